Source: an optimization exercise on an open RTL-to-GDS flow (aim: small area). Production flows keep margins and buffers that such runs may drop.
Only simulation tests tie the RTL to the original design; equivalence was not proved.
Runs are listed by start time; runs that overlapped did not see each other's results, and the first one shown may already differ from the original design.
Not every run is shown, and edits may drop behaviour that the tests do not exercise.

===== flow/config.mk =====
export PLATFORM = sky130hd
export DESIGN_NAME = fma_unit
export DESIGN_NICKNAME = fma_unit
export VERILOG_FILES = /design/flow/design.v
export SDC_FILE = /design/flow/constraint.sdc
export NUM_CORES = 4
export LEC_CHECK = 0
export CAP_MARGIN = 20
export CORE_MARGIN = 2
export CORE_UTILIZATION = 40
export SLEW_MARGIN = 20

===== flow/constraint.sdc =====
create_clock -name core_clock -period 13.0 [get_ports {clk_i}]
set_input_delay 2.6000 -clock core_clock [delete_from_list [all_inputs] [get_ports {clk_i}]]
set_output_delay 2.6000 -clock core_clock [all_outputs]
set_load 0.01 [all_outputs]

===== flow/design.v =====
package fma_pkg;
    localparam int EXP_W = 8;
    localparam int MANT_W = 23;
    localparam int BIAS = 127;
    localparam int EXP_ALL_ONES = (1 << EXP_W) - 1;
    typedef logic [EXP_W-1:0] exp_t;
    typedef logic [MANT_W-1:0] mant_t;
    typedef struct packed {
        logic  sign;
        exp_t  exp;
        mant_t mant;
    } fp_t;
    typedef struct packed {
        logic is_zero;
        logic is_inf;
        logic is_nan;
        logic is_snan;
        logic is_normal;
    } fp_class_t;
    typedef enum logic [2:0] {
        RNE = 3'b000,
        RTZ = 3'b001,
        RDN = 3'b010,
        RUP = 3'b011,
        RMM = 3'b100
    } round_mode_e;
    localparam fp_t QNAN_DEFAULT = 32'hFFC0_0000;
    function automatic fp_class_t classify(input fp_t x);
        logic exp_max;
        logic is_zero;
        logic is_inf;
        logic is_nan;
        logic is_snan;
        logic is_normal;
        exp_max = (x.exp == exp_t'(EXP_ALL_ONES));
        is_zero = (x.exp == '0);
        is_inf = exp_max && (x.mant == '0);
        is_nan = exp_max && (x.mant != '0);
        is_snan = is_nan && !x.mant[MANT_W-1];
        is_normal = !is_zero && !exp_max;
        classify = {is_zero, is_inf, is_nan, is_snan, is_normal};
    endfunction
    localparam int PROD_W = 2 * (MANT_W + 1);
    localparam int SUM_W = PROD_W + 3;
    localparam int RND_POS = SUM_W - 2 - MANT_W;
    localparam int PROD_LZ_W = $clog2(PROD_W + 1);
    localparam int SUM_LZ_W = $clog2(SUM_W + 1);
    localparam int ALIGN_SH_W = $clog2(PROD_W + 2);
    typedef logic signed [9:0] wide_exp_t;
    typedef logic [PROD_W-1:0] prod_t;
    typedef logic [SUM_W-1:0] sum_t;
    typedef struct packed {
        logic               is_special;
        logic               invalid;
        fp_t value;
    } special_t;
    typedef struct packed {
        logic                       sign;
        wide_exp_t                  exp;
        prod_t                      prod;
        special_t                   special;
        fp_t         c;
        fp_class_t   c_class;
        logic                       sub;
        round_mode_e rnd;
    } mul_stage_t;
    typedef struct packed {
        logic                       sign;
        wide_exp_t                  exp;
        sum_t                       sum;
        logic                       sticky;
        special_t                   special;
        round_mode_e rnd;
    } add_stage_t;
    typedef struct packed {
        fp_t result;
        logic [1:0]         rs;
        logic               round_en;
        logic               invalid;
        logic               ovf;
        logic               uf;
    } fma_result_t;
endpackage
`timescale 1ns/100ps
module lzc #(
    parameter int WIDTH = 32
) (
    input  logic [WIDTH-1:0]               in_i,
    output logic [$clog2(WIDTH+1)-1:0]     cnt_o
);
    localparam int CNT_W = $clog2(WIDTH + 1);
    always_comb
    begin
        cnt_o = CNT_W'(WIDTH);
        for (int i = 0; i < WIDTH; i++)
        begin
            if (in_i[i])
            begin
                cnt_o = CNT_W'(WIDTH - 1 - i);
            end
        end
    end
endmodule
`timescale 1ns/100ps
module fma_mul_stage (
    input  logic                       clk_i,
    input  logic                       rst_i,
    input  logic                       start_i,
    input  fma_pkg::fp_t         a_i,
    input  fma_pkg::fp_t         b_i,
    input  fma_pkg::fp_t         c_i,
    input  logic                       sub_i,
    input  fma_pkg::round_mode_e rnd_i,
    output logic                       valid_o,
    output fma_pkg::mul_stage_t        stage_o
);
    fma_pkg::fp_class_t        a_cls;
    fma_pkg::fp_class_t        b_cls;
    fma_pkg::fp_class_t        c_cls;
    logic [fma_pkg::MANT_W:0]  a_sig;
    logic [fma_pkg::MANT_W:0]  b_sig;
    fma_pkg::prod_t                  prod_raw;
    logic [fma_pkg::PROD_LZ_W-1:0]   prod_lz;
    logic                            prod_sign;
    logic                            c_sign_eff;
    fma_pkg::special_t               special;
    fma_pkg::mul_stage_t             stage_d;
    assign a_cls = fma_pkg::classify(a_i);
    assign b_cls = fma_pkg::classify(b_i);
    assign c_cls = fma_pkg::classify(c_i);
    assign prod_sign = a_i.sign ^ b_i.sign;
    assign c_sign_eff = c_i.sign ^ sub_i;
    assign a_sig = a_cls.is_normal ? {1'b1, a_i.mant} : '0;
    assign b_sig = b_cls.is_normal ? {1'b1, b_i.mant} : '0;
    assign prod_raw = a_sig * b_sig;
    lzc #(.WIDTH(fma_pkg::PROD_W)) u_prod_lzc (
        .in_i  (prod_raw),
        .cnt_o (prod_lz)
    );
    always_comb
    begin
        special = '0;
        special.invalid = a_cls.is_snan | b_cls.is_snan | c_cls.is_snan;
        if (a_cls.is_nan | b_cls.is_nan | c_cls.is_nan)
        begin
            special.is_special = 1'b1;
            special.value = a_cls.is_nan ? a_i : (b_cls.is_nan ? b_i : c_i);
            special.value.mant[fma_pkg::MANT_W-1] = 1'b1;
        end
        else if ((a_cls.is_inf & b_cls.is_zero) | (a_cls.is_zero & b_cls.is_inf))
        begin
            special.is_special = 1'b1;
            special.invalid = 1'b1;
            special.value = fma_pkg::QNAN_DEFAULT;
        end
        else if (a_cls.is_inf | b_cls.is_inf)
        begin
            special.is_special = 1'b1;
            if (c_cls.is_inf && (prod_sign != c_sign_eff))
            begin
                special.invalid = 1'b1;
                special.value = fma_pkg::QNAN_DEFAULT;
            end
            else
            begin
                special.value.sign = prod_sign;
                special.value.exp = '1;
            end
        end
        else if (c_cls.is_inf)
        begin
            special.is_special = 1'b1;
            special.value.sign = c_sign_eff;
            special.value.exp = '1;
        end
        else if ((a_cls.is_zero | b_cls.is_zero) & c_cls.is_zero)
        begin
            special.is_special = 1'b1;
            special.value.sign = (prod_sign == c_sign_eff) ? prod_sign
                                                           : (rnd_i == fma_pkg::RDN);
        end
    end
    always_comb
    begin
        stage_d.sign = prod_sign;
        stage_d.exp = fma_pkg::wide_exp_t'(a_i.exp) + fma_pkg::wide_exp_t'(b_i.exp)
                    - fma_pkg::wide_exp_t'(fma_pkg::BIAS - 1)
                    - fma_pkg::wide_exp_t'(prod_lz);
        stage_d.prod = prod_raw << prod_lz;
        stage_d.special = special;
        stage_d.c = c_i;
        stage_d.c_class = c_cls;
        stage_d.sub = sub_i;
        stage_d.rnd = rnd_i;
    end
    always_ff @(posedge clk_i)
    begin
        if (rst_i)
            valid_o <= 1'b0;
        else
            valid_o <= start_i;
    end
    always_ff @(posedge clk_i)
    begin
        if (start_i)
            stage_o <= stage_d;
    end
endmodule
`timescale 1ns/100ps
module fma_add_stage (
    input  logic                clk_i,
    input  logic                rst_i,
    input  logic                valid_i,
    input  fma_pkg::mul_stage_t stage_i,
    output logic                valid_o,
    output fma_pkg::add_stage_t stage_o
);
    logic                           c_sign_eff;
    logic                           p_zero;
    logic                           c_zero;
    logic                           p_big;
    logic                           eff_sub;
    logic                           lost;
    fma_pkg::wide_exp_t             c_exp;
    fma_pkg::wide_exp_t             diff;
    fma_pkg::prod_t                 c_sig;
    fma_pkg::prod_t                 big_sig;
    fma_pkg::prod_t                 small_sig;
    logic [fma_pkg::ALIGN_SH_W-1:0] sh;
    logic [fma_pkg::PROD_W:0]       small_ext;
    logic [fma_pkg::PROD_W:0]       small_shr;
    fma_pkg::sum_t                  big_f;
    fma_pkg::sum_t                  small_f;
    fma_pkg::add_stage_t            stage_d;
    assign c_sign_eff = stage_i.c.sign ^ stage_i.sub;
    assign eff_sub = stage_i.sign ^ c_sign_eff;
    assign c_zero = !stage_i.c_class.is_normal;
    assign c_sig = c_zero ? '0 : {1'b1, stage_i.c.mant, {(fma_pkg::PROD_W/2){1'b0}}};
    assign c_exp = fma_pkg::wide_exp_t'(stage_i.c.exp);
    assign p_zero = (stage_i.prod == '0);
    always_comb
    begin
        if (c_zero)
            p_big = 1'b1;
        else if (p_zero)
            p_big = 1'b0;
        else
            p_big = (stage_i.exp > c_exp) ||
                    ((stage_i.exp == c_exp) && (stage_i.prod >= c_sig));
    end
    assign big_sig = p_big ? stage_i.prod : c_sig;
    assign small_sig = p_big ? c_sig : stage_i.prod;
    assign diff = p_big ? (stage_i.exp - c_exp) : (c_exp - stage_i.exp);
    always_comb
    begin
        if ((diff < 0) || (diff > fma_pkg::PROD_W + 1))
            sh = fma_pkg::ALIGN_SH_W'(fma_pkg::PROD_W + 1);
        else
            sh = diff[fma_pkg::ALIGN_SH_W-1:0];
    end
    assign small_ext = {small_sig, 1'b0};
    assign small_shr = small_ext >> sh;
    assign lost = |(small_ext & ~({(fma_pkg::PROD_W+1){1'b1}} << sh));
    assign big_f = {1'b0, big_sig, 2'b00};
    assign small_f = {1'b0, small_shr, lost};
    always_comb
    begin
        stage_d.sign = p_big ? stage_i.sign : c_sign_eff;
        stage_d.exp = p_big ? stage_i.exp : c_exp;
        stage_d.sum = eff_sub ? (big_f - small_f) : (big_f + small_f);
        stage_d.sticky = lost;
        stage_d.special = stage_i.special;
        stage_d.rnd = stage_i.rnd;
    end
    always_ff @(posedge clk_i)
    begin
        if (rst_i)
            valid_o <= 1'b0;
        else
            valid_o <= valid_i;
    end
    always_ff @(posedge clk_i)
    begin
        if (valid_i)
            stage_o <= stage_d;
    end
endmodule
`timescale 1ns/100ps
module fma_norm_stage (
    input  logic                 clk_i,
    input  logic                 rst_i,
    input  logic                 valid_i,
    input  fma_pkg::add_stage_t  stage_i,
    output logic                 done_o,
    output fma_pkg::fma_result_t res_o
);
    logic [fma_pkg::SUM_LZ_W-1:0] lz;
    fma_pkg::sum_t                norm;
    fma_pkg::wide_exp_t           exp_n;
    fma_pkg::fma_result_t         res_d;
    lzc #(.WIDTH(fma_pkg::SUM_W)) u_sum_lzc (
        .in_i  (stage_i.sum),
        .cnt_o (lz)
    );
    assign norm = stage_i.sum << lz;
    assign exp_n = stage_i.exp + fma_pkg::wide_exp_t'(1) - fma_pkg::wide_exp_t'(lz);
    always_comb
    begin
        res_d = '0;
        if (stage_i.special.is_special)
        begin
            res_d.result = stage_i.special.value;
            res_d.invalid = stage_i.special.invalid;
        end
        else if (stage_i.sum == '0)
        begin
            res_d.result.sign = (stage_i.rnd == fma_pkg::RDN);
        end
        else if (exp_n >= fma_pkg::EXP_ALL_ONES)
        begin
            res_d.result.sign = stage_i.sign;
            res_d.result.exp = '1;
            res_d.ovf = 1'b1;
        end
        else if (exp_n <= 0)
        begin
            res_d.result.sign = stage_i.sign;
            res_d.uf = 1'b1;
        end
        else
        begin
            res_d.result.sign = stage_i.sign;
            res_d.result.exp = exp_n[fma_pkg::EXP_W-1:0];
            res_d.result.mant = norm[fma_pkg::RND_POS+1 +: fma_pkg::MANT_W];
            res_d.rs[1] = norm[fma_pkg::RND_POS];
            res_d.rs[0] = (|norm[fma_pkg::RND_POS-1:0]) | stage_i.sticky;
            res_d.round_en = 1'b1;
        end
    end
    always_ff @(posedge clk_i)
    begin
        if (rst_i)
            done_o <= 1'b0;
        else
            done_o <= valid_i;
    end
    always_ff @(posedge clk_i)
    begin
        if (valid_i)
            res_o <= res_d;
    end
endmodule
`timescale 1ns/100ps
module fma_unit (
    input  logic                       clk_i,
    input  logic                       rst_i,
    input  logic                       start_i,
    input  logic [31:0]                a_i,
    input  logic [31:0]                b_i,
    input  logic [31:0]                c_i,
    input  logic                       sub_i,
    input  logic [2:0]                 rnd_i,
    output logic                       done_o,
    output logic [37:0]                res_o
);
    fma_pkg::fp_t         a_t;
    fma_pkg::fp_t         b_t;
    fma_pkg::fp_t         c_t;
    fma_pkg::round_mode_e rnd_t;
    fma_pkg::fma_result_t       res_t;
    assign a_t = fma_pkg::fp_t'(a_i);
    assign b_t = fma_pkg::fp_t'(b_i);
    assign c_t = fma_pkg::fp_t'(c_i);
    assign rnd_t = fma_pkg::round_mode_e'(rnd_i);
    assign res_o = res_t;
    logic                mul_valid;
    fma_pkg::mul_stage_t mul_stage;
    logic                add_valid;
    fma_pkg::add_stage_t add_stage;
    fma_mul_stage u_mul_stage (
        .clk_i   (clk_i),
        .rst_i   (rst_i),
        .start_i (start_i),
        .a_i     (a_t),
        .b_i     (b_t),
        .c_i     (c_t),
        .sub_i   (sub_i),
        .rnd_i   (rnd_t),
        .valid_o (mul_valid),
        .stage_o (mul_stage)
    );
    fma_add_stage u_add_stage (
        .clk_i   (clk_i),
        .rst_i   (rst_i),
        .valid_i (mul_valid),
        .stage_i (mul_stage),
        .valid_o (add_valid),
        .stage_o (add_stage)
    );
    fma_norm_stage u_norm_stage (
        .clk_i   (clk_i),
        .rst_i   (rst_i),
        .valid_i (add_valid),
        .stage_i (add_stage),
        .done_o  (done_o),
        .res_o   (res_t)
    );
endmodule

===== flow/run.sh =====
#!/bin/bash
# synth_recipe.tcl (not shown) runs the flow's synth.tcl, then flattens the netlist and writes it again
# the make line also repeats each setting of config.mk as NAME=value (left out here)
make -C /OpenROAD-flow-scripts/flow DESIGN_CONFIG=/design/flow/config.mk WORK_HOME=/design/flow/orfs CLKGATE_MAP_FILE= SYNTH_SCRIPT=/design/flow/synth_recipe.tcl finish

==> results of run 1 <==
## registers in the layout, summed over array words and instances, names as in the netlist
name	flops
u_norm_stage.done_o	1
u_norm_stage.res_o	38
u_add_stage.valid_o	1
u_mul_stage.valid_o	1
u_mul_stage.stage_o	130
u_add_stage.stage_o	99
## cells in the final DEF, fill, tap and decap left out, types with 59 or more instances in the layout
cell type / synthesis / routed
sky130_fd_sc_hd__nor3_1: 86 / 82
sky130_fd_sc_hd__and3_1: 516 / 516
sky130_fd_sc_hd__mux2_2: 59 / 59
sky130_fd_sc_hd__a21oi_1: 328 / 322
sky130_fd_sc_hd__nand2_1: 485 / 482
sky130_fd_sc_hd__nor2_1: 385 / 377
sky130_fd_sc_hd__inv_1: 729 / 727
sky130_fd_sc_hd__xnor2_1: 89 / 87
sky130_fd_sc_hd__nand3_1: 76 / 76
sky130_fd_sc_hd__fa_1: 488 / 487
sky130_fd_sc_hd__mux2i_1: 300 / 296
sky130_fd_sc_hd__o21ai_0: 226 / 219
sky130_fd_sc_hd__a21o_1: 62 / 62
sky130_fd_sc_hd__clkdlybuf4s50_1: 0 / 140
sky130_fd_sc_hd__and2_1: 74 / 71
sky130_fd_sc_hd__ha_1: 346 / 344
sky130_fd_sc_hd__buf_4: 1 / 510
sky130_fd_sc_hd__edfxtp_1: 267 / 267
## metal layers
metal  GRT usage [%]  wire length (um)
met1            36.6             72300
met2            46.6             81300
met3            4.41             13600
met4            14.0             10200
met5               0                57
## cells in the mapped netlist (59+ instances only)
| cell | instances | share of area, % |
|---|---|---|
| sky130_fd_sc_hd__a21o_1 | 62 | 0.97 |
| sky130_fd_sc_hd__a21oi_1 | 328 | 3.4 |
| sky130_fd_sc_hd__and2_1 | 74 | 0.96 |
| sky130_fd_sc_hd__and3_1 | 516 | 6.7 |
| sky130_fd_sc_hd__clkbuf_1 | 332 | 2.6 |
| sky130_fd_sc_hd__edfxtp_1 | 267 | 17 |
| sky130_fd_sc_hd__fa_1 | 488 | 20 |
| sky130_fd_sc_hd__ha_1 | 346 | 9.0 |
| sky130_fd_sc_hd__inv_1 | 729 | 5.7 |
| sky130_fd_sc_hd__mux2_2 | 59 | 1.4 |
| sky130_fd_sc_hd__mux2i_1 | 300 | 6.2 |
| sky130_fd_sc_hd__nand2_1 | 485 | 3.8 |
| sky130_fd_sc_hd__nand3_1 | 76 | 0.79 |
| sky130_fd_sc_hd__nor2_1 | 385 | 3.0 |
| sky130_fd_sc_hd__nor3_1 | 86 | 0.89 |
| sky130_fd_sc_hd__nor4_1 | 59 | 0.77 |
| sky130_fd_sc_hd__o21ai_0 | 226 | 2.3 |
| sky130_fd_sc_hd__xnor2_1 | 89 | 1.6 |
## worst register-to-register path: cells and delay by family (launching register included)
kind	cells	cell delay, ns
compound gates	27	6.76
buf+inv	4	1.09
fa+ha+maj	2	0.51
mux	1	0.14
flops	1	0.71
simple gates	7	2.54
## kinds of logic (layout without fill, tap and decap cells)
kind of cell | Yosys count | count (layout)
muxes | 360 | 360
buffers and inverters | 1110 | 1454
AOI/OAI and AO/OA | 1136 | 1136
xor gates and xnor gates | 125 | 125
and+or+nand+nor | 1880 | 1880
DFF | 270 | 270
adders and majority gates | 835 | 835
## final timing paths
check / cells after the start / startpoint / end / slack [ns]
hold reg to reg: 0 / u_mul_stage.stage_o[69] / u_add_stage.stage_o[31] / 0.41
hold / removal: 0 / u_mul_stage.stage_o[69] / u_add_stage.stage_o[31] / 0.41
setup / recovery: 39 / b_i[29] / u_mul_stage.stage_o[116] / 0.38
setup reg to reg: 41 / u_mul_stage.stage_o[4] / u_add_stage.stage_o[87] / 1.02
## layout make-up
type                    instances  share of cell area [%]
flip-flops and latches        270                    14.5
clock inverters                19                   0.407
clock buffers                  32                    1.29
well taps                    1612                    3.62
multi-input cells            4336                    65.2
repair buffers                670                    10.1
inverters                     733                    4.95
## through the flow
stage	hold slack (ns)	TNS (ns)	utilization [%]	instance area, um2
2_1_floorplan	0.400	0	-	48300
3_3_place_gp	0.403	-14.13	45.5	54500
3_5_place_dp	0.405	-14.59	45.5	54500
4_1_cts	0.415	0	46.3	55400
5_1_grt	0.423	-0.840	46.5	55700
6_report	0.413	0	46.5	55700
## repair_timing
item / in CTS / in global routing
resized for setup: 0 / 51
hold endpoints to repair: 0 / 0
setup buffers: 0 / 3
setup endpoints to repair: 0 / 49
==> metrics list, run 1 <==
* Max Clock Skew: 0.0331 ns
- For this run, the number of Yosys warnings is 5.
- After floorplanning, the core was divided into 127 placement rows.
- Final Slew Violations: 0
* Clk Latency, worst-skew pair: 0.60 ns
* Largest stage delay, worst path: 0.56 ns
- Share of flip-flops with an asynchronous set or reset: 0%
* Vertical extent of the die: 351 um
- Across the whole layout, storage elements account for 0.00808 mm2.
* CP dominant cell by count: sky130_fd_sc_hd__fa_1
* Combinational family with the most area after synthesis: adder cells
- The slowest stage of the critical path belongs to the cell sky130_fd_sc_hd__or4_4.
- For the pin with the worst max-slew slack, the measured transition is 1.09 ns.
- For this block, the initial DRC count from the detailed router was 3890.
- EDFF count, synth: 267
- The first global-routing pass estimated 270000 um of wire.
- Adder-Cell Fraction of Synth Area: 29.3%
- Count of distinct cell types in the synthesized netlist: 102
* Maximum net fanout on the critical path: 21
- Drt wl/cell: 23.1 um
* DRC violation count after routing: 0
- Area share of and/or/nand/nor cells after synthesis: 19.9%
- Subtracting the final worst setup slack from the clock period gives 12.62 ns.
* Average size of a mapped cell: 8.43 um2
* Family of cells with the greatest summed delay on the critical path: adder cells
* Launching element type of the critical path: input port
- The initial utilization of the core area, before any placement, comes to 40.3%.
* Total CTS buffers: 28
* Clock Path Buffers: 3
* Post-route clock period utilization: 97.1%
- Summed over all layers, the global routing overflow is 0.
* Via count: 44400
- Area of the core: 0.120 mm2
- After technology mapping, the gate count stands at 5716.
- DRT Pass-1 Iters: 6
- Die Footprint: 0.123 mm2
- Final non-filler cell total: 7672
- Via count of the first global-routing pass: 44400
* Number of endpoints failing setup at the final stage: 0
* Post-DRT Antenna Nets: 0
- Total buffers and inverters traversed by the critical path: 8
- Register area share after synthesis: 16.8%
* Gr usage total: 28.4%
- From synthesis to final layout, the design area changed by 15.6%.
* Number of filler cells placed in the layout: 11800
* Number of primary I/O pins: 142
- Once detailed placement completed, the half-perimeter wirelength came to 143000 um.
* Share of post-route cells with drive strength above 1: 12.5%
- Clock-pin slew was measured on the worst setup and hold paths at 0.07 ns.
- The tool flagged a number of max-cap violations equal to 0.
- During placement, the flow inserted port buffers numbering 141.
- The cell area that synthesis handed to floorplanning was 0.0482 mm2.
* Ratio of routed vias to standard cells: 5.79
- N_diodes: 0
- The number of hold violations in the final report came to 0.
- In the final design database the tool counted 6976 nets.
* Mux share of post-synthesis cell area: 7.64%
* Clock Tree Root: sky130_fd_sc_hd__clkbuf_16
- XOR/XNOR share of the synthesized area: 2.29%
* Status: no timing/DRC/antenna violations
- The die is 351 um wide.
- Classification of the worst setup path: in -> reg
- At the end of routability-driven placement, the weighted congestion stood at 1.02.
* Arrival time reported for the critical path endpoint: 12.94 ns
* Worst Path Required: 13.33 ns
- Worst slew margin relative to its limit: 27.4%
- Counting flops and latches in the post-synthesis netlist gives 270.
- Hold repair after CTS inserted 0 buffers.
- Summing the areas of all compound-gate instances in the mapped netlist gives 15.4% of the synthesized area.
- Final Routed Wirelength: 177000 um
* Unrepaired setup endpoints after global routing: true
- Nature of the critical path endpoint: flip-flop
* Setup slack at placement: -0.506 ns
- Entering global routing, the biggest net connects 71 pins.
- After layout, the worst setup slack is 0.383 ns.
- Clock tree sinks: 270
* # H-tree levels: 1
* Worst hold path class: reg -> reg
- In this run, placement finished with an instance count of 7617.
- Among all flip-flop cells after synthesis, the most frequent one is sky130_fd_sc_hd__edfxtp_1.
- Area occupied by multi-input gates: 0.0363 mm2
- Highest Clock Rate: 79.3 MHz
- TritonCTS clock tree: built
* Number of antenna violations at the first check in global routing: 6
Power of run 1 is not shown: default switching activity piles up to over one toggle a cycle in this logic, so the estimate is an artifact.
==> run 2: too many edits to list; what changed since run 1 <==
flow/design.v: 408 -> 6165 lines; modules unchanged: 0
  fma_unit: edited, 55 -> 6164 lines, shown in part
  removed: lzc, fma_mul_stage, fma_add_stage, fma_norm_stage
  code outside the modules changed too, not shown
==> module fma_unit, changes in run 2, first 53 of 6217 lines <==
@@ -1,55 +1,6164 @@
 module fma_unit (
-    input  logic                       clk_i,
-    input  logic                       rst_i,
-    input  logic                       start_i,
-    input  logic [31:0]                a_i,
-    input  logic [31:0]                b_i,
-    input  logic [31:0]                c_i,
-    input  logic                       sub_i,
-    input  logic [2:0]                 rnd_i,
-    output logic                       done_o,
-    output logic [37:0]                res_o
+    input  logic        clk_i,
+    input  logic        rst_i,
+    input  logic        start_i,
+    input  logic [31:0] a_i,
+    input  logic [31:0] b_i,
+    input  logic [31:0] c_i,
+    input  logic        sub_i,
+    input  logic [2:0]  rnd_i,
+    output logic        done_o,
+    output logic [37:0] res_o
 );
-    fma_pkg::fp_t         a_t;
-    fma_pkg::fp_t         b_t;
-    fma_pkg::fp_t         c_t;
-    fma_pkg::round_mode_e rnd_t;
-    fma_pkg::fma_result_t       res_t;
-    assign a_t = fma_pkg::fp_t'(a_i);
-    assign b_t = fma_pkg::fp_t'(b_i);
-    assign c_t = fma_pkg::fp_t'(c_i);
-    assign rnd_t = fma_pkg::round_mode_e'(rnd_i);
-    assign res_o = res_t;
-    logic                mul_valid;
-    fma_pkg::mul_stage_t mul_stage;
-    logic                add_valid;
-    fma_pkg::add_stage_t add_stage;
-    fma_mul_stage u_mul_stage (
-        .clk_i   (clk_i),
-        .rst_i   (rst_i),
-        .start_i (start_i),
-        .a_i     (a_t),
-        .b_i     (b_t),
-        .c_i     (c_t),
-        .sub_i   (sub_i),
-        .rnd_i   (rnd_t),
-        .valid_o (mul_valid),
-        .stage_o (mul_stage)
-    );
-    fma_add_stage u_add_stage (
-        .clk_i   (clk_i),
-        .rst_i   (rst_i),
-        .valid_i (mul_valid),
--- a/flow/config.mk
+++ b/flow/config.mk
@@ -5,6 +5,7 @@
 export SDC_FILE = /design/flow/constraint.sdc
 export NUM_CORES = 4
 export LEC_CHECK = 0
+export ABC_AREA = 1
 export CAP_MARGIN = 20
 export CORE_MARGIN = 2
 export CORE_UTILIZATION = 40
==> metrics list, run 2 <==
* Transition time of the tightest slew-check pin: 1.03 ns
* Worst Hold Endpoint: done_o
- Cells fill 44.2% of the core in the end.
* Placed cell count: 5359
- Across every metal layer, demand over resource in global routing totals 29.0%.
- Worst Path Required: 13.32 ns
* Post-DRT Antenna Nets: 0
* Flip-flop and latch count after synthesis: 133
* Share of post-route cells with drive strength above 1: 4.73%
* Top cells by area in the synthesized netlist: sky130_fd_sc_hd__fa_1 (19%), sky130_fd_sc_hd__nand2_1 (12%), sky130_fd_sc_hd__xor2_1 (10%), sky130_fd_sc_hd__dfxtp_1 (8.9%), sky130_fd_sc_hd__ha_1 (8.3%)
- The die is 278 um wide.
* Final Slew Violations: 0
- Worst slew margin relative to its limit: 31.1%
- Ratio of routed vias to standard cells: 5.57
- The via count of the first global-routing pass is 29000.
* Clock tree sinks: 133
* Startpoint of the lowest-slack register-to-register path: r_pbig
* Number of endpoints failing setup at the final stage: 0
* First-pass GRT wire length: 174000 um
- The final layout contains 5003 nets.
* Count of distinct cell types in the synthesized netlist: 62
* Drt wl/cell: 21.2 um
- Effective utilization at floorplan: 40.4%
* Arrival time reported for the critical path endpoint: 12.13 ns
- Final Hold Fails: 0
- Largest stage delay, worst path: 0.92 ns
- Once the clock tree was built, the setup fixing pass inserted 0 buffers.
* HPWL reported at the end of detailed placement: 94300 um
* Congestion Overflow GR: 0
- Maximum net fanout on the critical path: 24
- Counting the buffers created by CTS gives 17.
- Most used standard cell by instance count after synthesis: sky130_fd_sc_hd__nand2_1
* Biggest area consumer among synthesized cells: sky130_fd_sc_hd__fa_1
- Post-cts resize count: 0
* Status: no timing/DRC/antenna violations
- Cell Rows: 100
- In this run the standard cell core region covers 0.0744 mm2.
* Vertical extent of the die: 278 um
- Clock Tree Root: sky130_fd_sc_hd__clkbuf_16
* Capture instance of the worst register-to-register path: res_o[27]
- Average size of a mapped cell: 6.81 um2
* Via count: 30000
- DRT Pass-1 Iters: 6
- Minimum clock period: 11.81 ns
* Placer Congestion: 0.995
- Launching element type of the critical path: input port
- The clock tree synthesis step divided the H-tree into 4 levels.
- The library cells used most frequently in the layout, excluding fill and tap cells, are sky130_fd_sc_hd__nand2_1 (935), sky130_fd_sc_hd__inv_1 (637), sky130_fd_sc_hd__o21ai_0 (367).
- The worst register-to-register path has a setup slack of 1.33 ns.
- For the final routed database, the setup TNS stands at 0 ns.
- Number of warning messages in the yosys log: 1
* Worst hold path class: reg -> reg
- TritonCTS clock tree: built
- Register area share after synthesis: 8.86%
* EDFF count, synth: 0
- The most used flip-flop cell after synthesis is sky130_fd_sc_hd__dfxtp_1.
* Number of primary I/O pins: 142
* Pin count of the biggest net entering global routing: 86
* Setup slack at placement: 0.832 ns
- Counting instances, the worst hold path has a depth of 2.
- Share of the synthesized area in the top cell type: 19.4%
* Slack of the critical path: 1.19 ns
* Final non-filler cell total: 5390
* Worst-path cell with the longest stage delay: sky130_fd_sc_hd__clkdlybuf4s50_1
- The register with the most flip-flops in the layout has 47 of them.
* Post-synthesis instance area: 0.0301 mm2
- Highest Clock Rate: 84.7 MHz
- Number of antenna violations at the first check in global routing: 2
* Share of flip-flops with an asynchronous set or reset: 0%
- Setup repair after global routing left no endpoint under its margin.
- Final Routed Wirelength: 114000 um
* Worst Reg2Reg Path Length in Cells: 54
* N_diodes: 0
- Max Clock Skew: 0.0117 ns
- Number of instances in the synthesized netlist: 4414
- The commonest cells after synthesis are sky130_fd_sc_hd__nand2_1 (936), sky130_fd_sc_hd__inv_1 (638), sky130_fd_sc_hd__o21ai_0 (367).
- Number of hold-repair buffers added at the cts stage: 0
* Count of buffers inserted at the top-level ports: 141
- Relative to the synthesized area, the layout overhead comes to 9.48%.
* Clock transition at the register clock pins on the worst setup and hold paths after CTS: 0.06 ns
- The tool flagged a number of max-cap violations equal to 0.
* Clk Latency, worst-skew pair: 0.44 ns
* Clock Path Buffers: 2
* Top reg by flops: r_p
* Post-route clock period utilization: 90.9%
- Classification of the worst setup path: in -> reg
- In this run, the number of DRC markers left after iteration 0 of detailed routing was 2856.
* Die Footprint: 0.0774 mm2
- In the routed design, unresolved DRC markers number 0.
- STA classifies the critical path endpoint as a flip-flop.
- The library cell used most frequently in the layout, excluding fill and tap cells, is sky130_fd_sc_hd__nand2_1.
- The worst hold path begins at r_valid.
- CP dominant cell by count: sky130_fd_sc_hd__nand2_1
- Largest registers in the final layout: r_p: 47 flops, res_o: 38 flops, r_m: 23 flops
[run 2: cell type report]
| cell class | instances | area [um2] |
|---|---|---|
| fill | 7828 | 41500 |
| tap | 969 | 1210 |
| multi-input combinational | 3342 | 23800 |
| sequential | 133 | 2670 |
| timing repair buffer | 236 | 2120 |
| inverter | 679 | 2550 |
| clock inverter | 12 | 95.1 |
| clock buffer | 19 | 453 |
[run 2: worst max-delay path: cells and delay by family]
| kind | cells | cell delay [ns] |
|---|---|---|
| AO/OA/AOI/OAI | 8 | 1.68 |
| XOR/XNOR | 1 | 0.21 |
| adder cells (fa/ha/maj) | 9 | 3.82 |
| buffers and inverters | 8 | 1.87 |
| AND/OR/NAND/NOR | 18 | 1.92 |
[run 2: cells by family (layout without fill, tap and decap cells)]
| kind of cell | count (synthesis) | after routing | share of synthesized area [%] |
|---|---|---|---|
| muxes | 14 | 14 | 0.466 |
| and+or+nand+nor | 1569 | 1569 | 22.5 |
| AOI/OAI and AO/OA | 869 | 869 | 16.8 |
| buffers and inverters | 939 | 946 | 12.0 |
| adders and majority gates | 491 | 491 | 27.7 |
| DFF | 133 | 133 | 8.86 |
| xor gates and xnor gates | 399 | 399 | 11.6 |
[run 2: how the worst max path moves through the flow]
| stage | start | end | slack [ns] | cells past startpoint |
|---|---|---|---|---|
| finish | b_i[5] | r_sign | 1.19 | 44 |
| global route | r_pbig | res_o[27] | 0.32 | 56 |
| CTS | b_i[5] | r_sign | 1.28 | 44 |
| detailed placement | b_i[5] | r_sign | 0.83 | 44 |
| global placement | b_i[3] | r_sign | 0.94 | 41 |
| floorplan | b_i[5] | r_sign | 2.09 | 46 |
[run 2: through the flow]
| stage | hold slack, ns | instance area [um2] |
|---|---|---|
| final | 0.401 | 32900 |
| after global routing | 0.429 | 32900 |
| after CTS | 0.402 | 32900 |
| after detailed placement | 0.399 | 32400 |
| after global placement | 0.390 | 32400 |
| after floorplan | 0.388 | 30100 |
[run 2: routing by layer]
metal  vias up  GRT usage (%)  routed length, um
met5         -              0                 23
met4         4           13.9               5810
met3       252           5.59               9980
met2      1341           46.5              51000
met1     14100           37.6              47300
li1      14400              -                  -
Power of run 2 is left out for the same reason.
==> inputs of run 3 (changes only) <==
--- a/flow/design.v
+++ b/flow/design.v
@@ -1818,694 +1818,361 @@
     assign pp357 = a_sig[21] & b_sig[23];
     assign pp358 = a_sig[22] & b_sig[23];
     assign pp359 = a_sig[23] & b_sig[23];
-    assign n360 = n27 ^ pp53;
-    assign n361 = n27 & pp53;
-    assign n362 = pp54 ^ pp80;
-    assign n363 = pp54 & pp80;
-    assign n364 = pp18 ^ pp44;
-    assign n365 = pp18 & pp44;
-    assign n366 = pp19 ^ pp45;
-    assign n367 = pp19 & pp45;
-    assign n368 = pp20 ^ pp46 ^ pp72;
-    assign n369 = (pp20 & pp46) | (pp20 & pp72) | (pp46 & pp72);
-    assign n370 = pp98 ^ pp124;
-    assign n371 = pp98 & pp124;
-    assign n372 = pp21 ^ pp47 ^ pp73;
-    assign n373 = (pp21 & pp47) | (pp21 & pp73) | (pp47 & pp73);
-    assign n374 = pp99 ^ pp125;
-    assign n375 = pp99 & pp125;
-    assign n376 = pp22 ^ pp48 ^ pp74;
-    assign n377 = (pp22 & pp48) | (pp22 & pp74) | (pp48 & pp74);
-    assign n378 = pp100 ^ pp126 ^ pp152;
-    assign n379 = (pp100 & pp126) | (pp100 & pp152) | (pp126 & pp152);
-    assign n380 = pp178 ^ pp204;
-    assign n381 = pp178 & pp204;
-    assign n382 = pp23 ^ pp49 ^ pp75;
-    assign n383 = (pp23 & pp49) | (pp23 & pp75) | (pp49 & pp75);
-    assign n384 = pp101 ^ pp127 ^ pp153;
-    assign n385 = (pp101 & pp127) | (pp101 & pp153) | (pp127 & pp153);
-    assign n386 = pp179 ^ pp205;
-    assign n387 = pp179 & pp205;
-    assign n388 = pp24 ^ pp50 ^ pp76;
-    assign n389 = (pp24 & pp50) | (pp24 & pp76) | (pp50 & pp76);
-    assign n390 = pp102 ^ pp128 ^ pp154;
-    assign n391 = (pp102 & pp128) | (pp102 & pp154) | (pp128 & pp154);
-    assign n392 = pp180 ^ pp206 ^ pp232;
-    assign n393 = (pp180 & pp206) | (pp180 & pp232) | (pp206 & pp232);
-    assign n394 = pp258 ^ pp284;
-    assign n395 = pp258 & pp284;
-    assign n396 = pp25 ^ pp51 ^ pp77;
-    assign n397 = (pp25 & pp51) | (pp25 & pp77) | (pp51 & pp77);
-    assign n398 = pp103 ^ pp129 ^ pp155;
-    assign n399 = (pp103 & pp129) | (pp103 & pp155) | (pp129 & pp155);
-    assign n400 = pp181 ^ pp207 ^ pp233;
-    assign n401 = (pp181 & pp207) | (pp181 & pp233) | (pp207 & pp233);
-    assign n402 = pp259 ^ pp285;
-    assign n403 = pp259 & pp285;
-    assign n404 = pp26 ^ pp52 ^ pp78;
-    assign n405 = (pp26 & pp52) | (pp26 & pp78) | (pp52 & pp78);
-    assign n406 = pp104 ^ pp130 ^ pp156;
-    assign n407 = (pp104 & pp130) | (pp104 & pp156) | (pp130 & pp156);
-    assign n408 = pp182 ^ pp208 ^ pp234;
-    assign n409 = (pp182 & pp208) | (pp182 & pp234) | (pp208 & pp234);
-    assign n410 = pp260 ^ pp286 ^ pp312;
-    assign n411 = (pp260 & pp286) | (pp260 & pp312) | (pp286 & pp312);
-    assign n412 = n360 ^ pp79 ^ pp105;
-    assign n413 = (n360 & pp79) | (n360 & pp105) | (pp79 & pp105);
-    assign n414 = pp131 ^ pp157 ^ pp183;
-    assign n415 = (pp131 & pp157) | (pp131 & pp183) | (pp157 & pp183);
-    assign n416 = pp209 ^ pp235 ^ pp261;
-    assign n417 = (pp209 & pp235) | (pp209 & pp261) | (pp235 & pp261);
-    assign n418 = pp287 ^ pp313 ^ pp337;
-    assign n419 = (pp287 & pp313) | (pp287 & pp337) | (pp313 & pp337);
-    assign n420 = n361 ^ n362 ^ pp106;
-    assign n421 = (n361 & n362) | (n361 & pp106) | (n362 & pp106);
-    assign n422 = pp132 ^ pp158 ^ pp184;
-    assign n423 = (pp132 & pp158) | (pp132 & pp184) | (pp158 & pp184);
-    assign n424 = pp210 ^ pp236 ^ pp262;
-    assign n425 = (pp210 & pp236) | (pp210 & pp262) | (pp236 & pp262);
-    assign n426 = pp288 ^ pp314 ^ pp338;
-    assign n427 = (pp288 & pp314) | (pp288 & pp338) | (pp314 & pp338);
-    assign n428 = n363 ^ n55 ^ pp81;
-    assign n429 = (n363 & n55) | (n363 & pp81) | (n55 & pp81);
-    assign n430 = pp107 ^ pp133 ^ pp159;
-    assign n431 = (pp107 & pp133) | (pp107 & pp159) | (pp133 & pp159);
-    assign n432 = pp185 ^ pp211 ^ pp237;
-    assign n433 = (pp185 & pp211) | (pp185 & pp237) | (pp211 & pp237);
-    assign n434 = pp263 ^ pp289 ^ pp315;
-    assign n435 = (pp263 & pp289) | (pp263 & pp315) | (pp289 & pp315);
-    assign n436 = pp82 ^ pp108 ^ pp134;
-    assign n437 = (pp82 & pp108) | (pp82 & pp134) | (pp108 & pp134);
-    assign n438 = pp160 ^ pp186 ^ pp212;
-    assign n439 = (pp160 & pp186) | (pp160 & pp212) | (pp186 & pp212);
-    assign n440 = pp238 ^ pp264 ^ pp290;
-    assign n441 = (pp238 & pp264) | (pp238 & pp290) | (pp264 & pp290);
-    assign n442 = pp316 ^ pp340;
-    assign n443 = pp316 & pp340;
-    assign n444 = n83 ^ pp109 ^ pp135;
-    assign n445 = (n83 & pp109) | (n83 & pp135) | (pp109 & pp135);
-    assign n446 = pp161 ^ pp187 ^ pp213;
-    assign n447 = (pp161 & pp187) | (pp161 & pp213) | (pp187 & pp213);
-    assign n448 = pp239 ^ pp265 ^ pp291;
-    assign n449 = (pp239 & pp265) | (pp239 & pp291) | (pp265 & pp291);
-    assign n450 = pp110 ^ pp136 ^ pp162;
-    assign n451 = (pp110 & pp136) | (pp110 & pp162) | (pp136 & pp162);
-    assign n452 = pp188 ^ pp214 ^ pp240;
-    assign n453 = (pp188 & pp214) | (pp188 & pp240) | (pp214 & pp240);
-    assign n454 = pp266 ^ pp292;
-    assign n455 = pp266 & pp292;
-    assign n456 = n111 ^ pp137 ^ pp163;
-    assign n457 = (n111 & pp137) | (n111 & pp163) | (pp137 & pp163);
-    assign n458 = pp189 ^ pp215 ^ pp241;
-    assign n459 = (pp189 & pp215) | (pp189 & pp241) | (pp215 & pp241);
-    assign n460 = pp138 ^ pp164 ^ pp190;
-    assign n461 = (pp138 & pp164) | (pp138 & pp190) | (pp164 & pp190);
-    assign n462 = pp216 ^ pp242;
-    assign n463 = pp216 & pp242;
-    assign n464 = n139 ^ pp165 ^ pp191;
-    assign n465 = (n139 & pp165) | (n139 & pp191) | (pp165 & pp191);
-    assign n466 = pp166 ^ pp192;
-    assign n467 = pp166 & pp192;
-    assign n468 = pp12 ^ pp38;
-    assign n469 = pp12 & pp38;
-    assign n470 = pp13 ^ pp39;
-    assign n471 = pp13 & pp39;
-    assign n472 = pp14 ^ pp40 ^ pp66;
-    assign n473 = (pp14 & pp40) | (pp14 & pp66) | (pp40 & pp66);
-    assign n474 = pp92 ^ pp118;
-    assign n475 = pp92 & pp118;
-    assign n476 = pp15 ^ pp41 ^ pp67;
-    assign n477 = (pp15 & pp41) | (pp15 & pp67) | (pp41 & pp67);
-    assign n478 = pp93 ^ pp119;
-    assign n479 = pp93 & pp119;
-    assign n480 = pp16 ^ pp42 ^ pp68;
-    assign n481 = (pp16 & pp42) | (pp16 & pp68) | (pp42 & pp68);
-    assign n482 = pp94 ^ pp120 ^ pp146;
-    assign n483 = (pp94 & pp120) | (pp94 & pp146) | (pp120 & pp146);
-    assign n484 = pp172 ^ pp198;
-    assign n485 = pp172 & pp198;
-    assign n486 = pp17 ^ pp43 ^ pp69;
-    assign n487 = (pp17 & pp43) | (pp17 & pp69) | (pp43 & pp69);
-    assign n488 = pp95 ^ pp121 ^ pp147;
-    assign n489 = (pp95 & pp121) | (pp95 & pp147) | (pp121 & pp147);
-    assign n490 = pp173 ^ pp199;
-    assign n491 = pp173 & pp199;
-    assign n492 = n364 ^ pp70 ^ pp96;
-    assign n493 = (n364 & pp70) | (n364 & pp96) | (pp70 & pp96);
-    assign n494 = pp122 ^ pp148 ^ pp174;
-    assign n495 = (pp122 & pp148) | (pp122 & pp174) | (pp148 & pp174);
-    assign n496 = pp200 ^ pp226 ^ b_sig[17];
-    assign n497 = (pp200 & pp226) | (pp200 & b_sig[17]) | (pp226 & b_sig[17]);
-    assign n498 = n365 ^ n366 ^ pp71;
-    assign n499 = (n365 & n366) | (n365 & pp71) | (n366 & pp71);
-    assign n500 = pp97 ^ pp123 ^ pp149;
-    assign n501 = (pp97 & pp123) | (pp97 & pp149) | (pp123 & pp149);
-    assign n502 = pp175 ^ pp201 ^ pp227;
-    assign n503 = (pp175 & pp201) | (pp175 & pp227) | (pp201 & pp227);
-    assign n504 = n367 ^ n368 ^ n370;
-    assign n505 = (n367 & n368) | (n367 & n370) | (n368 & n370);
-    assign n506 = pp150 ^ pp176 ^ pp202;
-    assign n507 = (pp150 & pp176) | (pp150 & pp202) | (pp176 & pp202);
-    assign n508 = pp228 ^ pp254 ^ b_sig[19];
-    assign n509 = (pp228 & pp254) | (pp228 & b_sig[19]) | (pp254 & b_sig[19]);
-    assign n510 = n369 ^ n371 ^ n372;
-    assign n511 = (n369 & n371) | (n369 & n372) | (n371 & n372);
-    assign n512 = n374 ^ pp151 ^ pp177;
-    assign n513 = (n374 & pp151) | (n374 & pp177) | (pp151 & pp177);
-    assign n514 = pp203 ^ pp229 ^ pp255;
-    assign n515 = (pp203 & pp229) | (pp203 & pp255) | (pp229 & pp255);
-    assign n516 = n373 ^ n375 ^ n376;
-    assign n517 = (n373 & n375) | (n373 & n376) | (n375 & n376);
-    assign n518 = n378 ^ n380 ^ pp230;
-    assign n519 = (n378 & n380) | (n378 & pp230) | (n380 & pp230);
-    assign n520 = pp256 ^ pp282 ^ b_sig[21];
-    assign n521 = (pp256 & pp282) | (pp256 & b_sig[21]) | (pp282 & b_sig[21]);
-    assign n522 = n377 ^ n379 ^ n381;
-    assign n523 = (n377 & n379) | (n377 & n381) | (n379 & n381);
-    assign n524 = n382 ^ n384 ^ n386;
-    assign n525 = (n382 & n384) | (n382 & n386) | (n384 & n386);
-    assign n526 = pp231 ^ pp257 ^ pp283;
-    assign n527 = (pp231 & pp257) | (pp231 & pp283) | (pp257 & pp283);
-    assign n528 = n383 ^ n385 ^ n387;
-    assign n529 = (n383 & n385) | (n383 & n387) | (n385 & n387);
-    assign n530 = n388 ^ n390 ^ n392;
-    assign n531 = (n388 & n390) | (n388 & n392) | (n390 & n392);
-    assign n532 = n394 ^ pp310 ^ b_sig[23];
-    assign n533 = (n394 & pp310) | (n394 & b_sig[23]) | (pp310 & b_sig[23]);
-    assign n534 = n389 ^ n391 ^ n393;
-    assign n535 = (n389 & n391) | (n389 & n393) | (n391 & n393);
-    assign n536 = n395 ^ n396 ^ n398;
-    assign n537 = (n395 & n396) | (n395 & n398) | (n396 & n398);
-    assign n538 = n400 ^ n402 ^ pp311;
-    assign n539 = (n400 & n402) | (n400 & pp311) | (n402 & pp311);
-    assign n540 = n397 ^ n399 ^ n401;
-    assign n541 = (n397 & n399) | (n397 & n401) | (n399 & n401);
-    assign n542 = n403 ^ n404 ^ n406;
-    assign n543 = (n403 & n404) | (n403 & n406) | (n404 & n406);
-    assign n544 = n408 ^ n410 ^ pp336;
-    assign n545 = (n408 & n410) | (n408 & pp336) | (n410 & pp336);
-    assign n546 = n405 ^ n407 ^ n409;
-    assign n547 = (n405 & n407) | (n405 & n409) | (n407 & n409);
-    assign n548 = n411 ^ n412 ^ n414;
-    assign n549 = (n411 & n412) | (n411 & n414) | (n412 & n414);
+    ha u_n360 (n27, pp53, n360, n361);
+    ha u_n362 (pp54, pp80, n362, n363);
+    ha u_n364 (pp18, pp44, n364, n365);
+    ha u_n366 (pp19, pp45, n366, n367);
+    fa u_n368 (pp20, pp46, pp72, n368, n369);
+    ha u_n370 (pp98, pp124, n370, n371);
+    fa u_n372 (pp21, pp47, pp73, n372, n373);
+    ha u_n374 (pp99, pp125, n374, n375);
+    fa u_n376 (pp22, pp48, pp74, n376, n377);
+    fa u_n378 (pp100, pp126, pp152, n378, n379);
+    ha u_n380 (pp178, pp204, n380, n381);
+    fa u_n382 (pp23, pp49, pp75, n382, n383);
+    fa u_n384 (pp101, pp127, pp153, n384, n385);
+    ha u_n386 (pp179, pp205, n386, n387);
+    fa u_n388 (pp24, pp50, pp76, n388, n389);
+    fa u_n390 (pp102, pp128, pp154, n390, n391);
+    fa u_n392 (pp180, pp206, pp232, n392, n393);
+    ha u_n394 (pp258, pp284, n394, n395);
+    fa u_n396 (pp25, pp51, pp77, n396, n397);
+    fa u_n398 (pp103, pp129, pp155, n398, n399);
+    fa u_n400 (pp181, pp207, pp233, n400, n401);
+    ha u_n402 (pp259, pp285, n402, n403);
+    fa u_n404 (pp26, pp52, pp78, n404, n405);
+    fa u_n406 (pp104, pp130, pp156, n406, n407);
+    fa u_n408 (pp182, pp208, pp234, n408, n409);
+    fa u_n410 (pp260, pp286, pp312, n410, n411);
+    fa u_n412 (n360, pp79, pp105, n412, n413);
+    fa u_n414 (pp131, pp157, pp183, n414, n415);
+    fa u_n416 (pp209, pp235, pp261, n416, n417);
+    fa u_n418 (pp287, pp313, pp337, n418, n419);
+    fa u_n420 (n361, n362, pp106, n420, n421);
+    fa u_n422 (pp132, pp158, pp184, n422, n423);
+    fa u_n424 (pp210, pp236, pp262, n424, n425);
+    fa u_n426 (pp288, pp314, pp338, n426, n427);
+    fa u_n428 (n363, n55, pp81, n428, n429);
+    fa u_n430 (pp107, pp133, pp159, n430, n431);
+    fa u_n432 (pp185, pp211, pp237, n432, n433);
+    fa u_n434 (pp263, pp289, pp315, n434, n435);
+    fa u_n436 (pp82, pp108, pp134, n436, n437);
+    fa u_n438 (pp160, pp186, pp212, n438, n439);
+    fa u_n440 (pp238, pp264, pp290, n440, n441);
+    ha u_n442 (pp316, pp340, n442, n443);
+    fa u_n444 (n83, pp109, pp135, n444, n445);
+    fa u_n446 (pp161, pp187, pp213, n446, n447);
+    fa u_n448 (pp239, pp265, pp291, n448, n449);
+    fa u_n450 (pp110, pp136, pp162, n450, n451);
+    fa u_n452 (pp188, pp214, pp240, n452, n453);
+    ha u_n454 (pp266, pp292, n454, n455);
+    fa u_n456 (n111, pp137, pp163, n456, n457);
+    fa u_n458 (pp189, pp215, pp241, n458, n459);
+    fa u_n460 (pp138, pp164, pp190, n460, n461);
+    ha u_n462 (pp216, pp242, n462, n463);
+    fa u_n464 (n139, pp165, pp191, n464, n465);
+    ha u_n466 (pp166, pp192, n466, n467);
+    ha u_n468 (pp12, pp38, n468, n469);
+    ha u_n470 (pp13, pp39, n470, n471);
+    fa u_n472 (pp14, pp40, pp66, n472, n473);
+    ha u_n474 (pp92, pp118, n474, n475);
+    fa u_n476 (pp15, pp41, pp67, n476, n477);
+    ha u_n478 (pp93, pp119, n478, n479);
+    fa u_n480 (pp16, pp42, pp68, n480, n481);
+    fa u_n482 (pp94, pp120, pp146, n482, n483);
+    ha u_n484 (pp172, pp198, n484, n485);
+    fa u_n486 (pp17, pp43, pp69, n486, n487);
+    fa u_n488 (pp95, pp121, pp147, n488, n489);
+    ha u_n490 (pp173, pp199, n490, n491);
+    fa u_n492 (n364, pp70, pp96, n492, n493);
+    fa u_n494 (pp122, pp148, pp174, n494, n495);
+    fa u_n496 (pp200, pp226, b_sig[17], n496, n497);
+    fa u_n498 (n365, n366, pp71, n498, n499);
+    fa u_n500 (pp97, pp123, pp149, n500, n501);
+    fa u_n502 (pp175, pp201, pp227, n502, n503);
+    fa u_n504 (n367, n368, n370, n504, n505);
+    fa u_n506 (pp150, pp176, pp202, n506, n507);
+    fa u_n508 (pp228, pp254, b_sig[19], n508, n509);
+    fa u_n510 (n369, n371, n372, n510, n511);
+    fa u_n512 (n374, pp151, pp177, n512, n513);
+    fa u_n514 (pp203, pp229, pp255, n514, n515);
+    fa u_n516 (n373, n375, n376, n516, n517);
+    fa u_n518 (n378, n380, pp230, n518, n519);
+    fa u_n520 (pp256, pp282, b_sig[21], n520, n521);
+    fa u_n522 (n377, n379, n381, n522, n523);
+    fa u_n524 (n382, n384, n386, n524, n525);
+    fa u_n526 (pp231, pp257, pp283, n526, n527);
+    fa u_n528 (n383, n385, n387, n528, n529);
+    fa u_n530 (n388, n390, n392, n530, n531);
+    fa u_n532 (n394, pp310, b_sig[23], n532, n533);
+    fa u_n534 (n389, n391, n393, n534, n535);
+    fa u_n536 (n395, n396, n398, n536, n537);
+    fa u_n538 (n400, n402, pp311, n538, n539);
+    fa u_n540 (n397, n399, n401, n540, n541);
+    fa u_n542 (n403, n404, n406, n542, n543);
+    fa u_n544 (n408, n410, pp336, n544, n545);
+    fa u_n546 (n405, n407, n409, n546, n547);
+    fa u_n548 (n411, n412, n414, n548, n549);
     assign n550 = ~(n416 ^ n418);
     assign n551 = n416 | n418;
-    assign n552 = n413 ^ n415 ^ n417;
-    assign n553 = (n413 & n415) | (n413 & n417) | (n415 & n417);
-    assign n554 = n419 ^ n420 ^ n422;
-    assign n555 = (n419 & n420) | (n419 & n422) | (n420 & n422);
+    fa u_n552 (n413, n415, n417, n552, n553);
+    fa u_n554 (n419, n420, n422, n554, n555);
     assign n556 = ~(n424 ^ n426);
     assign n557 = n424 | n426;
-    assign n558 = n421 ^ n423 ^ n425;
-    assign n559 = (n421 & n423) | (n421 & n425) | (n423 & n425);
-    assign n560 = n427 ^ n428 ^ n430;
-    assign n561 = (n427 & n428) | (n427 & n430) | (n428 & n430);
-    assign n562 = n432 ^ n434 ^ pp339;
-    assign n563 = (n432 & n434) | (n432 & pp339) | (n434 & pp339);
-    assign n564 = n429 ^ n431 ^ n433;
-    assign n565 = (n429 & n431) | (n429 & n433) | (n431 & n433);
-    assign n566 = n435 ^ n436 ^ n438;
-    assign n567 = (n435 & n436) | (n435 & n438) | (n436 & n438);
+    fa u_n558 (n421, n423, n425, n558, n559);
+    fa u_n560 (n427, n428, n430, n560, n561);
+    fa u_n562 (n432, n434, pp339, n562, n563);
+    fa u_n564 (n429, n431, n433, n564, n565);
+    fa u_n566 (n435, n436, n438, n566, n567);
     assign n568 = ~(n440 ^ n442);
     assign n569 = n440 | n442;
-    assign n570 = n437 ^ n439 ^ n441;
-    assign n571 = (n437 & n439) | (n437 & n441) | (n439 & n441);
-    assign n572 = n443 ^ n444 ^ n446;
-    assign n573 = (n443 & n444) | (n443 & n446) | (n444 & n446);
-    assign n574 = n448 ^ pp317 ^ pp341;
-    assign n575 = (n448 & pp317) | (n448 & pp341) | (pp317 & pp341);
-    assign n576 = n445 ^ n447 ^ n449;
-    assign n577 = (n445 & n447) | (n445 & n449) | (n447 & n449);
-    assign n578 = n450 ^ n452 ^ n454;
-    assign n579 = (n450 & n452) | (n450 & n454) | (n452 & n454);
+    fa u_n570 (n437, n439, n441, n570, n571);
+    fa u_n572 (n443, n444, n446, n572, n573);
+    fa u_n574 (n448, pp317, pp341, n574, n575);
+    fa u_n576 (n445, n447, n449, n576, n577);
+    fa u_n578 (n450, n452, n454, n578, n579);
     assign n580 = ~(pp318 ^ pp342);
     assign n581 = pp318 | pp342;
-    assign n582 = n451 ^ n453 ^ n455;
-    assign n583 = (n451 & n453) | (n451 & n455) | (n453 & n455);
-    assign n584 = n456 ^ n458 ^ pp267;
-    assign n585 = (n456 & n458) | (n456 & pp267) | (n458 & pp267);
-    assign n586 = pp293 ^ pp319 ^ pp343;
-    assign n587 = (pp293 & pp319) | (pp293 & pp343) | (pp319 & pp343);
-    assign n588 = n457 ^ n459 ^ n460;
-    assign n589 = (n457 & n459) | (n457 & n460) | (n459 & n460);
-    assign n590 = n462 ^ pp268 ^ pp294;
-    assign n591 = (n462 & pp268) | (n462 & pp294) | (pp268 & pp294);
+    fa u_n582 (n451, n453, n455, n582, n583);
+    fa u_n584 (n456, n458, pp267, n584, n585);
+    fa u_n586 (pp293, pp319, pp343, n586, n587);
+    fa u_n588 (n457, n459, n460, n588, n589);
+    fa u_n590 (n462, pp268, pp294, n590, n591);
     assign n592 = ~(pp320 ^ pp344);
     assign n593 = pp320 | pp344;
-    assign n594 = n461 ^ n463 ^ n464;
-    assign n595 = (n461 & n463) | (n461 & n464) | (n463 & n464);
-    assign n596 = pp217 ^ pp243 ^ pp269;
-    assign n597 = (pp217 & pp243) | (pp217 & pp269) | (pp243 & pp269);
-    assign n598 = pp295 ^ pp321 ^ pp345;
-    assign n599 = (pp295 & pp321) | (pp295 & pp345) | (pp321 & pp345);
-    assign n600 = n465 ^ n466 ^ pp218;
-    assign n601 = (n465 & n466) | (n465 & pp218) | (n466 & pp218);
-    assign n602 = pp244 ^ pp270 ^ pp296;
-    assign n603 = (pp244 & pp270) | (pp244 & pp296) | (pp270 & pp296);
+    fa u_n594 (n461, n463, n464, n594, n595);
+    fa u_n596 (pp217, pp243, pp269, n596, n597);
+    fa u_n598 (pp295, pp321, pp345, n598, n599);
+    fa u_n600 (n465, n466, pp218, n600, n601);
+    fa u_n602 (pp244, pp270, pp296, n602, n603);
     assign n604 = ~(pp322 ^ pp346);
     assign n605 = pp322 | pp346;
-    assign n606 = n467 ^ n167 ^ pp193;
-    assign n607 = (n467 & n167) | (n467 & pp193) | (n167 & pp193);
-    assign n608 = pp219 ^ pp245 ^ pp271;
-    assign n609 = (pp219 & pp245) | (pp219 & pp271) | (pp245 & pp271);
-    assign n610 = pp297 ^ pp323 ^ pp347;
-    assign n611 = (pp297 & pp323) | (pp297 & pp347) | (pp323 & pp347);
-    assign n612 = pp194 ^ pp220 ^ pp246;
-    assign n613 = (pp194 & pp220) | (pp194 & pp246) | (pp220 & pp246);
-    assign n614 = pp272 ^ pp298 ^ pp324;
-    assign n615 = (pp272 & pp298) | (pp272 & pp324) | (pp298 & pp324);
+    fa u_n606 (n467, n167, pp193, n606, n607);
+    fa u_n608 (pp219, pp245, pp271, n608, n609);
+    fa u_n610 (pp297, pp323, pp347, n610, n611);
+    fa u_n612 (pp194, pp220, pp246, n612, n613);
+    fa u_n614 (pp272, pp298, pp324, n614, n615);
     assign n616 = ~pp348;
-    assign n617 = n195 ^ pp221 ^ pp247;
-    assign n618 = (n195 & pp221) | (n195 & pp247) | (pp221 & pp247);
-    assign n619 = pp273 ^ pp299 ^ pp325;
-    assign n620 = (pp273 & pp299) | (pp273 & pp325) | (pp299 & pp325);
-    assign n621 = pp222 ^ pp248 ^ pp274;
-    assign n622 = (pp222 & pp248) | (pp222 & pp274) | (pp248 & pp274);
-    assign n623 = pp300 ^ pp326;
-    assign n624 = pp300 & pp326;
-    assign n625 = n223 ^ pp249 ^ pp275;
-    assign n626 = (n223 & pp249) | (n223 & pp275) | (pp249 & pp275);
-    assign n627 = pp250 ^ pp276;
-    assign n628 = pp250 & pp276;
-    assign n629 = pp8 ^ pp34;
-    assign n630 = pp8 & pp34;
-    assign n631 = pp9 ^ pp35;
-    assign n632 = pp9 & pp35;
-    assign n633 = pp10 ^ pp36 ^ pp62;
-    assign n634 = (pp10 & pp36) | (pp10 & pp62) | (pp36 & pp62);
-    assign n635 = pp88 ^ pp114;
-    assign n636 = pp88 & pp114;
-    assign n637 = pp11 ^ pp37 ^ pp63;
-    assign n638 = (pp11 & pp37) | (pp11 & pp63) | (pp37 & pp63);
-    assign n639 = pp89 ^ pp115;
-    assign n640 = pp89 & pp115;
-    assign n641 = n468 ^ pp64 ^ pp90;
-    assign n642 = (n468 & pp64) | (n468 & pp90) | (pp64 & pp90);
-    assign n643 = pp116 ^ pp142 ^ b_sig[11];
-    assign n644 = (pp116 & pp142) | (pp116 & b_sig[11]) | (pp142 & b_sig[11]);
-    assign n645 = n469 ^ n470 ^ pp65;
-    assign n646 = (n469 & n470) | (n469 & pp65) | (n470 & pp65);
-    assign n647 = pp91 ^ pp117 ^ pp143;
-    assign n648 = (pp91 & pp117) | (pp91 & pp143) | (pp117 & pp143);
-    assign n649 = n471 ^ n472 ^ n474;
-    assign n650 = (n471 & n472) | (n471 & n474) | (n472 & n474);
-    assign n651 = pp144 ^ pp170 ^ b_sig[13];
-    assign n652 = (pp144 & pp170) | (pp144 & b_sig[13]) | (pp170 & b_sig[13]);
-    assign n653 = n473 ^ n475 ^ n476;
-    assign n654 = (n473 & n475) | (n473 & n476) | (n475 & n476);
-    assign n655 = n478 ^ pp145 ^ pp171;
-    assign n656 = (n478 & pp145) | (n478 & pp171) | (pp145 & pp171);
-    assign n657 = n477 ^ n479 ^ n480;
-    assign n658 = (n477 & n479) | (n477 & n480) | (n479 & n480);
-    assign n659 = n482 ^ n484 ^ b_sig[15];
-    assign n660 = (n482 & n484) | (n482 & b_sig[15]) | (n484 & b_sig[15]);
-    assign n661 = n481 ^ n483 ^ n485;
-    assign n662 = (n481 & n483) | (n481 & n485) | (n483 & n485);
-    assign n663 = n486 ^ n488 ^ n490;
-    assign n664 = (n486 & n488) | (n486 & n490) | (n488 & n490);
-    assign n665 = n487 ^ n489 ^ n491;
-    assign n666 = (n487 & n489) | (n487 & n491) | (n489 & n491);
-    assign n667 = n492 ^ n494 ^ n496;
-    assign n668 = (n492 & n494) | (n492 & n496) | (n494 & n496);
-    assign n669 = n493 ^ n495 ^ n497;
-    assign n670 = (n493 & n495) | (n493 & n497) | (n495 & n497);
-    assign n671 = n498 ^ n500 ^ n502;
-    assign n672 = (n498 & n500) | (n498 & n502) | (n500 & n502);
-    assign n673 = n499 ^ n501 ^ n503;
-    assign n674 = (n499 & n501) | (n499 & n503) | (n501 & n503);
-    assign n675 = n504 ^ n506 ^ n508;
-    assign n676 = (n504 & n506) | (n504 & n508) | (n506 & n508);
-    assign n677 = n505 ^ n507 ^ n509;
-    assign n678 = (n505 & n507) | (n505 & n509) | (n507 & n509);
-    assign n679 = n510 ^ n512 ^ n514;
-    assign n680 = (n510 & n512) | (n510 & n514) | (n512 & n514);
-    assign n681 = n511 ^ n513 ^ n515;
-    assign n682 = (n511 & n513) | (n511 & n515) | (n513 & n515);
-    assign n683 = n516 ^ n518 ^ n520;
-    assign n684 = (n516 & n518) | (n516 & n520) | (n518 & n520);
-    assign n685 = n517 ^ n519 ^ n521;
-    assign n686 = (n517 & n519) | (n517 & n521) | (n519 & n521);
-    assign n687 = n522 ^ n524 ^ n526;
-    assign n688 = (n522 & n524) | (n522 & n526) | (n524 & n526);
-    assign n689 = n523 ^ n525 ^ n527;
-    assign n690 = (n523 & n525) | (n523 & n527) | (n525 & n527);
-    assign n691 = n528 ^ n530 ^ n532;
-    assign n692 = (n528 & n530) | (n528 & n532) | (n530 & n532);
-    assign n693 = n529 ^ n531 ^ n533;
-    assign n694 = (n529 & n531) | (n529 & n533) | (n531 & n533);
-    assign n695 = n534 ^ n536 ^ n538;
-    assign n696 = (n534 & n536) | (n534 & n538) | (n536 & n538);
-    assign n697 = n535 ^ n537 ^ n539;
-    assign n698 = (n535 & n537) | (n535 & n539) | (n537 & n539);
-    assign n699 = n540 ^ n542 ^ n544;
-    assign n700 = (n540 & n542) | (n540 & n544) | (n542 & n544);
-    assign n701 = n541 ^ n543 ^ n545;
-    assign n702 = (n541 & n543) | (n541 & n545) | (n543 & n545);
-    assign n703 = n546 ^ n548 ^ n550;
-    assign n704 = (n546 & n548) | (n546 & n550) | (n548 & n550);
-    assign n705 = n547 ^ n549 ^ n551;
-    assign n706 = (n547 & n549) | (n547 & n551) | (n549 & n551);
-    assign n707 = n552 ^ n554 ^ n556;
-    assign n708 = (n552 & n554) | (n552 & n556) | (n554 & n556);
-    assign n709 = n553 ^ n555 ^ n557;
-    assign n710 = (n553 & n555) | (n553 & n557) | (n555 & n557);
-    assign n711 = n558 ^ n560 ^ n562;
-    assign n712 = (n558 & n560) | (n558 & n562) | (n560 & n562);
-    assign n713 = n559 ^ n561 ^ n563;
-    assign n714 = (n559 & n561) | (n559 & n563) | (n561 & n563);
-    assign n715 = n564 ^ n566 ^ n568;
-    assign n716 = (n564 & n566) | (n564 & n568) | (n566 & n568);
-    assign n717 = n565 ^ n567 ^ n569;
-    assign n718 = (n565 & n567) | (n565 & n569) | (n567 & n569);
-    assign n719 = n570 ^ n572 ^ n574;
-    assign n720 = (n570 & n572) | (n570 & n574) | (n572 & n574);
-    assign n721 = n571 ^ n573 ^ n575;
-    assign n722 = (n571 & n573) | (n571 & n575) | (n573 & n575);
-    assign n723 = n576 ^ n578 ^ n580;
-    assign n724 = (n576 & n578) | (n576 & n580) | (n578 & n580);
-    assign n725 = n577 ^ n579 ^ n581;
-    assign n726 = (n577 & n579) | (n577 & n581) | (n579 & n581);
-    assign n727 = n582 ^ n584 ^ n586;
-    assign n728 = (n582 & n584) | (n582 & n586) | (n584 & n586);
-    assign n729 = n583 ^ n585 ^ n587;
-    assign n730 = (n583 & n585) | (n583 & n587) | (n585 & n587);
-    assign n731 = n588 ^ n590 ^ n592;
-    assign n732 = (n588 & n590) | (n588 & n592) | (n590 & n592);
-    assign n733 = n589 ^ n591 ^ n593;
-    assign n734 = (n589 & n591) | (n589 & n593) | (n591 & n593);
-    assign n735 = n594 ^ n596 ^ n598;
-    assign n736 = (n594 & n596) | (n594 & n598) | (n596 & n598);
-    assign n737 = n595 ^ n597 ^ n599;
-    assign n738 = (n595 & n597) | (n595 & n599) | (n597 & n599);
-    assign n739 = n600 ^ n602 ^ n604;
-    assign n740 = (n600 & n602) | (n600 & n604) | (n602 & n604);
-    assign n741 = n601 ^ n603 ^ n605;
-    assign n742 = (n601 & n603) | (n601 & n605) | (n603 & n605);
-    assign n743 = n606 ^ n608 ^ n610;
-    assign n744 = (n606 & n608) | (n606 & n610) | (n608 & n610);
-    assign n745 = n607 ^ n609 ^ n611;
-    assign n746 = (n607 & n609) | (n607 & n611) | (n609 & n611);
-    assign n747 = n612 ^ n614 ^ n616;
-    assign n748 = (n612 & n614) | (n612 & n616) | (n614 & n616);
-    assign n749 = n613 ^ n615 ^ pp348;
-    assign n750 = (n613 & n615) | (n613 & pp348) | (n615 & pp348);
-    assign n751 = n617 ^ n619 ^ pp349;
-    assign n752 = (n617 & n619) | (n617 & pp349) | (n619 & pp349);
-    assign n753 = n618 ^ n620 ^ n621;
-    assign n754 = (n618 & n620) | (n618 & n621) | (n620 & n621);
+    fa u_n617 (n195, pp221, pp247, n617, n618);
+    fa u_n619 (pp273, pp299, pp325, n619, n620);
+    fa u_n621 (pp222, pp248, pp274, n621, n622);
+    ha u_n623 (pp300, pp326, n623, n624);
+    fa u_n625 (n223, pp249, pp275, n625, n626);
+    ha u_n627 (pp250, pp276, n627, n628);
+    ha u_n629 (pp8, pp34, n629, n630);
+    ha u_n631 (pp9, pp35, n631, n632);
+    fa u_n633 (pp10, pp36, pp62, n633, n634);
+    ha u_n635 (pp88, pp114, n635, n636);
+    fa u_n637 (pp11, pp37, pp63, n637, n638);
+    ha u_n639 (pp89, pp115, n639, n640);
+    fa u_n641 (n468, pp64, pp90, n641, n642);
+    fa u_n643 (pp116, pp142, b_sig[11], n643, n644);
+    fa u_n645 (n469, n470, pp65, n645, n646);
+    fa u_n647 (pp91, pp117, pp143, n647, n648);
+    fa u_n649 (n471, n472, n474, n649, n650);
+    fa u_n651 (pp144, pp170, b_sig[13], n651, n652);
+    fa u_n653 (n473, n475, n476, n653, n654);
+    fa u_n655 (n478, pp145, pp171, n655, n656);
+    fa u_n657 (n477, n479, n480, n657, n658);
+    fa u_n659 (n482, n484, b_sig[15], n659, n660);
+    fa u_n661 (n481, n483, n485, n661, n662);
+    fa u_n663 (n486, n488, n490, n663, n664);
+    fa u_n665 (n487, n489, n491, n665, n666);
+    fa u_n667 (n492, n494, n496, n667, n668);
+    fa u_n669 (n493, n495, n497, n669, n670);
+    fa u_n671 (n498, n500, n502, n671, n672);
+    fa u_n673 (n499, n501, n503, n673, n674);
+    fa u_n675 (n504, n506, n508, n675, n676);
+    fa u_n677 (n505, n507, n509, n677, n678);
+    fa u_n679 (n510, n512, n514, n679, n680);
+    fa u_n681 (n511, n513, n515, n681, n682);
+    fa u_n683 (n516, n518, n520, n683, n684);
+    fa u_n685 (n517, n519, n521, n685, n686);
+    fa u_n687 (n522, n524, n526, n687, n688);
+    fa u_n689 (n523, n525, n527, n689, n690);
+    fa u_n691 (n528, n530, n532, n691, n692);
+    fa u_n693 (n529, n531, n533, n693, n694);
+    fa u_n695 (n534, n536, n538, n695, n696);
+    fa u_n697 (n535, n537, n539, n697, n698);
+    fa u_n699 (n540, n542, n544, n699, n700);
+    fa u_n701 (n541, n543, n545, n701, n702);
+    fa u_n703 (n546, n548, n550, n703, n704);
+    fa u_n705 (n547, n549, n551, n705, n706);
+    fa u_n707 (n552, n554, n556, n707, n708);
+    fa u_n709 (n553, n555, n557, n709, n710);
+    fa u_n711 (n558, n560, n562, n711, n712);
+    fa u_n713 (n559, n561, n563, n713, n714);
+    fa u_n715 (n564, n566, n568, n715, n716);
+    fa u_n717 (n565, n567, n569, n717, n718);
+    fa u_n719 (n570, n572, n574, n719, n720);
+    fa u_n721 (n571, n573, n575, n721, n722);
+    fa u_n723 (n576, n578, n580, n723, n724);
+    fa u_n725 (n577, n579, n581, n725, n726);
+    fa u_n727 (n582, n584, n586, n727, n728);
+    fa u_n729 (n583, n585, n587, n729, n730);
+    fa u_n731 (n588, n590, n592, n731, n732);
+    fa u_n733 (n589, n591, n593, n733, n734);
+    fa u_n735 (n594, n596, n598, n735, n736);
+    fa u_n737 (n595, n597, n599, n737, n738);
+    fa u_n739 (n600, n602, n604, n739, n740);
+    fa u_n741 (n601, n603, n605, n741, n742);
+    fa u_n743 (n606, n608, n610, n743, n744);
+    fa u_n745 (n607, n609, n611, n745, n746);
+    fa u_n747 (n612, n614, n616, n747, n748);
+    fa u_n749 (n613, n615, pp348, n749, n750);
+    fa u_n751 (n617, n619, pp349, n751, n752);
+    fa u_n753 (n618, n620, n621, n753, n754);
     assign n755 = ~(n623 ^ pp350);
     assign n756 = n623 | pp350;
-    assign n757 = n622 ^ n624 ^ n625;
-    assign n758 = (n622 & n624) | (n622 & n625) | (n624 & n625);
-    assign n759 = pp301 ^ pp327 ^ pp351;
-    assign n760 = (pp301 & pp327) | (pp301 & pp351) | (pp327 & pp351);
-    assign n761 = n626 ^ n627 ^ pp302;
-    assign n762 = (n626 & n627) | (n626 & pp302) | (n627 & pp302);
+    fa u_n757 (n622, n624, n625, n757, n758);
+    fa u_n759 (pp301, pp327, pp351, n759, n760);
+    fa u_n761 (n626, n627, pp302, n761, n762);
     assign n763 = ~(pp328 ^ pp352);
     assign n764 = pp328 | pp352;
-    assign n765 = n628 ^ n251 ^ pp277;
-    assign n766 = (n628 & n251) | (n628 & pp277) | (n251 & pp277);
-    assign n767 = pp303 ^ pp329 ^ pp353;
-    assign n768 = (pp303 & pp329) | (pp303 & pp353) | (pp329 & pp353);
-    assign n769 = pp278 ^ pp304 ^ pp330;
-    assign n770 = (pp278 & pp304) | (pp278 & pp330) | (pp304 & pp330);
+    fa u_n765 (n628, n251, pp277, n765, n766);
+    fa u_n767 (pp303, pp329, pp353, n767, n768);
+    fa u_n769 (pp278, pp304, pp330, n769, n770);
     assign n771 = ~pp354;
-    assign n772 = n279 ^ pp305 ^ pp331;
-    assign n773 = (n279 & pp305) | (n279 & pp331) | (pp305 & pp331);
-    assign n774 = pp306 ^ pp332;
-    assign n775 = pp306 & pp332;
-    assign n776 = pp6 ^ pp32;
-    assign n777 = pp6 & pp32;
-    assign n778 = pp7 ^ pp33;
-    assign n779 = pp7 & pp33;
-    assign n780 = n629 ^ pp60 ^ pp86;
-    assign n781 = (n629 & pp60) | (n629 & pp86) | (pp60 & pp86);
-    assign n782 = n630 ^ n631 ^ pp61;
-    assign n783 = (n630 & n631) | (n630 & pp61) | (n631 & pp61);
-    assign n784 = n632 ^ n633 ^ n635;
-    assign n785 = (n632 & n633) | (n632 & n635) | (n633 & n635);
-    assign n786 = n634 ^ n636 ^ n637;
-    assign n787 = (n634 & n636) | (n634 & n637) | (n636 & n637);
-    assign n788 = n638 ^ n640 ^ n641;
-    assign n789 = (n638 & n640) | (n638 & n641) | (n640 & n641);
-    assign n790 = n642 ^ n644 ^ n645;
-    assign n791 = (n642 & n644) | (n642 & n645) | (n644 & n645);
-    assign n792 = n646 ^ n648 ^ n649;
-    assign n793 = (n646 & n648) | (n646 & n649) | (n648 & n649);
-    assign n794 = n650 ^ n652 ^ n653;
-    assign n795 = (n650 & n652) | (n650 & n653) | (n652 & n653);
-    assign n796 = n654 ^ n656 ^ n657;
-    assign n797 = (n654 & n656) | (n654 & n657) | (n656 & n657);
-    assign n798 = n658 ^ n660 ^ n661;
-    assign n799 = (n658 & n660) | (n658 & n661) | (n660 & n661);
-    assign n800 = n662 ^ n664 ^ n665;
-    assign n801 = (n662 & n664) | (n662 & n665) | (n664 & n665);
-    assign n802 = n666 ^ n668 ^ n669;
-    assign n803 = (n666 & n668) | (n666 & n669) | (n668 & n669);
-    assign n804 = n670 ^ n672 ^ n673;
-    assign n805 = (n670 & n672) | (n670 & n673) | (n672 & n673);
-    assign n806 = n674 ^ n676 ^ n677;
-    assign n807 = (n674 & n676) | (n674 & n677) | (n676 & n677);
-    assign n808 = n678 ^ n680 ^ n681;
-    assign n809 = (n678 & n680) | (n678 & n681) | (n680 & n681);
-    assign n810 = n682 ^ n684 ^ n685;
-    assign n811 = (n682 & n684) | (n682 & n685) | (n684 & n685);
-    assign n812 = n686 ^ n688 ^ n689;
-    assign n813 = (n686 & n688) | (n686 & n689) | (n688 & n689);
-    assign n814 = n690 ^ n692 ^ n693;
-    assign n815 = (n690 & n692) | (n690 & n693) | (n692 & n693);
-    assign n816 = n694 ^ n696 ^ n697;
-    assign n817 = (n694 & n696) | (n694 & n697) | (n696 & n697);
-    assign n818 = n698 ^ n700 ^ n701;
-    assign n819 = (n698 & n700) | (n698 & n701) | (n700 & n701);
-    assign n820 = n702 ^ n704 ^ n705;
-    assign n821 = (n702 & n704) | (n702 & n705) | (n704 & n705);
-    assign n822 = n706 ^ n708 ^ n709;
-    assign n823 = (n706 & n708) | (n706 & n709) | (n708 & n709);
-    assign n824 = n710 ^ n712 ^ n713;
-    assign n825 = (n710 & n712) | (n710 & n713) | (n712 & n713);
-    assign n826 = n714 ^ n716 ^ n717;
-    assign n827 = (n714 & n716) | (n714 & n717) | (n716 & n717);
-    assign n828 = n718 ^ n720 ^ n721;
-    assign n829 = (n718 & n720) | (n718 & n721) | (n720 & n721);
-    assign n830 = n722 ^ n724 ^ n725;
-    assign n831 = (n722 & n724) | (n722 & n725) | (n724 & n725);
-    assign n832 = n726 ^ n728 ^ n729;
-    assign n833 = (n726 & n728) | (n726 & n729) | (n728 & n729);
-    assign n834 = n730 ^ n732 ^ n733;
-    assign n835 = (n730 & n732) | (n730 & n733) | (n732 & n733);
-    assign n836 = n734 ^ n736 ^ n737;
-    assign n837 = (n734 & n736) | (n734 & n737) | (n736 & n737);
-    assign n838 = n738 ^ n740 ^ n741;
-    assign n839 = (n738 & n740) | (n738 & n741) | (n740 & n741);
-    assign n840 = n742 ^ n744 ^ n745;
-    assign n841 = (n742 & n744) | (n742 & n745) | (n744 & n745);
-    assign n842 = n746 ^ n748 ^ n749;
-    assign n843 = (n746 & n748) | (n746 & n749) | (n748 & n749);
-    assign n844 = n750 ^ n752 ^ n753;
-    assign n845 = (n750 & n752) | (n750 & n753) | (n752 & n753);
-    assign n846 = n754 ^ n756 ^ n757;
-    assign n847 = (n754 & n756) | (n754 & n757) | (n756 & n757);
-    assign n848 = n758 ^ n760 ^ n761;
-    assign n849 = (n758 & n760) | (n758 & n761) | (n760 & n761);
-    assign n850 = n762 ^ n764 ^ n765;
-    assign n851 = (n762 & n764) | (n762 & n765) | (n764 & n765);
-    assign n852 = n766 ^ n768 ^ n769;
-    assign n853 = (n766 & n768) | (n766 & n769) | (n768 & n769);
-    assign n854 = n770 ^ pp354 ^ n772;
-    assign n855 = (n770 & pp354) | (n770 & n772) | (pp354 & n772);
-    assign n856 = n773 ^ n774 ^ pp356;
-    assign n857 = (n773 & n774) | (n773 & pp356) | (n774 & pp356);
-    assign n858 = n775 ^ n307 ^ pp333;
-    assign n859 = (n775 & n307) | (n775 & pp333) | (n307 & pp333);
-    assign n860 = pp334 ^ pp358;
-    assign n861 = pp334 & pp358;
-    assign n862 = pp4 ^ pp30;
-    assign n863 = pp4 & pp30;
-    assign n864 = pp5 ^ pp31;
-    assign n865 = pp5 & pp31;
-    assign n866 = n776 ^ pp58 ^ b_sig[5];
-    assign n867 = (n776 & pp58) | (n776 & b_sig[5]) | (pp58 & b_sig[5]);
-    assign n868 = n777 ^ n778 ^ pp59;
-    assign n869 = (n777 & n778) | (n777 & pp59) | (n778 & pp59);
-    assign n870 = n779 ^ n780 ^ b_sig[7];
-    assign n871 = (n779 & n780) | (n779 & b_sig[7]) | (n780 & b_sig[7]);
-    assign n872 = n781 ^ n782 ^ pp87;
-    assign n873 = (n781 & n782) | (n781 & pp87) | (n782 & pp87);
-    assign n874 = n783 ^ n784 ^ b_sig[9];
-    assign n875 = (n783 & n784) | (n783 & b_sig[9]) | (n784 & b_sig[9]);
-    assign n876 = n785 ^ n786 ^ n639;
-    assign n877 = (n785 & n786) | (n785 & n639) | (n786 & n639);
-    assign n878 = n787 ^ n788 ^ n643;
-    assign n879 = (n787 & n788) | (n787 & n643) | (n788 & n643);
-    assign n880 = n789 ^ n790 ^ n647;
-    assign n881 = (n789 & n790) | (n789 & n647) | (n790 & n647);
-    assign n882 = n791 ^ n792 ^ n651;
-    assign n883 = (n791 & n792) | (n791 & n651) | (n792 & n651);
-    assign n884 = n793 ^ n794 ^ n655;
-    assign n885 = (n793 & n794) | (n793 & n655) | (n794 & n655);
-    assign n886 = n795 ^ n796 ^ n659;
-    assign n887 = (n795 & n796) | (n795 & n659) | (n796 & n659);
-    assign n888 = n797 ^ n798 ^ n663;
-    assign n889 = (n797 & n798) | (n797 & n663) | (n798 & n663);
-    assign n890 = n799 ^ n800 ^ n667;
-    assign n891 = (n799 & n800) | (n799 & n667) | (n800 & n667);
-    assign n892 = n801 ^ n802 ^ n671;
-    assign n893 = (n801 & n802) | (n801 & n671) | (n802 & n671);
-    assign n894 = n803 ^ n804 ^ n675;
-    assign n895 = (n803 & n804) | (n803 & n675) | (n804 & n675);
-    assign n896 = n805 ^ n806 ^ n679;
-    assign n897 = (n805 & n806) | (n805 & n679) | (n806 & n679);
-    assign n898 = n807 ^ n808 ^ n683;
-    assign n899 = (n807 & n808) | (n807 & n683) | (n808 & n683);
-    assign n900 = n809 ^ n810 ^ n687;
-    assign n901 = (n809 & n810) | (n809 & n687) | (n810 & n687);
-    assign n902 = n811 ^ n812 ^ n691;
-    assign n903 = (n811 & n812) | (n811 & n691) | (n812 & n691);
-    assign n904 = n813 ^ n814 ^ n695;
-    assign n905 = (n813 & n814) | (n813 & n695) | (n814 & n695);
-    assign n906 = n815 ^ n816 ^ n699;
-    assign n907 = (n815 & n816) | (n815 & n699) | (n816 & n699);
-    assign n908 = n817 ^ n818 ^ n703;
-    assign n909 = (n817 & n818) | (n817 & n703) | (n818 & n703);
-    assign n910 = n819 ^ n820 ^ n707;
-    assign n911 = (n819 & n820) | (n819 & n707) | (n820 & n707);
-    assign n912 = n821 ^ n822 ^ n711;
-    assign n913 = (n821 & n822) | (n821 & n711) | (n822 & n711);
-    assign n914 = n823 ^ n824 ^ n715;
-    assign n915 = (n823 & n824) | (n823 & n715) | (n824 & n715);
-    assign n916 = n825 ^ n826 ^ n719;
-    assign n917 = (n825 & n826) | (n825 & n719) | (n826 & n719);
-    assign n918 = n827 ^ n828 ^ n723;
-    assign n919 = (n827 & n828) | (n827 & n723) | (n828 & n723);
-    assign n920 = n829 ^ n830 ^ n727;
-    assign n921 = (n829 & n830) | (n829 & n727) | (n830 & n727);
-    assign n922 = n831 ^ n832 ^ n731;
-    assign n923 = (n831 & n832) | (n831 & n731) | (n832 & n731);
-    assign n924 = n833 ^ n834 ^ n735;
-    assign n925 = (n833 & n834) | (n833 & n735) | (n834 & n735);
-    assign n926 = n835 ^ n836 ^ n739;
-    assign n927 = (n835 & n836) | (n835 & n739) | (n836 & n739);
-    assign n928 = n837 ^ n838 ^ n743;
-    assign n929 = (n837 & n838) | (n837 & n743) | (n838 & n743);
-    assign n930 = n839 ^ n840 ^ n747;
-    assign n931 = (n839 & n840) | (n839 & n747) | (n840 & n747);
-    assign n932 = n841 ^ n842 ^ n751;
-    assign n933 = (n841 & n842) | (n841 & n751) | (n842 & n751);
-    assign n934 = n843 ^ n844 ^ n755;
-    assign n935 = (n843 & n844) | (n843 & n755) | (n844 & n755);
-    assign n936 = n845 ^ n846 ^ n759;
-    assign n937 = (n845 & n846) | (n845 & n759) | (n846 & n759);
-    assign n938 = n847 ^ n848 ^ n763;
-    assign n939 = (n847 & n848) | (n847 & n763) | (n848 & n763);
-    assign n940 = n849 ^ n850 ^ n767;
-    assign n941 = (n849 & n850) | (n849 & n767) | (n850 & n767);
-    assign n942 = n851 ^ n852 ^ n771;
-    assign n943 = (n851 & n852) | (n851 & n771) | (n852 & n771);
-    assign n944 = n853 ^ n854 ^ pp355;
-    assign n945 = (n853 & n854) | (n853 & pp355) | (n854 & pp355);
+    fa u_n772 (n279, pp305, pp331, n772, n773);
+    ha u_n774 (pp306, pp332, n774, n775);
+    ha u_n776 (pp6, pp32, n776, n777);
+    ha u_n778 (pp7, pp33, n778, n779);
+    fa u_n780 (n629, pp60, pp86, n780, n781);
+    fa u_n782 (n630, n631, pp61, n782, n783);
+    fa u_n784 (n632, n633, n635, n784, n785);
+    fa u_n786 (n634, n636, n637, n786, n787);
+    fa u_n788 (n638, n640, n641, n788, n789);
+    fa u_n790 (n642, n644, n645, n790, n791);
+    fa u_n792 (n646, n648, n649, n792, n793);
+    fa u_n794 (n650, n652, n653, n794, n795);
+    fa u_n796 (n654, n656, n657, n796, n797);
+    fa u_n798 (n658, n660, n661, n798, n799);
+    fa u_n800 (n662, n664, n665, n800, n801);
+    fa u_n802 (n666, n668, n669, n802, n803);
+    fa u_n804 (n670, n672, n673, n804, n805);
+    fa u_n806 (n674, n676, n677, n806, n807);
+    fa u_n808 (n678, n680, n681, n808, n809);
+    fa u_n810 (n682, n684, n685, n810, n811);
+    fa u_n812 (n686, n688, n689, n812, n813);
+    fa u_n814 (n690, n692, n693, n814, n815);
+    fa u_n816 (n694, n696, n697, n816, n817);
+    fa u_n818 (n698, n700, n701, n818, n819);
+    fa u_n820 (n702, n704, n705, n820, n821);
+    fa u_n822 (n706, n708, n709, n822, n823);
+    fa u_n824 (n710, n712, n713, n824, n825);
+    fa u_n826 (n714, n716, n717, n826, n827);
+    fa u_n828 (n718, n720, n721, n828, n829);
+    fa u_n830 (n722, n724, n725, n830, n831);
+    fa u_n832 (n726, n728, n729, n832, n833);
+    fa u_n834 (n730, n732, n733, n834, n835);
+    fa u_n836 (n734, n736, n737, n836, n837);
+    fa u_n838 (n738, n740, n741, n838, n839);
+    fa u_n840 (n742, n744, n745, n840, n841);
+    fa u_n842 (n746, n748, n749, n842, n843);
+    fa u_n844 (n750, n752, n753, n844, n845);
+    fa u_n846 (n754, n756, n757, n846, n847);
+    fa u_n848 (n758, n760, n761, n848, n849);
+    fa u_n850 (n762, n764, n765, n850, n851);
+    fa u_n852 (n766, n768, n769, n852, n853);
+    fa u_n854 (n770, pp354, n772, n854, n855);
+    fa u_n856 (n773, n774, pp356, n856, n857);
+    fa u_n858 (n775, n307, pp333, n858, n859);
+    ha u_n860 (pp334, pp358, n860, n861);
+    ha u_n862 (pp4, pp30, n862, n863);
+    ha u_n864 (pp5, pp31, n864, n865);
+    fa u_n866 (n776, pp58, b_sig[5], n866, n867);
+    fa u_n868 (n777, n778, pp59, n868, n869);
+    fa u_n870 (n779, n780, b_sig[7], n870, n871);
+    fa u_n872 (n781, n782, pp87, n872, n873);
+    fa u_n874 (n783, n784, b_sig[9], n874, n875);
+    fa u_n876 (n785, n786, n639, n876, n877);
+    fa u_n878 (n787, n788, n643, n878, n879);
+    fa u_n880 (n789, n790, n647, n880, n881);
+    fa u_n882 (n791, n792, n651, n882, n883);
+    fa u_n884 (n793, n794, n655, n884, n885);
+    fa u_n886 (n795, n796, n659, n886, n887);
+    fa u_n888 (n797, n798, n663, n888, n889);
+    fa u_n890 (n799, n800, n667, n890, n891);
+    fa u_n892 (n801, n802, n671, n892, n893);
+    fa u_n894 (n803, n804, n675, n894, n895);
+    fa u_n896 (n805, n806, n679, n896, n897);
+    fa u_n898 (n807, n808, n683, n898, n899);
+    fa u_n900 (n809, n810, n687, n900, n901);
+    fa u_n902 (n811, n812, n691, n902, n903);
+    fa u_n904 (n813, n814, n695, n904, n905);
+    fa u_n906 (n815, n816, n699, n906, n907);
+    fa u_n908 (n817, n818, n703, n908, n909);
+    fa u_n910 (n819, n820, n707, n910, n911);
+    fa u_n912 (n821, n822, n711, n912, n913);
+    fa u_n914 (n823, n824, n715, n914, n915);
+    fa u_n916 (n825, n826, n719, n916, n917);
+    fa u_n918 (n827, n828, n723, n918, n919);
+    fa u_n920 (n829, n830, n727, n920, n921);
+    fa u_n922 (n831, n832, n731, n922, n923);
+    fa u_n924 (n833, n834, n735, n924, n925);
+    fa u_n926 (n835, n836, n739, n926, n927);
+    fa u_n928 (n837, n838, n743, n928, n929);
+    fa u_n930 (n839, n840, n747, n930, n931);
+    fa u_n932 (n841, n842, n751, n932, n933);
+    fa u_n934 (n843, n844, n755, n934, n935);
+    fa u_n936 (n845, n846, n759, n936, n937);
+    fa u_n938 (n847, n848, n763, n938, n939);
+    fa u_n940 (n849, n850, n767, n940, n941);
+    fa u_n942 (n851, n852, n771, n942, n943);
+    fa u_n944 (n853, n854, pp355, n944, n945);
     assign n946 = ~(n855 ^ n856);
     assign n947 = n855 | n856;
-    assign n948 = n857 ^ n858 ^ pp357;
-    assign n949 = (n857 & n858) | (n857 & pp357) | (n858 & pp357);
+    fa u_n948 (n857, n858, pp357, n948, n949);
     assign n950 = ~(n859 ^ n860);
     assign n951 = n859 | n860;
-    assign n952 = n861 ^ n335 ^ pp359;
-    assign n953 = (n861 & n335) | (n861 & pp359) | (n335 & pp359);
-    assign n954 = pp2 ^ b_sig[1];
-    assign n955 = pp2 & b_sig[1];
-    assign n956 = n862 ^ b_sig[3];
-    assign n957 = n862 & b_sig[3];
-    assign n958 = n863 ^ n864;
-    assign n959 = n863 & n864;
-    assign n960 = n865 ^ n866;
-    assign n961 = n865 & n866;
-    assign n962 = n867 ^ n868;
-    assign n963 = n867 & n868;
-    assign n964 = n869 ^ n870;
-    assign n965 = n869 & n870;
-    assign n966 = n871 ^ n872;
-    assign n967 = n871 & n872;
-    assign n968 = n873 ^ n874;
-    assign n969 = n873 & n874;
-    assign n970 = n875 ^ n876;
-    assign n971 = n875 & n876;
-    assign n972 = n877 ^ n878;
-    assign n973 = n877 & n878;
-    assign n974 = n879 ^ n880;
-    assign n975 = n879 & n880;
-    assign n976 = n881 ^ n882;
-    assign n977 = n881 & n882;
-    assign n978 = n883 ^ n884;
-    assign n979 = n883 & n884;
-    assign n980 = n885 ^ n886;
-    assign n981 = n885 & n886;
-    assign n982 = n887 ^ n888;
-    assign n983 = n887 & n888;
-    assign n984 = n889 ^ n890;
-    assign n985 = n889 & n890;
-    assign n986 = n891 ^ n892;
-    assign n987 = n891 & n892;
-    assign n988 = n893 ^ n894;
-    assign n989 = n893 & n894;
-    assign n990 = n895 ^ n896;
-    assign n991 = n895 & n896;
-    assign n992 = n897 ^ n898;
-    assign n993 = n897 & n898;
-    assign n994 = n899 ^ n900;
-    assign n995 = n899 & n900;
-    assign n996 = n901 ^ n902;
-    assign n997 = n901 & n902;
-    assign n998 = n903 ^ n904;
-    assign n999 = n903 & n904;
-    assign n1000 = n905 ^ n906;
-    assign n1001 = n905 & n906;
-    assign n1002 = n907 ^ n908;
-    assign n1003 = n907 & n908;
-    assign n1004 = n909 ^ n910;
-    assign n1005 = n909 & n910;
-    assign n1006 = n911 ^ n912;
-    assign n1007 = n911 & n912;
-    assign n1008 = n913 ^ n914;
-    assign n1009 = n913 & n914;
-    assign n1010 = n915 ^ n916;
-    assign n1011 = n915 & n916;
-    assign n1012 = n917 ^ n918;
-    assign n1013 = n917 & n918;
-    assign n1014 = n919 ^ n920;
-    assign n1015 = n919 & n920;
-    assign n1016 = n921 ^ n922;
-    assign n1017 = n921 & n922;
-    assign n1018 = n923 ^ n924;
-    assign n1019 = n923 & n924;
-    assign n1020 = n925 ^ n926;
-    assign n1021 = n925 & n926;
-    assign n1022 = n927 ^ n928;
-    assign n1023 = n927 & n928;
-    assign n1024 = n929 ^ n930;
-    assign n1025 = n929 & n930;
-    assign n1026 = n931 ^ n932;
-    assign n1027 = n931 & n932;
-    assign n1028 = n933 ^ n934;
-    assign n1029 = n933 & n934;
-    assign n1030 = n935 ^ n936;
-    assign n1031 = n935 & n936;
-    assign n1032 = n937 ^ n938;
-    assign n1033 = n937 & n938;
-    assign n1034 = n939 ^ n940;
-    assign n1035 = n939 & n940;
-    assign n1036 = n941 ^ n942;
-    assign n1037 = n941 & n942;
-    assign n1038 = n943 ^ n944;
-    assign n1039 = n943 & n944;
-    assign n1040 = n945 ^ n946;
-    assign n1041 = n945 & n946;
-    assign n1042 = n947 ^ n948;
-    assign n1043 = n947 & n948;
-    assign n1044 = n949 ^ n950;
-    assign n1045 = n949 & n950;
-    assign n1046 = n951 ^ n952;
-    assign n1047 = n951 & n952;
+    fa u_n952 (n861, n335, pp359, n952, n953);
+    ha u_n954 (pp2, b_sig[1], n954, n955);
+    ha u_n956 (n862, b_sig[3], n956, n957);
+    ha u_n958 (n863, n864, n958, n959);
+    ha u_n960 (n865, n866, n960, n961);
+    ha u_n962 (n867, n868, n962, n963);
+    ha u_n964 (n869, n870, n964, n965);
+    ha u_n966 (n871, n872, n966, n967);
+    ha u_n968 (n873, n874, n968, n969);
+    ha u_n970 (n875, n876, n970, n971);
+    ha u_n972 (n877, n878, n972, n973);
+    ha u_n974 (n879, n880, n974, n975);
+    ha u_n976 (n881, n882, n976, n977);
+    ha u_n978 (n883, n884, n978, n979);
+    ha u_n980 (n885, n886, n980, n981);
+    ha u_n982 (n887, n888, n982, n983);
+    ha u_n984 (n889, n890, n984, n985);
+    ha u_n986 (n891, n892, n986, n987);
+    ha u_n988 (n893, n894, n988, n989);
+    ha u_n990 (n895, n896, n990, n991);
+    ha u_n992 (n897, n898, n992, n993);
+    ha u_n994 (n899, n900, n994, n995);
+    ha u_n996 (n901, n902, n996, n997);
+    ha u_n998 (n903, n904, n998, n999);
+    ha u_n1000 (n905, n906, n1000, n1001);
+    ha u_n1002 (n907, n908, n1002, n1003);
+    ha u_n1004 (n909, n910, n1004, n1005);
+    ha u_n1006 (n911, n912, n1006, n1007);
+    ha u_n1008 (n913, n914, n1008, n1009);
+    ha u_n1010 (n915, n916, n1010, n1011);
+    ha u_n1012 (n917, n918, n1012, n1013);
+    ha u_n1014 (n919, n920, n1014, n1015);
+    ha u_n1016 (n921, n922, n1016, n1017);
+    ha u_n1018 (n923, n924, n1018, n1019);
+    ha u_n1020 (n925, n926, n1020, n1021);
+    ha u_n1022 (n927, n928, n1022, n1023);
+    ha u_n1024 (n929, n930, n1024, n1025);
+    ha u_n1026 (n931, n932, n1026, n1027);
+    ha u_n1028 (n933, n934, n1028, n1029);
+    ha u_n1030 (n935, n936, n1030, n1031);
+    ha u_n1032 (n937, n938, n1032, n1033);
+    ha u_n1034 (n939, n940, n1034, n1035);
+    ha u_n1036 (n941, n942, n1036, n1037);
+    ha u_n1038 (n943, n944, n1038, n1039);
+    ha u_n1040 (n945, n946, n1040, n1041);
+    ha u_n1042 (n947, n948, n1042, n1043);
+    ha u_n1044 (n949, n950, n1044, n1045);
+    ha u_n1046 (n951, n952, n1046, n1047);
     assign n1048 = pp3 & n955;
     assign n1049 = pp3 & n954;
     assign n1050 = n958 & n957;
@@ -3065,52 +2732,29 @@
     assign n1425 = ~c_m[20];
     assign n1426 = ~c_m[21];
     assign n1427 = ~c_m[22];
-    assign n1428 = n1382 ^ n1405;
-    assign n1429 = n1382 & n1405;
-    assign n1430 = n1383 ^ n1406;
-    assign n1431 = n1383 & n1406;
-    assign n1432 = n1384 ^ n1407;
-    assign n1433 = n1384 & n1407;
-    assign n1434 = n1385 ^ n1408;
-    assign n1435 = n1385 & n1408;
-    assign n1436 = n1386 ^ n1409;
-    assign n1437 = n1386 & n1409;
-    assign n1438 = n1387 ^ n1410;
-    assign n1439 = n1387 & n1410;
-    assign n1440 = n1388 ^ n1411;
-    assign n1441 = n1388 & n1411;
-    assign n1442 = n1389 ^ n1412;
-    assign n1443 = n1389 & n1412;
-    assign n1444 = n1390 ^ n1413;
-    assign n1445 = n1390 & n1413;
-    assign n1446 = n1391 ^ n1414;
-    assign n1447 = n1391 & n1414;
-    assign n1448 = n1392 ^ n1415;
-    assign n1449 = n1392 & n1415;
-    assign n1450 = n1393 ^ n1416;
-    assign n1451 = n1393 & n1416;
-    assign n1452 = n1394 ^ n1417;
-    assign n1453 = n1394 & n1417;
-    assign n1454 = n1395 ^ n1418;
-    assign n1455 = n1395 & n1418;
-    assign n1456 = n1396 ^ n1419;
-    assign n1457 = n1396 & n1419;
-    assign n1458 = n1397 ^ n1420;
-    assign n1459 = n1397 & n1420;
-    assign n1460 = n1398 ^ n1421;
-    assign n1461 = n1398 & n1421;
-    assign n1462 = n1399 ^ n1422;
-    assign n1463 = n1399 & n1422;
-    assign n1464 = n1400 ^ n1423;
-    assign n1465 = n1400 & n1423;
-    assign n1466 = n1401 ^ n1424;
-    assign n1467 = n1401 & n1424;
-    assign n1468 = n1402 ^ n1425;
-    assign n1469 = n1402 & n1425;
-    assign n1470 = n1403 ^ n1426;
-    assign n1471 = n1403 & n1426;
-    assign n1472 = n1404 ^ n1427;
-    assign n1473 = n1404 & n1427;
+    ha u_n1428 (n1382, n1405, n1428, n1429);
+    ha u_n1430 (n1383, n1406, n1430, n1431);
+    ha u_n1432 (n1384, n1407, n1432, n1433);
+    ha u_n1434 (n1385, n1408, n1434, n1435);
+    ha u_n1436 (n1386, n1409, n1436, n1437);
+    ha u_n1438 (n1387, n1410, n1438, n1439);
+    ha u_n1440 (n1388, n1411, n1440, n1441);
+    ha u_n1442 (n1389, n1412, n1442, n1443);
+    ha u_n1444 (n1390, n1413, n1444, n1445);
+    ha u_n1446 (n1391, n1414, n1446, n1447);
+    ha u_n1448 (n1392, n1415, n1448, n1449);
+    ha u_n1450 (n1393, n1416, n1450, n1451);
+    ha u_n1452 (n1394, n1417, n1452, n1453);
+    ha u_n1454 (n1395, n1418, n1454, n1455);
+    ha u_n1456 (n1396, n1419, n1456, n1457);
+    ha u_n1458 (n1397, n1420, n1458, n1459);
+    ha u_n1460 (n1398, n1421, n1460, n1461);
+    ha u_n1462 (n1399, n1422, n1462, n1463);
+    ha u_n1464 (n1400, n1423, n1464, n1465);
+    ha u_n1466 (n1401, n1424, n1466, n1467);
+    ha u_n1468 (n1402, n1425, n1468, n1469);
+    ha u_n1470 (n1403, n1426, n1470, n1471);
+    ha u_n1472 (n1404, n1427, n1472, n1473);
     assign n1474 = n1429 | n1428;
     assign n1475 = n1430 & n1474;
     assign n1476 = n1431 | n1475;
@@ -5264,100 +4908,53 @@
     assign n2125 = n2037 ^ r_esub;
     assign n2126 = n2039 ^ r_esub;
     assign n2127 = n2041 ^ r_esub;
-    assign n2128 = n1536 ^ n2080;
-    assign n2129 = n1536 & n2080;
-    assign n2130 = n1539 ^ n2081;
-    assign n2131 = n1539 & n2081;
-    assign n2132 = n1542 ^ n2082;
-    assign n2133 = n1542 & n2082;
-    assign n2134 = n1545 ^ n2083;
-    assign n2135 = n1545 & n2083;
-    assign n2136 = n1548 ^ n2084;
-    assign n2137 = n1548 & n2084;
-    assign n2138 = n1551 ^ n2085;
-    assign n2139 = n1551 & n2085;
-    assign n2140 = n1554 ^ n2086;
-    assign n2141 = n1554 & n2086;
-    assign n2142 = n1557 ^ n2087;
-    assign n2143 = n1557 & n2087;
-    assign n2144 = n1560 ^ n2088;
-    assign n2145 = n1560 & n2088;
-    assign n2146 = n1563 ^ n2089;
-    assign n2147 = n1563 & n2089;
-    assign n2148 = n1566 ^ n2090;
-    assign n2149 = n1566 & n2090;
-    assign n2150 = n1569 ^ n2091;
-    assign n2151 = n1569 & n2091;
-    assign n2152 = n1572 ^ n2092;
-    assign n2153 = n1572 & n2092;
-    assign n2154 = n1575 ^ n2093;
-    assign n2155 = n1575 & n2093;
-    assign n2156 = n1578 ^ n2094;
-    assign n2157 = n1578 & n2094;
-    assign n2158 = n1581 ^ n2095;
-    assign n2159 = n1581 & n2095;
-    assign n2160 = n1584 ^ n2096;
-    assign n2161 = n1584 & n2096;
-    assign n2162 = n1587 ^ n2097;
-    assign n2163 = n1587 & n2097;
-    assign n2164 = n1590 ^ n2098;
-    assign n2165 = n1590 & n2098;
-    assign n2166 = n1593 ^ n2099;
-    assign n2167 = n1593 & n2099;
-    assign n2168 = n1596 ^ n2100;
-    assign n2169 = n1596 & n2100;
-    assign n2170 = n1599 ^ n2101;
-    assign n2171 = n1599 & n2101;
-    assign n2172 = n1602 ^ n2102;
-    assign n2173 = n1602 & n2102;
-    assign n2174 = n1605 ^ n2103;
-    assign n2175 = n1605 & n2103;
-    assign n2176 = n1608 ^ n2104;
-    assign n2177 = n1608 & n2104;
-    assign n2178 = n1610 ^ n2105;
-    assign n2179 = n1610 & n2105;
-    assign n2180 = n1612 ^ n2106;
-    assign n2181 = n1612 & n2106;
-    assign n2182 = n1614 ^ n2107;
-    assign n2183 = n1614 & n2107;
-    assign n2184 = n1616 ^ n2108;
-    assign n2185 = n1616 & n2108;
-    assign n2186 = n1618 ^ n2109;
-    assign n2187 = n1618 & n2109;
-    assign n2188 = n1620 ^ n2110;
-    assign n2189 = n1620 & n2110;
-    assign n2190 = n1622 ^ n2111;
-    assign n2191 = n1622 & n2111;
-    assign n2192 = n1624 ^ n2112;
-    assign n2193 = n1624 & n2112;
-    assign n2194 = n1626 ^ n2113;
-    assign n2195 = n1626 & n2113;
-    assign n2196 = n1628 ^ n2114;
-    assign n2197 = n1628 & n2114;
-    assign n2198 = n1630 ^ n2115;
-    assign n2199 = n1630 & n2115;
-    assign n2200 = n1632 ^ n2116;
-    assign n2201 = n1632 & n2116;
-    assign n2202 = n1634 ^ n2117;
-    assign n2203 = n1634 & n2117;
-    assign n2204 = n1636 ^ n2118;
-    assign n2205 = n1636 & n2118;
-    assign n2206 = n1638 ^ n2119;
-    assign n2207 = n1638 & n2119;
-    assign n2208 = n1640 ^ n2120;
-    assign n2209 = n1640 & n2120;
-    assign n2210 = n1642 ^ n2121;
-    assign n2211 = n1642 & n2121;
-    assign n2212 = n1644 ^ n2122;
-    assign n2213 = n1644 & n2122;
-    assign n2214 = n1646 ^ n2123;
-    assign n2215 = n1646 & n2123;
-    assign n2216 = n1648 ^ n2124;
-    assign n2217 = n1648 & n2124;
-    assign n2218 = n1650 ^ n2125;
-    assign n2219 = n1650 & n2125;
-    assign n2220 = n1652 ^ n2126;
-    assign n2221 = n1652 & n2126;
+    ha u_n2128 (n1536, n2080, n2128, n2129);
+    ha u_n2130 (n1539, n2081, n2130, n2131);
+    ha u_n2132 (n1542, n2082, n2132, n2133);
+    ha u_n2134 (n1545, n2083, n2134, n2135);
+    ha u_n2136 (n1548, n2084, n2136, n2137);
+    ha u_n2138 (n1551, n2085, n2138, n2139);
+    ha u_n2140 (n1554, n2086, n2140, n2141);
+    ha u_n2142 (n1557, n2087, n2142, n2143);
+    ha u_n2144 (n1560, n2088, n2144, n2145);
+    ha u_n2146 (n1563, n2089, n2146, n2147);
+    ha u_n2148 (n1566, n2090, n2148, n2149);
+    ha u_n2150 (n1569, n2091, n2150, n2151);
+    ha u_n2152 (n1572, n2092, n2152, n2153);
+    ha u_n2154 (n1575, n2093, n2154, n2155);
+    ha u_n2156 (n1578, n2094, n2156, n2157);
+    ha u_n2158 (n1581, n2095, n2158, n2159);
+    ha u_n2160 (n1584, n2096, n2160, n2161);
+    ha u_n2162 (n1587, n2097, n2162, n2163);
+    ha u_n2164 (n1590, n2098, n2164, n2165);
+    ha u_n2166 (n1593, n2099, n2166, n2167);
+    ha u_n2168 (n1596, n2100, n2168, n2169);
+    ha u_n2170 (n1599, n2101, n2170, n2171);
+    ha u_n2172 (n1602, n2102, n2172, n2173);
+    ha u_n2174 (n1605, n2103, n2174, n2175);
+    ha u_n2176 (n1608, n2104, n2176, n2177);
+    ha u_n2178 (n1610, n2105, n2178, n2179);
+    ha u_n2180 (n1612, n2106, n2180, n2181);
+    ha u_n2182 (n1614, n2107, n2182, n2183);
+    ha u_n2184 (n1616, n2108, n2184, n2185);
+    ha u_n2186 (n1618, n2109, n2186, n2187);
+    ha u_n2188 (n1620, n2110, n2188, n2189);
+    ha u_n2190 (n1622, n2111, n2190, n2191);
+    ha u_n2192 (n1624, n2112, n2192, n2193);
+    ha u_n2194 (n1626, n2113, n2194, n2195);
+    ha u_n2196 (n1628, n2114, n2196, n2197);
+    ha u_n2198 (n1630, n2115, n2198, n2199);
+    ha u_n2200 (n1632, n2116, n2200, n2201);
+    ha u_n2202 (n1634, n2117, n2202, n2203);
+    ha u_n2204 (n1636, n2118, n2204, n2205);
+    ha u_n2206 (n1638, n2119, n2206, n2207);
+    ha u_n2208 (n1640, n2120, n2208, n2209);
+    ha u_n2210 (n1642, n2121, n2210, n2211);
+    ha u_n2212 (n1644, n2122, n2212, n2213);
+    ha u_n2214 (n1646, n2123, n2214, n2215);
+    ha u_n2216 (n1648, n2124, n2216, n2217);
+    ha u_n2218 (n1650, n2125, n2218, n2219);
+    ha u_n2220 (n1652, n2126, n2220, n2221);
     assign n2222 = ~n2127;
     assign n2223 = n2078 & r_esub;
     assign n2224 = n2079 & n2223;
@@ -6163,3 +5760,22 @@
         res_o <= res_d;
     end
 endmodule
+module fa (
+    input  logic a,
+    input  logic b,
+    input  logic c,
+    output logic s,
+    output logic co
+);
+    assign s = a ^ b ^ c;
+    assign co = (a & b) | (a & c) | (b & c);
+endmodule
+module ha (
+    input  logic a,
+    input  logic b,
+    output logic s,
+    output logic co
+);
+    assign s = a ^ b;
+    assign co = a & b;
+endmodule
--- a/flow/config.mk
+++ b/flow/config.mk
@@ -10,3 +10,4 @@
 export CORE_MARGIN = 2
 export CORE_UTILIZATION = 40
 export SLEW_MARGIN = 20
+export SYNTH_HIERARCHICAL = 1
==> metrics list, run 3 <==
- Biggest area consumer among synthesized cells: sky130_fd_sc_hd__fa_1
* Maximum net fanout on the critical path: 25
- Number of warning messages in the yosys log: 7
- Number of filler cells placed in the layout: 7527
- The clock arrives with 0.0169 ns of skew.
- Gr usage total: 30.6%
- Transition time of the tightest slew-check pin: 1.12 ns
- The startpoint identified for the worst register-to-register timing path is r_pbig.
* Final Slew Violations: 0
* Highest Clock Rate: 81.4 MHz
- Max-cap violations in this run came to 0.
- By startpoint and endpoint, the worst setup path is classified as in -> reg.
* Top cells by instance count after synthesis: sky130_fd_sc_hd__nand2_1 (927), sky130_fd_sc_hd__inv_1 (393), sky130_fd_sc_hd__xor2_1 (362)
- Placed cell count: 5098
- Clk Latency, worst-skew pair: 0.45 ns
- In this run the register-to-register setup slack is 1.35 ns.
* Clock tree sinks: 133
- Yosys mapped a number of flops with a built-in enable equal to 0.
- The routed layout has 29400 vias.
- Measured in cells, the most critical reg-to-reg path has a length of 58.
* Chip Width: 273 um
* Placer Congestion: 1.04
- Arrival time reported for the critical path endpoint: 12.60 ns
- Capture instance of the worst register-to-register path: res_o[8]
- For this run, asynchronously set or reset flops after synthesis account for 0%.
* Die Footprint: 0.0746 mm2
- Clock-pin slew was measured on the worst setup and hold paths at 0.06 ns.
- For the worst setup path, the data required time is 13.31 ns.
- The worst setup path is launched from an input port.
- In the post-synthesis netlist, the cell with the most instances is sky130_fd_sc_hd__nand2_1.
- # H-tree levels: 4
- Minimum clock period: 12.29 ns
- The run finished with no timing, DRC or antenna violations.
- The worst hold path begins at r_valid.
- Post-CTS setup repair buffer count: 0
* Nature of the critical path endpoint: flip-flop
* Via count of the first global-routing pass: 28700
- More flip-flops sit in one register than any other, and that register is r_p.
* TritonCTS clock tree: built
* DRT Pass-1 Iters: 6
- Congestion Overflow GR: 0
- Most common cell after layout, fill and taps aside: sky130_fd_sc_hd__nand2_1
- Post-CTS repair changed the size of 0 cells.
- Area occupied by multi-input gates: 0.0237 mm2
- The first global-routing pass estimated 175000 um of wire.
- The largest registers in the layout are r_p: 47 flops, res_o: 38 flops, r_m: 23 flops.
- In the final layout, flip-flops and latches occupy 0.00267 mm2.
- In the routed design, unresolved DRC markers number 0.
- Number of primary I/O pins: 142
- Largest stage delay, worst path: 0.57 ns
- Count of buffers inserted at the top-level ports: 141
- Worst hold path cell count: 2
- Flip-flop and latch count after synthesis: 133
- Worst slew margin relative to its limit: 25.3%
* Final Hold Fails: 0
- Drt wl/cell: 22.5 um
* Most instantiated flip-flop cell in the synthesis netlist: sky130_fd_sc_hd__dfxtp_1
- Worst Hold Endpoint: done_o
* Final Routed Wirelength: 116000 um
* Layout overhead on the synthesized area: 10.2%
- The cell that appears most often on the critical path is sky130_fd_sc_hd__nand2_1.
- Unrepaired setup endpoints after global routing: false
- Number of instances in the synthesized netlist: 4168
* Cell Rows: 98
* Average size of a mapped cell: 6.95 um2
- Worst-path cell with the longest stage delay: sky130_fd_sc_hd__clkdlybuf4s50_1
- Clock Path Buffers: 2
* Vertical extent of the die: 273 um
- Final core occ: 44.6%
- Of the post-synthesis cell area, the dominant cell type holds 17.8%.
- Number of hold-repair buffers added at the cts stage: 0
* Number of antenna violations at the first check in global routing: 1
* Worst hold path class: reg -> reg
- Summing every instance area after synthesis gives 0.0290 mm2.
- Count of distinct cell types in the synthesized netlist: 69
- Entering global routing, the biggest net connects 73 pins.
- For the final routed database, the setup TNS stands at 0 ns.
- Post-DRT Antenna Nets: 0
- Number of endpoints failing setup at the final stage: 0
* Startpoint of the worst setup timing path: b_i[14]
* Register area share after synthesis: 9.19%
* Final layout net count: 4775
* Commonest cells after routing, fill and taps aside: sky130_fd_sc_hd__nand2_1 (923), sky130_fd_sc_hd__inv_1 (393), sky130_fd_sc_hd__xor2_1 (362)
- Total CTS buffers: 17
- Number of violations reported at the end of detailed-routing iteration 0: 3120
* Top cells by area in the synthesized netlist: sky130_fd_sc_hd__fa_1 (18%), sky130_fd_sc_hd__nand2_1 (12%), sky130_fd_sc_hd__xor2_1 (11%), sky130_fd_sc_hd__ha_1 (11%), sky130_fd_sc_hd__dfxtp_1 (9.2%)
* Flip-flop count of the largest register, all copies and words added: 47
* Area of the core: 0.0716 mm2
- Once the floorplan was initialized, standard cells occupied 40.5% of the core.
* HPWL reported at the end of detailed placement: 93000 um
- After layout, the worst path uses 94.5% of the clock period.
* Final non-filler cell total: 5132
* Clock Tree Root: sky130_fd_sc_hd__clkbuf_16
- Final hold analysis gives a worst-case slack of 0.402 ns.
- Share of post-route cells with drive strength above 1: 5.48%
- Ratio of routed vias to standard cells: 5.73
run 3: cell types whose count changed in the layout (fill, tap and decap cells not counted), moves of 11 or more:
cell	change
sky130_fd_sc_hd__inv_1	-244
sky130_fd_sc_hd__nor2_1	+47
sky130_fd_sc_hd__a31oi_1	-16
sky130_fd_sc_hd__nand2_1	-12
sky130_fd_sc_hd__clkinv_1	-13
sky130_fd_sc_hd__o21ai_0	-58
sky130_fd_sc_hd__fa_1	-35
sky130_fd_sc_hd__ha_1	+48
sky130_fd_sc_hd__or2_2	-11
sky130_fd_sc_hd__o221ai_1	+17
run 3: layer usage:
| layer | track usage (%) | vias to the layer above | share of wire, % |
|---|---|---|---|
| met5 | 0 | - | 0 |
| met4 | 14.4 | 0 | 4.9 |
| met3 | 6.75 | 289 | 8.9 |
| met2 | 48.9 | 1420 | 45 |
| met1 | 39.2 | 13800 | 41 |
| li1 | - | 13900 | - |
run 3: cell type report:
class / instances / area share [%]
tap: 950 / 3.72
timing repair buffer: 239 / 6.75
sequential: 133 / 8.34
multi-input combinational: 3349 / 74.1
clock inverter: 15 / 0.615
antenna: 1 / 0.00783
clock buffer: 17 / 1.33
inverter: 428 / 5.09
run 3: worst max-delay path by stage:
| stage | slack [ns] | to |
|---|---|---|
| after CTS | 0.51 | r_sign |
| after global routing | 0.01 | r_sign |
| after floorplan | 1.91 | r_sign |
| final | 0.71 | r_sign |
| after detailed placement | 0.04 | r_sign |
| after global placement | 0.25 | r_sign |
run 3: cells by family (layout without fill, tap and decap cells):
logic type / after synthesis / after routing / share of synthesized area [%]
AND/OR/NAND/NOR: 1598 / 1598 / 23.6
AO/OA/AOI/OAI: 827 / 827 / 16.9
buffers and inverters: 687 / 699 / 9.20
adder cells (fa/ha/maj): 504 / 504 / 28.4
XOR/XNOR: 398 / 398 / 12.1
flip-flops: 133 / 133 / 9.19
multiplexers: 19 / 19 / 0.661
other: 2 / 4 / 0.0259
run 3: worst max-delay path, delay by kind of cell:
kind	cells	cell delay, ns
adders and majority gates	8	2.99
AOI/OAI and AO/OA	11	2.53
and+or+nand+nor	16	2.47
buffers and inverters	5	1.65
xor gates and xnor gates	1	0.28
run 3: metrics by stage:
stage                     setup WS [ns]  area, um2
final                             0.709      31900
after global placement            0.250      31300
after global routing            0.00994      31900
after floorplan                    1.91      29000
after detailed placement         0.0355      31300
after CTS                         0.511      31900
run 3: modules after synthesis (local to each module, per instance):
| module | area [um2] | flops+latches | copies in the design | cells inside |
|---|---|---|---|---|
| ha | 12.5 | 0 | 149 | 1 |
| fa | 20.0 | 0 | 254 | 1 |
| fma_unit | 22000 | 133 | 1 | 3765 |
Power of run 3 is left out for the same reason.
## Run 4: large edit since run 3, in outline
flow/design.v: 5781 -> 6678 lines; modules unchanged: 0
  fma_unit: edited, 5761 -> 6557 lines, shown in part
  g_a21o: new, 8 lines
  g_fa: new, 10 lines
  g_ha: new, 9 lines
  g_inv: new, 6 lines
  g_mux2i: new, 8 lines
  g_nand2: new, 7 lines
  g_nand3: new, 8 lines
  g_nand4: new, 9 lines
  g_nor2: new, 7 lines
  g_o21ai: new, 8 lines
  g_o22ai: new, 9 lines
  g_or3: new, 8 lines
  g_or4: new, 9 lines
  g_xnor2: new, 7 lines
  g_xor2: new, 7 lines
  removed: fa, ha
==> module fma_unit as of run 4, first 55 of 6557 lines <==
module fma_unit (
    input  logic        clk_i,
    input  logic        rst_i,
    input  logic        start_i,
    input  logic [31:0] a_i,
    input  logic [31:0] b_i,
    input  logic [31:0] c_i,
    input  logic        sub_i,
    input  logic [2:0]  rnd_i,
    output logic        done_o,
    output logic [37:0] res_o
);
    logic [7:0]  a_e, b_e, c_e;
    logic [22:0] a_m, b_m, c_m;
    logic a_zero, b_zero, c_zero;
    logic a_inf, b_inf, c_inf;
    logic a_nan, b_nan, c_nan;
    logic a_snan, b_snan, c_snan;
    logic p_sign, c_sign;
    assign a_e = a_i[30:23];
    assign b_e = b_i[30:23];
    assign c_e = c_i[30:23];
    assign a_m = a_i[22:0];
    assign b_m = b_i[22:0];
    assign c_m = c_i[22:0];
    assign a_zero = (a_e == 8'd0);
    assign b_zero = (b_e == 8'd0);
    assign c_zero = (c_e == 8'd0);
    assign a_inf = (a_e == 8'hff) && (a_m == 23'd0);
    assign b_inf = (b_e == 8'hff) && (b_m == 23'd0);
    assign c_inf = (c_e == 8'hff) && (c_m == 23'd0);
    assign a_nan = (a_e == 8'hff) && (a_m != 23'd0);
    assign b_nan = (b_e == 8'hff) && (b_m != 23'd0);
    assign c_nan = (c_e == 8'hff) && (c_m != 23'd0);
    assign a_snan = a_nan && !a_m[22];
    assign b_snan = b_nan && !b_m[22];
    assign c_snan = c_nan && !c_m[22];
    assign p_sign = a_i[31] ^ b_i[31];
    assign c_sign = c_i[31] ^ sub_i;
    logic        sp;
    logic [1:0]  sp_kind;
    logic        sp_sign;
    logic [7:0]  sp_exp;
    logic [22:0] sp_mant;
    always_comb
    begin
        sp = 1'b1;
        sp_kind = 2'd1;
        sp_sign = 1'b0;
        sp_exp = 8'd0;
        sp_mant = 23'd0;
        if (a_nan | b_nan | c_nan)
        begin
            sp_kind = (a_snan | b_snan | c_snan) ? 2'd2 : 2'd1;
            sp_sign = a_nan ? a_i[31] : (b_nan ? b_i[31] : c_i[31]);
==> module g_a21o as of run 4 <==
module g_a21o (
    output logic y,
    input  logic a,
    input  logic b,
    input  logic c
);
    assign y = (a & b) | c;
endmodule
==> module g_fa as of run 4 <==
module g_fa (
    output logic s,
    output logic co,
    input  logic a,
    input  logic b,
    input  logic c
);
    assign s = a ^ b ^ c;
    assign co = (a & b) | (a & c) | (b & c);
endmodule
==> module g_ha as of run 4 <==
module g_ha (
    output logic s,
    output logic co,
    input  logic a,
    input  logic b
);
    assign s = a ^ b;
    assign co = a & b;
endmodule
==> module g_inv as of run 4 <==
module g_inv (
    output logic y,
    input  logic a
);
    assign y = ~a;
endmodule
==> module g_mux2i as of run 4 <==
module g_mux2i (
    output logic y,
    input  logic s,
    input  logic a,
    input  logic b
);
    assign y = ~(s ? a : b);
endmodule
==> module g_nand2 as of run 4 <==
module g_nand2 (
    output logic y,
    input  logic a,
    input  logic b
);
    assign y = ~(a & b);
endmodule
==> module g_nand3 as of run 4 <==
module g_nand3 (
    output logic y,
    input  logic a,
    input  logic b,
    input  logic c
);
    assign y = ~(a & b & c);
endmodule
==> module g_nand4 as of run 4 <==
module g_nand4 (
    output logic y,
    input  logic a,
    input  logic b,
    input  logic c,
    input  logic d
);
    assign y = ~(a & b & c & d);
endmodule
==> module g_nor2 as of run 4 <==
module g_nor2 (
    output logic y,
    input  logic a,
    input  logic b
);
    assign y = ~(a | b);
endmodule
==> module g_o21ai as of run 4 <==
module g_o21ai (
    output logic y,
    input  logic a,
    input  logic b,
    input  logic c
);
    assign y = ~((a | b) & c);
endmodule
==> module g_o22ai as of run 4 <==
module g_o22ai (
    output logic y,
    input  logic a,
    input  logic b,
    input  logic c,
    input  logic d
);
    assign y = ~((a | b) & (c | d));
endmodule
==> module g_or3 as of run 4 <==
module g_or3 (
    output logic y,
    input  logic a,
    input  logic b,
    input  logic c
);
    assign y = a | b | c;
endmodule
==> module g_or4 as of run 4 <==
module g_or4 (
    output logic y,
    input  logic a,
    input  logic b,
    input  logic c,
    input  logic d
);
    assign y = a | b | c | d;
endmodule
==> module g_xnor2 as of run 4 <==
module g_xnor2 (
    output logic y,
    input  logic a,
    input  logic b
);
    assign y = ~(a ^ b);
endmodule
==> module g_xor2 as of run 4 <==
module g_xor2 (
    output logic y,
    input  logic a,
    input  logic b
);
    assign y = a ^ b;
endmodule
--- a/flow/config.mk
+++ b/flow/config.mk
@@ -5,7 +5,6 @@
 export SDC_FILE = /design/flow/constraint.sdc
 export NUM_CORES = 4
 export LEC_CHECK = 0
-export ABC_AREA = 1
 export CAP_MARGIN = 20
 export CORE_MARGIN = 2
 export CORE_UTILIZATION = 40
==> metrics list, run 4 <==
- Launching element type of the critical path: flip-flop
- N_diodes: 0
- The routed design uses 8100 um of met3 wire.
- The total area inside the core boundary comes to 0.0659 mm2.
* Setup slack at placement: 0.814 ns
- The register with the most flip-flops in the layout has 47 of them.
- Drt wl/cell: 22.1 um
- The detailed router put a total of 41700 um of wire on met1.
- Number of warning messages in the yosys log: 7
- Share of flip-flops with an asynchronous set or reset: 0%
* Number of filler cells placed in the layout: 6617
- Number of hold-repair buffers added at the cts stage: 0
* Placer Congestion: 1.01
* Clock Path Buffers: 2
- In this run the remaining antenna-violating nets after routing total 0.
* Count of distinct cell types in the synthesized netlist: 50
- Average size of a mapped cell: 8.46 um2
* Post-route clock period utilization: 91.7%
* Top cells by instance count after synthesis: sky130_fd_sc_hd__o22ai_1 (602), sky130_fd_sc_hd__xor2_1 (469), sky130_fd_sc_hd__inv_1 (408)
- The area growth from synthesis to layout is 14.5%.
* DRT Pass-1 Iters: 6
- In this run the worst path has a maximum fanout of 31.
- Final Hold Fails: 0
- Setup slack of the most critical reg-to-reg path: 1.08 ns
- Across the run, the number of max-cap violations was 0.
- The final layout contains 3944 nets.
* TritonCTS clock tree: built
* DRC violation count after routing: 0
- The largest single stage delay on the critical path is 0.72 ns.
* Register area share after synthesis: 9.99%
- After Yosys synthesis, and, or, nand and nor cells account for 9.03% of the synthesized area.
* Setup_tns: 0 ns
- Counting the buffers created by CTS gives 17.
* Number of endpoints failing setup at the final stage: 0
* Most common cell after layout, fill and taps aside: sky130_fd_sc_hd__o22ai_1
- Post-CTS repair changed the size of 0 cells.
- Slack of the critical path: 1.08 ns
* Compound-Gate Fraction of Synth Area: 22.8%
* Most instantiated flip-flop cell in the synthesis netlist: sky130_fd_sc_hd__dfxtp_1
- Number of instances in the synthesized netlist: 3151
- For the worst setup path, the data arrival time is 12.29 ns.
* Top reg by flops: r_p
- Pin count of the biggest net entering global routing: 50
* Final Routed Wirelength: 94600 um
- Ratio of routed vias to standard cells: 5.88
- Among all stages on the critical path, the largest delay is contributed by sky130_fd_sc_hd__nor2_4.
- Combinational family with the most area after synthesis: adder cells
- Vertical extent of the die: 262 um
- The floorplan has 94 rows.
- Clock transition at the register clock pins on the worst setup and hold paths after CTS: 0.06 ns
- Status: no timing/DRC/antenna violations
- sky130_fd_sc_hd__o22ai_1 is the most common cell in the netlist.
* Largest registers in the final layout: r_p: 47 flops, res_o: 38 flops, r_m: 23 flops
* Worst hold path class: reg -> reg
- Counting flops with a built-in enable in the synthesized netlist gives 0.
* Final Slew Violations: 0
* Number of antenna violations at the first check in global routing: 2
* Worst Path Required: 13.37 ns
* Count of buffers inserted at the top-level ports: 141
- Via count of the first global-routing pass: 24300
* Clk Latency, worst-skew pair: 0.44 ns
- First-pass GRT wire length: 143000 um
- The HPWL after detailed placement is 76100 um.
- Clock Tree Root: sky130_fd_sc_hd__clkbuf_16
- Top sig layer: met5
- Max Clock Skew: 0.0190 ns
- Sum of met2 wire segment lengths after detailed routing: 42100 um
- # H-tree levels: 4
* Share of post-route cells with drive strength above 1: 5.48%
* Via count: 25100
- Headroom to the max-slew limit came out at 26.8%.
- Unrepaired setup endpoints after global routing: false
- Counting stages on the worst path, the most repeated cell is sky130_fd_sc_hd__nand2_1.
- Summing the areas of all xor and xnor instances in the mapped netlist gives 15.8% of the synthesized area.
- Once the floorplan was initialized, standard cells occupied 40.5% of the core.
- Number of violations reported at the end of detailed-routing iteration 0: 2371
- Gr usage total: 26.9%
- Classification of the worst setup path: reg -> reg
* Biggest area consumer among synthesized cells: sky130_fd_sc_hd__fa_1
- Flip-flop and latch count after synthesis: 133
- STA classifies the critical path endpoint as a flip-flop.
- 142 I/O pins were placed.
- Mux share of post-synthesis cell area: 8.04%
* Top cells by area in the synthesized netlist: sky130_fd_sc_hd__fa_1 (20%), sky130_fd_sc_hd__xor2_1 (15%), sky130_fd_sc_hd__o22ai_1 (14%), sky130_fd_sc_hd__dfxtp_1 (10%), sky130_fd_sc_hd__ha_1 (8.1%)
- Die Footprint: 0.0687 mm2
- In the layout the commonest cells are sky130_fd_sc_hd__o22ai_1 (599), sky130_fd_sc_hd__xor2_1 (468), sky130_fd_sc_hd__inv_1 (406).
* Adder-Cell Fraction of Synth Area: 28.4%
- The mapped netlist covers 0.0267 mm2.
* Highest Clock Rate: 83.9 MHz
- Clock tree sinks: 133
- Congestion Overflow GR: 0
- Of the post-synthesis cell area, the dominant cell type holds 20.3%.
* Post-CTS setup repair buffer count: 0
- Chip Width: 262 um
- Counting I/O delays and the setup requirement, the final critical path takes 11.92 ns.
- Transition time of the tightest slew-check pin: 1.10 ns
==> run 4: cell types whose count changed after synthesis, sizes merged, moves of 25 or more <==
cell,delta
a22o,+27
o21ai,-313
mux2i,+195
nand2,-696
buf,-62
clkbuf,-182
nor3,-30
a21o,+188
nand3,-303
xor2,+106
ha,-75
o22ai,+328
a21oi,-77
nor2,-25
==> run 4: final cells by class <==
type	count	area [um2]	area share [%]
Clock inverter	15	135	0.442
Timing Repair Buffer	243	2120	6.95
Sequential cell	133	2670	8.74
Inverter	408	1530	5.01
Tap cell	864	1080	3.54
Multi-Input combinational cell	2595	22600	73.9
Clock buffer	17	425	1.39
==> run 4: Yosys stat by module (local to each module, per instance), excerpt <==
| module | area, um2 | flip-flops and latches | cells inside | times used |
|---|---|---|---|---|
| g_xnor2 | 8.76 | 0 | 1 | 11 |
| g_xor2 | 8.76 | 0 | 1 | 466 |
| g_or3 | 6.26 | 0 | 1 | 5 |
| g_nand4 | 6.26 | 0 | 1 | 13 |
| g_o21ai | 5.00 | 0 | 1 | 2 |
| g_inv | 3.75 | 0 | 1 | 399 |
| g_nand2 | 3.75 | 0 | 1 | 224 |
==> run 4: routing by layer <==
metal,vias up,GRT usage [%]
li1,11800,-
met1,11900,37.5
met2,1247,42.6
met3,184,4.93
met4,2,7.44
met5,-,0
==> run 4: logic make-up after synthesis <==
family | after synthesis
mux | 214
buf+inv | 423
fa+ha+maj | 443
compound gates | 900
flops | 133
simple gates | 557
xor+xnor | 480
other cells | 1
==> run 4: metrics by stage <==
| stage | hold slack [ns] | instance area [um2] | cells | utilization, % |
|---|---|---|---|---|
| 2_1_floorplan | 0.414 | 26700 | 3151 | - |
| 3_3_place_gp | 0.419 | 30000 | 4243 | 45.5 |
| 3_5_place_dp | 0.432 | 30000 | 4243 | 45.5 |
| 4_1_cts | 0.447 | 30500 | 4275 | 46.4 |
| 5_1_grt | 0.474 | 30500 | 4275 | 46.4 |
| 6_report | 0.444 | 30500 | 4275 | 46.4 |
==> run 4: worst max-delay path, delay by kind of cell, from the launching register on <==
kind / cells / cell delay [ns]
simple gates: 21 / 3.65
compound gates: 14 / 2.74
fa+ha+maj: 5 / 1.94
buf+inv: 8 / 1.38
mux: 3 / 0.87
flops: 1 / 0.66
xor+xnor: 3 / 0.58
==> run 4: worst paths after layout <==
path          endpoint  cells past startpoint  startpoint
max          res_o[21]                     54      r_pbig
min reg2reg     done_o                      1     r_valid
max reg2reg  res_o[21]                     54      r_pbig
min             done_o                      1     r_valid
Power of run 4 is left out for the same reason.
## Run 5: large edit since run 4, in outline
flow/design.v: 6678 -> 6291 lines; modules unchanged: 15
  fma_unit: edited, 6557 -> 6162 lines, shown in part
  g_a21oi: new, 8 lines
==> module fma_unit as of run 5, first 55 of 6162 lines <==
module fma_unit (
    input  logic        clk_i,
    input  logic        rst_i,
    input  logic        start_i,
    input  logic [31:0] a_i,
    input  logic [31:0] b_i,
    input  logic [31:0] c_i,
    input  logic        sub_i,
    input  logic [2:0]  rnd_i,
    output logic        done_o,
    output logic [37:0] res_o
);
    logic [7:0]  a_e, b_e, c_e;
    logic [22:0] a_m, b_m, c_m;
    logic a_zero, b_zero, c_zero;
    logic a_inf, b_inf, c_inf;
    logic a_nan, b_nan, c_nan;
    logic a_snan, b_snan, c_snan;
    logic p_sign, c_sign;
    assign a_e = a_i[30:23];
    assign b_e = b_i[30:23];
    assign c_e = c_i[30:23];
    assign a_m = a_i[22:0];
    assign b_m = b_i[22:0];
    assign c_m = c_i[22:0];
    assign a_zero = (a_e == 8'd0);
    assign b_zero = (b_e == 8'd0);
    assign c_zero = (c_e == 8'd0);
    assign a_inf = (a_e == 8'hff) && (a_m == 23'd0);
    assign b_inf = (b_e == 8'hff) && (b_m == 23'd0);
    assign c_inf = (c_e == 8'hff) && (c_m == 23'd0);
    assign a_nan = (a_e == 8'hff) && (a_m != 23'd0);
    assign b_nan = (b_e == 8'hff) && (b_m != 23'd0);
    assign c_nan = (c_e == 8'hff) && (c_m != 23'd0);
    assign a_snan = a_nan && !a_m[22];
    assign b_snan = b_nan && !b_m[22];
    assign c_snan = c_nan && !c_m[22];
    assign p_sign = a_i[31] ^ b_i[31];
    assign c_sign = c_i[31] ^ sub_i;
    logic        sp;
    logic [1:0]  sp_kind;
    logic        sp_sign;
    logic [7:0]  sp_exp;
    logic [22:0] sp_mant;
    always_comb
    begin
        sp = 1'b1;
        sp_kind = 2'd1;
        sp_sign = 1'b0;
        sp_exp = 8'd0;
        sp_mant = 23'd0;
        if (a_nan | b_nan | c_nan)
        begin
            sp_kind = (a_snan | b_snan | c_snan) ? 2'd2 : 2'd1;
            sp_sign = a_nan ? a_i[31] : (b_nan ? b_i[31] : c_i[31]);
==> module g_a21oi as of run 5 <==
module g_a21oi (
    output logic y,
    input  logic a,
    input  logic b,
    input  logic c
);
    assign y = ~((a & b) | c);
endmodule
==> metrics list, run 5 <==
* Status: no timing/DRC/antenna violations
- In this run the cell area of the synthesized design comes to 0.0262 mm2.
* TritonCTS clock tree: built
- At the worst endpoint, the arrival time is 12.68 ns.
- From synthesis to final layout, the design area changed by 15.5%.
* Post-DRT Antenna Nets: 0
- Port buffering added 141 buffers.
- Counting flops with an async set or reset pin after synthesis yields a share of 0%.
* Pin count of the biggest net entering global routing: 51
- The path class of the tightest hold or removal check is reg -> reg.
* Maximum net fanout on the critical path: 50
- The largest single stage delay on the critical path is 0.81 ns.
* Final Slew Violations: 0
- Static timing analysis puts the maximum clock frequency at 81.1 MHz.
- Unrepaired setup endpoints after global routing: false
- For this run, the leading register cell type out of synthesis is sky130_fd_sc_hd__dfxtp_1.
- Top cells by instance count after synthesis: sky130_fd_sc_hd__o22ai_1 (576), sky130_fd_sc_hd__xor2_1 (401), sky130_fd_sc_hd__inv_1 (310)
- Worst slew margin relative to its limit: 26.1%
- Die Footprint: 0.0675 mm2
- Number of hold-repair buffers added at the cts stage: 0
- The sequential cells in the finished layout cover a total of 0.00279 mm2.
* Number of endpoints failing setup at the final stage: 0
- Area occupied by multi-input gates: 0.0224 mm2
- Worst Path Required: 13.35 ns
- Launching element type of the critical path: input port
- After detailed routing, the total wire length is 93200 um.
- EDFF count, synth: 0
* Biggest area consumer among synthesized cells: sky130_fd_sc_hd__fa_1
- First-pass GRT wire length: 143000 um
- In this run, CTS created clock tree buffers numbering 17.
- In this run the number of H-tree levels came out at 4.
- Pin placement for this block handled 142 I/O pins.
- The via count of the first global-routing pass came to 24400.
- The cell that appears most often on the critical path is sky130_fd_sc_hd__a21o_1.
- By area the synthesized netlist is led by sky130_fd_sc_hd__fa_1 (21%), sky130_fd_sc_hd__o22ai_1 (14%), sky130_fd_sc_hd__xor2_1 (13%), sky130_fd_sc_hd__dfxtp_1 (11%), sky130_fd_sc_hd__ha_1 (8.1%).
* Share of the synthesized area in the top cell type: 20.7%
- Summed over all nets, the half-perimeter wirelength after detailed placement is 75800 um.
- Flip-flop and latch count after synthesis: 139
- Vertical extent of the die: 260 um
* DRC violation count after routing: 0
* Post-cts resize count: 0
- Number of warning messages in the yosys log: 7
- The number of antenna diodes in the final layout is 0.
- The initial antenna violation count was 0.
- For the finished layout, the period the worst path requires is 12.33 ns.
- Of the synthesized area, sequential elements account for 10.6%.
* Largest registers in the final layout: r_p: 47 flops, q_m: 23 flops, r_m: 23 flops
* Worst-path cell with the longest stage delay: sky130_fd_sc_hd__buf_2
* Count of distinct cell types in the synthesized netlist: 50
* Post-route clock period utilization: 94.8%
- The filler cells instantiated in the layout total 6339.
- Number of instances in the synthesized netlist: 3013
- Counting every sink on the clock net gives 139.
- The library cell used most frequently in the layout, excluding fill and tap cells, is sky130_fd_sc_hd__o22ai_1.
- At the end of routability-driven placement, the weighted congestion stood at 1.00.
* Ratio of routed vias to standard cells: 5.98
- After floorplanning, the core was sized to cover 0.0646 mm2.
* Most used standard cell by instance count after synthesis: sky130_fd_sc_hd__o22ai_1
* Clock Tree Root: sky130_fd_sc_hd__clkbuf_16
- Via count: 24700
* Flip-flop count of the largest register, all copies and words added: 47
- For this run, the total global-route usage over all layers was measured as 27.0%.
* Max Clock Skew: 0.0201 ns
* Nature of the critical path endpoint: flip-flop
- Number of violations reported at the end of detailed-routing iteration 0: 2862
- Clock Path Buffers: 2
- For this run, the detailed router's first-pass iteration total came to 7.
- Row generation in the floorplan step produced 93 rows.
- Final layout net count: 3811
- Clk Latency, worst-skew pair: 0.44 ns
- For the pin with the worst max-slew slack, the measured transition is 1.11 ns.
- Max-cap viol count: 0
- Area after DPL: 0.0296 mm2
* Final Hold Fails: 0
- Average size of a mapped cell: 8.69 um2
- Classification of the worst setup path: in -> reg
* Post-CTS setup repair buffer count: 0
- After routing the design area is 0.0302 mm2.
- Chip Width: 260 um
- The library cells used most frequently in the layout, excluding fill and tap cells, are sky130_fd_sc_hd__o22ai_1 (575), sky130_fd_sc_hd__xor2_1 (400), sky130_fd_sc_hd__inv_1 (306).
- After detailed routing, the average wire length per cell comes to 22.5 um.
* Congestion Overflow GR: 0
- The initial utilization of the core area, before any placement, comes to 40.5%.
* Share of post-route cells with drive strength above 1: 8.02%
- The register with the most flip-flops in the final layout is r_p.
- Clock-pin slew was measured on the worst setup and hold paths at 0.07 ns.
[run 5: Yosys stat by module (local to each module, per instance), excerpt]
module / area [um2] / cells inside
g_xor2: 8.76 / 1
g_nand2: 3.75 / 1
g_a21o: 7.51 / 1
fma_unit: 4750 / 450
g_inv: 3.75 / 1
g_or4: 7.51 / 1
g_ha: 12.5 / 1
g_fa: 20.0 / 1
g_o22ai: 6.26 / 1
g_nand4: 6.26 / 1
[run 5: routing by layer]
metal	GRT usage (%)	routed length [um]
met5	0	0
met4	8.05	2720
met3	4.07	7640
met2	43.2	41800
met1	37.6	41000
[run 5: worst max-delay path, delay by kind of cell]
family | cells | cell delay (ns)
AOI/OAI and AO/OA | 18 | 3.74
adders and majority gates | 8 | 3.38
buffers and inverters | 4 | 1.82
and+or+nand+nor | 5 | 0.54
xor gates and xnor gates | 2 | 0.39
muxes | 1 | 0.17
[run 5: path summary, 6_finish.rpt]
| check | end | slack (ns) | startpoint | cells past startpoint |
|---|---|---|---|---|
| worst max-delay path | r_sign | 0.67 | b_i[3] | 38 |
| worst min-delay path | q_e[0] | 0.32 | r_e[0] | 0 |
| worst max register to register | q_m[7] | 0.94 | r_pbig | 52 |
| worst min register to register | q_e[0] | 0.32 | r_e[0] | 0 |
[run 5: layout make-up]
| type | count | area share [%] |
|---|---|---|
| multi-input combinational | 2548 | 74.0 |
| sequential | 139 | 9.24 |
| timing repair buffer | 252 | 7.28 |
| inverter | 310 | 3.90 |
| tap | 855 | 3.54 |
| clock buffer | 19 | 1.50 |
| clock inverter | 13 | 0.517 |
[run 5: logic make-up (layout without fill, tap and decap cells)]
family	Yosys count	in the layout	synth area share, %
AO/OA/AOI/OAI	845	845	21.5
XOR/XNOR	483	483	16.2
adder cells (fa/ha/maj)	440	440	28.8
buffers and inverters	326	594	4.70
flip-flops	139	139	10.6
multiplexers	224	224	8.70
other	1	1	0.0143
AND/OR/NAND/NOR	555	555	9.53
[run 5: through the flow]
stage	cells	hold WS (ns)	TNS, ns	setup slack, ns	util [%]
2_1_floorplan	3013	0.310	-45.87	-1.96	-
3_3_place_gp	4104	0.312	0	0.404	45.8
3_5_place_dp	4104	0.314	0	0.324	45.9
4_1_cts	4136	0.320	0	0.775	46.8
5_1_grt	4136	0.321	0	0.168	46.8
6_report	4136	0.316	0	0.673	46.8
Power of run 5 is left out for the same reason.
==> inputs of run 6 (changes only) <==
==> flow/flow/run.sh (new file) <==
#!/bin/bash
# Standard layout, with the port buffers made of the smallest buffer cell.
cp standard.sh standard_sh.log
export BUFFER_PORTS_ARGS="-buffer_cell sky130_fd_sc_hd__buf_1"
bash standard.sh > standard.log 2>&1
==> flow/standard.sh (new file) <==
#!/bin/bash
# synth_recipe.tcl (not shown) runs the flow's synth.tcl, then flattens the netlist and writes it again
# the make line also repeats each setting of config.mk as NAME=value (left out here)
make -C /OpenROAD-flow-scripts/flow DESIGN_CONFIG=/design/flow/config.mk WORK_HOME=/design/flow/orfs CLKGATE_MAP_FILE= SYNTH_SCRIPT=/design/flow/synth_recipe.tcl "${@:-finish}"
--- a/flow/config.mk
+++ b/flow/config.mk
@@ -8,5 +8,6 @@
 export CAP_MARGIN = 20
 export CORE_MARGIN = 2
 export CORE_UTILIZATION = 40
+export CTS_BUF_LIST = sky130_fd_sc_hd__clkbuf_8
 export SLEW_MARGIN = 20
 export SYNTH_HIERARCHICAL = 1
removed: flow/run.sh
==> metrics list, run 6 <==
- Counting the fill cells in the layout gives 6447.
- In this run the worst hold path is classified as reg -> reg.
- STA puts the critical path data required time at 13.39 ns.
- The multi-input combinational cells in the finished layout cover a total of 0.0224 mm2.
* Ratio of routed vias to standard cells: 6.04
- Count of buffers inserted at the top-level ports: 141
- First-pass GRT wire length: 143000 um
* Largest registers in the final layout: r_p: 47 flops, q_m: 23 flops, r_m: 23 flops
- Share of post-route cells with drive strength above 1: 7.40%
- Detailed placement finished with a half-perimeter wire length of 74300 um.
- Synthesis instantiated 50 different standard cells from the library.
- Final Hold Fails: 0
- Via count of the first global-routing pass: 24100
- After routing the design area is 0.0291 mm2.
* DRT Pass-1 Iters: 6
- Area of the core: 0.0646 mm2
- In this run the core area contains 93 standard-cell rows.
- Clock Path Buffers: 2
- Drt wl/cell: 22.8 um
- DRC violation count after routing: 0
* Number of instances in the synthesized netlist: 3013
* Top cells by instance count after synthesis: sky130_fd_sc_hd__o22ai_1 (576), sky130_fd_sc_hd__xor2_1 (401), sky130_fd_sc_hd__inv_1 (310)
- Final Slew Violations: 0
* Post-CTS setup repair buffer count: 0
* Arrival time reported for the critical path endpoint: 12.70 ns
- Gr usage total: 27.0%
* Clock Tree Root: sky130_fd_sc_hd__clkbuf_8
- Worst-path cell with the longest stage delay: sky130_fd_sc_hd__a21oi_2
- Most used standard cell by instance count after synthesis: sky130_fd_sc_hd__o22ai_1
* Status: no timing/DRC/antenna violations
* Number of violations reported at the end of detailed-routing iteration 0: 2636
- Number of antenna violations at the first check in global routing: 1
* EDFF count, synth: 0
- Unrepaired setup endpoints after global routing: false
- Summed over its instances, the top area cell type makes up 20.7% of the synthesized netlist area.
- Among all flip-flop cells after synthesis, the most frequent one is sky130_fd_sc_hd__dfxtp_1.
* Congestion Overflow GR: 0
- Nature of the critical path endpoint: flip-flop
* Die Footprint: 0.0675 mm2
* # H-tree levels: 4
- The initial utilization of the core area, before any placement, comes to 40.5%.
* Largest stage delay, worst path: 0.85 ns
- Clk Latency, worst-skew pair: 0.48 ns
- Entering global routing, the biggest net connects 51 pins.
* Chip Width: 260 um
- Yosys printed 7 warnings.
* Max-cap viol count: 0
- In this run the tightest slew margin relative to its limit is 18.5%.
- The worst setup path is launched from an input port.
- Setup violations remaining at the end of the flow were counted as 0.
* Register area share after synthesis: 10.6%
- CP dominant cell by count: sky130_fd_sc_hd__a21o_1
- TritonCTS created 17 clock buffers.
* Via count: 24900
- The clock drives 139 sinks.
- Final layout net count: 3788
- The library cells used most frequently in the layout, excluding fill and tap cells, are sky130_fd_sc_hd__o22ai_1 (575), sky130_fd_sc_hd__xor2_1 (400), sky130_fd_sc_hd__inv_1 (306).
* Post-route clock period utilization: 94.7%
* Minimum clock period: 12.31 ns
* Vertical extent of the die: 260 um
- Summing all flip-flop and latch instances after layout gives 0.00280 mm2.
- Maximum net fanout on the critical path: 50
- Flip-flop count of the largest register, all copies and words added: 47
- Flip-flop and latch count after synthesis: 139
- After synthesis, the cell types taking the most area are sky130_fd_sc_hd__fa_1 (21%), sky130_fd_sc_hd__o22ai_1 (14%), sky130_fd_sc_hd__xor2_1 (13%), sky130_fd_sc_hd__dfxtp_1 (11%), sky130_fd_sc_hd__ha_1 (8.1%).
- Highest Clock Rate: 81.2 MHz
* Layout overhead on the synthesized area: 11.3%
- Across the routed clock network, the largest skew measured is 0.0197 ns.
- Biggest area consumer among synthesized cells: sky130_fd_sc_hd__fa_1
- Leaving out fill and tap cells, the most frequent cell in the layout is sky130_fd_sc_hd__o22ai_1.
* TritonCTS clock tree: built
* Share of flip-flops with an asynchronous set or reset: 0%
- Post-DRT Antenna Nets: 0
* Classification of the worst setup path: in -> reg
- Post-synthesis instance area: 0.0262 mm2
* Top reg by flops: r_p
- Clock transition at the register clock pins on the worst setup and hold paths after CTS: 0.09 ns
- Final Routed Wirelength: 93700 um
- Placer Congestion: 0.969
- Average size of a mapped cell: 8.69 um2
- Area after DPL: 0.0287 mm2
- Transition time of the tightest slew-check pin: 1.22 ns
- 142 I/O pins were placed.
## run 6: cell counts after synthesis
No cell type changed its count.
## run 6: critical path: cells and delay by family
kind            cells  cell delay (ns)
compound gates     18             4.08
fa+ha+maj           7             3.15
buf+inv             5             1.64
simple gates        5             0.53
xor+xnor            2             0.44
mux                 1             0.19
## run 6: timing repair
| item | CTS | global route |
|---|---|---|
| hold buffers | 0 | 0 |
| gates resized for setup | 0 | 3 |
| endpoints found under the setup margin | 0 | 19 |
## run 6: path summary, 6_finish.rpt
check | start | to | slack, ns | cells past startpoint
min reg2reg | r_e[8] | q_e[8] | 0.32 | 0
max reg2reg | r_pbig | q_sign | 0.80 | 50
min | r_e[8] | q_e[8] | 0.32 | 0
max | b_i[11] | r_sign | 0.69 | 38
## run 6: metrics by stage
stage / cells / util, % / worst slack, ns / hold WS (ns) / setup TNS, ns
final: 4114 / 45.1 / 0.689 / 0.322 / 0
after detailed placement: 4080 / 44.4 / 0.383 / 0.313 / 0
after floorplan: 3013 / - / -1.96 / 0.310 / -45.87
after global routing: 4113 / 45.1 / 0.0246 / 0.334 / 0
after global placement: 4080 / 44.4 / 0.332 / 0.311 / 0
after CTS: 4112 / 45.1 / 0.898 / 0.325 / 0
## run 6: cell type report
class	instances	area share [%]
Inverter	310	4.05
Timing Repair inverter	1	0.0258
Antenna cell	1	0.00859
Clock inverter	15	0.640
Sequential cell	139	9.60
Clock buffer	17	0.803
Timing Repair Buffer	228	4.25
Multi-Input combinational cell	2548	77.0
Tap cell	855	3.67
## run 6: metal layers
metal,global-route usage [%],vias up,wire [um]
met5,0,-,0
met4,6.85,0,2100
met3,4.81,164,8260
met2,43.2,1298,42500
met1,37.7,12000,40900
li1,-,11400,-
## run 6: Yosys stat by module (local to each module, per instance), a selection
module    flip-flops and latches  area, um2  cells
g_nor2                         0       3.75      1
g_mux2i                        0       10.0      1
g_a21oi                        0       8.76      1
g_a21o                         0       7.51      1
g_nand3                        0       5.00      1
fma_unit                     139       4750    450
g_or3                          0       6.26      1
g_fa                           0       20.0      1
g_ha                           0       12.5      1
g_or4                          0       7.51      1
g_xnor2                        0       8.76      1
g_o22ai                        0       6.26      1
g_nand2                        0       3.75      1
g_inv                          0       3.75      1
g_xor2                         0       8.76      1
g_o21ai                        0       5.00      1
## run 6: logic make-up after synthesis
family | synth area share, %
AO/OA/AOI/OAI | 21.5
AND/OR/NAND/NOR | 9.53
XOR/XNOR | 16.2
adder cells (fa/ha/maj) | 28.8
buffers and inverters | 4.70
multiplexers | 8.70
flip-flops | 10.6
other | 0.0143
Power of run 6 is left out for the same reason.
==> inputs of run 7 (changes only) <==
--- a/flow/config.mk
+++ b/flow/config.mk
@@ -9,5 +9,6 @@
 export CORE_MARGIN = 2
 export CORE_UTILIZATION = 40
 export CTS_BUF_LIST = sky130_fd_sc_hd__clkbuf_8
+export GPL_TIMING_DRIVEN = 0
 export SLEW_MARGIN = 20
 export SYNTH_HIERARCHICAL = 1
==> metrics list, run 7 <==
- A synthesized cell averages 8.69 um2.
- Worst-path cell with the longest stage delay: sky130_fd_sc_hd__a21oi_4
- Minimum clock period: 12.53 ns
* Die Footprint: 0.0675 mm2
- For this run, the number of Yosys warnings is 7.
* Area of the core: 0.0646 mm2
* Flip-flop count of the largest register, all copies and words added: 47
- Clk Latency, worst-skew pair: 0.48 ns
- TritonCTS clock tree: built
- Row generation in the floorplan step produced 93 rows.
- The via count of the first global-routing pass is 25100.
- The first global-routing pass estimated 145000 um of wire.
* Pin count of the biggest net entering global routing: 51
- Summed over all layers, the routed wires come to 96200 um.
- Clock tree sinks: 139
- The initial antenna violation count was 1.
- In the routed design, unresolved DRC markers number 0.
- Yosys instantiated no cell more often than sky130_fd_sc_hd__o22ai_1.
- The largest single stage delay on the critical path is 0.67 ns.
* Max-cap viol count: 0
- Transition time of the tightest slew-check pin: 1.22 ns
* Total CTS buffers: 17
- The H-tree generated during clock tree synthesis spans 4 levels.
* Post-synthesis instance area: 0.0262 mm2
* Drt wl/cell: 23.3 um
- Share of post-route cells with drive strength above 1: 7.85%
- For this configuration, the core starts out at a cell density of 40.5%.
- The kind of cell with the highest combined delay along the critical path is compound AO/OA/AOI/OAI gates.
- Clock Tree Root: sky130_fd_sc_hd__clkbuf_8
- Between clock sinks in the finished design, the worst skew comes to 0.0164 ns.
- The top cell types in the final layout, fill and taps aside, are sky130_fd_sc_hd__o22ai_1 (574), sky130_fd_sc_hd__xor2_1 (400), sky130_fd_sc_hd__inv_1 (298).
* HPWL reported at the end of detailed placement: 72800 um
- The number of hold violations in the final report came to 0.
- Placer Congestion: 0.965
- Static timing analysis puts the maximum clock frequency at 79.8 MHz.
- CP dominant cell by count: sky130_fd_sc_hd__a21o_1
- By count the netlist is led by sky130_fd_sc_hd__o22ai_1 (576), sky130_fd_sc_hd__xor2_1 (401), sky130_fd_sc_hd__inv_1 (310).
* Congestion Overflow GR: 0
* EDFF count, synth: 0
- Top cells by area in the synthesized netlist: sky130_fd_sc_hd__fa_1 (21%), sky130_fd_sc_hd__o22ai_1 (14%), sky130_fd_sc_hd__xor2_1 (13%), sky130_fd_sc_hd__dfxtp_1 (11%), sky130_fd_sc_hd__ha_1 (8.1%)
- After detailed routing, the number of vias per cell comes to 6.13.
* Most common cell after layout, fill and taps aside: sky130_fd_sc_hd__o22ai_1
- In this run the remaining antenna-violating nets after routing total 0.
- Flip-flop and latch count after synthesis: 139
* Final Slew Violations: 0
- The largest registers in the layout are r_p: 47 flops, q_m: 23 flops, r_m: 23 flops.
* Layout overhead on the synthesized area: 13.7%
- In this run the vertical extent of the chip is 260 um.
- In this run the count of I/O pins placed on the die edge is 142.
* Launching element type of the critical path: input port
- Worst Hold Slack: 0.334 ns
- The final layout contains 3803 nets.
* Nature of the critical path endpoint: flip-flop
- Number of violations reported at the end of detailed-routing iteration 0: 2815
- Worst slew margin relative to its limit: 18.7%
* Setup slack at placement: -3.97 ns
* Count of distinct cell types in the synthesized netlist: 50
- Biggest area consumer among synthesized cells: sky130_fd_sc_hd__fa_1
* Most instantiated flip-flop cell in the synthesis netlist: sky130_fd_sc_hd__dfxtp_1
- Clock Path Buffers: 2
- Share of flip-flops with an asynchronous set or reset: 0%
- In the synthesized netlist, the number of instances is 3013.
- Number of hold-repair buffers added at the cts stage: 0
- Total buffers and inverters traversed by the critical path: 4
- Via count: 25300
- Register area share after synthesis: 10.6%
* Top reg by flops: r_p
- Measured along the x axis, the die boundary spans 260 um.
- The min-delay analysis places its worst path in the category reg -> reg.
- Data arrives at the worst endpoint at 12.88 ns.
- Global routing consumed, over all layers together, 27.6% of the routing resources.
- The worst path meets setup with 0.473 ns of slack.
- Summed over its instances, the top area cell type makes up 20.7% of the synthesized netlist area.
* Classification of the worst setup path: in -> reg
* Number of endpoints failing setup at the final stage: 0
* Count of buffers inserted at the top-level ports: 141
- After clock tree synthesis, the clock-pin slew on the worst setup and hold paths is 0.10 ns.
- Unrepaired setup endpoints after global routing: false
* Maximum net fanout on the critical path: 47
* DRT Pass-1 Iters: 7
* Post-route clock period utilization: 96.4%
- The flow ran to the end and the layout has no timing, DRC or antenna violations.
- For the worst setup path, the data required time is 13.36 ns.
## run 7: final timing paths
check	to	slack, ns	start	cells after the start
worst min-delay path	q_e[7]	0.33	r_e[7]	0
worst min register to register	q_e[7]	0.33	r_e[7]	0
worst max register to register	q_sign	0.58	r_pbig	52
worst max-delay path	r_sign	0.47	b_i[3]	37
## run 7: Yosys stat by module, one instance, submodules excluded, excerpt
module	flip-flops and latches	cells inside	copies in the design
g_mux2i	0	1	198
g_nand3	0	1	1
g_inv	0	1	284
g_nand4	0	1	17
fma_unit	139	450	1
g_nand2	0	1	200
g_o22ai	0	1	574
g_or4	0	1	25
g_or3	0	1	5
g_xor2	0	1	401
## run 7: area by class of cell
| cell class | instances | area [um2] |
|---|---|---|
| Tap cell | 855 | 1070 |
| Clock buffer | 17 | 234 |
| Multi-Input combinational cell | 2555 | 22500 |
| Timing Repair inverter | 6 | 35.0 |
| Fill cell | 6375 | 34800 |
| Clock inverter | 15 | 189 |
| Buffer | 16 | 66.3 |
| Inverter | 310 | 1190 |
| Sequential cell | 139 | 2800 |
| Antenna cell | 1 | 2.50 |
| Timing Repair Buffer | 215 | 1620 |
## run 7: stage by stage
step	setup TNS [ns]	instance area (um2)	cells	util, %
2_1_floorplan	-45.87	26300	3013	-
3_3_place_gp	-331.89	27900	4009	43.2
3_5_place_dp	-102.84	28900	4052	44.7
4_1_cts	0	29500	4104	45.7
5_1_grt	0	29800	4129	46.1
6_report	0	29800	4129	46.1
## run 7: cells by family (layout without fill, tap and decap cells)
| logic type | after synthesis | in the layout | synth area share, % |
|---|---|---|---|
| xor gates and xnor gates | 483 | 483 | 16.2 |
| buffers and inverters | 326 | 579 | 4.70 |
| adders and majority gates | 440 | 440 | 28.8 |
| muxes | 224 | 225 | 8.70 |
| other | 1 | 2 | 0.0143 |
| AOI/OAI and AO/OA | 845 | 846 | 21.5 |
| and+or+nand+nor | 555 | 560 | 9.53 |
| DFF | 139 | 139 | 10.6 |
## run 7: what timing repair did
item / 4_1_cts / 5_1_grt
endpoints found under the setup margin: 29 / 29
resized for setup: 8 / 10
pin swaps: 4 / 4
gates cloned: 7 / 6
setup buffers: 13 / 16
## run 7: worst register-to-register path, delay by kind of cell (launching register included)
kind	cells	cell delay, ns
DFF	1	0.49
and+or+nand+nor	19	5.52
buffers and inverters	10	1.45
muxes	6	1.85
AOI/OAI and AO/OA	15	2.73
xor gates and xnor gates	2	0.28
## run 7: per-layer routing
metal  wire, um  GRT usage, %
met1      38700          35.3
met2      44300          45.7
met3       8680          4.76
met4       4510          12.0
met5          0             0
Power of run 7 is left out for the same reason.
==> inputs of run 8 (changes only) <==
--- a/flow/config.mk
+++ b/flow/config.mk
@@ -9,6 +9,6 @@
 export CORE_MARGIN = 2
 export CORE_UTILIZATION = 40
 export CTS_BUF_LIST = sky130_fd_sc_hd__clkbuf_8
-export GPL_TIMING_DRIVEN = 0
+export PLACE_DENSITY = 0.75
 export SLEW_MARGIN = 20
 export SYNTH_HIERARCHICAL = 1
==> metrics list, run 8 <==
- Number of primary I/O pins: 142
- Status: no timing/DRC/antenna violations
* DRC violation count after routing: 0
- Across the routed clock network, the largest skew measured is 0.0195 ns.
- Clock latency on the worst-skew pair, taken at its later pin, is 0.46 ns.
* XOR/XNOR share of the synthesized area: 16.2%
* Register area: 0.00280 mm2
- The synthesized netlist devotes 21.5% of its cell area to compound gates.
* Top reg by flops: r_p
- Buffers inserted during clock tree synthesis total 17.
* Final Hold Fails: 0
* Classification of the worst setup path: reg -> reg
- The worst setup path is launched from a flip-flop.
* Minimum clock period: 12.28 ns
* Placer Congestion: 1.00
- For flop-to-flop paths, the worst setup slack is 0.72 ns.
* Max-cap viol count: 0
* Biggest area consumer among synthesized cells: sky130_fd_sc_hd__fa_1
* Post-synthesis instance area: 0.0262 mm2
- Largest registers in the final layout: r_p: 47 flops, q_m: 23 flops, r_m: 23 flops
- Measured against its own limit, the worst slew margin works out to 21.3%.
- Adder-Cell Fraction of Synth Area: 28.8%
* Top cells by area in the synthesized netlist: sky130_fd_sc_hd__fa_1 (21%), sky130_fd_sc_hd__o22ai_1 (14%), sky130_fd_sc_hd__xor2_1 (13%), sky130_fd_sc_hd__dfxtp_1 (11%), sky130_fd_sc_hd__ha_1 (8.1%)
* Flip-flop count of the largest register, all copies and words added: 47
- Startpoint of the lowest-slack register-to-register path: r_pbig
* Vertical extent of the die: 260 um
- For this run, the slowest stage of the critical path takes 0.59 ns.
* Share of post-route cells with drive strength above 1: 7.37%
- Mux share of post-synthesis cell area: 8.70%
* Area occupied by multi-input gates: 0.0224 mm2
- Top cells by instance count after synthesis: sky130_fd_sc_hd__o22ai_1 (576), sky130_fd_sc_hd__xor2_1 (401), sky130_fd_sc_hd__inv_1 (310)
- The core region is 0.0646 mm2.
- Startpoint of the worst setup timing path: r_pbig
* Post-route clock period utilization: 94.5%
* Unrepaired setup endpoints after global routing: false
- Worst hold path cell count: 0
- Clock-pin slew was measured on the worst setup and hold paths at 0.09 ns.
- Final Routed Wirelength: 90400 um
* Share of the synthesized area in the top cell type: 20.7%
- Worst Min Path Start: r_e[6]
- A synthesized cell averages 8.69 um2.
- The count of buffers added on input and output ports is 141.
- TritonCTS clock tree: built
- At the worst endpoint, the arrival time is 12.64 ns.
- Setup violations remaining at the end of the flow were counted as 0.
* Pin count of the biggest net entering global routing: 51
- STA classifies the critical path endpoint as a flip-flop.
- Via count of the first global-routing pass: 24200
- During synthesis, Yosys emitted a total of 7 warnings.
* Clock Path Buffers: 2
* Congestion Overflow GR: 0
- Derived from the worst setup path, the maximum achievable clock frequency is 81.4 MHz.
- The endpoint identified for the worst register-to-register timing path is q_sign.
- Worst-path cell with the longest stage delay: sky130_fd_sc_hd__or4_1
* First-pass GRT wire length: 138000 um
* Layout overhead on the synthesized area: 11.1%
- Leaving out fill and tap cells, the most frequent cell in the layout is sky130_fd_sc_hd__o22ai_1.
- Transition time of the tightest slew-check pin: 1.18 ns
* Drt wl/cell: 22.0 um
- Counting every instance in the synthesized netlist gives 3013.
- Count of distinct cell types in the synthesized netlist: 50
- Across all layers, the routed design uses 25200 vias.
* Commonest cells after routing, fill and taps aside: sky130_fd_sc_hd__o22ai_1 (575), sky130_fd_sc_hd__xor2_1 (400), sky130_fd_sc_hd__inv_1 (306)
- After synthesis, the largest family of logic cells by area is adder cells.
- The number of max-slew violations in the final report was 0.
* Most used standard cell by instance count after synthesis: sky130_fd_sc_hd__o22ai_1
- Clock Tree Root: sky130_fd_sc_hd__clkbuf_8
- Global routing used 26.0% of the available tracks.
- Worst hold path class: reg -> reg
* Number of filler cells placed in the layout: 6306
- Flip-flop and latch count after synthesis: 139
* Ratio of routed vias to standard cells: 6.11
- The worst register-to-register path has a depth of 52.
- After synthesis, the share of flip-flops with an asynchronous set or reset is 0%.
- DRT Pass-1 Iters: 6
- Along the worst path, the maximum fanout reaches 30.
- Clock tree sinks: 139
* Most instantiated flip-flop cell in the synthesis netlist: sky130_fd_sc_hd__dfxtp_1
- Number of antenna violations at the first check in global routing: 3
- After the last flow step, the layout net total stands at 3788.
- After floorplanning, the core was divided into 93 placement rows.
- EDFF count, synth: 0
- Number of violations reported at the end of detailed-routing iteration 0: 3081
* Worst Hold Slack: 0.323 ns
* Effective utilization at floorplan: 40.5%
- Worst Hold Endpoint: q_e[6]
- The die covers 0.0675 mm2.
- # H-tree levels: 4
- HPWL reported at the end of detailed placement: 71800 um
* Chip Width: 260 um
- Register area share after synthesis: 10.6%
- Summing the areas of all and, or, nand and nor instances in the mapped netlist gives 9.53% of the synthesized area.
* Worst Path Required: 13.36 ns
- Post-DRT Antenna Nets: 0
run 8: changes by cell type in the layout (fill, tap and decap cells not counted), sizes merged, moves of 2 or more:
cell      before  now
clkinvlp      11    4
nor2         181  178
or4           29   27
clkinv         9    6
bufinv         0    2
run 8: cell families (layout without fill, tap and decap cells):
group	after synthesis	after routing
AOI/OAI and AO/OA	845	845
xor gates and xnor gates	483	483
adders and majority gates	440	440
buffers and inverters	326	571
DFF	139	139
muxes	224	224
other	1	3
and+or+nand+nor	555	555
run 8: worst max path at each step:
stage / cells past startpoint / slack (ns) / end
after floorplan: 48 / -1.96 / q_sign
after global placement: 37 / 0.67 / r_sign
after detailed placement: 39 / 0.55 / r_sign
after CTS: 46 / 0.91 / q_sign
after global routing: 49 / 0.007 / q_sign
final: 52 / 0.72 / q_sign
run 8: timing repair:
item                       CTS  global route
setup endpoints to repair    0             2
resized for setup            0             2
setup buffers                0             3
hold buffers                 0             0
run 8: metrics by stage:
| step | instance area [um2] | setup WS, ns | instances | TNS [ns] | utilization [%] |
|---|---|---|---|---|---|
| floorplan | 26300 | -1.96 | 3013 | -45.87 | - |
| global placement | 28600 | 0.673 | 4077 | 0 | 44.3 |
| detailed placement | 28600 | 0.549 | 4077 | 0 | 44.3 |
| CTS | 29000 | 0.908 | 4109 | 0 | 44.9 |
| global route | 29100 | 0.00716 | 4114 | 0 | 45.0 |
| finish | 29100 | 0.717 | 4115 | 0 | 45.0 |
run 8: metal layers:
metal	track usage [%]	vias to the layer above	wire length, um
li1	-	11400	-
met3	6.50	247	9820
met5	0	-	0
met4	11.0	0	3760
met2	41.1	1598	40200
met1	33.6	11900	36600
run 8: layout make-up:
class / instances / share of cell area, %
antenna: 2 / 0.0172
clock buffer: 19 / 0.899
clock inverter: 13 / 0.534
inverter: 310 / 4.05
multi-input combinational: 2548 / 77.0
sequential: 139 / 9.61
tap: 855 / 3.68
timing repair buffer: 229 / 4.25
run 8: Yosys stat by module (local to each module, per instance), excerpt:
module | cells | flip-flops and latches | cell area, um2
g_a21oi | 1 | 0 | 8.76
g_fa | 1 | 0 | 20.0
g_mux2i | 1 | 0 | 10.0
g_nand3 | 1 | 0 | 5.00
g_nand4 | 1 | 0 | 6.26
g_o21ai | 1 | 0 | 5.00
g_or3 | 1 | 0 | 6.26
g_xor2 | 1 | 0 | 8.76
run 8: worst max-delay path, delay by kind of cell (launching register included):
family / cells / cell delay (ns)
xor+xnor: 2 / 0.26
compound gates: 14 / 2.75
flops: 1 / 0.40
mux: 7 / 2.13
buf+inv: 10 / 1.74
simple gates: 19 / 4.86
Power of run 8 is left out for the same reason.
==> inputs of run 9 (changes only) <==
--- a/flow/config.mk
+++ b/flow/config.mk
@@ -7,8 +7,7 @@
 export LEC_CHECK = 0
 export CAP_MARGIN = 20
 export CORE_MARGIN = 2
-export CORE_UTILIZATION = 40
+export CORE_UTILIZATION = 60
 export CTS_BUF_LIST = sky130_fd_sc_hd__clkbuf_8
-export PLACE_DENSITY = 0.75
 export SLEW_MARGIN = 20
 export SYNTH_HIERARCHICAL = 1
==> metrics list, run 9 <==
- Worst Reg2Reg Path Length in Cells: 53
- The Yosys step of the flow raised 7 warnings.
- The tool flagged a number of max-cap violations equal to 0.
- By area the synthesized netlist is led by sky130_fd_sc_hd__fa_1 (21%), sky130_fd_sc_hd__o22ai_1 (14%), sky130_fd_sc_hd__xor2_1 (13%), sky130_fd_sc_hd__dfxtp_1 (11%), sky130_fd_sc_hd__ha_1 (8.1%).
* Worst hold path class: reg -> reg
* Via count: 26100
- Before antenna repair, the detailed router went through 9 iterations.
- Worst Path Required: 13.37 ns
- Effective utilization at floorplan: 60.8%
* Nature of the critical path endpoint: flip-flop
* Final Routed Wirelength: 94600 um
- Congestion Overflow GR: 0
- Placer Congestion: 1.02
- The worst register-to-register path ends at q_m[0].
- The die is 213 um wide.
- Clock tree sinks: 139
* Maximum net fanout on the critical path: 30
- After routing the design area is 0.0287 mm2.
- TritonCTS clock tree: built
- Startpoint of the lowest-slack register-to-register path: r_pbig
- Drt wl/cell: 24.6 um
- For this run, the leading register cell type out of synthesis is sky130_fd_sc_hd__dfxtp_1.
- The root buffer cell chosen for the clock tree is sky130_fd_sc_hd__clkbuf_8.
- Detailed placement ended at an HPWL of 73300 um.
* EDFF count, synth: 0
- In this design, the stage delay of the slowest critical-path cell is 0.61 ns.
- Worst hold path cell count: 0
- Data arrives at the worst endpoint at 12.73 ns.
- Gr usage total: 40.8%
- For this run, design rule violations remaining after detail routing come to 0.
- Number of instances in the synthesized netlist: 3013
- Biggest area consumer among synthesized cells: sky130_fd_sc_hd__fa_1
- Vertical extent of the die: 213 um
- Counting I/O delays and the setup requirement, the final critical path takes 12.35 ns.
- Tracing the worst setup path back leads to its startpoint at r_pbig.
- Area of the core: 0.0431 mm2
* Post-DRT Antenna Nets: 0
* Average size of a mapped cell: 8.69 um2
- Entering global routing, the biggest net connects 51 pins.
- Depth of the critical timing path with buffers and inverters included: 53
- Counting flops per register, the top entry is r_p.
- The area growth from synthesis to layout is 9.66%.
* Number of endpoints failing setup at the final stage: 0
- Cells with a size suffix above 1 make up 7.04% of the layout.
* Placed cell count: 3802
* Highest Clock Rate: 81.0 MHz
* Number of primary I/O pins: 142
- Setup slack of the most critical reg-to-reg path: 0.65 ns
- The initial antenna violation count was 3.
- Cell Rows: 76
- Classification of the worst setup path: reg -> reg
- Commonest cells after routing, fill and taps aside: sky130_fd_sc_hd__o22ai_1 (575), sky130_fd_sc_hd__xor2_1 (400), sky130_fd_sc_hd__inv_1 (306)
- Clock Path Buffers: 2
* Number of filler cells placed in the layout: 3623
* Final layout net count: 3785
- Final non-filler cell total: 3844
* Ratio of routed vias to standard cells: 6.80
- Worst slew margin relative to its limit: 20.0%
- Area after DPL: 0.0282 mm2
- Final Hold Fails: 0
- Setup repair after global routing left no endpoint under its margin.
- Synthesis instantiated 50 different standard cells from the library.
- Final core occ: 66.6%
* Number of violations reported at the end of detailed-routing iteration 0: 3201
- Share of flip-flops with an asynchronous set or reset: 0%
- In this run, synthesis produced a sequential element count of 139.
- Most common cell after layout, fill and taps aside: sky130_fd_sc_hd__o22ai_1
- Die Footprint: 0.0453 mm2
* Status: no timing/DRC/antenna violations
- After clock tree synthesis, the clock-pin slew on the worst setup and hold paths is 0.11 ns.
* Flip-flop count of the largest register, all copies and words added: 47
- Post-synthesis instance area: 0.0262 mm2
- Final Slew Violations: 0
* First-pass GRT wire length: 143000 um
- The most critical setup path has its endpoint at q_m[0].
* Most used standard cell by instance count after synthesis: sky130_fd_sc_hd__o22ai_1
- The worst setup path is launched from a flip-flop.
- Post-route clock period utilization: 95.0%
* Register area share after synthesis: 10.6%
- Among all stages on the critical path, the largest delay is contributed by sky130_fd_sc_hd__dfxtp_4.
* Total buffers and inverters traversed by the critical path: 12
- For the worst-skew pair, the clock arrives at the later sink with an insertion delay of 0.49 ns.
- Share of the synthesized area in the top cell type: 20.7%
* Total CTS buffers: 17
* Via count of the first global-routing pass: 25700
- After synthesis, the most frequently instantiated cells are sky130_fd_sc_hd__o22ai_1 (576), sky130_fd_sc_hd__xor2_1 (401), sky130_fd_sc_hd__inv_1 (310).
- # H-tree levels: 4
- The largest registers in the layout are r_p: 47 flops, q_m: 23 flops, r_m: 23 flops.
* Transition time of the tightest slew-check pin: 1.20 ns
- Grouping stages by cell kind, the critical path spends the most delay in simple AND/OR/NAND/NOR gates.
* Count of buffers inserted at the top-level ports: 141
* Max Clock Skew: 0.0259 ns
## run 9: changes by cell type in the layout (fill, tap and decap cells not counted), sizes merged
cell      before  now
clkinv         6    3
buf          218  214
diode          2    4
clkinvlp       4    6
clkbuf        30   28
inv          311  316
bufinv         2    1
## run 9: metal layers
layer / GRT usage, % / up-vias / part of all wire (%)
met5: 0 / - / 0.018
met4: 20.6 / 2 / 5.4
met3: 9.25 / 409 / 11
met2: 67.3 / 1906 / 46
met1: 50.1 / 12400 / 37
li1: - / 11400 / -
## run 9: kinds of logic after synthesis
group | after synthesis | share of synthesized area, %
fa+ha+maj | 440 | 28.8
xor+xnor | 483 | 16.2
simple gates | 555 | 9.53
other cells | 1 | 0.0143
buf+inv | 326 | 4.70
flops | 139 | 10.6
compound gates | 845 | 21.5
mux | 224 | 8.70
## run 9: repair_timing
action / 4_1_cts / 5_1_grt
hold buffers: 0 / 0
resized for setup: 0 / 1
endpoints found under the setup margin: 0 / 26
setup buffers: 0 / 4
## run 9: layout make-up
type                            count  area [um2]  share of cell area, %
Sequential cell                   139        2790                   9.73
Tap cell                          585         732                   2.55
Antenna cell                        4        10.0                 0.0349
Timing Repair inverter              1        7.51                 0.0262
Timing Repair Buffer              225        1210                   4.23
Inverter                          310        1180                   4.11
Clock inverter                     15         175                  0.610
Clock buffer                       17         234                  0.815
Multi-Input combinational cell   2548       22400                   77.9
## run 9: worst reg2reg max path: cells and delay by family (launching register included)
kind	cells	cell delay [ns]
flip-flops	1	0.61
XOR/XNOR	2	0.26
AND/OR/NAND/NOR	18	4.52
buffers and inverters	12	1.88
AO/OA/AOI/OAI	14	2.90
multiplexers	7	2.05
## run 9: modules after synthesis, one instance, submodules excluded, excerpt
module / cells / flip-flops and latches
fma_unit: 450 / 139
g_a21o: 1 / 0
g_a21oi: 1 / 0
g_nand2: 1 / 0
g_nand4: 1 / 0
g_nor2: 1 / 0
g_o21ai: 1 / 0
g_or3: 1 / 0
g_or4: 1 / 0
g_xnor2: 1 / 0
g_xor2: 1 / 0
## run 9: worst min-delay path by stage
stage	endpoint	startpoint	slack [ns]
after floorplan	q_e[0]	r_e[0]	0.31
after global placement	q_e[9]	r_e[9]	0.31
after detailed placement	q_e[9]	r_e[9]	0.31
after CTS	q_e[6]	r_e[6]	0.33
after global routing	q_e[6]	r_e[6]	0.34
final	q_e[6]	r_e[6]	0.33
## run 9: metrics by stage
step / hold slack [ns] / setup WS [ns] / setup TNS [ns]
6_report: 0.330 / 0.648 / 0
5_1_grt: 0.336 / 0.0162 / 0
4_1_cts: 0.329 / 0.870 / 0
3_5_place_dp: 0.312 / 0.602 / 0
3_3_place_gp: 0.313 / 0.711 / 0
2_1_floorplan: 0.310 / -1.96 / -45.87
Power of run 9 is left out for the same reason.
==> inputs of run 10 (changes only) <==
--- a/flow/design.v
+++ b/flow/design.v
@@ -4880,11 +4880,11 @@
     begin
         r_p <= p_norm;
         r_m <= sp ? sp_mant : (c_zero ? 23'd0 : c_m);
-        r_chid <= !c_zero;
+        r_chid <= !c_zero | sp;
         r_e <= sp ? {2'b0, sp_exp} : eb1;
-        r_sh <= sh;
-        r_pbig <= p_big;
-        r_esub <= p_sign ^ c_sign;
+        r_sh <= sp ? 6'd63 : sh;
+        r_pbig <= p_big & !sp;
+        r_esub <= (p_sign ^ c_sign) & !sp;
         r_sign <= sp ? sp_sign : (p_big ? p_sign : c_sign);
         r_kind <= sp_kind;
         r_rdn <= (rnd_i == 3'd2);
@@ -6091,11 +6091,11 @@
     logic [1:0]  q_kind;
     always_ff @(posedge clk_i)
     begin
-        q_sign <= (r_kind == 2'd0 && sum_zero) ? r_rdn : r_sign;
+        q_sign <= sum_zero ? r_rdn : r_sign;
         q_e <= r_e;
         q_lz <= lz;
-        q_m <= (r_kind != 2'd0) ? r_m : norm[23:1];
-        q_rs <= (r_kind != 2'd0) ? 2'b00 : {norm[0], rs0};
+        q_m <= norm[23:1];
+        q_rs <= {norm[0], rs0};
         q_kind <= r_kind;
     end
     logic [9:0] exp_n;
--- a/flow/config.mk
+++ b/flow/config.mk
@@ -7,7 +7,7 @@
 export LEC_CHECK = 0
 export CAP_MARGIN = 20
 export CORE_MARGIN = 2
-export CORE_UTILIZATION = 60
+export CORE_UTILIZATION = 40
 export CTS_BUF_LIST = sky130_fd_sc_hd__clkbuf_8
 export SLEW_MARGIN = 20
 export SYNTH_HIERARCHICAL = 1
==> metrics list, run 10 <==
- Measured against its own limit, the worst slew margin works out to 22.4%.
* Via count: 24200
- Buffers placed on the I/O ports in this run total 141.
- Final layout net count: 3777
* Top cells by instance count after synthesis: sky130_fd_sc_hd__o22ai_1 (576), sky130_fd_sc_hd__xor2_1 (401), sky130_fd_sc_hd__inv_1 (302)
- The register with the most flip-flops in the final layout is r_p.
- Most instantiated flip-flop cell in the synthesis netlist: sky130_fd_sc_hd__dfxtp_1
- Clock skew on the completed layout was measured at 0.0142 ns.
- The die covers 0.0668 mm2.
- Share of the synthesized area in the top cell type: 20.9%
- STA classifies the critical path startpoint as a flip-flop.
- The number of hold violations in the final report is 0.
- Routability-driven placement finished with a final weighted congestion of 0.986.
- Relative to the synthesized area, the layout overhead comes to 11.2%.
- Final core occ: 44.8%
- CP dominant cell by count: sky130_fd_sc_hd__inv_1
- DRC violation count after routing: 0
- The slowest stage of the critical path is the sky130_fd_sc_hd__or4_4 cell.
* Worst Path Required: 13.38 ns
* Clock Path Buffers: 2
- Post-synthesis instance area: 0.0259 mm2
- Drt wl/cell: 21.6 um
- The flow ran to the end and the layout has no timing, DRC or antenna violations.
- Unrepaired setup endpoints after global routing: false
* Worst Hold Slack: 0.321 ns
* Area after DPL: 0.0284 mm2
* Total CTS buffers: 17
- The largest total area in the synthesized netlist belongs to sky130_fd_sc_hd__fa_1.
* Area occupied by multi-input gates: 0.0222 mm2
* Classification of the worst setup path: reg -> reg
* Most used standard cell by instance count after synthesis: sky130_fd_sc_hd__o22ai_1
- The synthesized netlist contains 51 unique library cells.
- The root buffer cell chosen for the clock tree is sky130_fd_sc_hd__clkbuf_8.
* Max-cap viol count: 0
- For this block, the initial DRC count from the detailed router was 2274.
- First-pass GRT wire length: 136000 um
* Average size of a mapped cell: 8.66 um2
- TritonCTS built the clock tree.
- Post-route clock period utilization: 93.7%
- DRT Pass-1 Iters: 6
- Nature of the critical path endpoint: flip-flop
- The register with the most flip-flops in the layout has 47 of them.
* Setup slack of the most critical reg-to-reg path: 0.82 ns
- Setup_tns: 0 ns
* Pin count of the biggest net entering global routing: 56
* Clk Latency, worst-skew pair: 0.48 ns
- After global routing the overflow that remains totals 0.
* Number of primary I/O pins: 142
* Commonest cells after routing, fill and taps aside: sky130_fd_sc_hd__o22ai_1 (575), sky130_fd_sc_hd__xor2_1 (400), sky130_fd_sc_hd__inv_1 (299)
* Cell Rows: 93
- Highest Clock Rate: 82.1 MHz
- Detailed placement finished with a half-perimeter wire length of 70500 um.
* Number of antenna violations at the first check in global routing: 4
- Top cells by area in the synthesized netlist: sky130_fd_sc_hd__fa_1 (21%), sky130_fd_sc_hd__o22ai_1 (14%), sky130_fd_sc_hd__xor2_1 (14%), sky130_fd_sc_hd__dfxtp_1 (11%), sky130_fd_sc_hd__ha_1 (8.2%)
* Clock transition at the register clock pins on the worst setup and hold paths after CTS: 0.09 ns
- Summed over all layers, the routed wires come to 88800 um.
- For this run, the total global-route usage over all layers was measured as 25.9%.
- At the pin with the least slew margin, the transition time is 1.16 ns.
- The post-route netlist has 6.84% of its cells at a drive strength greater than 1.
- After detailed routing, the number of vias per cell comes to 5.89.
* Number of endpoints failing setup at the final stage: 0
* Largest registers in the final layout: r_p: 47 flops, q_m: 23 flops, r_m: 23 flops
* Number of filler cells placed in the layout: 6441
* Chip Width: 259 um
* EDFF count, synth: 0
* # H-tree levels: 4
- Most common cell after layout, fill and taps aside: sky130_fd_sc_hd__o22ai_1
* Effective utilization at floorplan: 40.3%
- Synthesis inferred 139 register bits.
- Share of flip-flops with an asynchronous set or reset: 0%
* Number of warning messages in the yosys log: 7
- Maximum net fanout on the critical path: 55
- Arrival time reported for the critical path endpoint: 12.56 ns
- In the final layout, flip-flops and latches occupy 0.00279 mm2.
* Via count of the first global-routing pass: 23900
- Register area share after synthesis: 10.7%
- The clock drives 139 sinks.
* Minimum clock period: 12.18 ns
* Area of the core: 0.0642 mm2
- The count of nets left with antenna violations once routing finished came out at 0.
- The number of max-slew violations in the final report is 0.
- The tightest min-delay check is of the reg -> reg type.
* Number of instances in the synthesized netlist: 2992
- The finished cells cover 0.0288 mm2.
- Vertical extent of the die: 259 um
- Largest stage delay, worst path: 0.70 ns
## run 10: changes by cell type after synthesis, moves of 2 or more
cell / delta
sky130_fd_sc_hd__clkbuf_1: -2
sky130_fd_sc_hd__a222oi_1: -3
sky130_fd_sc_hd__nand2_1: +15
sky130_fd_sc_hd__mux2_2: -23
sky130_fd_sc_hd__a221oi_1: -2
sky130_fd_sc_hd__inv_1: -8
sky130_fd_sc_hd__nor3_1: -2
## run 10: cells by family (layout without fill, tap and decap cells)
logic type | after synthesis | in the layout | share of synthesized area (%)
XOR/XNOR | 483 | 483 | 16.3
AO/OA/AOI/OAI | 843 | 843 | 21.6
buffers and inverters | 316 | 570 | 4.60
flip-flops | 139 | 139 | 10.7
other | 1 | 5 | 0.0145
AND/OR/NAND/NOR | 569 | 570 | 9.84
multiplexers | 201 | 201 | 7.79
adder cells (fa/ha/maj) | 440 | 440 | 29.1
## run 10: final timing paths
check / start / end / cells past startpoint
setup / recovery: r_pbig / q_rs[0] / 53
hold / removal: r_kind[0] / q_kind[0] / 0
setup reg to reg: r_pbig / q_rs[0] / 53
hold reg to reg: r_kind[0] / q_kind[0] / 0
## run 10: critical path, delay by kind of cell (launching register included)
kind                   cells  cell delay [ns]
AO/OA/AOI/OAI             14             2.49
XOR/XNOR                   2             0.25
buffers and inverters     11             1.72
flip-flops                 1             0.46
multiplexers               5             1.43
AND/OR/NAND/NOR           21             5.67
## run 10: layout make-up
| type | count | area share (%) |
|---|---|---|
| clock buffer | 17 | 0.812 |
| antenna | 4 | 0.0348 |
| clock inverter | 15 | 0.404 |
| tap | 855 | 3.71 |
| multi-input combinational | 2538 | 76.9 |
| timing repair inverter | 3 | 0.0608 |
| inverter | 302 | 3.99 |
| sequential | 139 | 9.70 |
| timing repair buffer | 233 | 4.37 |
## run 10: modules after synthesis, one instance, submodules excluded, excerpt
module | area (um2) | cells inside
g_a21oi | 8.76 | 1
g_fa | 20.0 | 1
g_mux2i | 10.0 | 1
g_nand3 | 5.00 | 1
g_nand4 | 6.26 | 1
g_nor2 | 3.75 | 1
g_or4 | 7.51 | 1
g_xor2 | 8.76 | 1
## run 10: timing repair
| action | 4_1_cts | 5_1_grt |
|---|---|---|
| setup buffers | 0 | 4 |
| endpoints found under the setup margin | 0 | 25 |
| hold buffers | 0 | 0 |
| resized for setup | 0 | 1 |
## run 10: per-layer routing
layer | wire (um) | GRT usage [%] | vias to the layer above
met2 | 41000 | 42.6 | 1166
met3 | 7300 | 4.44 | 170
li1 | - | - | 11300
met5 | 0 | 0 | -
met4 | 2780 | 9.59 | 0
met1 | 37600 | 34.2 | 11500
## run 10: metrics by stage
stage | instances | worst slack (ns)
after global placement | 4062 | 0.748
after global routing | 4106 | 0.00985
after CTS | 4094 | 0.623
after floorplan | 2992 | -1.99
final | 4106 | 0.822
after detailed placement | 4062 | 0.669
Power of run 10 is left out for the same reason.
## Run 11: large edit since run 10, in outline
flow/design.v: 6291 -> 6006 lines; modules unchanged: 16
  fma_unit: edited, 6162 -> 5857 lines, shown in part
  g_a222oi: new, 11 lines
  g_a22o: new, 9 lines
==> module fma_unit as of run 11, first 55 of 5857 lines <==
module fma_unit (
    input  logic        clk_i,
    input  logic        rst_i,
    input  logic        start_i,
    input  logic [31:0] a_i,
    input  logic [31:0] b_i,
    input  logic [31:0] c_i,
    input  logic        sub_i,
    input  logic [2:0]  rnd_i,
    output logic        done_o,
    output logic [37:0] res_o
);
    logic [7:0]  a_e, b_e, c_e;
    logic [22:0] a_m, b_m, c_m;
    logic a_zero, b_zero, c_zero;
    logic a_inf, b_inf, c_inf;
    logic a_nan, b_nan, c_nan;
    logic a_snan, b_snan, c_snan;
    logic p_sign, c_sign;
    assign a_e = a_i[30:23];
    assign b_e = b_i[30:23];
    assign c_e = c_i[30:23];
    assign a_m = a_i[22:0];
    assign b_m = b_i[22:0];
    assign c_m = c_i[22:0];
    assign a_zero = (a_e == 8'd0);
    assign b_zero = (b_e == 8'd0);
    assign c_zero = (c_e == 8'd0);
    assign a_inf = (a_e == 8'hff) && (a_m == 23'd0);
    assign b_inf = (b_e == 8'hff) && (b_m == 23'd0);
    assign c_inf = (c_e == 8'hff) && (c_m == 23'd0);
    assign a_nan = (a_e == 8'hff) && (a_m != 23'd0);
    assign b_nan = (b_e == 8'hff) && (b_m != 23'd0);
    assign c_nan = (c_e == 8'hff) && (c_m != 23'd0);
    assign a_snan = a_nan && !a_m[22];
    assign b_snan = b_nan && !b_m[22];
    assign c_snan = c_nan && !c_m[22];
    assign p_sign = a_i[31] ^ b_i[31];
    assign c_sign = c_i[31] ^ sub_i;
    logic        sp;
    logic [1:0]  sp_kind;
    logic        sp_sign;
    logic [7:0]  sp_exp;
    logic [22:0] sp_mant;
    always_comb
    begin
        sp = 1'b1;
        sp_kind = 2'd1;
        sp_sign = 1'b0;
        sp_exp = 8'd0;
        sp_mant = 23'd0;
        if (a_nan | b_nan | c_nan)
        begin
            sp_kind = (a_snan | b_snan | c_snan) ? 2'd2 : 2'd1;
            sp_sign = a_nan ? a_i[31] : (b_nan ? b_i[31] : c_i[31]);
==> module g_a222oi as of run 11 <==
module g_a222oi (
    output logic y,
    input  logic a,
    input  logic b,
    input  logic c,
    input  logic d,
    input  logic e,
    input  logic f
);
    assign y = ~((a & b) | (c & d) | (e & f));
endmodule
==> module g_a22o as of run 11 <==
module g_a22o (
    output logic y,
    input  logic a,
    input  logic b,
    input  logic c,
    input  logic d
);
    assign y = (a & b) | (c & d);
endmodule
==> metrics list, run 11 <==
* Top cells by area in the synthesized netlist: sky130_fd_sc_hd__fa_1 (19%), sky130_fd_sc_hd__dfxtp_1 (12%), sky130_fd_sc_hd__a222oi_1 (10%), sky130_fd_sc_hd__mux2i_1 (9.9%), sky130_fd_sc_hd__o22ai_1 (7.3%)
* Max-cap viol count: 0
- Clk Latency, worst-skew pair: 0.47 ns
* Share of flip-flops with an asynchronous set or reset: 0%
- Data on the critical path is required at its endpoint by 13.36 ns.
- The routed layout has 25700 vias.
* # H-tree levels: 4
- In this run the top signal layer used is met4.
- In the post-synthesis netlist, the cell with the most instances is sky130_fd_sc_hd__o22ai_1.
- The congestion estimate from routability-driven global placement came to 0.967.
- Number of endpoints failing setup at the final stage: 0
- For this run, the post-layout net count is 3524.
- Clock transition at the register clock pins on the worst setup and hold paths after CTS: 0.08 ns
- In the routed layout, each cell is associated on average with a via count of 6.63.
- Counting flops with a built-in enable in the synthesized netlist gives 0.
- Highest Clock Rate: 80.3 MHz
- Ranked by instance count, the synthesized netlist is headed by sky130_fd_sc_hd__o22ai_1 (287), sky130_fd_sc_hd__inv_1 (269), sky130_fd_sc_hd__nand2_1 (266).
- Number of hold-repair buffers added at the cts stage: 0
* Final Slew Violations: 0
- In this run the worst path has a maximum fanout of 50.
- DRT Pass-1 Iters: 15
- In this run the tool buffered the top-level ports with 141 buffer cells.
- Worst-path cell with the longest stage delay: sky130_fd_sc_hd__fa_1
- Final non-filler cell total: 3874
- From synthesis to final layout, the design area changed by 11.4%.
* TritonCTS clock tree: built
- Average size of a mapped cell: 8.77 um2
- Total CTS buffers: 17
* Effective utilization at floorplan: 40.6%
* Post-cts resize count: 0
* Placed cell count: 3841
* Max Clock Skew: 0.0189 ns
* HPWL reported at the end of detailed placement: 78200 um
- Cell Rows: 90
* Top reg by flops: r_p
- Yosys printed 7 warnings.
* Arrival time reported for the critical path endpoint: 12.81 ns
- Unrepaired setup endpoints after global routing: false
- For this run the aggregate overflow at the end of global routing stands at 0.
- Clock Path Buffers: 2
- The largest total area in the synthesized netlist belongs to sky130_fd_sc_hd__fa_1.
- Synthesis instantiated 57 different standard cells from the library.
- Detailed-routed wire length on met3: 9950 um
- Family of cells with the greatest summed delay on the critical path: compound AO/OA/AOI/OAI gates
- Area after DPL: 0.0270 mm2
- In the detailed route, the total length drawn on met2 is 46800 um.
- At the pin with the least slew margin, the transition time is 1.18 ns.
- Post-CTS setup repair buffer count: 0
- Flip-flop and latch count after synthesis: 142
* Vertical extent of the die: 252 um
* Launching element type of the critical path: input port
- 142 I/O pins were placed.
- Share of the synthesized area in the top cell type: 19.3%
- Post-route met1 wirelength: 40000 um
- DRC violation count after routing: 0
- The final layout contains routed wiring with a total length of 102000 um.
* Clock tree sinks: 142
* Slack of the critical path: 0.543 ns
- Post-route clock period utilization: 95.8%
- The initial antenna violation count was 0.
- Counting I/O delays and the setup requirement, the final critical path takes 12.46 ns.
* Area of the core: 0.0606 mm2
- Measured along the x axis, the die boundary spans 252 um.
- Before CTS, the worst setup slack after placement is 0.211 ns.
- The share of the Yosys chip area taken by registers is 11.5%.
- The number of hold violations in the final report came to 0.
- Worst slew margin relative to its limit: 21.1%
* Most common cell after layout, fill and taps aside: sky130_fd_sc_hd__o22ai_1
- The register with the most flip-flops in the layout has 47 of them.
- Summing all non-filler instances in the final layout gives an area of 0.0274 mm2.
* Most instantiated flip-flop cell in the synthesis netlist: sky130_fd_sc_hd__dfxtp_1
* Setup_tns: 0 ns
* Share of post-route cells with drive strength above 1: 6.92%
* Post-DRT Antenna Nets: 0
- Largest stage delay, worst path: 0.62 ns
- Number of instances in the synthesized netlist: 2809
- Number of violations reported at the end of detailed-routing iteration 0: 4039
- After detailed routing, the average wire length per cell comes to 26.4 um.
- Worst hold path class: reg -> reg
- The die covers 0.0636 mm2.
* Post-synthesis instance area: 0.0246 mm2
* CP dominant cell by count: sky130_fd_sc_hd__a21o_1
* First-pass GRT wire length: 152000 um
* Classification of the worst setup path: in -> reg
* Clock Tree Root: sky130_fd_sc_hd__clkbuf_8
- The flow ran to the end and the layout has no timing, DRC or antenna violations.
- Total buffers and inverters traversed by the critical path: 4
- Nature of the critical path endpoint: flip-flop
- Via count of the first global-routing pass: 25600
* Gr usage total: 31.1%
- Pin count of the biggest net entering global routing: 51
* Largest registers in the final layout: r_p: 47 flops, q_w: 28 flops, r_m: 23 flops
* Commonest cells after routing, fill and taps aside: sky130_fd_sc_hd__o22ai_1 (287), sky130_fd_sc_hd__inv_1 (267), sky130_fd_sc_hd__nand2_1 (265)
## run 11: worst register-to-register path: cells and delay by family (launching register included)
kind | cells | cell delay, ns
AND/OR/NAND/NOR | 18 | 4.96
AO/OA/AOI/OAI | 11 | 2.08
buffers and inverters | 9 | 1.93
multiplexers | 6 | 1.84
flip-flops | 1 | 0.59
XOR/XNOR | 2 | 0.56
## run 11: routing by layer
layer  global-route usage, %  vias up
li1                        -    11300
met3                    5.63      369
met5                       0        -
met1                    38.9    12300
met4                    15.4        0
met2                    51.6     1749
## run 11: layout make-up
| type | instances | area [um2] |
|---|---|---|
| Inverter | 269 | 1020 |
| Timing Repair Buffer | 263 | 1450 |
| Antenna cell | 1 | 2.50 |
| Clock inverter | 15 | 170 |
| Multi-Input combinational cell | 2385 | 20700 |
| Sequential cell | 142 | 2850 |
| Fill cell | 6027 | 33100 |
| Tap cell | 782 | 978 |
| Clock buffer | 17 | 234 |
## run 11: per-stage QoR
| step | utilization, % | hold slack [ns] |
|---|---|---|
| after detailed placement | 44.6 | 0.312 |
| after global placement | 44.6 | 0.310 |
| after floorplan | - | 0.310 |
| final | 45.3 | 0.328 |
| after CTS | 45.3 | 0.329 |
| after global routing | 45.3 | 0.331 |
## run 11: path summary, 6_finish.rpt
path                 from     end  slack [ns]  cells past startpoint
setup / recovery  a_i[11]  r_sign        0.54                     43
hold / removal      r_rdn   q_rdn        0.33                      0
setup reg to reg   r_pbig  q_w[0]        0.98                     46
hold reg to reg     r_rdn   q_rdn        0.33                      0
## run 11: Yosys stat by module, one instance, submodules excluded, a selection
| module | flops+latches | area (um2) | copies in the design |
|---|---|---|---|
| fma_unit | 142 | 4580 | 1 |
| g_fa | 0 | 20.0 | 238 |
| g_a222oi | 0 | 10.0 | 242 |
| g_a21oi | 0 | 8.76 | 37 |
| g_a22o | 0 | 8.76 | 22 |
| g_or4 | 0 | 7.51 | 37 |
| g_a21o | 0 | 7.51 | 177 |
| g_nand4 | 0 | 6.26 | 13 |
| g_or3 | 0 | 6.26 | 5 |
| g_inv | 0 | 3.75 | 248 |
| g_nand2 | 0 | 3.75 | 231 |
| g_nor2 | 0 | 3.75 | 201 |
## run 11: cell families after synthesis
| logic type | synth area share (%) |
|---|---|
| XOR/XNOR | 9.89 |
| AO/OA/AOI/OAI | 27.4 |
| multiplexers | 9.92 |
| AND/OR/NAND/NOR | 12.2 |
| adder cells (fa/ha/maj) | 24.7 |
| flip-flops | 11.5 |
| buffers and inverters | 4.41 |
Power of run 11 is left out for the same reason.
==> run 12: too many edits to list; what changed since run 11 <==
flow/design.v: 6006 -> 5937 lines; modules unchanged: 18
  fma_unit: edited, 5857 -> 5788 lines, shown in part
==> module fma_unit as of run 12, first 55 of 5788 lines <==
module fma_unit (
    input  logic        clk_i,
    input  logic        rst_i,
    input  logic        start_i,
    input  logic [31:0] a_i,
    input  logic [31:0] b_i,
    input  logic [31:0] c_i,
    input  logic        sub_i,
    input  logic [2:0]  rnd_i,
    output logic        done_o,
    output logic [37:0] res_o
);
    logic [7:0]  a_e, b_e, c_e;
    logic [22:0] a_m, b_m, c_m;
    logic a_zero, b_zero, c_zero;
    logic a_inf, b_inf, c_inf;
    logic a_nan, b_nan, c_nan;
    logic a_snan, b_snan, c_snan;
    logic p_sign, c_sign;
    assign a_e = a_i[30:23];
    assign b_e = b_i[30:23];
    assign c_e = c_i[30:23];
    assign a_m = a_i[22:0];
    assign b_m = b_i[22:0];
    assign c_m = c_i[22:0];
    assign a_zero = (a_e == 8'd0);
    assign b_zero = (b_e == 8'd0);
    assign c_zero = (c_e == 8'd0);
    assign a_inf = (a_e == 8'hff) && (a_m == 23'd0);
    assign b_inf = (b_e == 8'hff) && (b_m == 23'd0);
    assign c_inf = (c_e == 8'hff) && (c_m == 23'd0);
    assign a_nan = (a_e == 8'hff) && (a_m != 23'd0);
    assign b_nan = (b_e == 8'hff) && (b_m != 23'd0);
    assign c_nan = (c_e == 8'hff) && (c_m != 23'd0);
    assign a_snan = a_nan && !a_m[22];
    assign b_snan = b_nan && !b_m[22];
    assign c_snan = c_nan && !c_m[22];
    assign p_sign = a_i[31] ^ b_i[31];
    assign c_sign = c_i[31] ^ sub_i;
    logic        sp;
    logic [1:0]  sp_kind;
    logic        sp_sign;
    logic [7:0]  sp_exp;
    logic [22:0] sp_mant;
    always_comb
    begin
        sp = 1'b1;
        sp_kind = 2'd1;
        sp_sign = 1'b0;
        sp_exp = 8'd0;
        sp_mant = 23'd0;
        if (a_nan | b_nan | c_nan)
        begin
            sp_kind = (a_snan | b_snan | c_snan) ? 2'd2 : 2'd1;
            sp_sign = a_nan ? a_i[31] : (b_nan ? b_i[31] : c_i[31]);
--- a/flow/config.mk
+++ b/flow/config.mk
@@ -7,7 +7,7 @@
 export LEC_CHECK = 0
 export CAP_MARGIN = 20
 export CORE_MARGIN = 2
-export CORE_UTILIZATION = 40
+export CORE_UTILIZATION = 30
 export CTS_BUF_LIST = sky130_fd_sc_hd__clkbuf_8
 export SLEW_MARGIN = 20
 export SYNTH_HIERARCHICAL = 1
==> metrics list, run 12 <==
- Highest Clock Rate: 84.4 MHz
- Minimum clock period: 11.85 ns
- Nature of the critical path endpoint: flip-flop
- Clock-pin slew was measured on the worst setup and hold paths at 0.09 ns.
* Clock tree sinks: 142
- Before antenna repair, the detailed router went through 22 iterations.
- Worst Min Path Start: r_e[4]
- Clock Path Buffers: 2
- Clock latency on the worst-skew pair, taken at its later pin, is 0.49 ns.
* Placer Congestion: 0.987
* Total CTS buffers: 17
- After floorplanning, the core was divided into 104 placement rows.
* Worst Reg2Reg Path Length in Cells: 47
- Share of post-route cells with drive strength above 1: 6.70%
- Startpoint of the lowest-slack register-to-register path: r_pbig
* Die Footprint: 0.0840 mm2
* Worst hold path cell count: 0
- Register area share after synthesis: 11.6%
* Max Clock Skew: 0.0223 ns
- In this run the worst path has a maximum fanout of 62.
- The worst setup path is launched from a flip-flop.
* Congestion Overflow GR: 0
* Worst slew margin relative to its limit: 15.9%
- The count of buffers added on input and output ports is 141.
- The tree is rooted in a sky130_fd_sc_hd__clkbuf_8.
- Final non-filler cell total: 4134
- Entering global routing, the biggest net connects 63 pins.
- Total buffers and inverters traversed by the critical path: 9
* Arrival time reported for the critical path endpoint: 12.23 ns
- In this run the worst hold path is classified as reg -> reg.
* EDFF count, synth: 0
- Unrepaired setup endpoints after global routing: false
* Commonest cells after routing, fill and taps aside: sky130_fd_sc_hd__o22ai_1 (290), sky130_fd_sc_hd__nand2_1 (268), sky130_fd_sc_hd__inv_1 (262)
* Number of endpoints failing setup at the final stage: 0
- Yosys attributes the largest share of cell area to sky130_fd_sc_hd__fa_1 (20%), sky130_fd_sc_hd__dfxtp_1 (12%), sky130_fd_sc_hd__a222oi_1 (10%), sky130_fd_sc_hd__mux2i_1 (9.6%), sky130_fd_sc_hd__xor2_1 (7.7%).
- HPWL reported at the end of detailed placement: 72500 um
- The first global-routing pass estimated 142000 um of wire.
- Number of primary I/O pins: 142
* Via count: 25100
- The tool flagged a number of max-cap violations equal to 0.
- The register with the most flip-flops in the final layout is r_p.
- Final Hold Fails: 0
* Biggest area consumer among synthesized cells: sky130_fd_sc_hd__fa_1
- After the first detailed-routing iteration, the DRC count stood at 4476.
- The layout has 8520 filler cells.
* Classification of the worst setup path: reg -> reg
* DRC violation count after routing: 0
- Worst Hold Endpoint: q_e[4]
* Flip-flop count of the largest register, all copies and words added: 47
* Most used standard cell by instance count after synthesis: sky130_fd_sc_hd__o22ai_1
* TritonCTS clock tree: built
- For this design, the CTS-stage hold fixing added 0 buffers.
- Setup slack of the most critical reg-to-reg path: 1.15 ns
- Flip-flop and latch count after synthesis: 142
- The die is 290 um tall.
* Final Routed Wirelength: 93600 um
- Post-CTS timing repair inserted 0 buffers for setup.
* Worst Path Required: 13.38 ns
- Yosys printed 7 warnings.
- The run finished with no timing, DRC or antenna violations.
- At the pin with the least slew margin, the transition time is 1.26 ns.
- In this design, the stage delay of the slowest critical-path cell is 0.62 ns.
- Once detail routing completed, the nets flagged for antenna violations numbered 0.
* CP dominant cell by count: sky130_fd_sc_hd__or4_1
- Ratio of routed vias to standard cells: 6.06
* Drt wl/cell: 22.6 um
- Count of distinct cell types in the synthesized netlist: 52
* Family of cells with the greatest summed delay on the critical path: simple AND/OR/NAND/NOR gates
- Final Slew Violations: 0
* Gr usage total: 21.2%
- Via count of the first global-routing pass: 24600
- Layout overhead on the synthesized area: 12.6%
- Top cells by instance count after synthesis: sky130_fd_sc_hd__o22ai_1 (290), sky130_fd_sc_hd__nand2_1 (268), sky130_fd_sc_hd__inv_1 (264)
* Most instantiated flip-flop cell in the synthesis netlist: sky130_fd_sc_hd__dfxtp_1
* Area of the core: 0.0807 mm2
- Placed cell count: 4101
* Final layout net count: 3489
- Counting buffers and inverters, the worst setup path is 47 cells deep.
* Setup_tns: 0 ns
- Share of the synthesized area in the top cell type: 19.8%
- Synthesis produced a netlist whose cell count is 2803.
- Most common cell after layout, fill and taps aside: sky130_fd_sc_hd__o22ai_1
- Post-cts resize count: 0
- Post-synthesis instance area: 0.0245 mm2
* Post-route clock period utilization: 91.2%
- In this run the critical register-to-register path is captured at q_st.
* Largest registers in the final layout: r_p: 47 flops, q_w: 28 flops, r_m: 23 flops
* Share of flip-flops with an asynchronous set or reset: 0%
* Worst-path cell with the longest stage delay: sky130_fd_sc_hd__or4_1
- # H-tree levels: 4
- Average size of a mapped cell: 8.75 um2
- Number of antenna violations at the first check in global routing: 3
* Chip Width: 290 um
* Worst Hold Slack: 0.328 ns
- Effective utilization at floorplan: 30.4%
## run 12: cell types whose count changed after synthesis, sizes merged, moves of 4 or more
cell    change
ha         -22
fa          +5
or4         +4
nor2       +10
mux2i       -7
xor2       +15
a21o       -13
o21ai       +5
nand2b      -5
inv         -5
or3         +5
## run 12: worst max path at each step
stage	start	to	slack (ns)
final	r_pbig	q_st	1.15
after global placement	a_i[3]	r_pbig	0.98
after CTS	r_pbig	q_st	1.26
after detailed placement	a_i[3]	r_pbig	0.86
after floorplan	a_i[3]	r_pbig	0.08
after global routing	r_pbig	q_st	0.43
## run 12: modules after synthesis (local to each module, per instance), excerpt
| module | flip-flops and latches | cells inside | cell area (um2) | copies in the design |
|---|---|---|---|---|
| g_xnor2 | 0 | 1 | 8.76 | 71 |
| g_or3 | 0 | 1 | 6.26 | 3 |
| g_nor2 | 0 | 1 | 3.75 | 208 |
| g_a21o | 0 | 1 | 7.51 | 166 |
| g_fa | 0 | 1 | 20.0 | 243 |
| g_a22o | 0 | 1 | 8.76 | 22 |
| g_or4 | 0 | 1 | 7.51 | 40 |
| g_a222oi | 0 | 1 | 10.0 | 242 |
## run 12: routing by layer
metal,global-route usage [%],vias up,wire length (um)
met3,6.52,329,11100
met2,34.3,1675,41400
met1,26.5,11800,37300
met4,7.67,0,3810
met5,0,-,0
li1,-,11300,-
## run 12: layout make-up
cell class	instances	area (um2)	area share, %
diodes	1	2.50	0.00906
clock buffers	19	262	0.947
clock inverters	13	153	0.553
inverters	264	998	3.62
multi-input cells	2383	20600	74.8
flip-flops and latches	142	2850	10.3
well taps	1060	1330	4.80
repair buffers	252	1380	4.99
## run 12: kinds of logic after synthesis
group | count (synthesis) | synth area share, %
fa+ha+maj | 326 | 24.1
mux | 237 | 9.68
xor+xnor | 291 | 10.5
compound gates | 850 | 27.3
flops | 142 | 11.6
simple gates | 679 | 12.6
buf+inv | 278 | 4.37
## run 12: per-stage QoR
step                util [%]  cell area, um2  setup slack [ns]
finish                  34.2           27600              1.15
global route            34.2           27600             0.435
CTS                     34.2           27600              1.26
detailed placement      33.7           27200             0.857
global placement        33.7           27200             0.983
floorplan                  -           24600            0.0762
Power of run 12 is left out for the same reason.
==> inputs of run 13 (changes only) <==
--- a/flow/config.mk
+++ b/flow/config.mk
@@ -7,7 +7,7 @@
 export LEC_CHECK = 0
 export CAP_MARGIN = 20
 export CORE_MARGIN = 2
-export CORE_UTILIZATION = 30
+export CORE_UTILIZATION = 40
 export CTS_BUF_LIST = sky130_fd_sc_hd__clkbuf_8
 export SLEW_MARGIN = 20
 export SYNTH_HIERARCHICAL = 1
==> metrics list, run 13 <==
* Worst Hold Slack: 0.329 ns
- DRC violation count after routing: 0
* Gr usage total: 30.8%
* Final Slew Violations: 0
- Biggest area consumer among synthesized cells: sky130_fd_sc_hd__fa_1
- Adder-Cell Fraction of Synth Area: 24.1%
- The initial antenna violation count came to 0.
- Post-synthesis instance area: 0.0245 mm2
* Compound-Gate Fraction of Synth Area: 27.3%
- Dividing the detail-routed wire length by the instance count gives 26.2 um.
* Cell Rows: 90
- Worst hold path class: reg -> reg
* Post-DRT Antenna Nets: 0
- In this run the deepest clock path goes through 2 buffers.
- Worst slew margin relative to its limit: 21.5%
- Status: no timing/DRC/antenna violations
* EDFF count, synth: 0
* Share of post-route cells with drive strength above 1: 6.74%
* Mux share of post-synthesis cell area: 9.68%
- Setup_tns: 0 ns
- Largest registers in the final layout: r_p: 47 flops, q_w: 28 flops, r_m: 23 flops
* Maximum net fanout on the critical path: 30
- In this run, post-CTS hold repair placed 0 buffers.
- The synthesized design contains 142 register bits.
- Top cells by area in the synthesized netlist: sky130_fd_sc_hd__fa_1 (20%), sky130_fd_sc_hd__dfxtp_1 (12%), sky130_fd_sc_hd__a222oi_1 (10%), sky130_fd_sc_hd__mux2i_1 (9.6%), sky130_fd_sc_hd__xor2_1 (7.7%)
- Area of the core: 0.0605 mm2
- HPWL reported at the end of detailed placement: 76600 um
- The number of setup buffers added after CTS is 0.
- Classification of the worst setup path: reg -> reg
- The initial utilization of the core area, before any placement, comes to 40.5%.
* Final Hold Fails: 0
- Top cells by instance count after synthesis: sky130_fd_sc_hd__o22ai_1 (290), sky130_fd_sc_hd__nand2_1 (268), sky130_fd_sc_hd__inv_1 (264)
- Clock transition at the register clock pins on the worst setup and hold paths after CTS: 0.08 ns
* Average size of a mapped cell: 8.75 um2
- Total CTS buffers: 17
- In this run the cell area measured after placement is 0.0268 mm2.
- Clock latency on the worst-skew pair, taken at its later pin, is 0.46 ns.
- The tree is rooted in a sky130_fd_sc_hd__clkbuf_8.
- Flip-flop count of the largest register, all copies and words added: 47
* Share of flip-flops with an asynchronous set or reset: 0%
- Register area share after synthesis: 11.6%
- Number of instances in the synthesized netlist: 2803
- Via count: 25500
- Counting flops per register, the top entry is r_p.
* Die Footprint: 0.0633 mm2
* Worst Path Required: 13.38 ns
- In this run the horizontal extent of the chip is 252 um.
* Placer Congestion: 0.976
- Max Clock Skew: 0.0159 ns
* Combinational family with the most area after synthesis: compound AO/OA/AOI/OAI gates
- The library cells used most frequently in the layout, excluding fill and tap cells, are sky130_fd_sc_hd__o22ai_1 (290), sky130_fd_sc_hd__nand2_1 (268), sky130_fd_sc_hd__inv_1 (262).
- The via count of the first global-routing pass was 25800.
* Transition time of the tightest slew-check pin: 1.18 ns
- Unrepaired setup endpoints after global routing: false
- Count of buffers inserted at the top-level ports: 141
* Vertical extent of the die: 252 um
- Most used standard cell by instance count after synthesis: sky130_fd_sc_hd__o22ai_1
- Based on the critical path, the design can be clocked at up to 82.4 MHz.
- Most instantiated flip-flop cell in the synthesis netlist: sky130_fd_sc_hd__dfxtp_1
- Pin count of the biggest net entering global routing: 50
* Max-cap viol count: 0
- The pre-antenna-repair detailed-routing pass consisted of 15 iterations.
- Minimum clock period: 12.14 ns
- Number of primary I/O pins: 142
* Number of endpoints failing setup at the final stage: 0
- Clock tree synthesis found a total of 142 sinks.
* First-pass GRT wire length: 152000 um
- Arrival time reported for the critical path endpoint: 12.52 ns
- Number of warning messages in the yosys log: 7
- Layout overhead on the synthesized area: 11.2%
* Nature of the critical path endpoint: flip-flop
- Final layout net count: 3488
* Post-route clock period utilization: 93.4%
- Post-cts resize count: 0
- Summing the areas of all and, or, nand and nor instances in the mapped netlist gives 12.6% of the synthesized area.
* XOR/XNOR share of the synthesized area: 10.5%
- Ratio of routed vias to standard cells: 6.61
* Largest stage delay, worst path: 0.61 ns
- Most common cell after layout, fill and taps aside: sky130_fd_sc_hd__o22ai_1
- The share of synthesized area in the top cell type comes to 19.8%.
- TritonCTS clock tree: built
- The repair_antennas step left the layout with diodes totalling 0.
- Worst-path cell with the longest stage delay: sky130_fd_sc_hd__or4_1
- Congestion Overflow GR: 0
- Count of distinct cell types in the synthesized netlist: 52
- Number of violations reported at the end of detailed-routing iteration 0: 4260
- # H-tree levels: 4
- The finished cells cover 0.0273 mm2.
- Launching element type of the critical path: flip-flop
- Final Routed Wirelength: 101000 um
[run 13: cell types whose count changed in the layout (fill, tap and decap cells not counted), sizes merged]
| cell | before | now |
|---|---|---|
| diode | 1 | 0 |
| clkbuf | 21 | 20 |
| inv | 268 | 265 |
| clkinv | 2 | 5 |
[run 13: metal layers]
layer	GRT usage [%]	part of all wire (%)	vias to the layer above
li1	-	-	11300
met1	37.4	39	12300
met2	51.2	47	1591
met3	7.57	10	355
met4	14.9	4.7	2
met5	0.541	0.035	-
[run 13: cell type report]
cell class	count	area [um2]
Inverter	264	1000
Timing Repair Buffer	251	1360
Tap cell	782	978
Multi-Input combinational cell	2383	20700
Clock inverter	13	138
Sequential cell	142	2850
Fill cell	5997	33200
Clock buffer	19	262
[run 13: final timing paths]
path,startpoint,to,slack [ns],cells after the start
setup / recovery,r_pbig,q_w[24],0.86,44
hold / removal,r_e[7],q_e[7],0.33,0
hold reg to reg,r_e[7],q_e[7],0.33,0
setup reg to reg,r_pbig,q_w[24],0.86,44
[run 13: per-module statistics from Yosys, one instance, submodules excluded, excerpt]
module / area (um2) / flip-flops and latches
g_inv: 3.75 / 0
g_or3: 6.26 / 0
fma_unit: 4610 / 142
g_nand3: 5.00 / 0
g_nand4: 6.26 / 0
g_nand2: 3.75 / 0
g_xor2: 8.76 / 0
g_o22ai: 6.26 / 0
g_ha: 12.5 / 0
g_nor2: 3.75 / 0
g_mux2i: 10.0 / 0
g_xnor2: 8.76 / 0
[run 13: kinds of logic after synthesis]
| group | after synthesis |
|---|---|
| AOI/OAI and AO/OA | 850 |
| and+or+nand+nor | 679 |
| adders and majority gates | 326 |
| xor gates and xnor gates | 291 |
| buffers and inverters | 278 |
| muxes | 237 |
| DFF | 142 |
[run 13: worst max-delay path, delay by kind of cell (launching register included)]
kind / cells / cell delay, ns
compound gates: 12 / 2.59
xor+xnor: 2 / 0.44
buf+inv: 6 / 1.61
flops: 1 / 0.59
mux: 6 / 1.75
simple gates: 18 / 5.06
[run 13: through the flow]
step                      setup WS [ns]  instances  util, %
after floorplan                  0.0762       2803        -
after detailed placement          0.900       3822     44.4
after global routing              0.124       3854     45.1
final                             0.862       3854     45.1
after global placement            0.964       3821     44.3
after CTS                         0.886       3854     45.1
Power of run 13 is left out for the same reason.

==> afterwards: timing with drivers on the ports <==
How much do the figures lean on ideal ports? The routed layouts below were timed once more, with nothing changed but the port constraints.
Step 1 sets driving cells, clkbuf_16 on the clock port and buf_2 on the other inputs (assumed; they add their load-dependent delay and slew).
Step 2 moves the port delays by t, midway between the first and last clock arrival at a register: inputs arrive t later, outputs are due t later. That takes back most of the time a late clock gives input paths.
Slacks: ideal / step 1 / step 2; pairs: ideal / step 1.
run	shift t [ns]	setup WS [ns]	worst register clock-pin slew, ns	worst slew at a driven data input, ns
run 1	0.653	0.383 / 0.428 / -0.225	0.07 / 0.07	0.17
run 2	0.484	1.189 / 1.211 / 0.727	0.07 / 0.07	0.06
run 3	0.495	0.709 / 0.728 / 0.233	0.07 / 0.07	0.06
run 4	0.473	1.080 / 1.080 / 0.673	0.07 / 0.07	0.06
run 5	0.477	0.673 / 0.695 / 0.218	0.07 / 0.07	0.06
run 6	0.513	0.689 / 0.713 / 0.200	0.09 / 0.09	0.04
run 7	0.518	0.473 / 0.500 / -0.018	0.10 / 0.10	0.05
run 8	0.496	0.717 / 0.717 / 0.411	0.09 / 0.09	0.09
run 9	0.526	0.648 / 0.648 / 0.341	0.11 / 0.11	0.08
run 10	0.516	0.822 / 0.822 / 0.563	0.09 / 0.09	0.13
run 11	0.510	0.543 / 0.574 / 0.065	0.09 / 0.09	0.09
run 12	0.528	1.146 / 1.146 / 0.666	0.09 / 0.09	0.10
run 13	0.498	0.862 / 0.862 / 0.830	0.08 / 0.08	0.07
Met with ideal ports but missed after step 2: setup timing in run 1 and run 7. For run 1, which loses most, drivers alone change the setup slack by +0.045 ns; drivers and shift together by -0.608 ns.
